This design comes from an exercise in tuning for small area, a short achievable clock period and few clock cycles per item on the open sky130 flow, not from production work.
Where RTL was checked, it was by simulation tests only, not by an equivalence proof against the original.
The runs stand in the order in which they began. Some may have run side by side, so a run need not build on the results above it, and the first need not be the original design.
Not every run is shown, and edits may drop behaviour that the tests do not exercise.
The RTL of run 13 was laid out without a check of its function.
Power and IR drop assume default switching activity.

==> flow/design.v <==
`timescale 1ns/1ps
package dataPkg;
	parameter int WordBits = 32;
	typedef logic [WordBits-1:0] wordT;
	typedef logic [2*WordBits-1:0] dwordT;
	parameter int MulDivCycles = WordBits;
	parameter wordT DivZeroQuot = '1;
endpackage
`timescale 1ns/1ps
package ctrlPkg;
	typedef enum logic [3:0] {
		OpAdd,
		OpSub,
		OpAnd,
		OpOr,
		OpShr,
		OpShra,
		OpShl,
		OpRor,
		OpRol,
		OpNeg,
		OpNot,
		OpMul,   
		OpDiv    
	} aluOpT;
	typedef enum int unsigned {
		SrcPc,
		SrcIr,
		SrcZhi,
		SrcZlo,
		SrcMdr,
		SrcReg0   
	} busSrcT;
endpackage
`timescale 1ns/1ps
module RegisterFile #(
	parameter int NumRegs = 16
) (
	input logic Clock,
	input logic rst,
	input dataPkg::wordT busIn,
	input logic pcIn,
	input logic irIn,
	input logic yIn,
	input logic [NumRegs-1:0] regIn,
	output logic [NumRegs*dataPkg::WordBits-1:0] regs,   
	output dataPkg::wordT pc,
	output dataPkg::wordT ir,
	output dataPkg::wordT y
);
	always_ff @(posedge Clock) begin
		for (int i = 0; i < NumRegs; i++) begin
			if (rst) begin
				regs[i*dataPkg::WordBits +: dataPkg::WordBits] <= '0;
			end else if (regIn[i]) begin
				regs[i*dataPkg::WordBits +: dataPkg::WordBits] <= busIn;
			end
		end
	end
	always_ff @(posedge Clock) begin
		if (rst) begin
			pc <= '0;
		end else if (pcIn) begin
			pc <= busIn;
		end
	end
	always_ff @(posedge Clock) begin
		if (rst) begin
			ir <= '0;
		end else if (irIn) begin
			ir <= busIn;
		end
	end
	always_ff @(posedge Clock) begin
		if (rst) begin
			y <= '0;
		end else if (yIn) begin
			y <= busIn;
		end
	end
endmodule
`timescale 1ns/1ps
module MemoryPort (
	input logic Clock,
	input logic rst,
	input dataPkg::wordT busIn,
	input dataPkg::wordT mdataIn,
	input logic marIn,
	input logic mdrIn,
	input logic read,
	output dataPkg::wordT mar,
	output dataPkg::wordT mdr
);
	always_ff @(posedge Clock) begin
		if (rst) begin
			mar <= '0;
		end else if (marIn) begin
			mar <= busIn;   
		end
	end
	always_ff @(posedge Clock) begin
		if (rst) begin
			mdr <= '0;
		end else if (mdrIn) begin
			if (read) begin
				mdr <= mdataIn;
			end else begin
				mdr <= busIn;
			end
		end
	end
endmodule
`timescale 1ns/1ps
module BusMux #(
	parameter int NumRegs = 16
) (
	input logic [NumRegs*dataPkg::WordBits-1:0] regs,   
	input dataPkg::wordT pc,
	input dataPkg::wordT ir,
	input dataPkg::wordT zHi,
	input dataPkg::wordT zLo,
	input dataPkg::wordT mdr,
	input logic pcOut,
	input logic irOut,
	input logic zHiOut,
	input logic zLoOut,
	input logic mdrOut,
	input logic [NumRegs-1:0] regOut,
	output dataPkg::wordT busOut
);
	localparam int NumSrc = int'(ctrlPkg::SrcReg0) + NumRegs;
	logic [NumSrc-1:0] sel;
	logic [NumSrc*dataPkg::WordBits-1:0] src;
	always_comb begin
		sel[ctrlPkg::SrcPc] = pcOut;
		sel[ctrlPkg::SrcIr] = irOut;
		sel[ctrlPkg::SrcZhi] = zHiOut;
		sel[ctrlPkg::SrcZlo] = zLoOut;
		sel[ctrlPkg::SrcMdr] = mdrOut;
		src[int'(ctrlPkg::SrcPc)*dataPkg::WordBits +: dataPkg::WordBits] = pc;
		src[int'(ctrlPkg::SrcIr)*dataPkg::WordBits +: dataPkg::WordBits] = ir;
		src[int'(ctrlPkg::SrcZhi)*dataPkg::WordBits +: dataPkg::WordBits] = zHi;
		src[int'(ctrlPkg::SrcZlo)*dataPkg::WordBits +: dataPkg::WordBits] = zLo;
		src[int'(ctrlPkg::SrcMdr)*dataPkg::WordBits +: dataPkg::WordBits] = mdr;
		for (int i = 0; i < NumRegs; i++) begin
			sel[int'(ctrlPkg::SrcReg0) + i] = regOut[i];
			src[(int'(ctrlPkg::SrcReg0) + i)*dataPkg::WordBits +: dataPkg::WordBits] = regs[i*dataPkg::WordBits +: dataPkg::WordBits];
		end
	end
	always_comb begin
		busOut = '0;
		for (int i = NumSrc - 1; i >= 0; i--) begin
			if (sel[i]) begin
				busOut = src[i*dataPkg::WordBits +: dataPkg::WordBits];
			end
		end
	end
endmodule
`timescale 1ns/1ps
module AluStage (
	input logic Clock,
	input logic rst,
	input dataPkg::wordT y,
	input dataPkg::wordT busIn,
	input logic [3:0] aluOp,
	input logic incPc,
	input logic zIn,
	input logic mdReq,
	output dataPkg::wordT zHi,
	output dataPkg::wordT zLo,
	output logic mdAck,
	output logic mdReqOut,
	output logic [3:0] mdOp,
	output dataPkg::wordT mdA,
	output dataPkg::wordT mdB,
	input logic mdAckIn,
	input dataPkg::dwordT mdResult
);
	dataPkg::wordT a;
	logic [3:0] op;
	logic [4:0] sh;
	logic isMulDiv;
	dataPkg::wordT lo;
	dataPkg::dwordT rot;
	dataPkg::dwordT aluRes;
	assign a = incPc ? dataPkg::wordT'(1) : y;   
	assign op = incPc ? ctrlPkg::OpAdd : aluOp;
	assign sh = busIn[4:0];
	assign isMulDiv = (op == ctrlPkg::OpMul) || (op == ctrlPkg::OpDiv);
	assign mdReqOut = mdReq && isMulDiv;
	assign mdOp = op;
	assign mdA = a;
	assign mdB = busIn;
	assign mdAck = mdAckIn;
	always_comb begin
		lo = '0;
		rot = '0;
		case (op)
			ctrlPkg::OpAdd: lo = a + busIn;
			ctrlPkg::OpSub: lo = a - busIn;
			ctrlPkg::OpAnd: lo = a & busIn;
			ctrlPkg::OpOr: lo = a | busIn;
			ctrlPkg::OpShr: lo = a >> sh;
			ctrlPkg::OpShra: lo = $signed(a) >>> sh;
			ctrlPkg::OpShl: lo = a << sh;
			ctrlPkg::OpRor: begin
				rot = {a, a} >> sh;
				lo = rot[31:0];
			end
			ctrlPkg::OpRol: begin
				rot = {a, a} << sh;
				lo = rot[63:32];
			end
			ctrlPkg::OpNeg: lo = -busIn;
			ctrlPkg::OpNot: lo = ~busIn;
			default: lo = '0;   
		endcase
	end
	assign aluRes = isMulDiv ? mdResult : {dataPkg::wordT'(0), lo};
	always_ff @(posedge Clock) begin
		if (rst) begin
			zHi <= '0;
			zLo <= '0;
		end else if (zIn) begin
			{zHi, zLo} <= aluRes;
		end
	end
endmodule
`timescale 1ns/1ps
module MulDivUnit (
	input logic Clock,
	input logic rst,
	input logic mdReq,
	input logic [3:0] mdOp,
	input dataPkg::wordT mdA,   
	input dataPkg::wordT mdB,   
	output logic mdAck,
	output dataPkg::dwordT mdResult   
);
	typedef enum logic [1:0] {Idle, Busy, Done, Release} stateT;
	stateT state;
	logic [$clog2(dataPkg::MulDivCycles)-1:0] cnt;
	logic isDiv;
	dataPkg::wordT opnd;   
	dataPkg::wordT hi;     
	dataPkg::wordT lo;     
	logic [32:0] sum;
	logic [32:0] shifted;
	logic [33:0] diff;
	always_comb begin
		sum = {1'b0, hi} + (lo[0] ? {1'b0, opnd} : 33'd0);
		shifted = {hi, lo[31]};
		diff = {1'b0, shifted} - {2'b00, opnd};
	end
	always_ff @(posedge Clock) begin
		if (rst) begin
			state <= Idle;
			cnt <= '0;
		end else begin
			case (state)
				Idle: begin
					if (mdReq) begin
						state <= Busy;
						cnt <= '0;
					end
				end
				Busy: begin
					cnt <= cnt + 1'b1;
					if (cnt == ($bits(cnt))'(dataPkg::MulDivCycles - 1)) begin
						state <= Done;
					end
				end
				Done: state <= Release;
				Release: begin
					if (!mdReq) begin
						state <= Idle;
					end
				end
				default: state <= Idle;
			endcase
		end
	end
	always_ff @(posedge Clock) begin
		case (state)
			Idle: begin
				if (mdReq) begin
					isDiv <= (mdOp == ctrlPkg::OpDiv);
					opnd <= (mdOp == ctrlPkg::OpDiv) ? mdB : mdA;
					lo <= (mdOp == ctrlPkg::OpDiv) ? mdA : mdB;
					hi <= '0;
				end
			end
			Busy: begin
				if (!isDiv) begin
					hi <= sum[32:1];
					lo <= {sum[0], lo[31:1]};
				end else if (!diff[33]) begin   
					hi <= diff[31:0];
					lo <= {lo[30:0], 1'b1};
				end else begin
					hi <= shifted[31:0];
					lo <= {lo[30:0], 1'b0};
				end
			end
			Done: begin
				if (isDiv && opnd == '0) begin
					lo <= dataPkg::DivZeroQuot;
				end
			end
			default: ;
		endcase
	end
	assign mdAck = (state == Release);
	assign mdResult = {hi, lo};
endmodule
`timescale 1ns/1ps
module DataPath (
	input logic Clock,
	input logic rst,
	input logic pcIn,
	input logic irIn,
	input logic yIn,
	input logic marIn,
	input logic mdrIn,
	input logic zIn,
	input logic [15:0] regIn,
	input logic pcOut,
	input logic irOut,
	input logic zHiOut,
	input logic zLoOut,
	input logic mdrOut,
	input logic [15:0] regOut,
	input logic read,
	input logic incPc,
	input logic [3:0] aluOp,
	input logic [31:0] mdataIn,
	input logic mdReq,
	output logic mdAck,
	output logic [31:0] busOut,
	output logic [31:0] memAddr
);
	localparam int NumRegs = 16;
	logic [NumRegs*dataPkg::WordBits-1:0] regs;
	dataPkg::wordT pc, ir, y;
	dataPkg::wordT mdr;
	dataPkg::wordT zHi, zLo;
	logic mdReqInt;
	logic [3:0] mdOp;
	dataPkg::wordT mdA, mdB;
	logic mdAckInt;
	dataPkg::dwordT mdResult;
	RegisterFile #(.NumRegs(NumRegs)) regFile0 (
		.Clock(Clock), .rst(rst), .busIn(busOut),
		.pcIn(pcIn), .irIn(irIn), .yIn(yIn), .regIn(regIn),
		.regs(regs), .pc(pc), .ir(ir), .y(y)
	);
	MemoryPort memPort0 (
		.Clock(Clock), .rst(rst), .busIn(busOut), .mdataIn(mdataIn),
		.marIn(marIn), .mdrIn(mdrIn), .read(read),
		.mar(memAddr), .mdr(mdr)
	);
	BusMux #(.NumRegs(NumRegs)) busMux0 (
		.regs(regs), .pc(pc), .ir(ir), .zHi(zHi), .zLo(zLo), .mdr(mdr),
		.pcOut(pcOut), .irOut(irOut), .zHiOut(zHiOut), .zLoOut(zLoOut),
		.mdrOut(mdrOut), .regOut(regOut), .busOut(busOut)
	);
	AluStage alu0 (
		.Clock(Clock), .rst(rst), .y(y), .busIn(busOut), .aluOp(aluOp),
		.incPc(incPc), .zIn(zIn), .mdReq(mdReq),
		.zHi(zHi), .zLo(zLo), .mdAck(mdAck),
		.mdReqOut(mdReqInt), .mdOp(mdOp), .mdA(mdA), .mdB(mdB),
		.mdAckIn(mdAckInt), .mdResult(mdResult)
	);
	MulDivUnit mulDiv0 (
		.Clock(Clock), .rst(rst),
		.mdReq(mdReqInt), .mdOp(mdOp), .mdA(mdA), .mdB(mdB),
		.mdAck(mdAckInt), .mdResult(mdResult)
	);
endmodule
==> flow/run.sh <==
#!/bin/bash
# synth_recipe.tcl (not shown) runs the flow's synth.tcl, then flattens the netlist and writes it again
# the make line also repeats each setting of config.mk as NAME=value (left out here)
make -C /OpenROAD-flow-scripts/flow DESIGN_CONFIG=/design/flow/config.mk WORK_HOME=/design/flow/orfs CLKGATE_MAP_FILE= SYNTH_SCRIPT=/design/flow/synth_recipe.tcl finish
==> flow/config.mk <==
export PLATFORM = sky130hd
export DESIGN_NAME = DataPath
export DESIGN_NICKNAME = DataPath
export VERILOG_FILES = /design/flow/design.v
export SDC_FILE = /design/flow/constraint.sdc
export NUM_CORES = 4
export LEC_CHECK = 0
export CAP_MARGIN = 20
export CORE_MARGIN = 2
export CORE_UTILIZATION = 30
export SLEW_MARGIN = 20
==> flow/constraint.sdc <==
create_clock -name core_clock -period 10.0 [get_ports {Clock}]
set_input_delay 2.0000 -clock core_clock [delete_from_list [all_inputs] [get_ports {Clock}]]
set_output_delay 2.0000 -clock core_clock [all_outputs]
set_load 0.01 [all_outputs]
==> results by group, run 1 <==
Run status
  – Status: timing/DRC/antenna clean

Synth
  – Main combinational cell family by area after synthesis: compound AO/OA/AOI/OAI gates
  – Syn Inst Count: 6,457
  – Avg Cell Area, Syn: 7.98 sq um
  – Distinct cells, synth: 100
  – XOR/XNOR Fraction of Synth Area: 1.58%
  – Async SR Flop Fraction: 0%
  – Multiplexer share of the synthesized area: 7.45%
  – Synthesis Warnings: 5
  – Mapped cell area: 0.0515 sq mm
  – Syn nets: 6,710
  – Synthesis-stage register bit count: 840
  – Register area share after synthesis: 34.5%
  – EDFF count, synth: 97
  – Adder-Cell Fraction of Synth Area: 4.16%
  – Post-synthesis compound-gate area fraction: 28.0%
  – Post-synthesis simple-gate area fraction: 17.7%
  – Synth Flop Type: dfxtp_1

Pwr
  – PwrDens: 192 mW/mm^2
  – Worst vdd ir: 0.000143 V
  – P_leak: 22.2 nW

Placement
  – Placed inst area: 0.0548 sq mm
  – Placed Cells: 8,412
  – Dpl hpwl: 179 mm
  – GPL Wtd Cong: 1.02
  – Port Buffer Count: 148

Global routing
  – Total gr overflow: 0
  – GRT Max-Usage Layer: met2
  – GR met2 Demand/Resource: 40.4%
  – All-Layer GR Usage: 27.5%
  – Met1 Track Usage GR: 37.4%
  – First-pass GRT wire length: 354 mm
  – Met3 usage: 5.69%
  – Vias in the first global route: 46,428
  – Largest net degree at the start of global routing: 189
  – Initial antenna violation count: 16

Timing
  – TNS Setup: 0 ns
  – Worst-Margin Slew: 1.28 ns
  – Max-Slew Margin vs Limit: 13.5%
  – Worst clock skew: 0.0965 ns
  – # setup viols final: 0
  – Min Tclk post-route: 8.68 ns
  – RSZ-0062 raised after global routing: no
  – Worst hold slack: 0.478 ns
  – Max Clk Rate: 115 MHz
  – Tcrit/Tclk final: 86.8%
  – Final Slew Violations: 0
  – Final hold vios: 0

Floorplanning
  – Die area: 0.175 sq mm
  – FP Rows: 152
  – Core Area: 0.171 sq mm
  – Die Span X: 418 um
  – Starting Density: 30.1%
  – Die height: 418 um
  – I/O Pins: 149

Finish
  – Design area: 0.0582 sq mm
  – Register Area: 0.0178 sq mm
  – Syn-to-layout area delta: 12.9%
  – Layout net count: 6,529
  – Share of cells above drive strength 1: 8.04%
  – Layout fillers: 17,936
  – Footprint of the multi-input gates: 0.0306 sq mm
  – Non-filler cells, final: 8,587

Clocking
  – Clock root buffer: clkbuf_16
  – Worst-Skew Late Latency: 0.77 ns
  – CTS buffer count: 95
  – CTS H-tree depth: 3
  – Worst-case clock buffer depth: 3
  – CTS tree: built
  – Post-cts resize count: 0
  – Cts hold-fix bufs: 0
  – CTS clk-pin slew, worst paths: 0.06 ns
  – Setup bufs post-CTS: 0
  – Clk sinks: 840

Critical path
  – Buf/Inv on CP: 4
  – Worst path most repeated cell: a221o_1
  – Crit. End Element: output port
  – CP Class: in -> out
  – Max stage delay cell, worst path: clkdlybuf4s50_1
  – CP max FO: 24
  – Crit-path leading delay family: compound AO/OA/AOI/OAI gates
  – Crit-path cells: clkdlybuf4s50_1 -> nand3b_1 -> a221o_1 -> a221o_1 -> a221o_1 -> a221oi_1 -> o221ai_1 -> a31o_2 -> and3b_1 -> o31a_2 -> buf_4 -> inv_1 -> clkdlybuf4s50_1
  – CP peak stage delay: 0.64 ns
  – Crit path launch type: input pin
  – Crit path required time: 8.00 ns
  – Crit path DAT: 6.68 ns

Min path
  – Worst min path class: reg -> reg

Drt
  – Drt drc: 0
  – Antenna Nets Post-Route: 0
  – Via count: 50,771
  – Drt first pass iters: 6
  – DRT iter0 DRCs: 5,623
  – Routed WL: 249 mm
  – Routed WL per cell: 29.0 um
  – Vias per inst: 5.91

Job
  – Max-cap violation count: 0
tightest hold or removal path, cell delays in order, from the launching register on:
cell,delay (ns)
dfxtp_1,0.31
nand2b_1,0.06
a21oi_1,0.05
through the flow:
step	worst slack [ns]	total power [mW]	utilization, %
final	1.32	11.2	34.0
after global routing	1.25	11.6	34.0
after CTS	1.45	11.2	34.0
after detailed placement	1.15	7.40	32.0
after global placement	1.10	7.38	32.0
after floorplan	2.69	6.23	-
power by group:
part / internal, mW / switching, mW / leakage, nW
clock network: 2.16 / 1.60 / 1.64
registers: 3.78 / 0.326 / 7.03
logic: 1.17 / 2.15 / 13.5
total: 7.10 / 4.08 / 22.2
worst paths after layout:
check | cells after the start | endpoint | slack [ns] | from
worst min-delay path | 2 | alu0.zHi[15] | 0.48 | alu0.zHi[15]
worst max-delay path | 13 | busOut[10] | 1.32 | regOut[15]
worst max register to register | 23 | alu0.zLo[31] | 3.30 | regFile0.regs[458]
worst min register to register | 2 | alu0.zHi[15] | 0.48 | alu0.zHi[15]
layer usage:
metal  wire (um)  part of all wire [%]
met1      106000                    43
met2      105000                    42
met3       22200                   8.9
met4       15500                   6.2
met5          37                 0.015
cell type report:
cell class,count,area share [%]
Timing Repair Buffer,328,4.70
Inverter,232,1.50
Clock buffer,145,4.99
Multi-Input combinational cell,4779,52.6
Clock inverter,29,0.807
Antenna cell,1,0.00430
Tap cell,2233,4.80
Sequential cell,840,30.6
flip-flops by register name (all words and copies together) (netlist names):
| register | cells |
|---|---|
| alu0.zHi | 32 |
| mulDiv0.opnd | 32 |
| regFile0.y | 32 |
| mulDiv0.isDiv | 1 |
| memPort0.mar | 32 |
| alu0.zLo | 32 |
| mulDiv0.cnt | 5 |
| mulDiv0.lo | 32 |
| regFile0.ir | 32 |
| mulDiv0.hi | 32 |
| memPort0.mdr | 32 |
| regFile0.regs | 512 |
| mulDiv0.state | 2 |
| regFile0.pc | 32 |
cell usage after synthesis, types with 22 or more instances:
cell type  number  area share [%]
and2_1         52            0.63
o221ai_1       26            0.44
buf_2          66            0.64
a211oi_1      617             9.0
a311oi_1       36            0.61
clkbuf_1      464             3.4
ha_1          165             4.0
xor2_1         28            0.48
nand2_1       452             3.3
dfxtp_1       743              29
o21a_1         67            0.98
nor2b_1        69            0.84
buf_1          48            0.35
mux2_2         42            0.92
mux2i_1       313             6.1
nand3b_1       30            0.44
nor3_1         80            0.78
a221oi_1       80             1.4
edfxtp_1       97             5.7
nand2b_1      120             1.5
nor2_1       1018             7.4
a221o_1        23            0.45
xnor2_1        65             1.1
nor3b_1        23            0.34
o22ai_1        39            0.47
o21ai_0       275             2.7
nand3_1        98            0.95
a21oi_1       458             4.5
and3_1         42            0.51
o31ai_1        55            0.80
inv_1         212             1.5
a22oi_1        28            0.41
a31oi_1        38            0.46
o211ai_1       52            0.76
a21o_1         57            0.83
o21bai_1       22            0.32
cell families (layout without fill, tap and decap cells):
family,after synthesis,count (layout)
multiplexers,366,366
XOR/XNOR,93,93
buffers and inverters,838,734
AND/OR/NAND/NOR,2062,2062
flip-flops,840,840
adder cells (fa/ha/maj),169,169
AO/OA/AOI/OAI,2089,2089
other,0,1
cells in the final DEF (no fill, tap or decap), drive strengths merged, types with 38 or more instances in the layout:
master / instances
nor2: 1021
dfxtp: 743
a211oi: 634
a21oi: 461
nand2: 452
mux2i: 315
o21ai: 292
buf: 221
inv: 219
ha: 165
clkbuf: 145
nand2b: 120
clkdlybuf4s50: 107
nand3: 98
edfxtp: 97
a221oi: 83
nor3: 82
nor2b: 69
o21a: 67
xnor2: 65
a21o: 57
o31ai: 55
o211ai: 53
and2: 52
and3: 42
mux2: 42
o22ai: 39
a31oi: 38
Testbench counts, summed over its fixed seeds: cycles 199,135, items 20,000.
==> inputs of run 2 (changes only) <==
--- a/flow/design.v
+++ b/flow/design.v
@@ -40,3 +40,3 @@
 	input logic rst,
-	input dataPkg::wordT busIn,
+	input dataPkg::wordT busM,
 	input logic pcIn,
@@ -52,6 +52,4 @@
 		for (int i = 0; i < NumRegs; i++) begin
-			if (rst) begin
-				regs[i*dataPkg::WordBits +: dataPkg::WordBits] <= '0;
-			end else if (regIn[i]) begin
-				regs[i*dataPkg::WordBits +: dataPkg::WordBits] <= busIn;
+			if (regIn[i] | rst) begin
+				regs[i*dataPkg::WordBits +: dataPkg::WordBits] <= busM;
 			end
@@ -60,6 +58,4 @@
 	always_ff @(posedge Clock) begin
-		if (rst) begin
-			pc <= '0;
-		end else if (pcIn) begin
-			pc <= busIn;
+		if (pcIn | rst) begin
+			pc <= busM;
 		end
@@ -67,6 +63,4 @@
 	always_ff @(posedge Clock) begin
-		if (rst) begin
-			ir <= '0;
-		end else if (irIn) begin
-			ir <= busIn;
+		if (irIn | rst) begin
+			ir <= busM;
 		end
@@ -74,6 +68,4 @@
 	always_ff @(posedge Clock) begin
-		if (rst) begin
-			y <= '0;
-		end else if (yIn) begin
-			y <= busIn;
+		if (yIn | rst) begin
+			y <= busM;
 		end
@@ -85,3 +77,3 @@
 	input logic rst,
-	input dataPkg::wordT busIn,
+	input dataPkg::wordT busM,
 	input dataPkg::wordT mdataIn,
@@ -94,6 +86,4 @@
 	always_ff @(posedge Clock) begin
-		if (rst) begin
-			mar <= '0;
-		end else if (marIn) begin
-			mar <= busIn;   
+		if (marIn | rst) begin
+			mar <= busM;   
 		end
@@ -101,10 +91,4 @@
 	always_ff @(posedge Clock) begin
-		if (rst) begin
-			mdr <= '0;
-		end else if (mdrIn) begin
-			if (read) begin
-				mdr <= mdataIn;
-			end else begin
-				mdr <= busIn;
-			end
+		if (mdrIn | rst) begin
+			mdr <= (read && !rst) ? mdataIn : busM;
 		end
@@ -132,2 +116,4 @@
 	logic [NumSrc-1:0] sel;
+	logic [NumSrc-1:0] grant;
+	logic [NumSrc-1:0] lowerMask;
 	logic [NumSrc*dataPkg::WordBits-1:0] src;
@@ -150,7 +136,12 @@
 	always_comb begin
+		for (int i = 0; i < NumSrc; i++) begin
+			lowerMask = '0;
+			for (int j = 0; j < i; j++) lowerMask[j] = 1'b1;
+			grant[i] = sel[i] & ~(|(sel & lowerMask));
+		end
+	end
+	always_comb begin
 		busOut = '0;
-		for (int i = NumSrc - 1; i >= 0; i--) begin
-			if (sel[i]) begin
-				busOut = src[i*dataPkg::WordBits +: dataPkg::WordBits];
-			end
+		for (int i = 0; i < NumSrc; i++) begin
+			busOut = busOut | (src[i*dataPkg::WordBits +: dataPkg::WordBits] & {dataPkg::WordBits{grant[i]}});
 		end
@@ -172,7 +163,10 @@
 	output logic mdReqOut,
-	output logic [3:0] mdOp,
+	output logic mdIsDiv,
 	output dataPkg::wordT mdA,
 	output dataPkg::wordT mdB,
+	output dataPkg::wordT mdANorm,   
+	input logic [4:0] mdNormAmt,
+	output logic mdALtB,   
 	input logic mdAckIn,
-	input dataPkg::dwordT mdResult
+	input dataPkg::dwordT mdResult   
 );
@@ -182,5 +176,2 @@
 	logic isMulDiv;
-	dataPkg::wordT lo;
-	dataPkg::dwordT rot;
-	dataPkg::dwordT aluRes;
 	assign a = incPc ? dataPkg::wordT'(1) : y;   
@@ -190,37 +181,66 @@
 	assign mdReqOut = mdReq && isMulDiv;
-	assign mdOp = op;
-	assign mdA = a;
+	assign mdIsDiv = (op == ctrlPkg::OpDiv);
+	assign mdA = y;
 	assign mdB = busIn;
 	assign mdAck = mdAckIn;
+	logic isSub, isNeg, inv, cin;
+	dataPkg::wordT addA, addB, sum;
+	assign isSub = (op == ctrlPkg::OpSub);
+	assign isNeg = (op == ctrlPkg::OpNeg);
+	assign inv = isSub || isNeg || isMulDiv;
+	assign addA = isNeg ? '0 : a;
+	assign addB = inv ? ~busIn : busIn;
+	assign cin = inv;
+	logic [33:0] wide;
+	assign wide = {1'b0, addA, cin} + {1'b0, addB, cin};
+	assign sum = wide[32:1];
+	assign mdALtB = !wide[33];
+	logic left;
+	logic [4:0] amt;
+	dataPkg::wordT rotIn;
+	dataPkg::wordT rot [6];
+	assign left = isMulDiv || (op == ctrlPkg::OpShl) || (op == ctrlPkg::OpRol);
+	assign amt = isMulDiv ? ~mdNormAmt : (left ? ~sh : sh);
+	assign rotIn = left ? {a[0], a[31:1]} : a;
+	always_comb begin
+		rot[0] = rotIn;
+		for (int j = 0; j < 5; j++) begin
+			rot[j+1] = amt[j] ? ((rot[j] >> (1 << j)) | (rot[j] << (32 - (1 << j)))) : rot[j];
+		end
+	end
+	assign mdANorm = rot[5];
+	dataPkg::wordT therm, keep, shRes;
+	logic fill;
+	assign therm = '1 << sh;
+	always_comb begin
+		for (int i = 0; i < 32; i++) begin
+			if (op == ctrlPkg::OpShr || op == ctrlPkg::OpShra) begin
+				keep[i] = therm[31-i];
+			end else if (op == ctrlPkg::OpShl) begin
+				keep[i] = therm[i];
+			end else begin
+				keep[i] = 1'b1;
+			end
+		end
+	end
+	assign fill = (op == ctrlPkg::OpShra) && a[31];
+	assign shRes = (rot[5] & keep) | ({32{fill}} & ~keep);
+	dataPkg::wordT lo;
 	always_comb begin
-		lo = '0;
-		rot = '0;
 		case (op)
-			ctrlPkg::OpAdd: lo = a + busIn;
-			ctrlPkg::OpSub: lo = a - busIn;
+			ctrlPkg::OpAdd, ctrlPkg::OpSub, ctrlPkg::OpNeg: lo = sum;
 			ctrlPkg::OpAnd: lo = a & busIn;
 			ctrlPkg::OpOr: lo = a | busIn;
-			ctrlPkg::OpShr: lo = a >> sh;
-			ctrlPkg::OpShra: lo = $signed(a) >>> sh;
-			ctrlPkg::OpShl: lo = a << sh;
-			ctrlPkg::OpRor: begin
-				rot = {a, a} >> sh;
-				lo = rot[31:0];
-			end
-			ctrlPkg::OpRol: begin
-				rot = {a, a} << sh;
-				lo = rot[63:32];
-			end
-			ctrlPkg::OpNeg: lo = -busIn;
+			ctrlPkg::OpShr, ctrlPkg::OpShra, ctrlPkg::OpShl, ctrlPkg::OpRor, ctrlPkg::OpRol: lo = shRes;
 			ctrlPkg::OpNot: lo = ~busIn;
-			default: lo = '0;   
+			ctrlPkg::OpMul: lo = mdResult[63:32];
+			ctrlPkg::OpDiv: lo = mdResult[31:0];
+			default: lo = '0;
 		endcase
 	end
-	assign aluRes = isMulDiv ? mdResult : {dataPkg::wordT'(0), lo};
 	always_ff @(posedge Clock) begin
-		if (rst) begin
-			zHi <= '0;
-			zLo <= '0;
-		end else if (zIn) begin
-			{zHi, zLo} <= aluRes;
+		if (zIn | rst) begin
+			zHi <= rst ? '0 : (op == ctrlPkg::OpMul) ? mdResult[31:0]
+				: (op == ctrlPkg::OpDiv) ? mdResult[63:32] : '0;
+			zLo <= rst ? '0 : lo;
 		end
@@ -233,5 +253,8 @@
 	input logic mdReq,
-	input logic [3:0] mdOp,
-	input dataPkg::wordT mdA,   
-	input dataPkg::wordT mdB,   
+	input logic mdIsDiv,
+	input dataPkg::wordT mdA,       
+	input dataPkg::wordT mdB,       
+	input dataPkg::wordT mdANorm,   
+	input logic mdALtB,
+	output logic [4:0] mdNormAmt,
 	output logic mdAck,
@@ -239,43 +262,63 @@
 );
-	typedef enum logic [1:0] {Idle, Busy, Done, Release} stateT;
-	stateT state;
-	logic [$clog2(dataPkg::MulDivCycles)-1:0] cnt;
+	logic active;
+	logic ack;
 	logic isDiv;
+	logic [4:0] cnt;   
 	dataPkg::wordT opnd;   
-	dataPkg::wordT hi;     
-	dataPkg::wordT lo;     
-	logic [32:0] sum;
-	logic [32:0] shifted;
-	logic [33:0] diff;
+	dataPkg::wordT hi;
+	dataPkg::wordT lo;
+	logic [5:0] lz;
 	always_comb begin
-		sum = {1'b0, hi} + (lo[0] ? {1'b0, opnd} : 33'd0);
-		shifted = {hi, lo[31]};
-		diff = {1'b0, shifted} - {2'b00, opnd};
+		lz = 6'd32;
+		for (int i = 0; i < 32; i++) begin
+			if (mdA[i]) begin
+				lz = 6'(31 - i);
+			end
+		end
 	end
+	logic bZero, divEarly;
+	logic [4:0] nStart;
+	assign bZero = (mdB == '0);
+	assign divEarly = mdIsDiv && (bZero || mdALtB);
+	assign mdNormAmt = {lz[4:1], 1'b0};
+	assign nStart = (lz[5] || bZero || divEarly) ? 5'd0 : 5'd16 - {1'b0, lz[4:1]};
+	dataPkg::wordT hiStart, loStart;
+	assign hiStart = divEarly ? mdA : '0;
+	assign loStart = (mdIsDiv && bZero) ? dataPkg::DivZeroQuot
+		: (divEarly || bZero) ? '0 : mdANorm;
+	logic c1, c2, q1, q2;
+	dataPkg::wordT x1, y1, sum1, r1, x2, y2, sum2, r2, loNext;
+	assign x1 = {hi[30:0], isDiv & lo[31]};
+	assign y1 = isDiv ? ~opnd : (lo[31] ? opnd : '0);
+	assign {c1, sum1} = {1'b0, x1} + {1'b0, y1} + {32'd0, isDiv};
+	assign q1 = hi[31] | c1;
+	assign r1 = (q1 || !isDiv) ? sum1 : x1;
+	assign x2 = {r1[30:0], isDiv & lo[30]};
+	assign y2 = isDiv ? ~opnd : (lo[30] ? opnd : '0);
+	assign {c2, sum2} = {1'b0, x2} + {1'b0, y2} + {32'd0, isDiv};
+	assign q2 = r1[31] | c2;
+	assign r2 = (q2 || !isDiv) ? sum2 : x2;
+	assign loNext = {lo[29:0], isDiv ? q1 : hi[31], isDiv ? q2 : r1[31]}
+		+ {30'd0, !isDiv & c1, !isDiv & c2};
+	dataPkg::dwordT stepNext;
+	assign stepNext = (cnt == '0) ? {hi, lo} : {r2, loNext};
+	assign mdResult = stepNext;
+	assign mdAck = ack;
+	logic start;
+	assign start = mdReq && !active;
 	always_ff @(posedge Clock) begin
 		if (rst) begin
-			state <= Idle;
+			active <= 1'b0;
+			ack <= 1'b0;
 			cnt <= '0;
+		end else if (start) begin
+			active <= 1'b1;
+			ack <= (nStart <= 5'd1);
+			cnt <= nStart;
 		end else begin
-			case (state)
-				Idle: begin
-					if (mdReq) begin
-						state <= Busy;
-						cnt <= '0;
-					end
-				end
-				Busy: begin
-					cnt <= cnt + 1'b1;
-					if (cnt == ($bits(cnt))'(dataPkg::MulDivCycles - 1)) begin
-						state <= Done;
-					end
-				end
-				Done: state <= Release;
-				Release: begin
-					if (!mdReq) begin
-						state <= Idle;
-					end
-				end
-				default: state <= Idle;
-			endcase
+			active <= active && mdReq;
+			ack <= active && mdReq && (ack || cnt <= 5'd2);
+			if (cnt != '0) begin
+				cnt <= cnt - 5'd1;
+			end
 		end
@@ -283,33 +326,11 @@
 	always_ff @(posedge Clock) begin
-		case (state)
-			Idle: begin
-				if (mdReq) begin
-					isDiv <= (mdOp == ctrlPkg::OpDiv);
-					opnd <= (mdOp == ctrlPkg::OpDiv) ? mdB : mdA;
-					lo <= (mdOp == ctrlPkg::OpDiv) ? mdA : mdB;
-					hi <= '0;
-				end
-			end
-			Busy: begin
-				if (!isDiv) begin
-					hi <= sum[32:1];
-					lo <= {sum[0], lo[31:1]};
-				end else if (!diff[33]) begin   
-					hi <= diff[31:0];
-					lo <= {lo[30:0], 1'b1};
-				end else begin
-					hi <= shifted[31:0];
-					lo <= {lo[30:0], 1'b0};
-				end
-			end
-			Done: begin
-				if (isDiv && opnd == '0) begin
-					lo <= dataPkg::DivZeroQuot;
-				end
-			end
-			default: ;
-		endcase
+		if (start) begin
+			isDiv <= mdIsDiv;
+			opnd <= mdB;
+			hi <= hiStart;
+			lo <= loStart;
+		end else begin
+			{hi, lo} <= stepNext;
+		end
 	end
-	assign mdAck = (state == Release);
-	assign mdResult = {hi, lo};
 endmodule
@@ -346,9 +367,13 @@
 	dataPkg::wordT zHi, zLo;
+	dataPkg::wordT busM;   
 	logic mdReqInt;
-	logic [3:0] mdOp;
-	dataPkg::wordT mdA, mdB;
+	logic mdIsDiv;
+	dataPkg::wordT mdA, mdB, mdANorm;
+	logic [4:0] mdNormAmt;
 	logic mdAckInt;
+	logic mdALtB;
 	dataPkg::dwordT mdResult;
+	assign busM = busOut & {dataPkg::WordBits{~rst}};
 	RegisterFile #(.NumRegs(NumRegs)) regFile0 (
-		.Clock(Clock), .rst(rst), .busIn(busOut),
+		.Clock(Clock), .rst(rst), .busM(busM),
 		.pcIn(pcIn), .irIn(irIn), .yIn(yIn), .regIn(regIn),
@@ -357,3 +382,3 @@
 	MemoryPort memPort0 (
-		.Clock(Clock), .rst(rst), .busIn(busOut), .mdataIn(mdataIn),
+		.Clock(Clock), .rst(rst), .busM(busM), .mdataIn(mdataIn),
 		.marIn(marIn), .mdrIn(mdrIn), .read(read),
@@ -370,3 +395,4 @@
 		.zHi(zHi), .zLo(zLo), .mdAck(mdAck),
-		.mdReqOut(mdReqInt), .mdOp(mdOp), .mdA(mdA), .mdB(mdB),
+		.mdReqOut(mdReqInt), .mdIsDiv(mdIsDiv), .mdA(mdA), .mdB(mdB),
+		.mdANorm(mdANorm), .mdNormAmt(mdNormAmt), .mdALtB(mdALtB),
 		.mdAckIn(mdAckInt), .mdResult(mdResult)
@@ -375,3 +401,4 @@
 		.Clock(Clock), .rst(rst),
-		.mdReq(mdReqInt), .mdOp(mdOp), .mdA(mdA), .mdB(mdB),
+		.mdReq(mdReqInt), .mdIsDiv(mdIsDiv), .mdA(mdA), .mdB(mdB),
+		.mdANorm(mdANorm), .mdNormAmt(mdNormAmt), .mdALtB(mdALtB),
 		.mdAck(mdAckInt), .mdResult(mdResult)
==> run 2 against run 1 <==
Still clean on timing, DRC and antenna. Register-to-register slack got worse by 2.5 ns. First-iteration DRC count up 6.0%. Die area decreased by 11%. Cell count is 23% lower. Core utilization rose by 1.0 points. Clock-buffer cell count down 41. Maximum frequency shrank 5.2%. Global-route usage decreased by 0.80 points. Non-clock buffer count is 36 higher. Sequential power increased by 17%. Synthesized cell count fell by 33%. Design area shrank 8.5%. Critical path type is now reg -> reg. Critical endpoint is now alu0.zLo[30]. Highest routed layer unchanged.
==> results by group, run 2 <==
Run status
  – Status: timing/DRC/antenna clean

Synth
  – Main combinational cell family by area after synthesis: compound AO/OA/AOI/OAI gates
  – Post-synth top cells: edfxtp_1, nor2_1, nand2_1
  – EDFF count, synth: 769 (+690%)
  – Distinct cells, synth: 90 (-10%)
  – Post-synth top area share: 50.3% (+21 points)
  – Avg Cell Area, Syn: 10.6 sq um (+33%)
  – Adder-Cell Fraction of Synth Area: 2.94% (-1.2 points)
  – Syn nets: 4,506 (-33%)
  – Syn Inst Count: 4,318 (-33%)
  – Async SR Flop Fraction: 0% (unchanged)
  – Cell with the most instances after synthesis: edfxtp_1
  – Post-synthesis compound-gate area fraction: 21.5% (-6.4 points)
  – Multiplexer share of the synthesized area: 2.84% (-4.6 points)
  – Ranking of synthesized cells by area: edfxtp_1, a21oi_1, nor2_1
  – Synthesis-stage register bit count: 840 (unchanged)
  – Synthesis Warnings: 6 (+1)
  – XOR/XNOR Fraction of Synth Area: 2.63% (+1.1 points)
  – Synth Flop Type: edfxtp_1
  – Post-synthesis simple-gate area fraction: 13.5% (-4.2 points)
  – Mapped cell area: 0.0459 sq mm (-11%)
  – Register area share after synthesis: 53.4% (+19 points)
  – Cell taking the most area after synthesis: edfxtp_1

Timing
  – Worst-Margin Slew: 1.34 ns (+0.0560 ns)
  – Setup ws final: 0.839 ns (-0.479 ns)
  – Max Clk Rate: 109 MHz (-5.2%)
  – # setup viols final: 0 (unchanged)
  – Tcrit/Tclk final: 91.6% (+4.8 points)
  – Min Tclk post-route: 9.16 ns (+0.479 ns)
  – TNS Setup: 0 ns (unchanged)
  – Final hold vios: 0 (unchanged)
  – Worst hold slack: 0.537 ns (+0.0593 ns)
  – Final Slew Violations: 0 (unchanged)
  – Max-Slew Margin vs Limit: 10.2% (-3.2 points)
  – Worst clock skew: 0.0579 ns (-0.0386 ns)

Critical path
  – Crit. End Element: flip-flop
  – CP peak stage delay: 0.58 ns (-0.06 ns)
  – Crit-path leading delay family: compound AO/OA/AOI/OAI gates
  – Worst path most repeated cell: o21ai_0
  – Max stage delay cell, worst path: edfxtp_1
  – CP Class: reg -> reg
  – CP max FO: 16 (-33%)
  – Crit path launch type: flip-flop
  – Crit path required time: 10.40 ns (+2.40 ns)
  – Buf/Inv on CP: 4 (unchanged)
  – Crit path DAT: 9.56 ns (+2.88 ns)

Pwr
  – PwrDens: 266 mW/mm^2 (+38%)
  – P_leak: 19.8 nW (-11%)
  – Worst vdd ir: 0.000180 V (+26%)
  – Total power: 14.2 mW (+27%)

Job
  – Max-cap violation count: 0 (unchanged)

Finish
  – Commonest non-fill, non-tap cell in the layout: edfxtp_1
  – Design area: 0.0532 sq mm (-8.5%)
  – Share of cells above drive strength 1: 10.9% (+2.9 points)
  – Biggest register: regFile0.regs
  – Max reg flops: 512 (unchanged)
  – Layout net count: 4,660 (-29%)
  – Syn-to-layout area delta: 15.8%
  – Core Util, Final: 35.0% (+1.0 points)
  – Commonest non-fill, non-tap cells in the layout: edfxtp_1, nor2_1, nand2_1
  – Non-filler cells, final: 6,575 (-23%)

Floorplanning
  – I/O Pins: 149 (unchanged)
  – FP Rows: 143 (-5.9%)
  – Starting Density: 30.2% (+0.14 points)
  – Core Area: 0.152 sq mm (-11%)
  – Die area: 0.156 sq mm (-11%)
  – Die Span X: 395 um (-5.5%)
  – Die height: 395 um (-5.5%)

Global routing
  – Initial antenna violation count: 21 (+5)
  – All-Layer GR Usage: 26.7% (-0.80 points)
  – Largest net degree at the start of global routing: 81 (-57%)
  – First-pass GRT wire length: 297 mm (-16%)
  – Vias in the first global route: 36,994 (-20%)
  – Total gr overflow: 0 (unchanged)

Clocking
  – CTS clk-pin slew, worst paths: 0.06 ns (about the same)
  – CTS buffer count: 85 (-11%)
  – Clock root buffer: clkbuf_16
  – Worst-case clock buffer depth: 3 (unchanged)
  – Clk sinks: 840 (unchanged)
  – CTS tree: built
  – CTS H-tree depth: 3 (unchanged)
  – Worst-Skew Late Latency: 0.73 ns (-0.04 ns)
  – Cts hold-fix bufs: 0 (unchanged)

Drt
  – Drt drc: 0 (unchanged)
  – Via count: 39,843 (-22%)
  – Antenna Nets Post-Route: 0 (unchanged)
  – Routed WL: 217 mm (-13%)
  – Routed WL per cell: 33.0 um (+14%)
  – Vias per inst: 6.06 (+2.5%)
  – Drt first pass iters: 8 (+2)
  – DRT iter0 DRCs: 5,959 (+6.0%)

Placement
  – GPL Wtd Cong: 1.06 (+4.1%)
  – Dpl hpwl: 158 mm (-12%)
  – DP Worst Slack: 0.548 ns (-0.602 ns)
  – Placed Cells: 6,413 (-24%)
  – Placed inst area: 0.0505 sq mm (-7.8%)
  – Port Buffer Count: 148 (unchanged)

Min path
  – Worst min path class: reg -> reg
run 2: cell types whose count changed after synthesis, moves of 110 or more:
| cell | before | now |
|---|---|---|
| inv_1 | 212 | 59 |
| a22oi_1 | 28 | 138 |
| nor2_1 | 1018 | 398 |
| clkbuf_1 | 464 | 224 |
| mux2i_1 | 313 | 81 |
| dfxtp_1 | 743 | 71 |
| a211oi_1 | 617 | 46 |
| a21oi_1 | 458 | 301 |
| edfxtp_1 | 97 | 769 |
run 2: kinds of logic (layout without fill, tap and decap cells):
logic type,count (synthesis),after routing
AOI/OAI and AO/OA,1451,1451
adders and majority gates,105,105
DFF,840,840
xor gates and xnor gates,138,138
buffers and inverters,359,579
other,0,7
and+or+nand+nor,1301,1301
muxes,124,124
run 2: per-layer routing:
layer | track usage [%] | routed length [um]
met1 | 36.7 | 90400
met2 | 38.7 | 90400
met3 | 7.57 | 23700
met4 | 12.6 | 12200
met5 | 0.0616 | 145
run 2: where the power goes:
group	switching [mW]	internal, mW	leakage [nW]	total, mW
clock	1.48	1.65	1.28	3.13
combinational	4.12	2.12	9.57	6.24
sequential	0.436	4.35	8.99	4.79
total	6.04	8.12	19.8	14.2
run 2: area by class of cell:
type	instances	area, sq um
fill	15093	98700
sequential	840	24500
multi-input combinational	3119	20100
timing repair buffer	364	3100
tap	2030	2540
clock buffer	104	2240
clock inverter	49	408
inverter	62	236
antenna	7	17.5
run 2: final timing paths:
path	to	slack, ns	cells after the start	startpoint
worst min register to register	mulDiv0.cnt[4]	0.54	2	mulDiv0.cnt[4]
worst min-delay path	mulDiv0.cnt[4]	0.54	2	mulDiv0.cnt[4]
worst max register to register	alu0.zLo[30]	0.84	39	mulDiv0.isDiv
worst max-delay path	alu0.zLo[30]	0.84	39	mulDiv0.isDiv
run 2: worst min-delay path, stage by stage (launching register included):
cell,delay [ns]
dfxtp_1,0.34
o211ai_1,0.09
a21oi_1,0.07
run 2: repair_timing:
item,CTS,global route
resized for setup,0,5
endpoints found under the setup margin,0,11
setup buffers,0,0
Testbench counts for the RTL of run 2, summed over its fixed seeds: cycles 140,741, items 20,000.
==> inputs of run 3 (changes only) <==
--- a/flow/config.mk
+++ b/flow/config.mk
@@ -10,2 +10,3 @@
 export CORE_UTILIZATION = 30
+export SETUP_SLACK_MARGIN = 4.5
 export SLEW_MARGIN = 20
==> run 3 against run 2 <==
Via count rose by 8.9%. Combinational power up 46%. Largest power group unchanged. Routed wire length rose by 9.7%. Maximum frequency up 19%. Largest cell class unchanged. Clock-buffer cell count fell by 9. Design area rose by 17%. Synthesized cell count unchanged.
==> results by group, run 3 <==
Pwr
  – PwrDens: 280 mW/mm^2 (+5.2%)
  – P_int: 10.1 mW (+25%)
  – Worst vdd ir: 0.000217 V (+20%)
  – Clk pwr share: 19.9% (-2.2 points)
  – Switching power: 7.29 mW (+21%)
  – Part of the power in registers: 27.8% (-6.0 points)
  – P_leak: 23.7 nW (+19%)
  – Sw frac: 41.9% (-0.80 points)
  – Total power: 17.4 mW (+23%)
  – Comb power frac: 52.3% (+8.2 points)

Drt
  – Routed WL: 238 mm (+9.7%)
  – DRT iter0 DRCs: 6,850 (+15%)
  – Vias per inst: 6.19 (+2.2%)
  – Antenna Nets Post-Route: 0 (unchanged)
  – Routed WL per cell: 34.0 um (+2.9%)
  – Drt drc: 0 (unchanged)
  – Drt first pass iters: 7 (-1)
  – Via count: 43,385 (+8.9%)

Synth
  – EDFF count, synth: 769 (unchanged)
  – Distinct cells, synth: 90 (unchanged)
  – Synthesis-stage register bit count: 840 (unchanged)
  – Cell taking the most area after synthesis: edfxtp_1
  – Cell with the most instances after synthesis: edfxtp_1
  – Async SR Flop Fraction: 0% (unchanged)
  – Register area share after synthesis: 53.4% (unchanged)
  – Post-synth top area share: 50.3% (unchanged)
  – Syn Inst Count: 4,318 (unchanged)
  – Avg Cell Area, Syn: 10.6 sq um (unchanged)
  – Ranking of synthesized cells by area: edfxtp_1, a21oi_1, nor2_1
  – Mapped cell area: 0.0459 sq mm (unchanged)
  – Syn nets: 4,506 (unchanged)
  – Synth Flop Type: edfxtp_1
  – Synthesis Warnings: 6 (unchanged)
  – Post-synth top cells: edfxtp_1, nor2_1, nand2_1

Critical path
  – CP peak stage delay: 0.52 ns (-0.06 ns)
  – CP max FO: 11 (-5)
  – Crit path required time: 10.50 ns (+0.10 ns)
  – Worst path most repeated cell: buf_6
  – CP Class: reg -> reg
  – Crit. End Element: flip-flop
  – Crit path launch type: flip-flop
  – Crit path DAT: 8.19 ns (-1.37 ns)
  – Max stage delay cell, worst path: a311o_2

Timing
  – Max-Slew Margin vs Limit: 9.85% (-0.36 points)
  – RSZ-0062 raised after global routing: yes
  – Max Clk Rate: 130 MHz (+19%)
  – TNS Setup: 0 ns (unchanged)
  – Min Tclk post-route: 7.69 ns (-1.47 ns)
  – Final hold vios: 0 (unchanged)
  – Worst clock skew: 0.0639 ns (+0.00601 ns)
  – # setup viols final: 0 (unchanged)
  – Final Slew Violations: 0 (unchanged)
  – Tcrit/Tclk final: 76.9% (-15 points)
  – Worst-Margin Slew: 1.35 ns (+0.0103 ns)

Job
  – Max-cap violation count: 0 (unchanged)

Clocking
  – CTS buffer count: 87 (+2.4%)
  – Worst-case clock buffer depth: 3 (unchanged)
  – CTS H-tree depth: 3 (unchanged)
  – CTS clk-pin slew, worst paths: 0.07 ns (about the same)
  – Cts hold-fix bufs: 0 (unchanged)
  – Clk sinks: 840 (unchanged)
  – CTS tree: built
  – Clock root buffer: clkbuf_16
  – Worst-Skew Late Latency: 0.72 ns (about the same)

Global routing
  – Total gr overflow: 0 (unchanged)
  – First-pass GRT wire length: 322 mm (+8.5%)
  – Largest net degree at the start of global routing: 68 (-16%)
  – Vias in the first global route: 40,094 (+8.4%)
  – Initial antenna violation count: 19 (-9.5%)
  – All-Layer GR Usage: 29.0% (+2.3 points)

Finish
  – Commonest non-fill, non-tap cell in the layout: edfxtp_1
  – Share of cells above drive strength 1: 29.5% (+19 points)
  – Commonest non-fill, non-tap cells in the layout: edfxtp_1, buf_4, nor2_1
  – Max reg flops: 512 (unchanged)
  – Syn-to-layout area delta: 35.5%
  – Layout net count: 5,082 (+9.1%)
  – Biggest register: regFile0.regs

Placement
  – Dpl hpwl: 157 mm (-0.79%)
  – GPL Wtd Cong: 1.06 (-0.67%)
  – Port Buffer Count: 148 (unchanged)

Run status
  – Status: timing/DRC/antenna clean

Floorplanning
  – Die height: 395 um (unchanged)
  – Starting Density: 30.2% (unchanged)
  – Die area: 0.156 sq mm (unchanged)
  – FP Rows: 143 (unchanged)
  – I/O Pins: 149 (unchanged)
  – Core Area: 0.152 sq mm (unchanged)
  – Die Span X: 395 um (unchanged)

Min path
  – Worst min path class: reg -> reg
-- run 3: logic make-up after synthesis --
kind of cell,count (synthesis),share of synthesized area (%)
AOI/OAI and AO/OA,1451,21.5
xor gates and xnor gates,138,2.63
adders and majority gates,105,2.94
buffers and inverters,359,3.15
DFF,840,53.4
muxes,124,2.84
and+or+nand+nor,1301,13.5
-- run 3: power groups by stage --
stage / Clock, mW / Sequential, mW / Combinational [mW]
6_report: 3.47 / 4.84 / 9.12
5_1_grt: 3.60 / 4.86 / 9.46
4_1_cts: 3.48 / 4.78 / 7.97
3_5_place_dp: 0 / 4.83 / 6.17
3_3_place_gp: 0 / 4.83 / 6.20
2_1_floorplan: 0 / 4.60 / 3.89
-- run 3: final cells by class --
cell class / instances / area, sq um
Antenna cell: 5 / 12.5
Multi-Input combinational cell: 3125 / 23600
Inverter: 62 / 363
Sequential cell: 840 / 24500
Timing Repair Buffer: 778 / 8180
Tap cell: 2030 / 2540
Clock inverter: 69 / 788
Clock buffer: 95 / 2230
Fill cell: 14162 / 89700
-- run 3: metal layers --
layer	routed length, um	global-route usage, %	vias up	part of all wire [%]
met5	173	0	-	0.073
met4	18300	18.4	26	7.7
met3	30300	9.12	761	13
met2	97200	41.1	3165	41
met1	91800	38.2	21530	39
li1	-	-	17903	-
-- run 3: stage by stage --
stage          cell area [sq um]  util (%)  hold slack (ns)  setup slack (ns)  std cells
5_1_grt                    62200      41.0            0.583              2.09       6999
6_report                   62200      41.0            0.547              2.31       7004
2_1_floorplan              46900         -            0.491              2.75       4318
3_5_place_dp               50900      33.5            0.543              1.29       6384
4_1_cts                    60000      39.5            0.548              2.40       6904
3_3_place_gp               50900      33.5            0.523              1.20       6384
-- run 3: worst max-delay path, delay by kind of cell, from the launching register on --
family | cells | cell delay (ns)
AOI/OAI and AO/OA | 14 | 3.47
buffers and inverters | 20 | 2.00
and+or+nand+nor | 6 | 0.74
muxes | 1 | 0.36
DFF | 1 | 0.38
adders and majority gates | 2 | 0.52
-- run 3: final timing paths --
path	slack, ns	startpoint	to	cells past startpoint
worst min register to register	0.55	mulDiv0.cnt[4]	mulDiv0.cnt[4]	2
worst max register to register	2.31	mulDiv0.isDiv	alu0.zLo[10]	43
worst min-delay path	0.55	mulDiv0.cnt[4]	mulDiv0.cnt[4]	2
worst max-delay path	2.31	mulDiv0.isDiv	alu0.zLo[10]	43
-- run 3: what timing repair did --
| action | 4_1_cts | 5_1_grt |
|---|---|---|
| setup buffers | 336 | 87 |
| gates resized for setup | 868 | 292 |
| endpoints found under the setup margin | 226 | 166 |
| pin swaps | 188 | 136 |
| gates cloned | 20 | 7 |
==> inputs of run 4 (changes only) <==
--- a/flow/design.v
+++ b/flow/design.v
@@ -265,3 +265,7 @@
 	logic isDiv;
-	logic [4:0] cnt;   
+	logic [5:0] cnt;   
+	logic [1:0] cr;    
+	logic fresh;       
+	logic bZeroR;      
+	logic aLtBR;       
 	dataPkg::wordT opnd;   
@@ -278,29 +282,41 @@
 	end
-	logic bZero, divEarly;
-	logic [4:0] nStart;
+	logic bZero, divEarly, skip;
+	logic [5:0] nStart;
 	assign bZero = (mdB == '0);
 	assign divEarly = mdIsDiv && (bZero || mdALtB);
-	assign mdNormAmt = {lz[4:1], 1'b0};
-	assign nStart = (lz[5] || bZero || divEarly) ? 5'd0 : 5'd16 - {1'b0, lz[4:1]};
-	dataPkg::wordT hiStart, loStart;
-	assign hiStart = divEarly ? mdA : '0;
-	assign loStart = (mdIsDiv && bZero) ? dataPkg::DivZeroQuot
-		: (divEarly || bZero) ? '0 : mdANorm;
-	logic c1, c2, q1, q2;
-	dataPkg::wordT x1, y1, sum1, r1, x2, y2, sum2, r2, loNext;
-	assign x1 = {hi[30:0], isDiv & lo[31]};
-	assign y1 = isDiv ? ~opnd : (lo[31] ? opnd : '0);
-	assign {c1, sum1} = {1'b0, x1} + {1'b0, y1} + {32'd0, isDiv};
-	assign q1 = hi[31] | c1;
-	assign r1 = (q1 || !isDiv) ? sum1 : x1;
-	assign x2 = {r1[30:0], isDiv & lo[30]};
-	assign y2 = isDiv ? ~opnd : (lo[30] ? opnd : '0);
-	assign {c2, sum2} = {1'b0, x2} + {1'b0, y2} + {32'd0, isDiv};
-	assign q2 = r1[31] | c2;
-	assign r2 = (q2 || !isDiv) ? sum2 : x2;
-	assign loNext = {lo[29:0], isDiv ? q1 : hi[31], isDiv ? q2 : r1[31]}
-		+ {30'd0, !isDiv & c1, !isDiv & c2};
-	dataPkg::dwordT stepNext;
-	assign stepNext = (cnt == '0) ? {hi, lo} : {r2, loNext};
-	assign mdResult = stepNext;
+	assign skip = bZeroR || aLtBR;
+	assign mdNormAmt = mdIsDiv ? lz[4:0] : {lz[4:1], 1'b0};
+	assign nStart = lz[5] ? 6'd0
+		: mdIsDiv ? 6'd32 - lz : 6'd16 - {2'b00, lz[4:1]};
+	dataPkg::wordT hiEff;
+	assign hiEff = fresh ? '0 : hi;
+	logic [33:0] row0, pp0, pp1;
+	logic [33:0] s1, c1;
+	logic [33:0] sum;
+	dataPkg::wordT shifted;
+	assign shifted = {hiEff[30:0], lo[31]};
+	assign row0 = isDiv ? {2'b00, shifted} : {2'b00, hiEff[29:0], 2'b00};
+	assign pp0 = isDiv ? {2'b00, ~opnd} : (lo[30] ? {2'b00, opnd} : '0);
+	assign pp1 = (!isDiv && lo[31]) ? {1'b0, opnd, 1'b0} : '0;
+	always_comb begin
+		s1 = row0 ^ pp0 ^ pp1;
+		c1 = {((row0 & pp0) | (row0 & pp1) | (pp0 & pp1)), 1'b0};
+	end
+	assign sum = s1 + (c1 | {33'd0, isDiv});   
+	logic q;
+	dataPkg::wordT hiNext, loNext;
+	assign q = hiEff[31] | sum[32];   
+	assign hiNext = (isDiv && !q) ? shifted : sum[31:0];
+	assign loNext = isDiv ? {lo[30:0], q} : {lo[29:0], hiEff[31:30]} + {28'd0, cr, 2'b00};
+	dataPkg::wordT loOut;
+	always_comb begin
+		if (bZeroR) begin
+			loOut = isDiv ? dataPkg::DivZeroQuot : '0;
+		end else if (aLtBR) begin
+			loOut = '0;
+		end else begin
+			loOut = lo + {30'd0, cr};
+		end
+	end
+	assign mdResult = {hi, loOut};
 	assign mdAck = ack;
@@ -315,3 +331,3 @@
 			active <= 1'b1;
-			ack <= (nStart <= 5'd1);
+			ack <= (nStart == 6'd0) || divEarly || bZero;
 			cnt <= nStart;
@@ -319,5 +335,5 @@
 			active <= active && mdReq;
-			ack <= active && mdReq && (ack || cnt <= 5'd2);
+			ack <= active && mdReq && (ack || cnt == 6'd1);
 			if (cnt != '0) begin
-				cnt <= cnt - 5'd1;
+				cnt <= cnt - 6'd1;
 			end
@@ -329,6 +345,13 @@
 			opnd <= mdB;
-			hi <= hiStart;
-			lo <= loStart;
-		end else begin
-			{hi, lo} <= stepNext;
+			hi <= mdIsDiv ? mdA : '0;
+			lo <= mdANorm;
+			cr <= 2'b00;
+			fresh <= 1'b1;
+			bZeroR <= bZero;
+			aLtBR <= mdIsDiv && mdALtB;
+		end else if (cnt != '0 && !skip) begin
+			fresh <= 1'b0;
+			hi <= hiNext;
+			lo <= loNext;
+			cr <= isDiv ? 2'b00 : sum[33:32];
 		end
--- a/flow/config.mk
+++ b/flow/config.mk
@@ -7,2 +7,3 @@
 export LEC_CHECK = 0
+export ABC_AREA = 1
 export CAP_MARGIN = 20
@@ -10,3 +11,2 @@
 export CORE_UTILIZATION = 30
-export SETUP_SLACK_MARGIN = 4.5
 export SLEW_MARGIN = 20
==> run 4 against run 3 <==
Total power down 42%. Non-clock buffer count is 509 lower. Die area fell by 2.6%. Setup slack got worse by 0.66 ns. Design area fell by 17%. Area after synthesis is 2.6% lower. Critical endpoint is now busOut[31]. Largest power group is now registers.
==> results by group, run 4 <==
Synth
  – Async SR Flop Fraction: 0% (unchanged)
  – Post-synth top area share: 56.1% (+5.8 points)
  – Synthesis-stage register bit count: 846 (+0.71%)
  – Cell taking the most area after synthesis: edfxtp_1
  – Cell with the most instances after synthesis: nand2_1
  – EDFF count, synth: 835 (+8.6%)
  – Ranking of synthesized cells by area: edfxtp_1, nand2_1, nand3_1
  – Post-synth top cells: nand2_1, edfxtp_1, nand3_1
  – Distinct cells, synth: 73 (-19%)
  – Register area share after synthesis: 56.6% (+3.2 points)
  – Avg Cell Area, Syn: 9.65 sq um (-9.2%)
  – Synthesis Warnings: 6 (unchanged)
  – Syn nets: 4,822 (+7.0%)
  – Mapped cell area: 0.0447 sq mm (-2.6%)
  – Syn Inst Count: 4,633 (+7.3%)
  – Synth Flop Type: edfxtp_1

Floorplanning
  – Die area: 0.152 sq mm (-2.6%)
  – Die Span X: 390 um (-1.3%)
  – Die height: 390 um (-1.3%)
  – I/O Pins: 149 (unchanged)
  – FP Rows: 141 (-1.4%)
  – Starting Density: 30.3% (about the same)
  – Core Area: 0.148 sq mm (-2.7%)

Clocking
  – CTS H-tree depth: 3 (unchanged)
  – CTS clk-pin slew, worst paths: 0.06 ns (about the same)
  – Worst-case clock buffer depth: 3 (unchanged)
  – Cts hold-fix bufs: 0 (unchanged)
  – Worst-Skew Late Latency: 0.71 ns (about the same)
  – CTS buffer count: 87 (unchanged)
  – Clock root buffer: clkbuf_16
  – CTS tree: built
  – Setup bufs post-CTS: 0 (-100%)
  – Post-cts resize count: 0 (-100%)
  – Clk sinks: 846 (+0.71%)

Drt
  – Via count: 36,643 (-16%)
  – Routed WL: 184 mm (-22%)
  – Routed WL per cell: 27.3 um (-20%)
  – Drt drc: 0 (unchanged)
  – Drt first pass iters: 6 (-1)
  – Vias per inst: 5.42 (-12%)
  – Antenna Nets Post-Route: 0 (unchanged)
  – DRT iter0 DRCs: 4,611 (-33%)

Timing
  – Worst clock skew: 0.0357 ns (-0.0282 ns)
  – TNS Setup: 0 ns (unchanged)
  – # setup viols final: 0 (unchanged)
  – Setup ws final: 1.65 ns (-0.662 ns)
  – Final Slew Violations: 0 (unchanged)
  – Max-Slew Margin vs Limit: 19.3% (+9.4 points)
  – Worst-Margin Slew: 1.20 ns (-0.153 ns)
  – RSZ-0062 raised after global routing: no
  – Max Clk Rate: 120 MHz (-7.9%)
  – Tcrit/Tclk final: 83.5% (+6.6 points)
  – Min Tclk post-route: 8.35 ns (+0.662 ns)
  – Final hold vios: 0 (unchanged)

Critical path
  – Max stage delay cell, worst path: clkdlybuf4s50_1
  – CP Launch Point: pcOut
  – Crit-path cells: clkdlybuf4s50_1 -> nor2_4 -> nand3_4 -> nor3_4 -> buf_4 -> a221oi_1 -> nand3_1 -> a221oi_2 -> nand3_1 -> a221oi_2 -> nand4_1 -> a221oi_1 -> nand4_1 -> clkdlybuf4s50_1
  – Crit-path leading delay family: buffers and inverters
  – CP Class: in -> out
  – Crit path DAT: 6.35 ns (-1.84 ns)
  – Crit path required time: 8.00 ns (-2.50 ns)
  – Crit path launch type: input pin
  – Crit. End Element: output port
  – CP peak stage delay: 0.65 ns (+0.13 ns)
  – CP max FO: 29 (+18)
  – RR Startpoint: mulDiv0.isDiv
  – Buf/Inv on CP: 3 (-85%)

Global routing
  – Largest net degree at the start of global routing: 69 (+1.5%)
  – All-Layer GR Usage: 23.7% (-5.4 points)
  – Total gr overflow: 0 (unchanged)
  – First-pass GRT wire length: 258 mm (-20%)
  – Initial antenna violation count: 11 (-8)
  – Vias in the first global route: 34,435 (-14%)

Job
  – Max-cap violation count: 0 (unchanged)

Pwr
  – Worst vdd ir: 0.000139 V (-36%)
  – P_leak: 20.5 nW (-13%)
  – Comb power frac: 23.2% (-29 points)
  – Total power: 10.1 mW (-42%)
  – Switching power: 3.25 mW (-55%)
  – Sw frac: 32.1% (-9.8 points)
  – Clk pwr share: 32.6% (+13 points)
  – Part of the power in registers: 44.1% (+16 points)
  – P_int: 6.87 mW (-32%)
  – PwrDens: 197 mW/mm^2 (-30%)

Min path
  – Worst hold start: mulDiv0.cr[0]
  – Worst min path class: reg -> reg

Finish
  – Biggest register: regFile0.regs
  – Syn-to-layout area delta: 15.0%
  – Layout net count: 4,949 (-2.6%)
  – Share of cells above drive strength 1: 8.16% (-21 points)
  – Design area: 0.0514 sq mm (-17%)
  – Register Area: 0.0253 sq mm (+3.2%)
  – Commonest non-fill, non-tap cells in the layout: nand2_1, edfxtp_1, nand3_1
  – Commonest non-fill, non-tap cell in the layout: nand2_1
  – Footprint of the multi-input gates: 0.0167 sq mm (-29%)
  – Layout fillers: 14,962 (+5.6%)
  – Max reg flops: 512 (unchanged)

Placement
  – GPL Wtd Cong: 1.01 (-4.2%)
  – Dpl hpwl: 137 mm (-13%)
  – DP Worst Slack: 1.61 ns (+0.323 ns)
  – Port Buffer Count: 148 (unchanged)
  – Placed inst area: 0.0486 sq mm (-4.5%)

Run status
  – Status: timing/DRC/antenna clean
-- run 4: final cells by class --
class	instances	area share [%]
Tap cell	1930	4.70
Clock inverter	48	1.02
Inverter	489	3.57
Antenna cell	3	0.0146
Clock buffer	108	4.47
Sequential cell	846	49.2
Timing Repair Buffer	269	4.64
Multi-Input combinational cell	3067	32.4
-- run 4: power groups by stage --
| stage | Clock [mW] | Combinational (mW) | Sequential, mW |
|---|---|---|---|
| finish | 3.30 | 2.35 | 4.46 |
| CTS | 3.33 | 2.33 | 4.46 |
| global placement | 0 | 2.31 | 4.53 |
| global route | 3.45 | 2.56 | 4.50 |
| floorplan | 0 | 1.43 | 4.49 |
| detailed placement | 0 | 2.32 | 4.53 |
-- run 4: final timing paths --
check / slack (ns) / endpoint / cells past startpoint
setup / recovery: 1.65 / busOut[31] / 14
hold / removal: 0.49 / mulDiv0.cr[0] / 2
setup reg to reg: 2.51 / mulDiv0.hi[17] / 36
hold reg to reg: 0.49 / mulDiv0.cr[0] / 2
-- run 4: cells by family (layout without fill, tap and decap cells) --
kind of cell / after synthesis / count (layout) / share of synthesized area (%)
other cells: 0 / 3 / 0
xor+xnor: 86 / 86 / 1.68
flops: 846 / 846 / 56.6
buf+inv: 720 / 914 / 6.43
fa+ha+maj: 105 / 105 / 3.49
compound gates: 1008 / 1008 / 13.4
simple gates: 1868 / 1868 / 18.4
-- run 4: through the flow --
stage	std cells	hold WS, ns	util (%)
global placement	6601	0.464	32.9
floorplan	4633	0.449	-
finish	6760	0.489	34.8
detailed placement	6601	0.483	32.9
CTS	6757	0.491	34.8
global route	6757	0.509	34.8
-- run 4: per-layer routing --
layer / global-route usage [%] / part of all wire [%]
met1: 31.8 / 42
met2: 38.5 / 46
met3: 4.12 / 7.8
met4: 8.23 / 3.7
met5: 0 / 0.015
-- run 4: worst reg2reg max path, delay by kind of cell (launching register included) --
kind	cells	cell delay [ns]
xor+xnor	1	0.65
compound gates	11	2.13
fa+ha+maj	2	0.84
simple gates	13	1.09
flops	1	0.68
buf+inv	9	1.79
Testbench counts for the RTL of run 4, summed over its fixed seeds: cycles 146,723, items 20,000.
==> inputs of run 5 (changes only) <==
--- a/flow/config.mk
+++ b/flow/config.mk
@@ -11,2 +11,3 @@
 export CORE_UTILIZATION = 30
+export SETUP_SLACK_MARGIN = 3.5
 export SLEW_MARGIN = 20
==> run 5 against run 4 <==
Die area did not move. First-iteration DRC count rose by 5.2%. Area after synthesis unchanged. Sequential share of layout area down 4.0 points. Clock power up 7.3%. Design area is 8.9% higher. Flip-flop and latch count stayed put. Still clean on timing, DRC and antenna. Critical path depth grew 2. Clock skew is 0.034 ns higher.
==> results by group, run 5 <==
Clocking
  – CTS buffer count: 89 (+2.3%)
  – Worst-case clock buffer depth: 3 (unchanged)
  – Clk sinks: 846 (unchanged)
  – CTS tree: built
  – Clock root buffer: clkbuf_16
  – Worst-Skew Late Latency: 0.74 ns (+0.03 ns)
  – CTS H-tree depth: 3 (unchanged)
  – CTS clk-pin slew, worst paths: 0.06 ns (about the same)

Floorplanning
  – I/O Pins: 149 (unchanged)
  – Starting Density: 30.3% (unchanged)
  – Core Area: 0.148 sq mm (unchanged)
  – FP Rows: 141 (unchanged)
  – Die Span X: 390 um (unchanged)
  – Die area: 0.152 sq mm (unchanged)
  – Die height: 390 um (unchanged)

Synth
  – Mapped cell area: 0.0447 sq mm (unchanged)
  – Async SR Flop Fraction: 0% (unchanged)
  – Synth Flop Type: edfxtp_1
  – EDFF count, synth: 835 (unchanged)
  – Synthesis Warnings: 6 (unchanged)
  – Avg Cell Area, Syn: 9.65 sq um (unchanged)
  – Post-synth top cells: nand2_1, edfxtp_1, nand3_1
  – Cell taking the most area after synthesis: edfxtp_1
  – Distinct cells, synth: 73 (unchanged)
  – Synthesis-stage register bit count: 846 (unchanged)
  – Cell with the most instances after synthesis: nand2_1
  – Syn Inst Count: 4,633 (unchanged)
  – Register area share after synthesis: 56.6% (unchanged)
  – Ranking of synthesized cells by area: edfxtp_1, nand2_1, nand3_1
  – Syn nets: 4,822 (unchanged)
  – Post-synth top area share: 56.1% (unchanged)

Run status
  – Status: timing/DRC/antenna clean

Placement
  – Dpl hpwl: 132 mm (-3.6%)
  – Placed inst area: 0.0485 sq mm (-0.17%)
  – GPL Wtd Cong: 0.980 (-3.3%)
  – Port Buffer Count: 148 (unchanged)

Timing
  – Worst hold slack: 0.509 ns (+0.0203 ns)
  – Final hold vios: 0 (unchanged)
  – TNS Setup: 0 ns (unchanged)
  – RSZ-0062 raised after global routing: yes
  – Tcrit/Tclk final: 68.6% (-15 points)
  – Min Tclk post-route: 6.86 ns (-1.49 ns)
  – Max-Slew Margin vs Limit: 23.8% (+4.5 points)
  – # setup viols final: 0 (unchanged)
  – Max Clk Rate: 146 MHz (+22%)
  – Worst clock skew: 0.0702 ns (+0.0345 ns)
  – Final Slew Violations: 0 (unchanged)
  – Worst-Margin Slew: 1.14 ns (-0.0556 ns)

Pwr
  – PwrDens: 191 mW/mm^2 (-2.9%)
  – Worst vdd ir: 0.000139 V (-0.22%)
  – P_leak: 22.8 nW (+11%)

Drt
  – Drt first pass iters: 6 (unchanged)
  – Antenna Nets Post-Route: 0 (unchanged)
  – Routed WL: 198 mm (+7.2%)
  – Vias per inst: 5.54 (+2.2%)
  – Routed WL per cell: 28.4 um (+4.1%)
  – Via count: 38,549 (+5.2%)
  – DRT iter0 DRCs: 4,850 (+5.2%)
  – Drt drc: 0 (unchanged)

Finish
  – Design area: 0.0560 sq mm (+8.9%)
  – Commonest non-fill, non-tap cells in the layout: nand2_1, edfxtp_1, inv_1
  – Biggest register: regFile0.regs
  – Layout net count: 5,148 (+4.0%)
  – Share of cells above drive strength 1: 17.2% (+9.0 points)
  – Core Util, Final: 37.9% (+3.1 points)
  – Commonest non-fill, non-tap cell in the layout: nand2_1
  – Syn-to-layout area delta: 25.2%
  – Max reg flops: 512 (unchanged)

Job
  – Max-cap violation count: 0 (unchanged)

Global routing
  – All-Layer GR Usage: 25.2% (+1.5 points)
  – Initial antenna violation count: 5 (-6)
  – Met1 Track Usage GR: 32.9% (+1.1 points)
  – Met3 usage: 3.73% (-0.39 points)
  – Largest net degree at the start of global routing: 99 (+43%)
  – Vias in the first global route: 36,483 (+5.9%)
  – Total gr overflow: 0 (unchanged)
  – First-pass GRT wire length: 274 mm (+5.8%)
  – GRT Max-Usage Layer: met2
  – GR met2 Demand/Resource: 40.7% (+2.2 points)

Min path
  – Worst hold start: mulDiv0.cr[0]
  – Hold depth: 2 (unchanged)
  – Hold worst-path end: mulDiv0.cr[0]
  – Worst min path class: reg -> reg

Critical path
  – Worst reg-to-reg path cell count: 35 (-2.8%)
  – CP Class: in -> out
  – FF-to-FF End: mulDiv0.hi[2]
  – Flop-to-flop setup slack: 3.91 ns (+1.40 ns)
  – Crit path DAT: 4.86 ns (-1.49 ns)
  – Crit path required time: 8.00 ns (about the same)
  – Crit. End Element: output port
  – Crit path launch type: input pin
  – CP max FO: 4 (-86%)
  – RR Startpoint: mulDiv0.isDiv
## run 5: cell counts after synthesis
No cell type changed its count.
## run 5: kinds of logic (layout without fill, tap and decap cells)
logic type / count (synthesis) / after routing / share of synthesized area, %
AO/OA/AOI/OAI: 1008 / 1008 / 13.4
AND/OR/NAND/NOR: 1868 / 1872 / 18.4
XOR/XNOR: 86 / 86 / 1.68
flip-flops: 846 / 846 / 56.6
other: 0 / 5 / 0
adder cells (fa/ha/maj): 105 / 105 / 3.49
buffers and inverters: 720 / 1109 / 6.43
## run 5: power breakdown
| group | internal (mW) | switching, mW |
|---|---|---|
| combinational | 0.854 | 1.81 |
| clock | 2.02 | 1.52 |
| sequential | 4.33 | 0.160 |
| total | 7.21 | 3.49 |
## run 5: area by class of cell
class	count	area, sq um
fill	14469	91800
sequential	846	25300
multi-input combinational	3071	18200
timing repair buffer	458	5130
tap	1930	2410
clock buffer	102	2300
inverter	489	1910
clock inverter	56	752
timing repair inverter	4	45.0
antenna	5	12.5
## run 5: worst max-delay path by stage
stage | from | to | slack (ns) | cells after the start
floorplan | pcOut | alu0.zLo[30] | 3.37 | 39
global placement | pcOut | alu0.zLo[30] | 1.65 | 39
detailed placement | pcOut | mulDiv0.ack | 1.69 | 38
CTS | irOut | busOut[8] | 3.29 | 21
global route | pcOut | alu0.zLo[30] | 2.97 | 41
finish | pcOut | busOut[8] | 3.14 | 16
## run 5: worst max-delay path, stage by stage
cell and delay [ns]:
buf_12 0.09, nor2_4 0.05, nand4_1 0.16, buf_6 0.19, clkinv_8 0.07, buf_8 0.14
a211oi_4 0.32, nand4_1 0.17, a221oi_2 0.19, nand3_1 0.11, a221oi_2 0.18, nand4_1 0.14
a221oi_2 0.27, and3_4 0.30, clkinvlp_4 0.25, buf_6 0.21
## run 5: what timing repair did
action | in CTS | in global routing
setup buffers | 135 | 47
endpoints found under the setup margin | 128 | 93
pin swaps | 135 | 150
hold buffers | 0 | 0
resized for setup | 564 | 144
gates cloned | 28 | 2
## run 5: stage by stage
| step | power (mW) | instances | setup slack, ns |
|---|---|---|---|
| after global placement | 6.91 | 6586 | 1.65 |
| final | 10.7 | 6961 | 3.14 |
| after CTS | 10.6 | 6907 | 3.29 |
| after floorplan | 5.92 | 4633 | 3.37 |
| after detailed placement | 6.92 | 6586 | 1.69 |
| after global routing | 11.1 | 6956 | 2.97 |
## run 5: metal layers
metal	routed length (um)	share of wire [%]
met4	11900	6.0
met3	16200	8.2
met1	78900	40
met2	90600	46
met5	11	0.0056
==> inputs of run 6 (changes only) <==
--- a/flow/design.v
+++ b/flow/design.v
@@ -116,4 +116,2 @@
 	logic [NumSrc-1:0] sel;
-	logic [NumSrc-1:0] grant;
-	logic [NumSrc-1:0] lowerMask;
 	logic [NumSrc*dataPkg::WordBits-1:0] src;
@@ -135,14 +133,28 @@
 	end
+	localparam int Levels = $clog2(NumSrc);
+	localparam int Leaves = 1 << Levels;
+	dataPkg::wordT g [Levels+1][Leaves];
+	logic p [Levels+1][Leaves];
 	always_comb begin
-		for (int i = 0; i < NumSrc; i++) begin
-			lowerMask = '0;
-			for (int j = 0; j < i; j++) lowerMask[j] = 1'b1;
-			grant[i] = sel[i] & ~(|(sel & lowerMask));
+		for (int i = 0; i < Leaves; i++) begin
+			if (i < NumSrc) begin
+				g[0][i] = src[i*dataPkg::WordBits +: dataPkg::WordBits] & {dataPkg::WordBits{sel[i]}};
+				p[0][i] = ~sel[i];
+			end else begin
+				g[0][i] = '0;
+				p[0][i] = 1'b1;
+			end
 		end
-	end
-	always_comb begin
-		busOut = '0;
-		for (int i = 0; i < NumSrc; i++) begin
-			busOut = busOut | (src[i*dataPkg::WordBits +: dataPkg::WordBits] & {dataPkg::WordBits{grant[i]}});
+		for (int l = 1; l <= Levels; l++) begin
+			for (int i = 0; i < Leaves; i++) begin
+				if (i < (Leaves >> l)) begin
+					g[l][i] = g[l-1][2*i] | (g[l-1][2*i+1] & {dataPkg::WordBits{p[l-1][2*i]}});
+					p[l][i] = p[l-1][2*i] & p[l-1][2*i+1];
+				end else begin
+					g[l][i] = '0;
+					p[l][i] = 1'b1;
+				end
+			end
 		end
+		busOut = g[Levels][0];
 	end
==> run 6 against run 5 <==
Flip-flop and latch count is the same. Combinational power grew 3%. Setup slack gained 0.44 ns. Clock-buffer cell count grew 4. Global-route usage shrank 3.0 points. Core utilization shrank 1.9 points. Maximum frequency grew 6.9%. Design area shrank 2.2%. Critical path depth shrank 6. First-iteration DRC count grew 7.3%. Clock skew shrank 0.038 ns. Non-clock buffer count shrank 118. Critical path type unchanged.
==> results by group, run 6 <==
Run status
  – Status: timing/DRC/antenna clean

Global routing
  – Initial antenna violation count: 12 (+7)
  – Total gr overflow: 0 (unchanged)
  – GR met2 Demand/Resource: 34.4% (-6.3 points)
  – GRT Max-Usage Layer: met2
  – First-pass GRT wire length: 257 mm (-6.2%)
  – Vias in the first global route: 36,542 (+0.16%)
  – Met3 usage: 4.55% (+0.82 points)
  – All-Layer GR Usage: 22.2% (-3.0 points)
  – Met1 Track Usage GR: 29.8% (-3.1 points)
  – Largest net degree at the start of global routing: 86 (-13%)

Synth
  – Post-synth top area share: 54.5% (-1.5 points)
  – Syn nets: 5,172 (+7.3%)
  – Syn Inst Count: 4,983 (+7.6%)
  – Cell with the most instances after synthesis: nand2_1
  – Synthesis-stage register bit count: 846 (unchanged)
  – Mapped cell area: 0.0460 sq mm (+2.8%)
  – EDFF count, synth: 835 (unchanged)
  – Register area share after synthesis: 55.0% (-1.6 points)
  – Distinct cells, synth: 65 (-11%)
  – Async SR Flop Fraction: 0% (unchanged)
  – Avg Cell Area, Syn: 9.23 sq um (-4.4%)
  – Cell taking the most area after synthesis: edfxtp_1
  – Synth Flop Type: edfxtp_1
  – Ranking of synthesized cells by area: edfxtp_1, nand2_1, nand3_1
  – Post-synth top cells: nand2_1, edfxtp_1, nand3_1
  – Synthesis Warnings: 8 (+2)

Drt
  – Routed WL: 183 mm (-7.6%)
  – Via count: 39,783 (+3.2%)
  – DRT iter0 DRCs: 5,205 (+7.3%)
  – Vias per inst: 5.49 (-0.86%)
  – Drt first pass iters: 8 (+2)
  – Routed WL per cell: 25.2 um (-11%)
  – Drt drc: 0 (unchanged)
  – Antenna Nets Post-Route: 0 (unchanged)

Clocking
  – Worst-Skew Late Latency: 0.72 ns (-0.02 ns)
  – CTS buffer count: 89 (unchanged)
  – CTS clk-pin slew, worst paths: 0.06 ns (about the same)
  – Cts hold-fix bufs: 0 (unchanged)
  – CTS H-tree depth: 3 (unchanged)
  – Clock root buffer: clkbuf_16
  – Clk sinks: 846 (unchanged)
  – CTS tree: built
  – Worst-case clock buffer depth: 3 (unchanged)

Timing
  – Worst clock skew: 0.0321 ns (-0.0382 ns)
  – Tcrit/Tclk final: 64.2% (-4.4 points)
  – Worst-Margin Slew: 1.14 ns (-0.00285 ns)
  – RSZ-0062 raised after global routing: no
  – # setup viols final: 0 (unchanged)
  – Min Tclk post-route: 6.42 ns (-0.440 ns)
  – Final hold vios: 0 (unchanged)
  – Max Clk Rate: 156 MHz (+6.9%)
  – Max-Slew Margin vs Limit: 24.0% (+0.19 points)
  – Worst hold slack: 0.489 ns (-0.0196 ns)
  – Final Slew Violations: 0 (unchanged)
  – TNS Setup: 0 ns (unchanged)

Finish
  – Layout net count: 5,328 (+3.5%)
  – Commonest non-fill, non-tap cells in the layout: nand2_1, edfxtp_1, nand3_1
  – Syn-to-layout area delta: 19.1%
  – Share of cells above drive strength 1: 11.3% (-5.9 points)
  – Commonest non-fill, non-tap cell in the layout: nand2_1
  – Layout fillers: 15,370 (+6.2%)
  – Max reg flops: 512 (unchanged)
  – Biggest register: regFile0.regs

Min path
  – Hold worst-path end: mulDiv0.cnt[1]
  – Worst hold start: mulDiv0.cnt[1]
  – Worst min path class: reg -> reg
  – Hold depth: 2 (unchanged)

Critical path
  – Flop-to-flop setup slack: 3.82 ns (-0.09 ns)
  – Crit path launch type: input pin
  – Crit path required time: 8.00 ns (about the same)
  – Crit. End Element: output port
  – FF-to-FF End: mulDiv0.hi[10]
  – Worst reg-to-reg path cell count: 29 (-17%)
  – CP Class: in -> out
  – Crit path DAT: 4.42 ns (-0.44 ns)
  – RR Startpoint: mulDiv0.isDiv
  – CP max FO: 17 (+13)

Placement
  – Dpl hpwl: 124 mm (-5.7%)
  – GPL Wtd Cong: 1.01 (+3.3%)
  – Port Buffer Count: 148 (unchanged)

Pwr
  – PwrDens: 196 mW/mm^2 (+2.6%)
  – Worst vdd ir: 0.000127 V (-8.7%)
  – P_leak: 22.4 nW (-1.5%)

Floorplanning
  – I/O Pins: 149 (unchanged)
  – Starting Density: 30.2% (about the same)
  – Die area: 0.156 sq mm (+2.8%)
  – Die Span X: 396 um (+1.4%)
  – Die height: 396 um (+1.4%)
  – FP Rows: 143 (+1.4%)
  – Core Area: 0.152 sq mm (+2.9%)

Job
  – Max-cap violation count: 0 (unchanged)
[run 6: cell type report]
type / count / area [sq um] / area share [%]
sequential: 846 / 25300 / 46.2
multi-input combinational: 3442 / 18900 / 34.5
timing repair buffer: 340 / 3400 / 6.20
tap: 2030 / 2540 / 4.64
clock buffer: 106 / 2330 / 4.26
inverter: 414 / 1610 / 2.93
clock inverter: 58 / 624 / 1.14
timing repair inverter: 6 / 65.1 / 0.119
antenna: 4 / 10.0 / 0.0183
[run 6: timing repair]
action	4_1_cts	5_1_grt
setup buffers	62	12
gates resized for setup	200	61
cloned	7	9
setup endpoints to repair	117	119
pin swaps	31	15
[run 6: per-stage QoR]
stage,setup slack (ns),utilization (%),area (sq um),cells,total power [mW]
floorplan,3.92,-,46000,4983,6.21
finish,3.58,36.0,54800,7246,10.7
CTS,3.39,35.7,54300,7220,10.6
detailed placement,2.04,32.9,50000,6987,7.15
global placement,1.95,32.8,49900,6984,7.12
global route,3.48,36.0,54700,7242,11.1
[run 6: layer usage]
layer / up-vias / share of wire, % / wire (um)
li1: 17843 / - / -
met1: 19262 / 40 / 72400
met5: - / 0.048 / 88
met4: 14 / 5.4 / 9810
met2: 2260 / 45 / 81600
met3: 404 / 10 / 18800
[run 6: cells by family after synthesis]
| kind of cell | synth area share [%] |
|---|---|
| simple gates | 21.9 |
| compound gates | 11.4 |
| flops | 55.0 |
| buf+inv | 5.76 |
| fa+ha+maj | 3.40 |
| xor+xnor | 1.73 |
| mux | 0.783 |
[run 6: where the power goes]
part	internal [mW]	switching [mW]
Sequential	4.37	0.167
Combinational	0.898	1.86
Clock	1.92	1.52
[run 6: worst max-delay path by stage]
stage | endpoint | startpoint | depth (start not counted)
after floorplan | alu0.zLo[22] | regOut[11] | 24
after global placement | alu0.zLo[22] | regOut[7] | 24
after detailed placement | alu0.zLo[22] | regOut[7] | 24
after CTS | busOut[29] | zHiOut | 12
after global routing | alu0.zLo[22] | zHiOut | 25
final | busOut[5] | zHiOut | 10
[run 6: critical path: stages]
cell and delay [ns]:
dlymetal6s2s_1 0.37, buf_12 0.25, clkinvlp_4 0.13, buf_4 0.16
buf_4 0.14, nand3_1 0.06, nand2_1 0.11, a221oi_1 0.41
nand3_2 0.36, clkdlybuf4s15_2 0.39
Testbench counts for the RTL of run 6, summed over its fixed seeds: cycles 146,723, items 20,000.
==> inputs of run 7 (changes only) <==
--- a/flow/config.mk
+++ b/flow/config.mk
@@ -10,3 +10,3 @@
 export CORE_MARGIN = 2
-export CORE_UTILIZATION = 30
+export CORE_UTILIZATION = 55
 export SETUP_SLACK_MARGIN = 3.5
==> run 7 against run 6 <==
Critical endpoint is now busOut[19]. Hold slack better by 0.0090 ns. Combinational power is 1% higher. Still clean. Total power is 0.81% lower. Non-clock buffer count is 28 lower. Clock-buffer cell count is 11 higher. First-iteration DRC count is 21% higher.
==> results by group, run 7 <==
Run status
  – Status: timing/DRC/antenna clean

Critical path
  – Crit path required time: 8.00 ns (about the same)
  – Crit path DAT: 4.48 ns (+0.06 ns)
  – Flop-to-flop setup slack: 3.90 ns (+0.08 ns)
  – CP max FO: 23 (+6)
  – CP peak stage delay: 0.52 ns (+0.11 ns)
  – Crit. End Element: output port
  – Crit-path cells: clkdlybuf4s18_2 -> clkinvlp_4 -> buf_4 -> nand3_1 -> nand2_1 -> nand2_1 -> nand3_1 -> a221oi_1 -> nand3_2 -> clkdlybuf4s50_1
  – Crit path launch type: input pin
  – Max stage delay cell, worst path: clkdlybuf4s50_1
  – RR Startpoint: mulDiv0.lo[30]
  – Worst reg-to-reg path cell count: 28 (-3.4%)
  – FF-to-FF End: mulDiv0.hi[10]
  – CP Class: in -> out

Drt
  – Antenna Nets Post-Route: 0 (unchanged)
  – Drt first pass iters: 10 (+2)
  – DRT iter0 DRCs: 6,280 (+21%)
  – Vias per inst: 6.51 (+19%)
  – Routed WL: 188 mm (+2.8%)
  – Via count: 40,802 (+2.6%)
  – Routed WL per cell: 30.0 um (+19%)
  – Drt drc: 0 (unchanged)

Timing
  – Worst hold slack: 0.499 ns (+0.00903 ns)
  – # setup viols final: 0 (unchanged)
  – Tcrit/Tclk final: 64.8% (+0.56 points)
  – Worst clock skew: 0.0422 ns (+0.0101 ns)
  – Final Slew Violations: 0 (unchanged)
  – Final hold vios: 0 (unchanged)
  – Worst-Margin Slew: 1.34 ns (+0.200 ns)
  – Max Clk Rate: 154 MHz (-0.87%)
  – Setup ws final: 3.52 ns (-0.0561 ns)
  – RSZ-0062 raised after global routing: yes
  – Max-Slew Margin vs Limit: 9.78% (-14 points)
  – Min Tclk post-route: 6.48 ns (+0.0561 ns)
  – TNS Setup: 0 ns (unchanged)

Floorplanning
  – Core Area: 0.0832 sq mm (-45%)
  – Starting Density: 55.3% (+25 points)
  – Die height: 293 um (-26%)
  – Die area: 0.0860 sq mm (-45%)
  – FP Rows: 106 (-26%)
  – I/O Pins: 149 (unchanged)
  – Die Span X: 293 um (-26%)

Clocking
  – CTS H-tree depth: 3 (unchanged)
  – Worst-case clock buffer depth: 3 (unchanged)
  – Cts hold-fix bufs: 0 (unchanged)
  – CTS tree: built
  – Clock root buffer: clkbuf_16
  – CTS clk-pin slew, worst paths: 0.05 ns (about the same)
  – Worst-Skew Late Latency: 0.69 ns (-0.03 ns)
  – CTS buffer count: 91 (+2.2%)
  – Clk sinks: 846 (unchanged)

Global routing
  – Largest net degree at the start of global routing: 78 (-9.3%)
  – Met3 usage: 10.3% (+5.8 points)
  – Vias in the first global route: 37,494 (+2.6%)
  – Met1 Track Usage GR: 53.9% (+24 points)
  – Total gr overflow: 0 (unchanged)
  – First-pass GRT wire length: 265 mm (+3.3%)
  – GRT Max-Usage Layer: met2
  – Initial antenna violation count: 6 (-6)
  – GR met2 Demand/Resource: 65.7% (+31 points)
  – All-Layer GR Usage: 43.0% (+21 points)

Placement
  – Placed Cells: 6,036 (-14%)
  – Dpl hpwl: 126 mm (+1.1%)
  – Port Buffer Count: 148 (unchanged)
  – DP Worst Slack: 2.01 ns (-0.0319 ns)
  – Placed inst area: 0.0488 sq mm (-2.4%)
  – GPL Wtd Cong: 1.08 (+7.2%)

Synth
  – Register area share after synthesis: 55.0% (unchanged)
  – Post-synth top area share: 54.5% (unchanged)
  – Async SR Flop Fraction: 0% (unchanged)
  – Cell with the most instances after synthesis: nand2_1
  – Post-synth top cells: nand2_1, edfxtp_1, nand3_1
  – Cell taking the most area after synthesis: edfxtp_1
  – Syn Inst Count: 4,983 (unchanged)
  – Syn nets: 5,172 (unchanged)
  – Synthesis-stage register bit count: 846 (unchanged)
  – EDFF count, synth: 835 (unchanged)
  – Synth Flop Type: edfxtp_1
  – Avg Cell Area, Syn: 9.23 sq um (unchanged)
  – Distinct cells, synth: 65 (unchanged)
  – Mapped cell area: 0.0460 sq mm (unchanged)
  – Synthesis Warnings: 8 (unchanged)
  – Ranking of synthesized cells by area: edfxtp_1, nand2_1, nand3_1

Finish
  – Share of cells above drive strength 1: 10.3% (-1.0 points)
  – Biggest register: regFile0.regs
  – Non-filler cells, final: 6,267 (-14%)
  – Commonest non-fill, non-tap cell in the layout: nand2_1
  – Design area: 0.0530 sq mm (-3.2%)
  – Layout net count: 5,302 (-0.49%)
  – Syn-to-layout area delta: 15.3%
  – Max reg flops: 512 (unchanged)
  – Core Util, Final: 63.8% (+28 points)
  – Commonest non-fill, non-tap cells in the layout: nand2_1, edfxtp_1, nand3_1

Min path
  – Hold worst-path end: mulDiv0.cnt[1]
  – Worst hold start: mulDiv0.cnt[1]
  – Worst min path class: reg -> reg
  – Hold depth: 2 (unchanged)

Pwr
  – Clk pwr share: 31.3% (-0.8 points)
  – Switching power: 3.53 mW (-0.33%)
  – P_int: 7.11 mW (-1.1%)
  – Sw frac: 33.2% (+0.16 points)
  – Worst vdd ir: 0.000228 V (+80%)
  – P_leak: 22.2 nW (-1.1%)
  – Part of the power in registers: 42.5% (+0.2 points)
  – PwrDens: 201 mW/mm^2 (+2.4%)
  – Comb power frac: 26.3% (+0.6 points)
  – Total power: 10.6 mW (-0.81%)

Job
  – Max-cap violation count: 0 (unchanged)
## run 7: changes by cell type in the layout (fill, tap and decap cells not counted), moves of 5 or more
cell	change
clkinvlp_4	-8
nand3_4	-10
a221oi_1	+7
clkbuf_1	+11
clkbuf_16	-5
buf_4	-25
nand3_1	+5
clkdlybuf4s50_1	+11
dlygate4sd2_1	-12
## run 7: worst max path at each step
| stage | endpoint | slack, ns | startpoint | depth (start not counted) |
|---|---|---|---|---|
| floorplan | alu0.zLo[22] | 3.92 | regOut[11] | 24 |
| global placement | alu0.zLo[22] | 2.02 | regOut[1] | 23 |
| detailed placement | alu0.zLo[22] | 2.01 | zHiOut | 23 |
| CTS | busOut[31] | 3.50 | regOut[10] | 12 |
| global route | alu0.zLo[22] | 3.32 | regOut[1] | 29 |
| finish | busOut[19] | 3.52 | regOut[1] | 10 |
## run 7: cell type report
class                   instances  area [sq um]
well taps                    1080          1350
repair inverters                6          60.1
clock inverters                43           477
fillers                      6816         30100
repair buffers                312          3200
diodes                          7          17.5
inverters                     414          1610
clock buffers                 117          2370
multi-input cells            3442         18600
flip-flops and latches        846         25300
## run 7: what timing repair did
action / 4_1_cts / 5_1_grt
setup buffers: 35 / 14
resized for setup: 162 / 56
setup endpoints to repair: 98 / 98
cloned: 10 / 4
pin swaps: 20 / 10
## run 7: layer usage
| layer | vias up | part of all wire (%) |
|---|---|---|
| met1 | 19420 | 36 |
| met3 | 691 | 11 |
| met4 | 4 | 9.0 |
| met5 | - | 0.012 |
| met2 | 2915 | 44 |
| li1 | 17772 | - |
## run 7: power groups by stage
stage	combinational, mW	clock, mW	sequential [mW]
finish	2.79	3.33	4.52
global route	3.00	3.44	4.55
CTS	2.68	3.32	4.52
detailed placement	2.61	0	4.59
global placement	2.59	0	4.58
floorplan	1.68	0	4.53
## run 7: cell families after synthesis
kind of cell             after synthesis  share of synthesized area, %
AND/OR/NAND/NOR                     2317                          21.9
AO/OA/AOI/OAI                        896                          11.4
flip-flops                           846                          55.0
buffers and inverters                696                          5.76
adder cells (fa/ha/maj)              105                          3.40
XOR/XNOR                              91                          1.73
multiplexers                          32                         0.783
## run 7: critical path, delay by kind of cell
family                 cells  cell delay [ns]
AO/OA/AOI/OAI              1             0.47
AND/OR/NAND/NOR            5             0.58
buffers and inverters      4             1.40
==> inputs of run 8 (changes only) <==
--- a/flow/config.mk
+++ b/flow/config.mk
@@ -10,4 +10,4 @@
 export CORE_MARGIN = 2
-export CORE_UTILIZATION = 55
-export SETUP_SLACK_MARGIN = 3.5
+export CORE_UTILIZATION = 30
+export SETUP_SLACK_MARGIN = 4.5
 export SLEW_MARGIN = 20
==> run 8 against run 7 <==
First-iteration DRC count fell by 14%. Total power rose by 9.0%. Still clean. Sequential power barely moved. Non-clock buffer count rose by 225. Global-route usage fell by 18 points. Setup slack improved by 0.63 ns. Flip-flop and latch count did not move. Hold slack got worse by 0.0091 ns.
==> results by group, run 8 <==
Synth
  – Synthesis Warnings: 8 (unchanged)
  – Cell with the most instances after synthesis: nand2_1
  – Avg Cell Area, Syn: 9.23 sq um (unchanged)
  – Register area share after synthesis: 55.0% (unchanged)
  – Cell taking the most area after synthesis: edfxtp_1
  – EDFF count, synth: 835 (unchanged)
  – Async SR Flop Fraction: 0% (unchanged)
  – Synth Flop Type: edfxtp_1
  – Syn nets: 5,172 (unchanged)
  – Post-synth top area share: 54.5% (unchanged)
  – Ranking of synthesized cells by area: edfxtp_1, nand2_1, nand3_1
  – Post-synth top cells: nand2_1, edfxtp_1, nand3_1
  – Mapped cell area: 0.0460 sq mm (unchanged)
  – Distinct cells, synth: 65 (unchanged)
  – Synthesis-stage register bit count: 846 (unchanged)
  – Syn Inst Count: 4,983 (unchanged)

Pwr
  – Switching power: 3.95 mW (+12%)
  – Clk pwr share: 31.0% (-0.3 points)
  – Sw frac: 34.1% (+0.87 points)
  – P_int: 7.65 mW (+7.6%)
  – PwrDens: 196 mW/mm^2 (-2.6%)
  – Comb power frac: 29.8% (+3.5 points)
  – Worst vdd ir: 0.000146 V (-36%)
  – Part of the power in registers: 39.2% (-3.3 points)
  – P_leak: 24.5 nW (+11%)

Min path
  – Worst min path class: reg -> reg

Finish
  – Syn-to-layout area delta: 28.9%
  – Design area: 0.0593 sq mm (+12%)
  – Commonest non-fill, non-tap cells in the layout: nand2_1, edfxtp_1, nand3_1
  – Biggest register: regFile0.regs
  – Commonest non-fill, non-tap cell in the layout: nand2_1
  – Max reg flops: 512 (unchanged)
  – Share of cells above drive strength 1: 20.7% (+10 points)
  – Layout net count: 5,528 (+4.3%)

Job
  – Max-cap violation count: 0 (unchanged)

Floorplanning
  – Die height: 396 um (+35%)
  – FP Rows: 143 (+35%)
  – Die area: 0.156 sq mm (+82%)
  – Starting Density: 30.2% (-25 points)
  – Die Span X: 396 um (+35%)
  – I/O Pins: 149 (unchanged)
  – Core Area: 0.152 sq mm (+83%)

Critical path
  – Crit path required time: 8.00 ns (about the same)
  – CP max FO: 5 (-78%)
  – Crit path DAT: 3.84 ns (-0.64 ns)
  – CP peak stage delay: 0.27 ns (-0.25 ns)
  – Crit path launch type: input pin
  – Crit. End Element: output port
  – Crit-path cells: buf_8 -> buf_12 -> clkinvlp_4 -> buf_6 -> buf_6 -> buf_6 -> nand3_2 -> nand2_1 -> nand2_1 -> nand3_1 -> nand2_1 -> nand4_1 -> nand2_2 -> nand3_4 -> buf_6
  – CP Class: in -> out
  – Worst path most repeated cell: buf_6
  – Max stage delay cell, worst path: nand4_1

Placement
  – GPL Wtd Cong: 1.01 (-7.3%)
  – Port Buffer Count: 148 (unchanged)
  – Dpl hpwl: 137 mm (+9.0%)
  – Placed inst area: 0.0501 sq mm (+2.7%)

Global routing
  – Largest net degree at the start of global routing: 69 (-12%)
  – Total gr overflow: 0 (unchanged)
  – Vias in the first global route: 39,001 (+4.0%)
  – Initial antenna violation count: 9 (+3)
  – All-Layer GR Usage: 25.5% (-18 points)
  – First-pass GRT wire length: 290 mm (+9.4%)

Drt
  – DRT iter0 DRCs: 5,395 (-14%)
  – Drt first pass iters: 6 (-4)
  – Vias per inst: 5.61 (-14%)
  – Met2 wire len: 94.9 mm (+14%)
  – Drt drc: 0 (unchanged)
  – Met3 WL: 19.1 mm (-6.0%)
  – Via count: 41,752 (+2.3%)
  – Routed WL per cell: 28.0 um (-6.4%)
  – Routed WL: 209 mm (+11%)
  – Wl on met1: 82.5 mm (+23%)
  – Antenna Nets Post-Route: 0 (unchanged)
  – Top Layer Used: met5

Clocking
  – Worst-case clock buffer depth: 3 (unchanged)
  – Clk sinks: 846 (unchanged)
  – CTS tree: built
  – CTS buffer count: 91 (unchanged)
  – CTS H-tree depth: 3 (unchanged)
  – Clock root buffer: clkbuf_16
  – Worst-Skew Late Latency: 0.74 ns (+0.05 ns)
  – Cts hold-fix bufs: 0 (unchanged)
  – CTS clk-pin slew, worst paths: 0.06 ns (about the same)

Timing
  – Worst-Margin Slew: 1.19 ns (-0.147 ns)
  – # setup viols final: 0 (unchanged)
  – Worst clock skew: 0.0392 ns (-0.00298 ns)
  – RSZ-0062 raised after global routing: yes
  – Final hold vios: 0 (unchanged)
  – Min Tclk post-route: 5.84 ns (-0.632 ns)
  – Max Clk Rate: 171 MHz (+11%)
  – Max-Slew Margin vs Limit: 20.5% (+11 points)
  – Tcrit/Tclk final: 58.4% (-6.3 points)
  – Worst hold slack: 0.489 ns (-0.00914 ns)
  – TNS Setup: 0 ns (unchanged)
  – Final Slew Violations: 0 (unchanged)

Run status
  – Status: timing/DRC/antenna clean
==> run 8: changes by cell type in the layout (fill, tap and decap cells not counted), sizes merged, moves of 4 or more <==
cell,change
bufbuf,+7
dlygate4sd2,-13
clkinvlp,+11
buf,+260
clkdlybuf4s50,-24
bufinv,+6
diode,-6
clkbuf,-4
dlymetal6s2s,-5
==> run 8: final cells by class <==
class	instances	area (sq um)
clock inverter	58	733
tap	2030	2540
inverter	414	1640
sequential	846	25300
timing repair inverter	7	103
clock buffer	109	2370
multi-input combinational	3442	20700
fill	14827	92800
timing repair buffer	537	5970
antenna	1	2.50
==> run 8: timing repair <==
action	in CTS	in global routing
gates resized for setup	730	299
setup buffers	175	73
pin swaps	141	131
setup endpoints to repair	155	127
cloned	28	10
==> run 8: logic make-up (layout without fill, tap and decap cells) <==
| family | after synthesis | in the layout | synth area share [%] |
|---|---|---|---|
| xor+xnor | 91 | 91 | 1.73 |
| other cells | 0 | 1 | 0 |
| mux | 32 | 32 | 0.783 |
| simple gates | 2317 | 2318 | 21.9 |
| buf+inv | 696 | 1125 | 5.76 |
| flops | 846 | 846 | 55.0 |
| compound gates | 896 | 896 | 11.4 |
| fa+ha+maj | 105 | 105 | 3.40 |
==> run 8: per-stage QoR <==
step	std cells	util, %	worst slack (ns)	power [mW]
after global routing	7443	39.0	4.13	12.0
final	7444	39.0	4.16	11.6
after floorplan	4983	-	4.33	6.22
after detailed placement	6990	32.9	2.23	7.27
after CTS	7360	37.7	4.27	11.2
after global placement	6990	32.9	2.25	7.27
==> run 8: critical path, delay by kind of cell <==
family,cells,cell delay [ns]
simple gates,8,0.95
buf+inv,7,0.88
==> run 8: power groups by stage <==
| stage | Sequential [mW] | Combinational [mW] | Clock, mW |
|---|---|---|---|
| 2_1_floorplan | 4.53 | 1.69 | 0 |
| 3_3_place_gp | 4.61 | 2.66 | 0 |
| 3_5_place_dp | 4.61 | 2.66 | 0 |
| 4_1_cts | 4.54 | 3.03 | 3.60 |
| 5_1_grt | 4.57 | 3.68 | 3.74 |
| 6_report | 4.54 | 3.46 | 3.60 |
==> run 8: metal layers <==
metal | track usage (%) | up-vias
li1 | - | 18254
met2 | 40.6 | 2335
met3 | 4.49 | 486
met4 | 11.8 | 6
met5 | 0 | -
met1 | 33.6 | 20671
==> run 8: worst paths after layout <==
check	start	end	slack, ns	depth (start not counted)
max	regOut[9]	busOut[6]	4.16	15
min	mulDiv0.cnt[1]	mulDiv0.cnt[1]	0.49	2
max reg2reg	mulDiv0.lo[30]	mulDiv0.hi[13]	4.45	33
min reg2reg	mulDiv0.cnt[1]	mulDiv0.cnt[1]	0.49	2
==> inputs of run 9 (changes only) <==
--- a/flow/config.mk
+++ b/flow/config.mk
@@ -10,4 +10,5 @@
 export CORE_MARGIN = 2
-export CORE_UTILIZATION = 30
-export SETUP_SLACK_MARGIN = 4.5
+export CORE_UTILIZATION = 40
+export CTS_BUF_LIST = sky130_fd_sc_hd__clkbuf_8
+export SETUP_SLACK_MARGIN = 4.0
 export SLEW_MARGIN = 20
==> run 9 against run 8 <==
Still clean on timing, DRC and antenna. First-iteration DRC count grew 1.2%. Setup slack worse by 0.14 ns. Global-route usage grew 7.5 points. Clock skew grew 0.011 ns. Hold slack better by 0.016 ns. Critical endpoint unchanged. Largest cell class unchanged. Highest routed layer unchanged.
==> results by group, run 9 <==
Finish
  – Layout fillers: 10,873 (-27%)
  – Biggest register: regFile0.regs
  – Footprint of the multi-input gates: 0.0191 sq mm (-7.6%)
  – Share of cells above drive strength 1: 14.2% (-6.5 points)
  – Syn-to-layout area delta: 19.0%
  – Commonest non-fill, non-tap cell in the layout: nand2_1
  – Layout net count: 5,441 (-1.6%)
  – Register Area: 0.0253 sq mm (about the same)
  – Commonest non-fill, non-tap cells in the layout: nand2_1, edfxtp_1, nand3_1
  – Max reg flops: 512 (unchanged)

Drt
  – DRT iter0 DRCs: 5,461 (+1.2%)
  – Drt drc: 0 (unchanged)
  – Met3 WL: 22.2 mm (+17%)
  – Routed WL: 197 mm (-5.5%)
  – Vias per inst: 5.99 (+6.8%)
  – Top Layer Used: met5
  – Drt first pass iters: 8 (+2)
  – Routed WL per cell: 28.7 um (+2.2%)
  – Via count: 41,222 (-1.3%)
  – Met2 wire len: 87.8 mm (-7.5%)
  – Wl on met1: 74.7 mm (-9.4%)
  – Antenna Nets Post-Route: 0 (unchanged)

Critical path
  – Crit-path leading delay family: buffers and inverters
  – Max stage delay cell, worst path: bufbuf_16
  – Crit. End Element: output port
  – CP Class: in -> out
  – Crit path required time: 8.00 ns (about the same)
  – CP max FO: 12 (+7)
  – CP peak stage delay: 0.32 ns (+0.05 ns)
  – Crit path DAT: 3.98 ns (+0.14 ns)
  – Buf/Inv on CP: 5 (-2)
  – Crit-path cells: clkdlybuf4s15_2 -> buf_12 -> nor4_4 -> buf_6 -> bufbuf_16 -> nand3_1 -> nand3_1 -> nand2_1 -> nand3_4 -> clkdlybuf4s15_2
  – Crit path launch type: input pin

Synth
  – Cell with the most instances after synthesis: nand2_1
  – Syn Inst Count: 4,983 (unchanged)
  – Register area share after synthesis: 55.0% (unchanged)
  – Synth Flop Type: edfxtp_1
  – Avg Cell Area, Syn: 9.23 sq um (unchanged)
  – Syn nets: 5,172 (unchanged)
  – Ranking of synthesized cells by area: edfxtp_1, nand2_1, nand3_1
  – Synthesis-stage register bit count: 846 (unchanged)
  – Post-synth top area share: 54.5% (unchanged)
  – Distinct cells, synth: 65 (unchanged)
  – Synthesis Warnings: 8 (unchanged)
  – Cell taking the most area after synthesis: edfxtp_1
  – Mapped cell area: 0.0460 sq mm (unchanged)
  – EDFF count, synth: 835 (unchanged)
  – Async SR Flop Fraction: 0% (unchanged)
  – Post-synth top cells: nand2_1, edfxtp_1, nand3_1

Timing
  – Final hold vios: 0 (unchanged)
  – Tcrit/Tclk final: 59.8% (+1.4 points)
  – Final Slew Violations: 0 (unchanged)
  – RSZ-0062 raised after global routing: yes
  – TNS Setup: 0 ns (unchanged)
  – Min Tclk post-route: 5.98 ns (+0.137 ns)
  – Max Clk Rate: 167 MHz (-2.3%)
  – Worst-Margin Slew: 1.16 ns (-0.0294 ns)
  – Setup ws final: 4.02 ns (-0.137 ns)
  – Max-Slew Margin vs Limit: 22.4% (+1.9 points)
  – Worst clock skew: 0.0498 ns (+0.0106 ns)
  – # setup viols final: 0 (unchanged)

Clocking
  – Clock root buffer: clkbuf_8
  – CTS buffer count: 152 (+67%)
  – Worst-case clock buffer depth: 3 (unchanged)
  – Cts hold-fix bufs: 0 (unchanged)
  – Worst-Skew Late Latency: 0.88 ns (+0.14 ns)
  – CTS tree: built
  – Clk sinks: 846 (unchanged)
  – CTS H-tree depth: 4 (+1)
  – CTS clk-pin slew, worst paths: 0.06 ns (about the same)

Placement
  – Dpl hpwl: 131 mm (-4.3%)
  – GPL Wtd Cong: 1.03 (+2.5%)
  – Port Buffer Count: 148 (unchanged)
  – DP Worst Slack: 1.58 ns (-0.654 ns)

Run status
  – Status: timing/DRC/antenna clean

Pwr
  – Total power: 10.7 mW (-8.1%)
  – Worst vdd ir: 0.000130 V (-11%)
  – PwrDens: 195 mW/mm^2 (-0.38%)
  – P_leak: 23.0 nW (-6.2%)

Global routing
  – First-pass GRT wire length: 278 mm (-4.1%)
  – Initial antenna violation count: 9 (unchanged)
  – Total gr overflow: 0 (unchanged)
  – All-Layer GR Usage: 32.9% (+7.5 points)
  – Vias in the first global route: 38,319 (-1.7%)
  – Largest net degree at the start of global routing: 74 (+7.2%)

Min path
  – Worst min path class: reg -> reg

Floorplanning
  – I/O Pins: 149 (unchanged)
  – Starting Density: 40.3% (+10 points)
  – Die height: 343 um (-13%)
  – Core Area: 0.114 sq mm (-25%)
  – Die Span X: 343 um (-13%)
  – FP Rows: 124 (-13%)
  – Die area: 0.118 sq mm (-25%)

Job
  – Max-cap violation count: 0 (unchanged)
[run 9: cell counts after synthesis]
No cell type changed its count.
[run 9: area by class of cell]
type / count / share of cell area (%)
sequential: 846 / 46.2
multi-input combinational: 3442 / 34.9
timing repair buffer: 393 / 7.27
clock buffer: 156 / 3.92
tap: 1512 / 3.46
inverter: 414 / 2.93
clock inverter: 110 / 1.22
timing repair inverter: 3 / 0.0800
antenna: 7 / 0.0320
[run 9: logic make-up after synthesis]
group | after synthesis | synth area share [%]
XOR/XNOR | 91 | 1.73
buffers and inverters | 696 | 5.76
adder cells (fa/ha/maj) | 105 | 3.40
AO/OA/AOI/OAI | 896 | 11.4
AND/OR/NAND/NOR | 2317 | 21.9
multiplexers | 32 | 0.783
flip-flops | 846 | 55.0
[run 9: worst paths after layout]
path / from / to / slack, ns / cells past startpoint
max: regOut[14] / busOut[6] / 4.02 / 10
min: mulDiv0.cnt[1] / mulDiv0.cnt[1] / 0.51 / 2
max reg2reg: mulDiv0.isDiv / mulDiv0.hi[31] / 4.26 / 31
min reg2reg: mulDiv0.cnt[1] / mulDiv0.cnt[1] / 0.51 / 2
[run 9: report_power, final]
group / internal (mW) / switching, mW / leakage (nW) / total [mW]
Clock: 1.55 / 1.58 / 1.63 / 3.14
Sequential: 4.37 / 0.147 / 9.12 / 4.52
Combinational: 0.966 / 2.04 / 12.3 / 3.01
[run 9: metal layers]
metal  GRT usage [%]  up-vias
li1                -    18098
met1            42.3    20007
met2            50.7     2561
met3            8.86      546
met4            17.8       10
met5               0        -
[run 9: repair_timing]
| item | in CTS | in global routing |
|---|---|---|
| setup buffers | 82 | 24 |
| endpoints found under the setup margin | 133 | 90 |
| gates cloned | 17 | 1 |
| resized for setup | 342 | 73 |
| pin swaps | 45 | 20 |
[run 9: through the flow]
| step | utilization (%) | instance area, sq um | instances | hold WS (ns) |
|---|---|---|---|---|
| after floorplan | - | 46000 | 4983 | 0.457 |
| after global placement | 43.3 | 49400 | 6485 | 0.479 |
| after detailed placement | 43.3 | 49400 | 6486 | 0.491 |
| after CTS | 47.6 | 54400 | 6851 | 0.501 |
| after global routing | 47.9 | 54700 | 6877 | 0.526 |
| final | 47.9 | 54700 | 6883 | 0.505 |
[run 9: tightest hold or removal path, stage by stage (launching register included)]
cell and delay (ns):
dfxtp_1 0.33, nand3_1 0.09, nand2_1 0.05
==> inputs of run 10 (changes only) <==
--- a/flow/config.mk
+++ b/flow/config.mk
@@ -10,5 +10,5 @@
 export CORE_MARGIN = 2
-export CORE_UTILIZATION = 40
+export CORE_UTILIZATION = 30
 export CTS_BUF_LIST = sky130_fd_sc_hd__clkbuf_8
-export SETUP_SLACK_MARGIN = 4.0
+export SETUP_SLACK_MARGIN = 4.5
 export SLEW_MARGIN = 20
==> run 10 against run 9 <==
Hold slack lost 0.017 ns. Maximum frequency grew 3.0%. Cell count grew 9.5%. Largest cell class unchanged. Sequential power is essentially flat. Non-clock buffer count grew 148.
==> results by group, run 10 <==
Synth
  – Distinct cells, synth: 65 (unchanged)
  – Synth Flop Type: edfxtp_1
  – Register area share after synthesis: 55.0% (unchanged)
  – Cell taking the most area after synthesis: edfxtp_1
  – Ranking of synthesized cells by area: edfxtp_1, nand2_1, nand3_1
  – Cell with the most instances after synthesis: nand2_1
  – Synthesis Warnings: 8 (unchanged)
  – Mapped cell area: 0.0460 sq mm (unchanged)
  – Synthesis-stage register bit count: 846 (unchanged)
  – Avg Cell Area, Syn: 9.23 sq um (unchanged)
  – Async SR Flop Fraction: 0% (unchanged)
  – Syn nets: 5,172 (unchanged)
  – Syn Inst Count: 4,983 (unchanged)
  – Post-synth top area share: 54.5% (unchanged)
  – Post-synth top cells: nand2_1, edfxtp_1, nand3_1
  – EDFF count, synth: 835 (unchanged)

Finish
  – Share of cells above drive strength 1: 21.4% (+7.2 points)
  – Biggest register: regFile0.regs
  – Layout net count: 5,586 (+2.7%)
  – Max reg flops: 512 (unchanged)
  – Commonest non-fill, non-tap cell in the layout: nand2_1
  – Non-filler cells, final: 7,538 (+9.5%)
  – Layout fillers: 14,947 (+37%)
  – Commonest non-fill, non-tap cells in the layout: nand2_1, edfxtp_1, nand3_1
  – Syn-to-layout area delta: 27.7%

Pwr
  – PwrDens: 188 mW/mm^2 (-3.4%)
  – Worst vdd ir: 0.000118 V (-8.7%)
  – P_leak: 24.4 nW (+6.0%)
  – Switching power: 3.98 mW (+5.3%)
  – Part of the power in registers: 41.1% (-1.3 points)
  – Sw frac: 36.0% (+0.57 points)
  – Clk pwr share: 27.5% (-1.9 points)
  – Comb power frac: 31.4% (+3.2 points)
  – P_int: 7.08 mW (+2.7%)

Floorplanning
  – I/O Pins: 149 (unchanged)
  – Die height: 396 um (+15%)
  – Die Span X: 396 um (+15%)
  – Die area: 0.156 sq mm (+33%)
  – FP Rows: 143 (+15%)
  – Starting Density: 30.2% (-10 points)
  – Core Area: 0.152 sq mm (+33%)

Timing
  – # setup viols final: 0 (unchanged)
  – Max-Slew Margin vs Limit: 18.7% (-3.8 points)
  – Worst clock skew: 0.0903 ns (+0.0405 ns)
  – Tcrit/Tclk final: 58.1% (-1.7 points)
  – Final hold vios: 0 (unchanged)
  – Max Clk Rate: 172 MHz (+3.0%)
  – Min Tclk post-route: 5.81 ns (-0.175 ns)
  – TNS Setup: 0 ns (unchanged)
  – RSZ-0062 raised after global routing: yes
  – Worst-Margin Slew: 1.22 ns (+0.0576 ns)
  – Final Slew Violations: 0 (unchanged)

Critical path
  – CP Class: in -> out
  – Crit path DAT: 3.81 ns (-0.17 ns)
  – Crit path required time: 8.00 ns (about the same)
  – Crit path launch type: input pin
  – CP max FO: 5 (-7)
  – Crit. End Element: output port
  – Worst reg-to-reg path cell count: 33 (+6.5%)

Global routing
  – Total gr overflow: 0 (unchanged)
  – Initial antenna violation count: 10 (+1)
  – Vias in the first global route: 39,545 (+3.2%)
  – Largest net degree at the start of global routing: 69 (-6.8%)
  – All-Layer GR Usage: 25.8% (-7.1 points)
  – First-pass GRT wire length: 293 mm (+5.3%)

Drt
  – Vias per inst: 5.59 (-6.7%)
  – Drt first pass iters: 6 (-2)
  – Drt drc: 0 (unchanged)
  – Routed WL per cell: 27.8 um (-3.2%)
  – DRT iter0 DRCs: 5,447 (-0.26%)
  – Antenna Nets Post-Route: 0 (unchanged)
  – Routed WL: 209 mm (+6.0%)
  – Via count: 42,101 (+2.1%)

Run status
  – Status: timing/DRC/antenna clean

Placement
  – Dpl hpwl: 137 mm (+4.5%)
  – GPL Wtd Cong: 1.01 (-2.4%)
  – Placed Cells: 6,990 (+7.8%)
  – Port Buffer Count: 148 (unchanged)

Job
  – Max-cap violation count: 0 (unchanged)

Clocking
  – CTS tree: built
  – CTS clk-pin slew, worst paths: 0.06 ns (about the same)
  – Worst-case clock buffer depth: 3 (unchanged)
  – CTS buffer count: 145 (-4.6%)
  – Worst-Skew Late Latency: 0.92 ns (+0.04 ns)
  – Clk sinks: 846 (unchanged)
  – CTS H-tree depth: 4 (unchanged)
  – Clock root buffer: clkbuf_8

Min path
  – Worst min path class: reg -> reg
  – Hold depth: 2 (unchanged)
## run 10: logic make-up (layout without fill, tap and decap cells)
family	count (synthesis)	in the layout	share of synthesized area (%)
adders and majority gates	105	105	3.40
other	0	3	0
and+or+nand+nor	2317	2318	21.9
muxes	32	32	0.783
xor gates and xnor gates	91	91	1.73
buffers and inverters	696	1217	5.76
AOI/OAI and AO/OA	896	896	11.4
DFF	846	846	55.0
## run 10: critical path: stages
cell and delay (ns):
buf_8 0.08, buf_12 0.10, clkinvlp_4 0.14, buf_12 0.18
buf_16 0.14, nand3_2 0.05, nand2_1 0.05, nand2_1 0.05
nand3_1 0.06, nand2_1 0.08, nand4_1 0.24, nand2_1 0.21
nand3_4 0.20, buf_6 0.20
## run 10: per-layer routing
layer	track usage, %	wire length, um	share of wire (%)
met1	33.6	81700	39
met4	12.5	12600	6.0
met5	0	25	0.012
met3	5.24	20000	9.6
met2	41.0	94900	45
## run 10: area by class of cell
class | count | area (sq um) | share of cell area [%]
clock inverter | 106 | 597 | 1.02
clock buffer | 149 | 2050 | 3.49
inverter | 414 | 1630 | 2.78
multi-input combinational | 3442 | 20600 | 35.1
tap | 2030 | 2540 | 4.33
sequential | 846 | 25300 | 43.1
antenna | 3 | 7.51 | 0.0128
timing repair inverter | 7 | 67.6 | 0.115
timing repair buffer | 541 | 5930 | 10.1
## run 10: through the flow
stage | instance area [sq um] | util, % | power, mW | hold slack (ns) | setup WS [ns]
global placement | 50100 | 32.9 | 7.27 | 0.480 | 2.25
global route | 58700 | 38.6 | 11.5 | 0.500 | 4.13
detailed placement | 50100 | 32.9 | 7.27 | 0.483 | 2.23
floorplan | 46200 | - | 6.22 | 0.457 | 4.33
CTS | 57200 | 37.6 | 10.7 | 0.492 | 4.24
finish | 58700 | 38.6 | 11.1 | 0.488 | 4.19
## run 10: power groups by stage
stage,Clock [mW],Sequential (mW),Combinational [mW]
final,3.04,4.55,3.47
after global routing,3.21,4.58,3.70
after CTS,3.05,4.54,3.13
after detailed placement,0,4.61,2.66
after global placement,0,4.61,2.66
after floorplan,0,4.53,1.69
## run 10: what timing repair did
action	in CTS	in global routing
resized for setup	768	240
hold buffers	0	0
setup endpoints to repair	133	116
pin swaps	184	147
setup buffers	186	64
cloned	35	4
## run 10: final timing paths
| kind | start | slack, ns | endpoint |
|---|---|---|---|
| setup / recovery | regOut[9] | 4.19 | busOut[10] |
| hold / removal | mulDiv0.cnt[1] | 0.49 | mulDiv0.cnt[1] |
| hold reg to reg | mulDiv0.cnt[1] | 0.49 | mulDiv0.cnt[1] |
| setup reg to reg | mulDiv0.lo[30] | 4.46 | mulDiv0.hi[1] |
==> inputs of run 11 (changes only) <==
--- a/flow/config.mk
+++ b/flow/config.mk
@@ -8,7 +8,7 @@
 export ABC_AREA = 1
-export CAP_MARGIN = 20
+export CAP_MARGIN = 0
 export CORE_MARGIN = 2
-export CORE_UTILIZATION = 30
+export CORE_UTILIZATION = 40
 export CTS_BUF_LIST = sky130_fd_sc_hd__clkbuf_8
-export SETUP_SLACK_MARGIN = 4.5
-export SLEW_MARGIN = 20
+export SETUP_SLACK_MARGIN = 4.0
+export SLEW_MARGIN = 0
==> run 11 against run 10 <==
Non-clock buffer count fell by 134. Synthesized cell count did not move. Setup slack got worse by 0.17 ns. Global-route usage rose by 7.1 points. Via count fell by 2.4%. Clock power rose by 3%. Routed wire length fell by 5.2%. Clock-buffer cell count rose by 2. Area after synthesis did not move.
==> results by group, run 11 <==
Clocking
  – Clock root buffer: clkbuf_8
  – CTS clk-pin slew, worst paths: 0.05 ns (about the same)
  – Clk sinks: 846 (unchanged)
  – Worst-Skew Late Latency: 0.87 ns (-0.05 ns)
  – Worst-case clock buffer depth: 3 (unchanged)
  – CTS buffer count: 149 (+2.8%)
  – CTS H-tree depth: 4 (unchanged)
  – CTS tree: built

Synth
  – Post-synth top area share: 54.5% (unchanged)
  – Multiplexer share of the synthesized area: 0.783% (unchanged)
  – XOR/XNOR Fraction of Synth Area: 1.73% (unchanged)
  – Adder-Cell Fraction of Synth Area: 3.40% (unchanged)
  – Syn nets: 5,172 (unchanged)
  – Avg Cell Area, Syn: 9.23 sq um (unchanged)
  – Synth Flop Type: edfxtp_1
  – Syn Inst Count: 4,983 (unchanged)
  – Post-synth top cells: nand2_1, edfxtp_1, nand3_1
  – Post-synthesis compound-gate area fraction: 11.4% (unchanged)
  – EDFF count, synth: 835 (unchanged)
  – Async SR Flop Fraction: 0% (unchanged)
  – Post-synthesis simple-gate area fraction: 21.9% (unchanged)
  – Register area share after synthesis: 55.0% (unchanged)
  – Distinct cells, synth: 65 (unchanged)
  – Synthesis-stage register bit count: 846 (unchanged)
  – Cell with the most instances after synthesis: nand2_1
  – Cell taking the most area after synthesis: edfxtp_1
  – Synthesis Warnings: 8 (unchanged)
  – Mapped cell area: 0.0460 sq mm (unchanged)
  – Main combinational cell family by area after synthesis: simple AND/OR/NAND/NOR gates
  – Ranking of synthesized cells by area: edfxtp_1, nand2_1, nand3_1

Pwr
  – Sw frac: 35.4% (-0.63 points)
  – Total power: 10.7 mW (-3.2%)
  – PwrDens: 195 mW/mm^2 (+3.6%)
  – Part of the power in registers: 42.2% (+1.1 points)
  – P_int: 6.92 mW (-2.3%)
  – P_leak: 23.0 nW (-5.7%)
  – Clk pwr share: 29.3% (+1.8 points)
  – Switching power: 3.78 mW (-4.9%)
  – Comb power frac: 28.5% (-2.9 points)
  – Worst vdd ir: 0.000117 V (-1.0%)

Finish
  – Biggest register: regFile0.regs
  – Footprint of the multi-input gates: 0.0191 sq mm (-7.2%)
  – Max reg flops: 512 (unchanged)
  – Non-filler cells, final: 6,882 (-8.7%)
  – Register Area: 0.0253 sq mm (about the same)
  – Core Util, Final: 48.0% (+9.4 points)
  – Share of cells above drive strength 1: 14.6% (-6.8 points)
  – Syn-to-layout area delta: 19.2%
  – Commonest non-fill, non-tap cells in the layout: nand2_1, edfxtp_1, nand3_1
  – Layout net count: 5,452 (-2.4%)
  – Layout fillers: 10,695 (-28%)
  – Commonest non-fill, non-tap cell in the layout: nand2_1
  – Design area: 0.0548 sq mm (-6.6%)

Timing
  – Max-Slew Margin vs Limit: 12.0% (-6.7 points)
  – Final hold vios: 0 (unchanged)
  – # setup viols final: 0 (unchanged)
  – Worst clock skew: 0.0586 ns (-0.0316 ns)
  – Max Clk Rate: 167 MHz (-2.9%)
  – Tcrit/Tclk final: 59.8% (+1.7 points)
  – Worst-Margin Slew: 1.32 ns (+0.0999 ns)
  – Setup ws final: 4.02 ns (-0.174 ns)
  – Worst hold slack: 0.506 ns (+0.0175 ns)
  – TNS Setup: 0 ns (unchanged)
  – Min Tclk post-route: 5.98 ns (+0.174 ns)
  – Final Slew Violations: 0 (unchanged)
  – RSZ-0062 raised after global routing: yes

Drt
  – Vias per inst: 5.97 (+6.9%)
  – Drt drc: 0 (unchanged)
  – Drt first pass iters: 9 (+3)
  – Via count: 41,090 (-2.4%)
  – DRT iter0 DRCs: 5,801 (+6.5%)
  – Routed WL per cell: 28.8 um (+3.9%)
  – Routed WL: 198 mm (-5.2%)
  – Antenna Nets Post-Route: 0 (unchanged)

Placement
  – Dpl hpwl: 131 mm (-4.2%)
  – DP Worst Slack: 1.52 ns (-0.708 ns)
  – Placed Cells: 6,485 (-7.2%)
  – Placed inst area: 0.0494 sq mm (-1.3%)
  – GPL Wtd Cong: 1.03 (+2.5%)
  – Port Buffer Count: 148 (unchanged)

Run status
  – Status: timing/DRC/antenna clean

Critical path
  – Crit-path cells: buf_2 -> buf_12 -> inv_1 -> buf_6 -> nand3_1 -> nand2_1 -> a221oi_4 -> nand3_4 -> clkdlybuf4s15_2
  – Max stage delay cell, worst path: a221oi_4
  – CP peak stage delay: 0.45 ns (+0.21 ns)
  – Crit path required time: 8.00 ns (about the same)
  – CP max FO: 32 (+27)
  – Crit. End Element: output port
  – Crit path launch type: input pin
  – Crit path DAT: 3.98 ns (+0.17 ns)
  – CP Class: in -> out

Floorplanning
  – Core Area: 0.114 sq mm (-25%)
  – Die Span X: 343 um (-13%)
  – Starting Density: 40.3% (+10 points)
  – FP Rows: 124 (-13%)
  – I/O Pins: 149 (unchanged)
  – Die area: 0.118 sq mm (-25%)
  – Die height: 343 um (-13%)

Global routing
  – First-pass GRT wire length: 278 mm (-5.2%)
  – Initial antenna violation count: 10 (unchanged)
  – All-Layer GR Usage: 33.0% (+7.1 points)
  – Total gr overflow: 0 (unchanged)
  – Largest net degree at the start of global routing: 74 (+7.2%)
  – Vias in the first global route: 37,852 (-4.3%)

Job
  – Max-cap violation count: 0 (unchanged)

Min path
  – Worst min path class: reg -> reg
[run 11: layout make-up]
class	instances	share of cell area, %
Sequential cell	846	46.1
Tap cell	1512	3.45
Clock inverter	102	1.24
Multi-Input combinational cell	3442	34.8
Clock buffer	151	3.79
Inverter	414	2.93
Timing Repair Buffer	407	7.51
Timing Repair inverter	3	0.0890
Antenna cell	5	0.0228
[run 11: worst max-delay path: cells and delay by family]
kind	cells	cell delay, ns
AO/OA/AOI/OAI	1	0.45
buffers and inverters	5	0.87
AND/OR/NAND/NOR	3	0.60
[run 11: cells by family (layout without fill, tap and decap cells)]
kind of cell,count (synthesis),after routing
and+or+nand+nor,2317,2318
xor gates and xnor gates,91,91
DFF,846,846
buffers and inverters,696,1077
muxes,32,32
other,0,5
adders and majority gates,105,105
AOI/OAI and AO/OA,896,896
[run 11: timing repair]
action                                  4_1_cts  5_1_grt
gates cloned                                 18        1
setup buffers                                93       27
hold endpoints to repair                      0        0
hold buffers                                  0        0
pin swaps                                    56       44
resized for setup                           359       99
endpoints found under the setup margin      133      129
[run 11: path summary, 6_finish.rpt]
path / slack (ns) / to / startpoint / cells past startpoint
worst max-delay path: 4.02 / busOut[6] / zHiOut / 9
worst min-delay path: 0.51 / mulDiv0.cnt[1] / mulDiv0.cnt[1] / 2
worst max register to register: 4.25 / mulDiv0.hi[13] / mulDiv0.fresh / 30
worst min register to register: 0.51 / mulDiv0.cnt[1] / mulDiv0.cnt[1] / 2
[run 11: power by group through the flow]
stage                     clock network (mW)  registers [mW]  logic, mW
after floorplan                            0            4.53       1.68
after global placement                     0            4.58       2.67
after detailed placement                   0            4.59       2.68
after CTS                               3.16            4.51       2.90
after global routing                    3.29            4.54       3.25
final                                   3.13            4.52       3.05
[run 11: per-layer routing]
| metal | share of wire (%) | up-vias | track usage, % | routed length (um) |
|---|---|---|---|---|
| li1 | - | 18103 | - | - |
| met1 | 39 | 19944 | 43.1 | 77100 |
| met2 | 44 | 2531 | 50.6 | 87600 |
| met3 | 11 | 502 | 8.17 | 21200 |
| met4 | 6.3 | 10 | 17.3 | 12500 |
| met5 | 0.025 | - | 0 | 50 |
==> inputs of run 12 (changes only) <==
--- a/flow/config.mk
+++ b/flow/config.mk
@@ -8,7 +8,7 @@
 export ABC_AREA = 1
-export CAP_MARGIN = 0
+export CAP_MARGIN = 20
 export CORE_MARGIN = 2
-export CORE_UTILIZATION = 40
+export CORE_UTILIZATION = 50
 export CTS_BUF_LIST = sky130_fd_sc_hd__clkbuf_8
 export SETUP_SLACK_MARGIN = 4.0
-export SLEW_MARGIN = 0
+export SLEW_MARGIN = 20
==> run 12 against run 11 <==
Still clean. Synthesized cell count unchanged. First-iteration DRC count decreased by 6.7%. Die area decreased by 20%. Area after synthesis unchanged. Design area decreased by 0.87%. Clock skew decreased by 0.0092 ns.
==> results by group, run 12 <==
Timing
  – # setup viols final: 0 (unchanged)
  – Worst clock skew: 0.0494 ns (-0.00924 ns)
  – RSZ-0062 raised after global routing: yes
  – Worst-Margin Slew: 1.18 ns (-0.142 ns)
  – Min Tclk post-route: 6.03 ns (+0.0484 ns)
  – Tcrit/Tclk final: 60.3% (+0.48 points)
  – TNS Setup: 0 ns (unchanged)
  – Max-Slew Margin vs Limit: 21.5% (+9.5 points)
  – Worst hold slack: 0.500 ns (-0.00604 ns)
  – Final Slew Violations: 0 (unchanged)
  – Final hold vios: 0 (unchanged)
  – Max Clk Rate: 166 MHz (-0.80%)

Synth
  – Synthesis Warnings: 8 (unchanged)
  – Syn nets: 5,172 (unchanged)
  – EDFF count, synth: 835 (unchanged)
  – Syn Inst Count: 4,983 (unchanged)
  – Post-synth top area share: 54.5% (unchanged)
  – Cell taking the most area after synthesis: edfxtp_1
  – Register area share after synthesis: 55.0% (unchanged)
  – Ranking of synthesized cells by area: edfxtp_1, nand2_1, nand3_1
  – Cell with the most instances after synthesis: nand2_1
  – Avg Cell Area, Syn: 9.23 sq um (unchanged)
  – Post-synth top cells: nand2_1, edfxtp_1, nand3_1
  – Synthesis-stage register bit count: 846 (unchanged)
  – Mapped cell area: 0.0460 sq mm (unchanged)
  – Distinct cells, synth: 65 (unchanged)
  – Async SR Flop Fraction: 0% (unchanged)
  – Synth Flop Type: edfxtp_1

Global routing
  – Vias in the first global route: 38,188 (+0.89%)
  – Initial antenna violation count: 6 (-4)
  – All-Layer GR Usage: 40.7% (+7.7 points)
  – First-pass GRT wire length: 273 mm (-1.8%)
  – Total gr overflow: 0 (unchanged)
  – Largest net degree at the start of global routing: 68 (-8.1%)

Run status
  – Status: timing/DRC/antenna clean

Pwr
  – PwrDens: 192 mW/mm^2 (-1.5%)
  – Clk pwr share: 28.1% (-1.2 points)
  – Switching power: 3.65 mW (-3.4%)
  – Sw frac: 35.0% (-0.38 points)
  – P_leak: 23.0 nW (about the same)
  – P_int: 6.79 mW (-1.8%)
  – Part of the power in registers: 43.3% (+1.1 points)
  – Comb power frac: 28.5% (about the same)
  – Worst vdd ir: 0.000130 V (+11%)

Finish
  – Commonest non-fill, non-tap cell in the layout: nand2_1
  – Layout fillers: 7,954 (-26%)
  – Layout net count: 5,435 (-0.31%)
  – Syn-to-layout area delta: 18.2%
  – Max reg flops: 512 (unchanged)
  – Footprint of the multi-input gates: 0.0191 sq mm (+0.20%)
  – Commonest non-fill, non-tap cells in the layout: nand2_1, edfxtp_1, nand3_1
  – Share of cells above drive strength 1: 13.7% (-0.89 points)
  – Biggest register: regFile0.regs
  – Register Area: 0.0253 sq mm (about the same)

Drt
  – Vias per inst: 6.28 (+5.2%)
  – Routed WL: 197 mm (-0.83%)
  – DRT iter0 DRCs: 5,410 (-6.7%)
  – Routed WL per cell: 30.1 um (+4.5%)
  – Drt drc: 0 (unchanged)
  – Via count: 41,020 (-0.17%)
  – Antenna Nets Post-Route: 0 (unchanged)
  – Drt first pass iters: 6 (-3)

Critical path
  – Max stage delay cell, worst path: a221oi_1
  – Crit path DAT: 4.03 ns (+0.05 ns)
  – Crit-path leading delay family: buffers and inverters
  – CP peak stage delay: 0.40 ns (-0.05 ns)
  – Flop-to-flop setup slack: 4.21 ns (-0.04 ns)
  – Crit path required time: 8.00 ns (about the same)
  – Crit path launch type: input pin
  – Crit. End Element: output port
  – CP Class: in -> out
  – Crit-path cells: buf_2 -> clkinvlp_4 -> buf_6 -> nand3_1 -> nand2_1 -> a221oi_1 -> nand3_2 -> buf_12 -> clkdlybuf4s15_2
  – Buf/Inv on CP: 5 (unchanged)
  – CP max FO: 25 (-22%)
  – CP Launch Point: zHiOut
  – RR Startpoint: mulDiv0.isDiv

Floorplanning
  – Core Area: 0.0914 sq mm (-20%)
  – I/O Pins: 149 (unchanged)
  – Starting Density: 50.3% (+10 points)
  – Die Span X: 307 um (-10%)
  – Die height: 307 um (-10%)
  – Die area: 0.0944 sq mm (-20%)
  – FP Rows: 111 (-10%)

Clocking
  – CTS H-tree depth: 4 (unchanged)
  – Worst-case clock buffer depth: 3 (unchanged)
  – CTS buffer count: 146 (-2.0%)
  – Worst-Skew Late Latency: 0.87 ns (about the same)
  – Clk sinks: 846 (unchanged)
  – CTS clk-pin slew, worst paths: 0.06 ns (about the same)
  – Clock root buffer: clkbuf_8
  – CTS tree: built

Job
  – Max-cap violation count: 0 (unchanged)

Placement
  – Port Buffer Count: 148 (unchanged)
  – GPL Wtd Cong: 1.04 (+0.82%)
  – Dpl hpwl: 128 mm (-2.7%)

Min path
  – Worst min path class: reg -> reg
  – Worst hold start: mulDiv0.cnt[1]
-- run 12: path summary, 6_finish.rpt --
check,to,cells after the start
worst max-delay path,busOut[31],9
worst max register to register,mulDiv0.hi[16],29
worst min-delay path,mulDiv0.cnt[1],2
worst min register to register,mulDiv0.cnt[1],2
-- run 12: routing by layer --
layer	track usage (%)	routed length (um)	vias up
met1	51.1	72200	19731
met5	0	62	-
met3	7.75	19100	631
li1	-	-	18066
met2	64.5	89000	2588
met4	26.6	16500	4
-- run 12: power by group through the flow --
stage          Clock (mW)  Combinational (mW)  Sequential, mW
3_5_place_dp            0                2.63            4.60
3_3_place_gp            0                2.62            4.59
6_report             2.94                2.98            4.53
4_1_cts              2.93                2.81            4.53
2_1_floorplan           0                1.68            4.53
5_1_grt              3.09                3.19            4.56
-- run 12: area by class of cell --
| class | instances | area share, % |
|---|---|---|
| antenna | 4 | 0.0184 |
| clock buffer | 150 | 3.80 |
| clock inverter | 95 | 0.921 |
| inverter | 414 | 2.98 |
| multi-input combinational | 3442 | 35.2 |
| sequential | 846 | 46.5 |
| tap | 1186 | 2.73 |
| timing repair buffer | 393 | 7.74 |
| timing repair inverter | 3 | 0.0598 |
-- run 12: cells by family (layout without fill, tap and decap cells) --
group | Yosys count | after routing | share of synthesized area (%)
XOR/XNOR | 91 | 91 | 1.73
AND/OR/NAND/NOR | 2317 | 2318 | 21.9
AO/OA/AOI/OAI | 896 | 896 | 11.4
flip-flops | 846 | 846 | 55.0
buffers and inverters | 696 | 1055 | 5.76
other | 0 | 4 | 0
multiplexers | 32 | 32 | 0.783
adder cells (fa/ha/maj) | 105 | 105 | 3.40
-- run 12: metrics by stage --
step	util [%]	instances	instance area, sq um	setup WS, ns	total power [mW]
floorplan	-	4983	46000	4.00	6.22
global placement	53.6	6150	49000	2.03	7.21
detailed placement	53.6	6150	49000	2.04	7.23
CTS	58.8	6488	53700	4.00	10.3
global route	59.5	6530	54400	3.91	10.8
finish	59.5	6533	54400	3.97	10.4
-- run 12: repair_timing --
item                       CTS  global route
hold buffers                 0             0
cloned                      20             8
setup buffers               73            32
gates resized for setup    381            61
setup endpoints to repair  171           117
pin swaps                   46            19
-- run 12: tightest hold or removal path, delay by kind of cell (launching register included) --
kind / cells / cell delay [ns]
flops: 1 / 0.32
simple gates: 2 / 0.13
==> inputs of run 13 (changes only) <==
--- a/flow/design.v
+++ b/flow/design.v
@@ -278,3 +278,3 @@
 	logic [5:0] cnt;   
-	logic [1:0] cr;    
+	logic [3:0] cr;    
 	logic fresh;       
@@ -299,15 +299,17 @@
 	assign skip = bZeroR || aLtBR;
-	assign mdNormAmt = mdIsDiv ? lz[4:0] : {lz[4:1], 1'b0};
+	assign mdNormAmt = mdIsDiv ? lz[4:0] : {lz[4:2], 2'b00};
 	assign nStart = lz[5] ? 6'd0
-		: mdIsDiv ? 6'd32 - lz : 6'd16 - {2'b00, lz[4:1]};
+		: mdIsDiv ? 6'd32 - lz : 6'd8 - {3'b000, lz[4:2]};
 	dataPkg::wordT hiEff;
 	assign hiEff = fresh ? '0 : hi;
-	logic [33:0] row0, pp0, pp1;
-	logic [33:0] s1, c1;
-	logic [33:0] sum;
+	logic [35:0] row0, pp0, pp1, pp2, pp3;
+	logic [35:0] s1, c1, s2, c2, s3, c3;
+	logic [35:0] sum;
 	dataPkg::wordT shifted;
 	assign shifted = {hiEff[30:0], lo[31]};
-	assign row0 = isDiv ? {2'b00, shifted} : {2'b00, hiEff[29:0], 2'b00};
-	assign pp0 = isDiv ? {2'b00, ~opnd} : (lo[30] ? {2'b00, opnd} : '0);
-	assign pp1 = (!isDiv && lo[31]) ? {1'b0, opnd, 1'b0} : '0;
+	assign row0 = isDiv ? {4'b0000, shifted} : {4'b0000, hiEff[27:0], 4'b0000};
+	assign pp0 = isDiv ? {4'b0000, ~opnd} : (lo[28] ? {4'b0000, opnd} : '0);
+	assign pp1 = (!isDiv && lo[29]) ? {3'b000, opnd, 1'b0} : '0;
+	assign pp2 = (!isDiv && lo[30]) ? {2'b00, opnd, 2'b00} : '0;
+	assign pp3 = (!isDiv && lo[31]) ? {1'b0, opnd, 3'b000} : '0;
 	always_comb begin
@@ -315,4 +317,8 @@
 		c1 = {((row0 & pp0) | (row0 & pp1) | (pp0 & pp1)), 1'b0};
+		s2 = pp2 ^ pp3 ^ s1;
+		c2 = {((pp2 & pp3) | (pp2 & s1) | (pp3 & s1)), 1'b0};
+		s3 = s2 ^ c2 ^ c1;
+		c3 = {((s2 & c2) | (s2 & c1) | (c2 & c1)), 1'b0};
 	end
-	assign sum = s1 + (c1 | {33'd0, isDiv});   
+	assign sum = s3 + (c3 | {35'd0, isDiv});   
 	logic q;
@@ -321,3 +327,3 @@
 	assign hiNext = (isDiv && !q) ? shifted : sum[31:0];
-	assign loNext = isDiv ? {lo[30:0], q} : {lo[29:0], hiEff[31:30]} + {28'd0, cr, 2'b00};
+	assign loNext = isDiv ? {lo[30:0], q} : {lo[27:0], hiEff[31:28]} + {24'd0, cr, 4'b0000};
 	dataPkg::wordT loOut;
@@ -329,3 +335,3 @@
 		end else begin
-			loOut = lo + {30'd0, cr};
+			loOut = lo + {28'd0, cr};
 		end
@@ -359,3 +365,3 @@
 			lo <= mdANorm;
-			cr <= 2'b00;
+			cr <= 4'b0000;
 			fresh <= 1'b1;
@@ -367,3 +373,3 @@
 			lo <= loNext;
-			cr <= isDiv ? 2'b00 : sum[33:32];
+			cr <= isDiv ? 4'b0000 : sum[35:32];
 		end
==> run 13 against run 12 <==
Flip-flop and latch count up 2. First-iteration DRC count up 24%. Combinational power up 98%. Sequential share of layout area down 2.7 points. Critical path depth up 21. Register-to-register slack worse by 0.29 ns. Die area up 4.8%.
==> results by group, run 13 <==
Run status
  – Status: timing/DRC/antenna clean

Synth
  – Register area share after synthesis: 52.5% (-2.5 points)
  – Synth Flop Type: edfxtp_1
  – Ranking of synthesized cells by area: edfxtp_1, nand2_1, nand3_1
  – Cell with the most instances after synthesis: nand2_1
  – Mapped cell area: 0.0482 sq mm (+4.9%)
  – Synthesis Warnings: 8 (unchanged)
  – Async SR Flop Fraction: 0% (unchanged)
  – Syn Inst Count: 5,251 (+5.4%)
  – Post-synth top cells: nand2_1, edfxtp_1, nand3_1
  – Avg Cell Area, Syn: 9.19 sq um (-0.46%)
  – Syn nets: 5,509 (+6.5%)
  – Post-synth top area share: 52.0% (-2.5 points)
  – Synthesis-stage register bit count: 848 (+0.24%)
  – EDFF count, synth: 835 (unchanged)
  – Cell taking the most area after synthesis: edfxtp_1
  – Distinct cells, synth: 72 (+11%)

Pwr
  – Sw frac: 41.1% (+6.1 points)
  – P_int: 8.02 mW (+18%)
  – PwrDens: 236 mW/mm^2 (+23%)
  – Part of the power in registers: 34.4% (-8.9 points)
  – Clk pwr share: 22.3% (-5.8 points)
  – Switching power: 5.60 mW (+53%)
  – Worst vdd ir: 0.000228 V (+75%)
  – P_leak: 24.6 nW (+6.7%)
  – Comb power frac: 43.4% (+15 points)

Drt
  – Routed WL: 218 mm (+11%)
  – Routed WL per cell: 31.4 um (+4.2%)
  – Via count: 44,297 (+8.0%)
  – Vias per inst: 6.36 (+1.4%)
  – Drt first pass iters: 8 (+2)
  – DRT iter0 DRCs: 6,706 (+24%)
  – Antenna Nets Post-Route: 0 (unchanged)
  – Drt drc: 0 (unchanged)

Global routing
  – Initial antenna violation count: 21 (+15)
  – Vias in the first global route: 41,262 (+8.0%)
  – First-pass GRT wire length: 304 mm (+12%)
  – Total gr overflow: 0 (unchanged)
  – All-Layer GR Usage: 43.6% (+3.0 points)
  – Largest net degree at the start of global routing: 96 (+41%)

Timing
  – TNS Setup: 0 ns (unchanged)
  – Final Slew Violations: 0 (unchanged)
  – Max Clk Rate: 164 MHz (-0.83%)
  – # setup viols final: 0 (unchanged)
  – Min Tclk post-route: 6.08 ns (+0.0507 ns)
  – Final hold vios: 0 (unchanged)
  – Tcrit/Tclk final: 60.8% (+0.51 points)
  – RSZ-0062 raised after global routing: yes
  – Worst-Margin Slew: 1.31 ns (+0.133 ns)
  – Max-Slew Margin vs Limit: 10.4% (-11 points)
  – Worst clock skew: 0.0538 ns (+0.00437 ns)

Finish
  – Max reg flops: 512 (unchanged)
  – Layout net count: 5,843 (+7.5%)
  – Layout fillers: 8,126 (+2.2%)
  – Share of cells above drive strength 1: 16.2% (+2.5 points)
  – Commonest non-fill, non-tap cell in the layout: nand2_1
  – Syn-to-layout area delta: 19.8%
  – Biggest register: regFile0.regs
  – Commonest non-fill, non-tap cells in the layout: nand2_1, edfxtp_1, nand3_1
  – Core Util, Final: 60.7% (+1.2 points)

Clocking
  – CTS H-tree depth: 4 (unchanged)
  – Clk sinks: 848 (+0.24%)
  – CTS clk-pin slew, worst paths: 0.06 ns (about the same)
  – CTS buffer count: 146 (unchanged)
  – Worst-case clock buffer depth: 3 (unchanged)
  – Clock root buffer: clkbuf_8
  – Worst-Skew Late Latency: 0.89 ns (+0.02 ns)
  – CTS tree: built

Critical path
  – Crit path required time: 10.60 ns (+2.60 ns)
  – CP max FO: 5 (-80%)
  – CP peak stage delay: 0.56 ns (+0.16 ns)
  – Crit path launch type: flip-flop
  – Crit path DAT: 6.68 ns (+2.65 ns)
  – CP Class: reg -> reg
  – Crit. End Element: flip-flop
  – Max stage delay cell, worst path: fa_1
  – Worst path most repeated cell: nand2_1

Placement
  – Port Buffer Count: 148 (unchanged)
  – Dpl hpwl: 149 mm (+17%)
  – GPL Wtd Cong: 1.07 (+3.4%)

Floorplanning
  – FP Rows: 113 (+1.8%)
  – Die height: 315 um (+2.4%)
  – Die area: 0.0990 sq mm (+4.8%)
  – Starting Density: 50.6% (+0.30 points)
  – Die Span X: 315 um (+2.4%)
  – Core Area: 0.0953 sq mm (+4.3%)
  – I/O Pins: 149 (unchanged)

Min path
  – Worst min path class: reg -> reg

Job
  – Max-cap violation count: 0 (unchanged)
[run 13: changes by cell type in the layout (fill, tap and decap cells not counted), sizes merged, moves of 11 or more]
cell	change
a21oi	+14
buf	+85
clkinv	+14
fa	+59
inv	+11
nand2	+67
nor2	+78
o21ai	+24
o22ai	-28
[run 13: path summary, 6_finish.rpt]
check	start	end	slack (ns)	cells past startpoint
worst min-delay path	mulDiv0.cr[3]	mulDiv0.cr[3]	0.50	2
worst max register to register	mulDiv0.lo[29]	mulDiv0.hi[29]	3.92	30
worst min register to register	mulDiv0.cr[3]	mulDiv0.cr[3]	0.50	2
worst max-delay path	mulDiv0.lo[29]	mulDiv0.hi[29]	3.92	30
[run 13: kinds of logic (layout without fill, tap and decap cells)]
family	Yosys count	in the layout	share of synthesized area [%]
muxes	33	33	0.768
and+or+nand+nor	2456	2464	22.1
AOI/OAI and AO/OA	916	916	11.1
other	0	9	0
xor gates and xnor gates	91	91	1.69
DFF	848	848	52.5
adders and majority gates	174	174	5.94
buffers and inverters	733	1160	5.93
[run 13: per-layer routing]
metal	GRT usage [%]	part of all wire [%]	up-vias
met5	0	0.042	-
met3	9.96	11	760
met1	55.7	37	21404
met2	65.2	43	3107
met4	32.1	9.0	14
li1	-	-	19012
[run 13: power by group through the flow]
stage          registers [mW]  logic, mW  clock network, mW
2_1_floorplan            4.65       2.94                  0
3_3_place_gp             4.73       4.60                  0
3_5_place_dp             4.74       4.62                  0
4_1_cts                  4.67       5.33               3.03
5_1_grt                  4.71       6.26               3.17
6_report                 4.68       5.91               3.03
[run 13: final cells by class]
cell class / count / area, sq um / share of cell area (%)
tap: 1265 / 1580 / 2.74
sequential: 848 / 25300 / 43.8
clock inverter: 102 / 641 / 1.11
clock buffer: 147 / 2020 / 3.50
multi-input combinational: 3678 / 21800 / 37.7
inverter: 440 / 1720 / 2.98
timing repair buffer: 466 / 4640 / 8.02
antenna: 9 / 22.5 / 0.0390
timing repair inverter: 5 / 37.5 / 0.0649
[run 13: what timing repair did]
action | 4_1_cts | 5_1_grt
gates resized for setup | 458 | 145
gates cloned | 22 | 6
pin swaps | 67 | 77
setup endpoints to repair | 134 | 85
setup buffers | 115 | 29
hold endpoints to repair | 0 | 0
hold buffers | 0 | 0
[run 13: critical path: cells and delay by family (launching register included)]
kind,cells,cell delay [ns]
buffers and inverters,4,0.59
adders and majority gates,4,1.79
DFF,1,0.43
AOI/OAI and AO/OA,12,1.79
and+or+nand+nor,10,1.22
[run 13: through the flow]
stage,setup slack (ns),instance area (sq um),hold slack [ns],total power [mW],instances
6_report,3.92,57800,0.500,13.6,6960
5_1_grt,3.73,57800,0.525,14.1,6959
4_1_cts,3.96,56900,0.495,13.0,6915
3_5_place_dp,1.62,51500,0.480,9.36,6529
3_3_place_gp,1.70,51500,0.479,9.33,6529
2_1_floorplan,4.03,48200,0.449,7.59,5251
==> inputs of run 14 (changes only) <==
--- a/flow/design.v
+++ b/flow/design.v
@@ -278,3 +278,3 @@
 	logic [5:0] cnt;   
-	logic [3:0] cr;    
+	logic [1:0] cr;    
 	logic fresh;       
@@ -299,17 +299,15 @@
 	assign skip = bZeroR || aLtBR;
-	assign mdNormAmt = mdIsDiv ? lz[4:0] : {lz[4:2], 2'b00};
+	assign mdNormAmt = mdIsDiv ? lz[4:0] : {lz[4:1], 1'b0};
 	assign nStart = lz[5] ? 6'd0
-		: mdIsDiv ? 6'd32 - lz : 6'd8 - {3'b000, lz[4:2]};
+		: mdIsDiv ? 6'd32 - lz : 6'd16 - {2'b00, lz[4:1]};
 	dataPkg::wordT hiEff;
 	assign hiEff = fresh ? '0 : hi;
-	logic [35:0] row0, pp0, pp1, pp2, pp3;
-	logic [35:0] s1, c1, s2, c2, s3, c3;
-	logic [35:0] sum;
+	logic [33:0] row0, pp0, pp1;
+	logic [33:0] s1, c1;
+	logic [33:0] sum;
 	dataPkg::wordT shifted;
 	assign shifted = {hiEff[30:0], lo[31]};
-	assign row0 = isDiv ? {4'b0000, shifted} : {4'b0000, hiEff[27:0], 4'b0000};
-	assign pp0 = isDiv ? {4'b0000, ~opnd} : (lo[28] ? {4'b0000, opnd} : '0);
-	assign pp1 = (!isDiv && lo[29]) ? {3'b000, opnd, 1'b0} : '0;
-	assign pp2 = (!isDiv && lo[30]) ? {2'b00, opnd, 2'b00} : '0;
-	assign pp3 = (!isDiv && lo[31]) ? {1'b0, opnd, 3'b000} : '0;
+	assign row0 = isDiv ? {2'b00, shifted} : {2'b00, hiEff[29:0], 2'b00};
+	assign pp0 = isDiv ? {2'b00, ~opnd} : (lo[30] ? {2'b00, opnd} : '0);
+	assign pp1 = (!isDiv && lo[31]) ? {1'b0, opnd, 1'b0} : '0;
 	always_comb begin
@@ -317,8 +315,4 @@
 		c1 = {((row0 & pp0) | (row0 & pp1) | (pp0 & pp1)), 1'b0};
-		s2 = pp2 ^ pp3 ^ s1;
-		c2 = {((pp2 & pp3) | (pp2 & s1) | (pp3 & s1)), 1'b0};
-		s3 = s2 ^ c2 ^ c1;
-		c3 = {((s2 & c2) | (s2 & c1) | (c2 & c1)), 1'b0};
 	end
-	assign sum = s3 + (c3 | {35'd0, isDiv});   
+	assign sum = s1 + (c1 | {33'd0, isDiv});   
 	logic q;
@@ -327,3 +321,3 @@
 	assign hiNext = (isDiv && !q) ? shifted : sum[31:0];
-	assign loNext = isDiv ? {lo[30:0], q} : {lo[27:0], hiEff[31:28]} + {24'd0, cr, 4'b0000};
+	assign loNext = isDiv ? {lo[30:0], q} : {lo[29:0], hiEff[31:30]} + {28'd0, cr, 2'b00};
 	dataPkg::wordT loOut;
@@ -335,3 +329,3 @@
 		end else begin
-			loOut = lo + {28'd0, cr};
+			loOut = lo + {30'd0, cr};
 		end
@@ -365,3 +359,3 @@
 			lo <= mdANorm;
-			cr <= 4'b0000;
+			cr <= 2'b00;
 			fresh <= 1'b1;
@@ -373,3 +367,3 @@
 			lo <= loNext;
-			cr <= isDiv ? 4'b0000 : sum[35:32];
+			cr <= isDiv ? 2'b00 : sum[33:32];
 		end
--- a/flow/config.mk
+++ b/flow/config.mk
@@ -12,3 +12,3 @@
 export CTS_BUF_LIST = sky130_fd_sc_hd__clkbuf_8
-export SETUP_SLACK_MARGIN = 4.0
+export SETUP_SLACK_MARGIN = 4.5
 export SLEW_MARGIN = 20
==> run 14 against run 13 <==
Highest routed layer unchanged. Via count decreased by 4.8%. Setup slack better by 0.38 ns. Critical path type is now in -> out. Synthesized cell count down 5.1%. Routed wire length decreased by 7.3%. Still clean on timing, DRC and antenna. Combinational power decreased by 42%. Cell count is 3.8% lower. Flip-flop and latch count shrank 2. Hold slack barely moved. Design area shrank 0.12%. Critical endpoint is now busOut[1]. Core utilization up 2.5 points. Global-route usage down 1.5 points.
==> results by group, run 14 <==
Pwr
  – Switching power: 3.88 mW (-31%)
  – Total power: 10.9 mW (-20%)
  – Part of the power in registers: 41.5% (+7.1 points)
  – P_leak: 24.6 nW (+0.15%)
  – Comb power frac: 31.1% (-12 points)
  – Clk pwr share: 27.4% (+5.1 points)
  – Worst vdd ir: 0.000126 V (-45%)
  – P_int: 7.07 mW (-12%)
  – PwrDens: 190 mW/mm^2 (-20%)
  – Sw frac: 35.4% (-5.7 points)

Clocking
  – Clk sinks: 846 (-0.24%)
  – Cts hold-fix bufs: 0 (unchanged)
  – CTS buffer count: 150 (+2.7%)
  – CTS tree: built
  – Worst-Skew Late Latency: 0.87 ns (-0.02 ns)
  – CTS clk-pin slew, worst paths: 0.05 ns (about the same)
  – Clock root buffer: clkbuf_8
  – Worst-case clock buffer depth: 3 (unchanged)
  – CTS H-tree depth: 4 (unchanged)

Finish
  – Max reg flops: 512 (unchanged)
  – Share of cells above drive strength 1: 20.3% (+4.1 points)
  – Syn-to-layout area delta: 25.6%
  – Biggest register: regFile0.regs
  – Commonest non-fill, non-tap cells in the layout: nand2_1, edfxtp_1, nand3_1
  – Core Util, Final: 63.2% (+2.5 points)
  – Non-filler cells, final: 6,693 (-3.8%)
  – Design area: 0.0577 sq mm (-0.12%)
  – Commonest non-fill, non-tap cell in the layout: nand2_1
  – Layout net count: 5,574 (-4.6%)

Drt
  – DRT iter0 DRCs: 5,660 (-16%)
  – Vias per inst: 6.30 (-0.95%)
  – Routed WL per cell: 30.3 um (-3.6%)
  – Drt first pass iters: 7 (-1)
  – Via count: 42,191 (-4.8%)
  – Routed WL: 202 mm (-7.3%)
  – Drt drc: 0 (unchanged)
  – Antenna Nets Post-Route: 0 (unchanged)

Floorplanning
  – I/O Pins: 149 (unchanged)
  – FP Rows: 111 (-1.8%)
  – Die height: 307 um (-2.3%)
  – Die Span X: 307 um (-2.3%)
  – Die area: 0.0944 sq mm (-4.6%)
  – Core Area: 0.0914 sq mm (-4.1%)
  – Starting Density: 50.3% (-0.30 points)

Critical path
  – RR Startpoint: mulDiv0.lo[30]
  – Crit path DAT: 3.70 ns (-2.98 ns)
  – Crit path required time: 8.00 ns (-2.60 ns)
  – CP max FO: 5 (unchanged)
  – Worst reg-to-reg path cell count: 33 (+10%)
  – Crit-path cells: buf_12 -> buf_12 -> nor4_4 -> buf_6 -> buf_12 -> buf_4 -> nand2_1 -> nand4_1 -> nand2_2 -> nand3_4 -> buf_6 -> buf_6
  – Flop-to-flop setup slack: 4.52 ns (+0.60 ns)
  – Crit path launch type: input pin
  – FF-to-FF End: mulDiv0.hi[18]
  – CP peak stage delay: 0.31 ns (-0.25 ns)
  – CP Class: in -> out
  – Crit. End Element: output port
  – Crit-path leading delay family: buffers and inverters
  – Buf/Inv on CP: 7 (+3)
  – Max stage delay cell, worst path: nor4_4
  – Critical Path Stages: 12 (-60%)

Timing
  – Max-Slew Margin vs Limit: 16.8% (+6.4 points)
  – TNS Setup: 0 ns (unchanged)
  – Worst-Margin Slew: 1.24 ns (-0.0752 ns)
  – Tcrit/Tclk final: 57.0% (-3.8 points)
  – Worst clock skew: 0.0362 ns (-0.0175 ns)
  – Min Tclk post-route: 5.70 ns (-0.383 ns)
  – RSZ-0062 raised after global routing: yes
  – Final hold vios: 0 (unchanged)
  – # setup viols final: 0 (unchanged)
  – Final Slew Violations: 0 (unchanged)
  – Max Clk Rate: 176 MHz (+6.7%)

Global routing
  – Total gr overflow: 0 (unchanged)
  – First-pass GRT wire length: 283 mm (-7.0%)
  – All-Layer GR Usage: 42.1% (-1.5 points)
  – Initial antenna violation count: 5 (-76%)
  – Vias in the first global route: 39,086 (-5.3%)
  – Largest net degree at the start of global routing: 86 (-10%)

Synth
  – Distinct cells, synth: 65 (-9.7%)
  – Avg Cell Area, Syn: 9.23 sq um (+0.46%)
  – Cell taking the most area after synthesis: edfxtp_1
  – Mapped cell area: 0.0460 sq mm (-4.7%)
  – Register area share after synthesis: 55.0% (+2.5 points)
  – Synthesis-stage register bit count: 846 (-0.24%)
  – EDFF count, synth: 835 (unchanged)
  – Ranking of synthesized cells by area: edfxtp_1, nand2_1, nand3_1
  – Synth Flop Type: edfxtp_1
  – Synthesis Warnings: 8 (unchanged)
  – Post-synth top cells: nand2_1, edfxtp_1, nand3_1
  – Syn Inst Count: 4,983 (-5.1%)
  – Post-synth top area share: 54.5% (+2.5 points)
  – Syn nets: 5,172 (-6.1%)
  – Cell with the most instances after synthesis: nand2_1
  – Async SR Flop Fraction: 0% (unchanged)

Min path
  – Hold worst-path end: mulDiv0.cnt[1]
  – Worst min path class: reg -> reg
  – Worst hold start: mulDiv0.cnt[1]
  – Hold depth: 2 (unchanged)

Placement
  – Placed Cells: 6,133 (-6.1%)
  – Dpl hpwl: 126 mm (-16%)
  – GPL Wtd Cong: 1.06 (-0.97%)
  – Port Buffer Count: 148 (unchanged)
  – Placed inst area: 0.0490 sq mm (-4.9%)

Job
  – Max-cap violation count: 0 (unchanged)

Run status
  – Status: timing/DRC/antenna clean
==> run 14: what timing repair did <==
| item | CTS | global route |
|---|---|---|
| cloned | 35 | 4 |
| endpoints found under the setup margin | 155 | 124 |
| setup buffers | 159 | 87 |
| gates resized for setup | 795 | 232 |
| pin swaps | 101 | 128 |
==> run 14: area by class of cell <==
type | instances | area [sq um]
Multi-Input combinational cell | 3442 | 20500
Timing Repair inverter | 5 | 90.1
Inverter | 414 | 1640
Tap cell | 1186 | 1480
Sequential cell | 846 | 25300
Antenna cell | 2 | 5.00
Clock inverter | 117 | 552
Clock buffer | 155 | 2130
Fill cell | 7547 | 33600
Timing Repair Buffer | 526 | 6020
==> run 14: cells by family after synthesis <==
family	after synthesis	synth area share, %
flops	846	55.0
mux	32	0.783
xor+xnor	91	1.73
buf+inv	696	5.76
compound gates	896	11.4
fa+ha+maj	105	3.40
simple gates	2317	21.9
==> run 14: worst max path at each step <==
stage	from	end	slack, ns
after global routing	regOut[3]	busOut[11]	4.26
after global placement	zHiOut	busOut[23]	2.31
after detailed placement	zHiOut	alu0.zLo[24]	2.26
final	regOut[3]	busOut[1]	4.30
after floorplan	pcOut	alu0.zLo[24]	4.33
after CTS	regOut[5]	busOut[10]	4.25
==> run 14: per-layer routing <==
layer  wire length (um)  vias up  track usage [%]  part of all wire [%]
met5                 41        -                0                 0.020
met4              20300        6             34.1                    10
met3              19800      771             9.16                   9.8
met2              89800     2753             64.6                    44
met1              72600    20266             51.4                    36
li1                   -    18395                -                     -
==> run 14: power by group through the flow <==
stage / clock [mW] / sequential (mW) / combinational [mW]
6_report: 3.00 / 4.54 / 3.41
5_1_grt: 3.14 / 4.57 / 3.61
4_1_cts: 3.00 / 4.53 / 3.13
3_5_place_dp: 0 / 4.61 / 2.58
3_3_place_gp: 0 / 4.60 / 2.56
2_1_floorplan: 0 / 4.53 / 1.69
==> run 14: worst reg2reg max path, delay by kind of cell, from the launching register on <==
family,cells,cell delay (ns)
AOI/OAI and AO/OA,16,2.16
buffers and inverters,9,1.27
and+or+nand+nor,5,0.45
DFF,1,0.34
xor gates and xnor gates,1,0.17
adders and majority gates,2,0.79
==> run 14: stage by stage <==
| stage | setup slack (ns) | hold slack (ns) |
|---|---|---|
| CTS | 4.25 | 0.500 |
| global placement | 2.31 | 0.490 |
| detailed placement | 2.26 | 0.493 |
| finish | 4.30 | 0.500 |
| floorplan | 4.33 | 0.457 |
| global route | 4.26 | 0.536 |
Testbench counts for the RTL of run 14, summed over its fixed seeds: cycles 146,723, items 20,000.
==> inputs of run 15 (changes only) <==
--- a/flow/config.mk
+++ b/flow/config.mk
@@ -12,3 +12,3 @@
 export CTS_BUF_LIST = sky130_fd_sc_hd__clkbuf_8
-export SETUP_SLACK_MARGIN = 4.5
+export SETUP_SLACK_MARGIN = 5.0
 export SLEW_MARGIN = 20
==> run 15 against run 14 <==
Critical path type unchanged. Hold slack better by 0.0012 ns. Largest cell class unchanged. Clock power about the same. First-iteration DRC count up 22%. Area after synthesis unchanged. Sequential power about the same. Combinational power grew 18%. Non-clock buffer count grew 132. Design area is 5.9% higher. Routed wire length increased by 7.4%. Critical endpoint is now busOut[26]. Highest routed layer unchanged. Clock-buffer cell count shrank 3.
==> results by group, run 15 <==
Finish
  – Non-filler cells, final: 6,828 (+2.0%)
  – Register Area: 0.0253 sq mm (about the same)
  – Commonest non-fill, non-tap cell in the layout: nand2_1
  – Max reg flops: 512 (unchanged)
  – Design area: 0.0612 sq mm (+5.9%)
  – Syn-to-layout area delta: 33.0%
  – Layout net count: 5,713 (+2.5%)
  – Share of cells above drive strength 1: 28.7% (+8.4 points)
  – Layout fillers: 7,225 (-4.3%)
  – Biggest register: regFile0.regs
  – Commonest non-fill, non-tap cells in the layout: nand2_1, edfxtp_1, nand3_1
  – Footprint of the multi-input gates: 0.0227 sq mm (+11%)

Synth
  – Async SR Flop Fraction: 0% (unchanged)
  – Register area share after synthesis: 55.0% (unchanged)
  – Avg Cell Area, Syn: 9.23 sq um (unchanged)
  – Post-synth top area share: 54.5% (unchanged)
  – EDFF count, synth: 835 (unchanged)
  – Cell with the most instances after synthesis: nand2_1
  – Syn nets: 5,172 (unchanged)
  – Post-synth top cells: nand2_1, edfxtp_1, nand3_1
  – Distinct cells, synth: 65 (unchanged)
  – Ranking of synthesized cells by area: edfxtp_1, nand2_1, nand3_1
  – Syn Inst Count: 4,983 (unchanged)
  – Mapped cell area: 0.0460 sq mm (unchanged)
  – Synthesis Warnings: 8 (unchanged)
  – Cell taking the most area after synthesis: edfxtp_1
  – Synthesis-stage register bit count: 846 (unchanged)
  – Synth Flop Type: edfxtp_1

Timing
  – Worst hold slack: 0.502 ns (+0.00123 ns)
  – Tcrit/Tclk final: 59.0% (+2.0 points)
  – TNS Setup: 0 ns (unchanged)
  – Max-Slew Margin vs Limit: 16.8% (-0.023 points)
  – Final hold vios: 0 (unchanged)
  – # setup viols final: 0 (unchanged)
  – Worst clock skew: 0.0641 ns (+0.0278 ns)
  – RSZ-0062 raised after global routing: yes
  – Min Tclk post-route: 5.90 ns (+0.200 ns)
  – Final Slew Violations: 0 (unchanged)
  – Max Clk Rate: 170 MHz (-3.4%)
  – Setup ws final: 4.10 ns (-0.200 ns)
  – Worst-Margin Slew: 1.24 ns (+0.000339 ns)

Placement
  – Port Buffer Count: 148 (unchanged)
  – DP Worst Slack: 1.68 ns (-0.583 ns)
  – Placed inst area: 0.0494 sq mm (+1.0%)
  – Dpl hpwl: 135 mm (+7.2%)
  – Placed Cells: 6,145 (+0.20%)
  – GPL Wtd Cong: 1.11 (+3.9%)

Global routing
  – Largest net degree at the start of global routing: 65 (-24%)
  – Initial antenna violation count: 18 (+13)
  – All-Layer GR Usage: 44.5% (+2.4 points)
  – Vias in the first global route: 40,354 (+3.2%)
  – Total gr overflow: 0 (unchanged)
  – First-pass GRT wire length: 297 mm (+5.0%)

Critical path
  – Max stage delay cell, worst path: nand4_1
  – CP Launch Point: regOut[9]
  – Flop-to-flop setup slack: 4.49 ns (-0.03 ns)
  – Crit-path cells: buf_12 -> clkinvlp_4 -> buf_6 -> buf_6 -> buf_6 -> nand3_2 -> nand2_2 -> nand2_2 -> nand3_2 -> nand2_2 -> nand4_1 -> nand2_2 -> nand3_4 -> buf_6
  – Crit path required time: 8.00 ns (about the same)
  – CP max FO: 3 (-2)
  – CP peak stage delay: 0.28 ns (-0.03 ns)
  – Crit path launch type: input pin
  – Crit. End Element: output port
  – RR Startpoint: mulDiv0.lo[30]
  – CP Class: in -> out
  – Crit path DAT: 3.90 ns (+0.20 ns)

Floorplanning
  – Core Area: 0.0914 sq mm (unchanged)
  – Die Span X: 307 um (unchanged)
  – Die height: 307 um (unchanged)
  – Starting Density: 50.3% (unchanged)
  – I/O Pins: 149 (unchanged)
  – Die area: 0.0944 sq mm (unchanged)
  – FP Rows: 111 (unchanged)

Pwr
  – Comb power frac: 34.8% (+3.7 points)
  – Sw frac: 37.0% (+1.5 points)
  – P_leak: 25.8 nW (+5.1%)
  – Clk pwr share: 26.1% (-1.3 points)
  – Switching power: 4.28 mW (+10%)
  – Worst vdd ir: 0.000136 V (+7.8%)
  – PwrDens: 189 mW/mm^2 (about the same)
  – P_int: 7.31 mW (+3.4%)
  – Part of the power in registers: 39.1% (-2.4 points)

Clocking
  – CTS tree: built
  – Worst-Skew Late Latency: 0.89 ns (+0.02 ns)
  – Worst-case clock buffer depth: 3 (unchanged)
  – CTS buffer count: 148 (-1.3%)
  – Clk sinks: 846 (unchanged)
  – Cts hold-fix bufs: 0 (unchanged)
  – CTS clk-pin slew, worst paths: 0.05 ns (about the same)
  – CTS H-tree depth: 4 (unchanged)
  – Clock root buffer: clkbuf_8

Run status
  – Status: timing/DRC/antenna clean

Drt
  – Drt first pass iters: 12 (+5)
  – DRT iter0 DRCs: 6,877 (+22%)
  – Antenna Nets Post-Route: 0 (unchanged)
  – Vias per inst: 6.47 (+2.6%)
  – Drt drc: 0 (unchanged)
  – Routed WL per cell: 31.9 um (+5.3%)
  – Routed WL: 217 mm (+7.4%)
  – Via count: 44,152 (+4.6%)

Job
  – Max-cap violation count: 0 (unchanged)

Min path
  – Worst hold start: mulDiv0.cnt[1]
  – Worst min path class: reg -> reg
## run 15: timing repair
item / 4_1_cts / 5_1_grt
pin swaps: 192 / 189
gates cloned: 43 / 5
gates resized for setup: 967 / 467
endpoints found under the setup margin: 340 / 133
setup buffers: 290 / 77
## run 15: stage by stage
step                total power [mW]  utilization [%]
floorplan                       6.25                -
global placement                7.29             54.1
detailed placement              7.30             54.1
CTS                             11.0             63.8
global route                    11.9             66.9
finish                          11.6             66.9
## run 15: path summary, 6_finish.rpt
path | end | depth (start not counted)
max reg2reg | mulDiv0.hi[2] | 37
min | mulDiv0.cnt[1] | 2
min reg2reg | mulDiv0.cnt[1] | 2
max | busOut[26] | 14
## run 15: critical path: cells and delay by family
kind                   cells  cell delay [ns]
buffers and inverters      6             0.83
AND/OR/NAND/NOR            8             1.06
## run 15: layout make-up
class                           instances  area share (%)
Clock buffer                          152            3.42
Timing Repair Buffer                  658            11.7
Inverter                              414            2.71
Timing Repair inverter                 12           0.225
Antenna cell                            7          0.0286
Multi-Input combinational cell       3444            37.2
Sequential cell                       846            41.3
Clock inverter                        109           0.935
Tap cell                             1186            2.43
## run 15: routing by layer
layer	GRT usage [%]	share of wire, %
met1	57.5	37
met2	64.8	42
met3	12.6	13
met4	30.7	8.6
met5	0	0.011
## run 15: cells by family after synthesis
group           synth area share, %
simple gates                   21.9
compound gates                 11.4
flops                          55.0
buf+inv                        5.76
fa+ha+maj                      3.40
xor+xnor                       1.73
mux                           0.783
## run 15: power by group through the flow
stage	logic (mW)	registers [mW]	clock network [mW]
2_1_floorplan	1.72	4.53	0
3_3_place_gp	2.71	4.58	0
3_5_place_dp	2.71	4.59	0
4_1_cts	3.43	4.52	3.02
5_1_grt	4.21	4.56	3.16
6_report	4.04	4.53	3.03

[re-timing with driven ports]
How much do the figures lean on ideal ports? The routed layouts below were timed once more, with nothing changed but the port constraints.
Step 1: set_driving_cell puts a clkbuf_16 on Clock and a buf_2 on each other input, an assumption about the parent block.
Step 2 adds t to the input delays and takes it off the output delays; t is the mean of the earliest and latest rising clock arrival at the registers after step 1. Input paths then give back, and output paths get back, about the clock's delay inside the block.
Three values: no drivers, after step 1, after step 2; two values: the first two.
run | t (ns) | slack for setup (ns) | hold WS [ns] | worst register clock-pin slew, ns | cell pins on the clock port's net
run 1 | 0.800 | 1.318 / 1.295 / 0.903 | 0.478 / 0.478 / 0.478 | 0.07 / 0.07 | 1
run 2 | 0.767 | 0.839 / 0.839 / 0.565 | 0.537 / 0.537 / 0.537 | 0.07 / 0.07 | 1
run 3 | 0.767 | 2.311 / 2.311 / 1.965 | 0.547 / 0.547 / 0.547 | 0.07 / 0.07 | 1
run 4 | 0.774 | 1.649 / 1.618 / 1.541 | 0.489 / 0.489 / 0.489 | 0.07 / 0.07 | 1
run 5 | 0.787 | 3.140 / 3.067 / 2.522 | 0.509 / 0.509 / 0.509 | 0.07 / 0.07 | 1
run 6 | 0.776 | 3.580 / 3.538 / 2.951 | 0.489 / 0.489 / 0.489 | 0.07 / 0.07 | 1
run 7 | 0.744 | 3.524 / 3.411 / 2.761 | 0.499 / 0.499 / 0.499 | 0.07 / 0.07 | 1
run 8 | 0.788 | 4.156 / 4.101 / 3.486 | 0.489 / 0.489 / 0.489 | 0.08 / 0.08 | 1
run 9 | 0.929 | 4.019 / 3.999 / 3.163 | 0.505 / 0.505 / 0.505 | 0.07 / 0.07 | 1
run 10 | 0.954 | 4.193 / 4.138 / 3.344 | 0.488 / 0.488 / 0.488 | 0.07 / 0.07 | 1
run 11 | 0.909 | 4.020 / 3.994 / 3.191 | 0.506 / 0.506 / 0.506 | 0.08 / 0.08 | 1
run 12 | 0.913 | 3.971 / 3.917 / 3.196 | 0.500 / 0.500 / 0.500 | 0.08 / 0.08 | 1
run 13 | 0.933 | 3.921 / 3.820 / 3.107 | 0.500 / 0.500 / 0.500 | 0.07 / 0.07 | 1
run 14 | 0.924 | 4.304 / 4.227 / 3.496 | 0.500 / 0.500 / 0.500 | 0.07 / 0.07 | 1
run 15 | 0.925 | 4.103 / 4.027 / 3.353 | 0.502 / 0.502 / 0.502 | 0.07 / 0.07 | 1
After both steps every run listed still meets setup and hold. The setup slack of run 9, which loses most, moves by -0.020 ns with the drivers and by -0.856 ns with both steps.
